This is an optimization exercise on Yosys and OpenROAD, whose aim is small area, not a production implementation.
Where RTL was checked, it was by simulation tests only, not by an equivalence proof against the original.
Runs are listed by start time; runs that overlapped did not see each other's results, and the first one shown may already differ from the original design.
Some runs may be left out. An edit can pass the tests and still lose a function that they never use.
For runs 14 to 18, only the layout was checked, not whether the RTL still works.
No activity file was given, so power comes from the tool's default toggle rates.

==> flow/design.v <==
package lss_pkg;
    localparam int MAX_POINTS  = 1024;
    localparam int SAMPLE_BITS = 16;
    localparam int CNT_W       = $clog2(MAX_POINTS + 1);
    localparam int OUT_W       = 32;
endpackage
module least_squares_slope_core (
    input  logic                                   clk,
    input  logic                                   rst_n,
    input  logic                                   start,
    output logic                                   busy,
    input  logic signed [lss_pkg::SAMPLE_BITS-1:0] x_value,
    input  logic signed [lss_pkg::SAMPLE_BITS-1:0] y_value,
    input  logic                                   last_pair,
    output logic                                   done,
    output logic signed [lss_pkg::OUT_W-1:0]       slope,
    output logic                                   no_spread,
    output logic                                   saturated,
    output logic                                   overflowed,
    output logic [lss_pkg::CNT_W-1:0]              pair_count
);
    localparam logic [4:0] S_CLR   = 5'd0;    
    localparam logic [4:0] S_IDLE  = 5'd1;    
    localparam logic [4:0] S_SUMX  = 5'd2;    
    localparam logic [4:0] S_SUMY  = 5'd3;    
    localparam logic [4:0] S_TXY   = 5'd4;    
    localparam logic [4:0] S_ADDXY = 5'd5;    
    localparam logic [4:0] S_TXX   = 5'd6;    
    localparam logic [4:0] S_ADDXX = 5'd7;    
    localparam logic [4:0] S_DEN0  = 5'd8;    
    localparam logic [4:0] S_DEN1  = 5'd9;    
    localparam logic [4:0] S_NUM0  = 5'd10;   
    localparam logic [4:0] S_NUM1  = 5'd11;   
    localparam logic [4:0] S_ABS   = 5'd12;   
    localparam logic [4:0] S_INIT  = 5'd13;   
    localparam logic [4:0] S_DIV   = 5'd14;   
    localparam logic [4:0] S_FIN1  = 5'd15;   
    localparam logic [4:0] S_FIN2  = 5'd16;   
    logic [3:0]  t;
    logic [4:0]  st;
    logic [4:0]  j;
    logic        lastp;
    logic [15:0] xr;
    logic [15:0] yr;
    logic [10:0] cnt;
    logic        drop;
    logic        done_r;
    logic [51:0] ra;
    logic [51:0] rb;
    logic [51:0] rc;
    logic [51:0] rd;
    logic [3:0]  ta;
    logic [3:0]  tb;
    logic [3:0]  tc;
    logic [3:0]  td;
    assign ta = ra[3:0];
    assign tb = rb[3:0];
    assign tc = rc[3:0];
    assign td = rd[3:0];
    logic        t_last;
    logic        t_zero;
    assign t_last = (t == 4'd12);
    assign t_zero = (t == 4'd0);
    logic [1:0]  pa;      
    logic [1:0]  pb;      
    logic        pb3;     
    logic        pc3;     
    logic        cy;      
    logic [2:0]  cbd;     
    logic        sxs;     
    logic        rsign;   
    logic        negf;    
    logic        zacc;    
    logic        nzacc;   
    logic        flat_r;
    logic        sat_r;
    logic        use_y;
    logic [3:0]  voff;
    logic [15:0] v;
    logic [3:0]  vk;
    logic [3:0]  vd;
    assign use_y = (st == S_TXY) || (st == S_SUMY);
    assign v     = use_y ? yr : xr;
    assign voff  = (st == S_SUMY) ? 4'd6 : 4'd0;
    assign vk    = t - voff;
    always_comb
    begin
        if (t < voff)
        begin
            vd = 4'd0;
        end
        else if (vk < 4'd4)
        begin
            vd = v[vk[1:0]*4 +: 4];
        end
        else
        begin
            vd = {4{v[15]}};
        end
    end
    logic [3:0] sxd;
    always_comb
    begin
        if (t < 4'd6)
        begin
            sxd = tc;
        end
        else if (t == 4'd6)
        begin
            sxd = {tc[1], tc[1], tc[1:0]};
        end
        else
        begin
            sxd = {4{sxs}};
        end
    end
    logic [3:0] raw;
    always_comb
    begin
        case (st)
            S_SUMX:                    raw = (t < 4'd6) ? vd : (t == 4'd6) ? {2'b00, vd[1:0]} : 4'd0;
            S_SUMY, S_TXY, S_TXX:      raw = vd;
            S_DEN0, S_ABS, S_FIN2:     raw = tb;
            S_NUM0:                    raw = ta;
            S_DEN1, S_NUM1:            raw = sxd;
            default:                   raw = td;
        endcase
    end
    logic [2:0]  trip;
    logic [2:0] xtrip;
    logic [2:0] ntrip;
    logic [16:0] xsh;
    logic [12:0] nsh;
    assign xsh   = {xr, 1'b0};
    assign xtrip = xsh[{j[2:0], 1'b0} +: 3];
    assign nsh   = {1'b0, cnt, 1'b0};
    assign ntrip = (j < 5'd6) ? nsh[{j[2:0], 1'b0} +: 3] : 3'b000;
    logic d_zero;
    logic d_two;
    logic d_neg;
    logic x4;
    always_comb
    begin
        d_zero = 1'b0;
        d_two  = 1'b0;
        d_neg  = 1'b0;
        trip   = 3'b001;
        case (st)
            S_TXY, S_TXX:     trip = xtrip;
            S_DEN0, S_NUM0:   trip = ntrip;
            S_DEN1, S_NUM1:   trip = cbd;
            default:          trip = 3'b001;
        endcase
        d_zero = (trip[2] == trip[1]) && (trip[1] == trip[0]);
        d_two  = (trip[1] == trip[0]) && (trip[2] != trip[1]);
        d_neg  = trip[2];
        case (st)
            S_DEN1, S_NUM1:   d_neg = !trip[2];
            S_ABS, S_FIN2:    d_neg = negf;
            S_INIT:           d_neg = 1'b1;
            S_DIV:            d_neg = !rsign;
            default:          ;
        endcase
        if (d_zero)
        begin
            d_neg = 1'b0;
        end
    end
    assign x4 = (st == S_SUMY);
    logic [1:0] pbe;
    logic [3:0] mag;
    logic [3:0] opb;
    assign pbe = t_zero ? 2'b00 : pb;
    assign mag = x4 ? {raw[1:0], pbe} : d_two ? {raw[2:0], pbe[1]} : raw;
    assign opb = d_zero ? 4'd0 : (d_neg ? ~mag : mag);
    logic [3:0] dtap;
    logic       first;
    logic [3:0] opa;
    logic [1:0] pae;
    logic       bdiv;
    always_comb
    begin
        case (st)
            S_ADDXY, S_INIT, S_DIV:              dtap = ta;
            S_ADDXX, S_NUM0, S_NUM1, S_ABS,
            S_FIN2:                               dtap = tb;
            S_SUMX, S_SUMY:                       dtap = tc;
            default:                              dtap = td;
        endcase
    end
    assign first = ((st == S_TXY) || (st == S_TXX)) ? (j == 5'd7)
                 : ((st == S_DEN0) || (st == S_NUM0)) ? (j == 5'd12) : 1'b0;
    assign pae  = t_zero ? 2'b00 : pa;
    assign bdiv = rb[15] && !j[4];
    always_comb
    begin
        case (st)
            S_TXY, S_TXX, S_DEN0, S_NUM0: opa = first ? 4'd0 : {dtap[1:0], pae};
            S_DIV:                        opa = {dtap[2:0], t_zero ? bdiv : pa[1]};
            S_INIT:                       opa = (t < 4'd9) ? rb[19:16] : 4'd0;
            S_ABS, S_FIN2:                opa = 4'd0;
            default:                      opa = dtap;
        endcase
    end
    logic       cin;
    logic       kill;
    logic [2:0] slo;
    logic [2:0] shi;
    logic [3:0] sum;
    assign cin  = t_zero ? d_neg : cy;
    assign kill = (st == S_SUMX) && (t == 4'd6);
    assign slo  = {1'b0, opa[1:0]} + {1'b0, opb[1:0]} + {2'b00, cin};
    assign shi  = {1'b0, opa[3:2]} + {1'b0, opb[3:2]} + {2'b00, slo[2] && !kill};
    assign sum  = {shi[1:0], slo[1:0]};
    logic [3:0] ina;
    logic [3:0] inb;
    logic [3:0] inc;
    logic [3:0] ind;
    logic [3:0] rotb;
    logic [3:0] cst;
    assign rotb = {tb[2:0], t_zero ? !rsign : pb3};
    assign cst  = flat_r ? 4'h0
                : negf ? ((t == 4'd7) ? 4'h8 : 4'h0)
                : ((t == 4'd7) ? 4'h7 : 4'hF);
    always_comb
    begin
        case (st)
            S_CLR:                   ina = 4'd0;
            S_ADDXY, S_INIT, S_DIV:  ina = sum;
            default:                 ina = ta;
        endcase
        case (st)
            S_CLR:                            inb = 4'd0;
            S_ADDXX, S_NUM0, S_NUM1, S_ABS:   inb = sum;
            S_DIV, S_FIN1:                    inb = rotb;
            S_FIN2:                           inb = (flat_r || sat_r) ? cst : sum;
            default:                          inb = tb;
        endcase
        case (st)
            S_CLR:                   inc = 4'd0;
            S_SUMX, S_SUMY:          inc = sum;
            default:                 inc = tc;
        endcase
        case (st)
            S_TXY, S_TXX, S_DEN0, S_DEN1:  ind = sum;
            default:                       ind = td;
        endcase
    end
    always_ff @(posedge clk)
    begin
        ra <= {ina, ra[51:4]};
        rb <= {inb, rb[51:4]};
        rc <= {inc, rc[51:4]};
        rd <= {ind, rd[51:4]};
    end
    logic [4:0] u;
    logic [2:0] ctrip;
    assign u     = j + ((st == S_NUM0) ? 5'd13 : 5'd0);
    assign ctrip = u[0] ? {tc[3], tc[2], tc[1]} : {tc[1], tc[0], pc3 && (j != 5'd0)};
    always_ff @(posedge clk)
    begin
        pa  <= dtap[3:2];
        pb  <= raw[3:2];
        pb3 <= tb[3];
        pc3 <= tc[3];
        cy  <= shi[2];
        if (t == 4'd6)
        begin
            sxs <= tc[1];
        end
        if (((st == S_DEN0) || (st == S_NUM0)) && (t == u[4:1]))
        begin
            cbd <= (j == 5'd0) ? {ctrip[2:1], 1'b0} : ctrip;
        end
        if ((st == S_NUM1) && t_last)
        begin
            negf <= sum[3];
        end
        if ((st == S_INIT) || (st == S_DIV))
        begin
            if (t_last)
            begin
                rsign <= sum[3];
            end
        end
        if (st == S_INIT)
        begin
            zacc <= (t_zero ? 1'b0 : zacc) || (td != 4'd0);
            if (t_last)
            begin
                flat_r <= !(zacc || (td != 4'd0));
                sat_r  <= (zacc || (td != 4'd0)) && !sum[3];
            end
        end
        if (st == S_FIN1)
        begin
            if (t < 4'd7)
            begin
                nzacc <= (t_zero ? 1'b0 : nzacc) || (rotb != 4'd0);
            end
            if (t == 4'd7)
            begin
                sat_r <= rotb[3] && (!negf || nzacc || (rotb[2:0] != 3'd0));
            end
        end
    end
    logic accept;
    assign busy   = !((st == S_IDLE) && t_last);
    assign accept = start && !busy;
    always_ff @(posedge clk or negedge rst_n)
    begin
        if (!rst_n)
        begin
            t      <= 4'd0;
            st     <= S_CLR;
            done_r <= 1'b0;
        end
        else
        begin
            t      <= t_last ? 4'd0 : t + 4'd1;
            done_r <= (st == S_FIN2) && t_last;
            if (t_last)
            begin
                case (st)
                    S_CLR:   st <= S_IDLE;
                    S_IDLE:
                    begin
                        if (start)
                        begin
                            if (!cnt[10])
                            begin
                                st <= S_SUMX;
                            end
                            else if (last_pair)
                            begin
                                st <= S_DEN0;
                            end
                        end
                    end
                    S_SUMX:  st <= S_SUMY;
                    S_SUMY:  st <= S_TXY;
                    S_TXY:   if (j == 5'd0) st <= S_ADDXY;
                    S_ADDXY: st <= S_TXX;
                    S_TXX:   if (j == 5'd0) st <= S_ADDXX;
                    S_ADDXX: st <= lastp ? S_DEN0 : S_IDLE;
                    S_DEN0:  st <= S_DEN1;
                    S_DEN1:  st <= (j == 5'd0) ? S_NUM0 : S_DEN0;
                    S_NUM0:  st <= S_NUM1;
                    S_NUM1:  st <= (j == 5'd0) ? S_ABS : S_NUM0;
                    S_ABS:   st <= S_INIT;
                    S_INIT:  st <= (!(zacc || (td != 4'd0)) || !sum[3]) ? S_FIN2 : S_DIV;
                    S_DIV:   if (j == 5'd31) st <= S_FIN1;
                    S_FIN1:  st <= S_FIN2;
                    default: st <= S_CLR;
                endcase
            end
        end
    end
    always_ff @(posedge clk)
    begin
        if (accept)
        begin
            xr    <= x_value;
            yr    <= y_value;
            lastp <= last_pair;
        end
        if ((st == S_CLR) && t_last)
        begin
            cnt  <= '0;
            drop <= 1'b0;
        end
        else if (accept)
        begin
            if (!cnt[10])
            begin
                cnt <= cnt + 1'b1;
            end
            else
            begin
                drop <= 1'b1;
            end
        end
        if (t_last)
        begin
            case (st)
                S_SUMY, S_ADDXY:  j <= 5'd7;
                S_TXY, S_TXX:     j <= j - 1'b1;
                S_ADDXX, S_IDLE:  j <= 5'd12;
                S_DEN1, S_NUM1:   j <= (j == 5'd0) ? 5'd12 : j - 1'b1;
                S_INIT:           j <= 5'd0;
                S_DIV:            j <= j + 1'b1;
                default:          ;
            endcase
        end
    end
    assign done       = done_r;
    assign slope      = rb[31:0];
    assign no_spread  = flat_r;
    assign saturated  = sat_r;
    assign overflowed = drop;
    assign pair_count = cnt;
endmodule
==> flow/run.sh <==
#!/bin/bash
# synth_recipe.tcl (not shown) runs the flow's synth.tcl, then flattens the netlist and writes it again
# the make line also repeats each setting of config.mk as NAME=value (left out here)
make -C /OpenROAD-flow-scripts/flow DESIGN_CONFIG=/design/flow/config.mk WORK_HOME=/design/flow/orfs CLKGATE_MAP_FILE= SYNTH_SCRIPT=/design/flow/synth_recipe.tcl finish
==> flow/config.mk <==
export PLATFORM = sky130hd
export DESIGN_NAME = least_squares_slope_core
export DESIGN_NICKNAME = least_squares_slope_core
export VERILOG_FILES = /design/flow/design.v
export SDC_FILE = /design/flow/constraint.sdc
export NUM_CORES = 4
export LEC_CHECK = 0
export CAP_MARGIN = 20
export CORE_MARGIN = 2
export CORE_UTILIZATION = 40
export PLACE_DENSITY = 0.6
export SLEW_MARGIN = 20
==> flow/constraint.sdc <==
create_clock -name core_clock -period 11.0 [get_ports {clk}]
set_input_delay 2.2000 -clock core_clock [delete_from_list [all_inputs] [get_ports {clk}]]
set_output_delay 2.2000 -clock core_clock [all_outputs]
set_load 0.01 [all_outputs]
==> flow_metrics.env, run 1 <==
export IMPL_synth_compound_area_frac=0.126
export IMPL_yosys_warnings=1
export IMPL_drc=0
export IMPL_fin_crit_sh=0.605
export IMPL_met1_length_mm=11.0
export IMPL_post_cts_setup_buffers=0
export IMPL_outcome="timing/DRC/antenna clean"
export IMPL_clock_sinks=285
export IMPL_max_slew_margin=0.290
export IMPL_core_um2=25000
export IMPL_final_common_cell="dfxtp_1"
export IMPL_io_buffer_count=83
export IMPL_cp_start_kind="flip-flop"
export IMPL_ctsResizeCount=0
export IMPL_placed_cells=1211
export IMPL_min_from="ra[4]"
export IMPL_seq_area_frac_synth=0.613
export IMPL_placementRows=58
export IMPL_max_clock_freq_mhz=150
export IMPL_hold_path_class="flip-flop to flip-flop"
export IMPL_startpoint="st[3]"
export IMPL_gp_congestion=0.889
export IMPL_synthArstFlopShare=0.0351
export IMPL_cts_buffer_depth=3
export IMPL_layout_common_cells="dfxtp_1, clkdlybuf4s50_1, nand2_1, nor2_1, edfxtp_1"
export IMPL_period_needed_ps=6650
export IMPL_cts_htree_levels=1
export IMPL_cp_common_cell="fa_1"
export IMPL_tns_ps=0
export IMPL_cts_tree="done"
export IMPL_path_buf_inv=4
export IMPL_synth_comb_area_leader="compound AO/OA/AOI/OAI gates"
export IMPL_dr_max_layer_used="met4"
export IMPL_antenna_cells=0
export IMPL_cp_top_family="simple AND/OR/NAND/NOR gates"
export IMPL_dr_pass1_iters=6
export IMPL_drive_above_1_share=0.0921
export IMPL_syn_num_nets=913
export IMPL_cp_end_kind="flip-flop"
export IMPL_nets=968
export IMPL_fin_util=0.480
export IMPL_initial_utilization=0.405
export IMPL_antenna_found_initial=0
export IMPL_fin_cells=1264
export IMPL_synth_mux_area_frac=0.0489
export IMPL_clk_insertion_delay_late_ps=540
export IMPL_dieArea_um2=26700
export IMPL_vias_per_cell=5.21
export IMPL_wl_met3_mm=1.51
export IMPL_rsz0062_at_grt="no"
export IMPL_hold_buffers=0
export IMPL_slew_viol_final=0
export IMPL_routed_wl_mm=22.7
export IMPL_path_cells="buf_4 -> or3_4 -> nor2_1 -> nand2_1 -> inv_1 -> ha_1 -> fa_1 -> and2_1 -> nor4_1 -> or3_1 -> a22o_1 -> nor3_1 -> a21oi_1 -> mux2i_1 -> fa_1 -> inv_1 -> fa_1 -> nor2b_1 -> fa_1 -> inv_1 -> fa_1 -> or3_1 -> nand3_1 -> a32o_1"
export IMPL_cts_buffers=29
export IMPL_grt_first_pass_wirelength_mm=35.6
export IMPL_wl_per_cell_um=17.9
export IMPL_grt_pass1_vias=6303
export IMPL_ant_nets=0
export IMPL_first_iter_violations=687
export IMPL_synth_top_area_cell="dfxtp_1"
export IMPL_vias=6581
export IMPL_synth_edff_count=47
export IMPL_dp_hpwl_mm=16.2
export IMPL_synth_area_per_cell_um2=11.8
export IMPL_route_met2_wl_mm=9.69
export IMPL_syn_area_um2=10100
export IMPL_p_per_area_nw_per_um2=181
export IMPL_cts_root_buf="clkbuf_16"
export IMPL_synthFlopType="dfxtp_1"
export IMPL_synth_simple_area_share=0.113
export IMPL_crit_required_ps=11470
export IMPL_syn_to_final_growth_pct=18.3
export IMPL_grt_overflow=0
export IMPL_die_h_um=163
export IMPL_grt_start_max_net_pins=41
export IMPL_post_synth_inst_count=857
export IMPL_synth_xor_area_share=0.0181
export IMPL_peakVddDrop_mv=0.107
export IMPL_hold_viol=0
export IMPL_path_clk_slew_ps=60
export IMPL_synth_area_leaders="dfxtp_1, edfxtp_1, buf_4, dfrtp_1, mux2i_1"
export IMPL_die_x_um=163
export IMPL_leakage_nw=4.56
export IMPL_maxCapViolCount=0
export IMPL_crit_fanout=32
export IMPL_tightest_slew_ps=1060
export IMPL_ios=84
export IMPL_finClkSkew_ps=15.5
export IMPL_synthDistinctLibCells=84
export IMPL_cp_slowest_stage_delay_ps=520
export IMPL_path_class="flip-flop to flip-flop"
export IMPL_critPathArrivalTime_ps=7130
export IMPL_reg2reg_from="st[3]"
export IMPL_synth_top_area_frac=0.450
export IMPL_synth_adder_area_share=0.0284
export IMPL_cpMaxStageDelayCell="fa_1"
export IMPL_ys_ff_latch=285
export IMPL_grt_total_usage=0.171
export IMPL_setup_violations=0
-- cell families (layout without fill, tap and decap cells) --
group | after synthesis | in the layout
buf+inv | 100 | 177
fa+ha+maj | 20 | 20
flops | 285 | 285
compound gates | 179 | 179
xor+xnor | 21 | 21
simple gates | 215 | 215
mux | 37 | 37
-- per-stage QoR --
stage	area [um^2]	power (mW)	worst slack, ps	hold slack (ps)
final	12000	2.18	4350	321
after global routing	12000	2.26	3820	327
after floorplan	10100	1.19	5240	310
after detailed placement	11000	1.23	4510	312
after global placement	11000	1.23	4660	310
after CTS	12000	2.20	4440	317
-- cell usage after synthesis, drive strengths merged (6+ instances only) --
cell / instances
dfxtp: 228
buf: 52
nand2: 52
nor2: 50
edfxtp: 47
o21ai: 35
inv: 34
a21oi: 29
mux2i: 20
o211ai: 18
nand3: 17
nor3: 16
ha: 15
clkbuf: 14
xnor2: 12
a22o: 11
nor2b: 11
a31oi: 10
and2: 10
dfrtp: 10
or3: 10
mux2: 9
nand2b: 9
xor2: 9
mux4: 8
and3: 7
o31ai: 7
a211oi: 6
a22oi: 6
o21a: 6
-- final cells by class --
class                           count  area (um^2)
Timing Repair Buffer               90          883
Clock buffer                       38          821
Multi-Input combinational cell    472         3400
Clock inverter                     15          140
Fill cell                        2254        13000
Sequential cell                   285         6230
Inverter                           34          128
Tap cell                          330          413
-- where the power goes --
part           total (mW)  switching, mW  internal [mW]  leakage [nW]
clock network       0.967          0.393          0.573         0.482
logic               0.106         0.0579         0.0479          1.68
registers            1.11         0.0102           1.10          2.40
total                2.18          0.461           1.72          4.56
-- flip-flops by register name, indices dropped and copies added, names as in the netlist, 2 cells and up --
name	count
ra	52
rb	52
rc	52
rd	52
xr	16
yr	16
cnt	11
j	5
st	5
t	4
cbd	3
pa	2
pb	2
-- worst paths after layout --
kind                       depth (start not counted)  slack (ps)      to
setup reg to reg                                  24        4350   st[1]
max in group asynchronous                          1        8520  done_r
setup / recovery                                  24        4350   st[1]
min in group asynchronous                          1        2060   st[0]
hold / removal                                     0         320   ra[0]
hold reg to reg                                    0         320   ra[0]
-- metal layers --
metal  global-route usage  up-vias
met4               0.0410        0
met1                0.258     3162
met3               0.0284       37
li1                     -     3160
met2                0.256      222
met5                    0        -
==> run 2: changes to the inputs <==
--- a/flow/config.mk
+++ b/flow/config.mk
@@ -10,2 +10,4 @@
 export CORE_UTILIZATION = 40
+export CTS_BUF_LIST = sky130_fd_sc_hd__clkbuf_4
+export CTS_CLUSTER_SIZE = 20
 export PLACE_DENSITY = 0.6
==> flow_metrics.env, run 2 <==
export IMPL_maxCapViolCount=0
export IMPL_rsz0062_at_grt="no"
export IMPL_placementRows=58
export IMPL_dr_pass1_iters=10
export IMPL_fin_crit_sh=0.598
export IMPL_syn_num_nets=913
export IMPL_cts_tree="done"
export IMPL_grt_pass1_vias=6737
export IMPL_tightest_slew_ps=1060
export IMPL_cts_buffers=75
export IMPL_ant_nets=0
export IMPL_synth_top_area_cell="dfxtp_1"
export IMPL_multi_input_area_um2=3400
export IMPL_cpMaxStageDelayCell="fa_1"
export IMPL_cts_buffer_depth=3
export IMPL_synth_top_area_frac=0.450
export IMPL_slew_viol_final=0
export IMPL_synthArstFlopShare=0.0351
export IMPL_clock_sinks=285
export IMPL_post_synth_inst_count=857
export IMPL_crit_required_ps=11610
export IMPL_period_needed_ps=6570
export IMPL_layout_common_cells="dfxtp_1, clkbuf_4, clkdlybuf4s50_1, nand2_1, nor2_1"
export IMPL_io_buffer_count=83
export IMPL_vias_per_cell=5.15
export IMPL_post_cts_setup_buffers=0
export IMPL_p_per_area_nw_per_um2=176
export IMPL_max_clock_freq_mhz=152
export IMPL_cp_end_kind="flip-flop"
export IMPL_path_cells="buf_4 -> or3_4 -> nor2_1 -> nand2_1 -> inv_1 -> ha_1 -> fa_1 -> and2_1 -> nor4_1 -> or3_1 -> a22o_1 -> nor3_1 -> a21oi_1 -> mux2i_1 -> fa_1 -> inv_1 -> fa_1 -> nor2b_1 -> fa_1 -> inv_1 -> fa_1 -> or3_1 -> nand3_1 -> a32o_1"
export IMPL_leakage_nw=4.65
export IMPL_gp_congestion=0.889
export IMPL_wl_per_cell_um=17.2
export IMPL_critPathArrivalTime_ps=7180
export IMPL_cp_start_kind="flip-flop"
export IMPL_fin_cells=1341
export IMPL_final_common_cell="dfxtp_1"
export IMPL_synth_edff_count=47
export IMPL_die_x_um=163
export IMPL_yosys_top_cells_count="dfxtp_1, nand2_1, nor2_1"
export IMPL_cts_htree_levels=3
export IMPL_antenna_found_initial=1
export IMPL_dieArea_um2=26700
export IMPL_first_iter_violations=623
export IMPL_initial_utilization=0.405
export IMPL_tns_ps=0
export IMPL_routed_wl_mm=23.1
export IMPL_grt_start_max_net_pins=41
export IMPL_ys_ff_latch=285
export IMPL_cp_common_cell="fa_1"
export IMPL_die_h_um=163
export IMPL_hold_buffers=0
export IMPL_power_mw=2.11
export IMPL_syn_to_final_growth_pct=18.3
export IMPL_hold_viol=0
export IMPL_synthDistinctLibCells=84
export IMPL_placed_cells=1211
export IMPL_vias=6900
export IMPL_num_fill_cells=2332
export IMPL_synth_most_common_cell="dfxtp_1"
export IMPL_peakVddDrop_mv=0.104
export IMPL_hold_path_class="flip-flop to flip-flop"
export IMPL_syn_area_um2=10100
export IMPL_outcome="timing/DRC/antenna clean"
export IMPL_crit_fanout=32
export IMPL_grt_overflow=0
export IMPL_cp_slowest_stage_delay_ps=510
export IMPL_path_clk_slew_ps=70
export IMPL_synth_area_leaders="dfxtp_1, edfxtp_1, buf_4, dfrtp_1, mux2i_1"
export IMPL_seq_area_frac_synth=0.613
export IMPL_ios=84
export IMPL_path_class="flip-flop to flip-flop"
export IMPL_drc=0
export IMPL_synth_area_per_cell_um2=11.8
export IMPL_drive_above_1_share=0.157
export IMPL_max_slew_margin=0.292
export IMPL_setup_violations=0
export IMPL_synthFlopType="dfxtp_1"
export IMPL_cts_root_buf="clkbuf_4"
export IMPL_grt_first_pass_wirelength_mm=36.4
export IMPL_core_um2=25000
export IMPL_dp_hpwl_mm=16.2
export IMPL_ctsResizeCount=0
export IMPL_grt_total_usage=0.178
export IMPL_nets=1014
export IMPL_clk_insertion_delay_late_ps=680
export IMPL_seq_area_um2=6230
export IMPL_finClkSkew_ps=49.2
export IMPL_yosys_warnings=1
## run 2: area by class of cell
class | count | area share
diodes | 1 | 0.000208
clock buffers | 115 | 0.0719
clock inverters | 14 | 0.00781
inverters | 34 | 0.0106
multi-input cells | 472 | 0.283
flip-flops and latches | 285 | 0.518
well taps | 330 | 0.0344
repair buffers | 90 | 0.0736
## run 2: report_power, final
part / leakage, nW / switching, mW / internal, mW / total, mW
logic: 1.68 / 0.0579 / 0.0480 / 0.106
clock network: 0.575 / 0.403 / 0.498 / 0.901
registers: 2.40 / 0.0100 / 1.10 / 1.11
## run 2: per-stage QoR
| step | worst slack [ps] | utilization | cell area [um^2] | hold slack (ps) |
|---|---|---|---|---|
| after detailed placement | 4510 | 0.441 | 11000 | 312 |
| after global routing | 3880 | 0.480 | 12000 | 312 |
| after floorplan | 5240 | - | 10100 | 310 |
| after CTS | 4480 | 0.479 | 12000 | 310 |
| final | 4430 | 0.480 | 12000 | 296 |
| after global placement | 4660 | 0.441 | 11000 | 310 |
## run 2: cell families (layout without fill, tap and decap cells)
family | count (synthesis) | after routing | synth area share
buffers and inverters | 100 | 253 | 0.0523
muxes | 37 | 37 | 0.0489
xor gates and xnor gates | 21 | 21 | 0.0181
AOI/OAI and AO/OA | 179 | 179 | 0.126
adders and majority gates | 20 | 20 | 0.0284
and+or+nand+nor | 215 | 215 | 0.113
DFF | 285 | 285 | 0.613
other | 0 | 1 | 0
## run 2: critical path: cells and delay by family, from the launching register on
kind                       cells  cell delay, ps
and+or+nand+nor               10            2660
muxes                          1             270
DFF                            1             350
adders and majority gates      6            2090
AOI/OAI and AO/OA              3             520
buffers and inverters          4             590
## run 2: worst paths after layout
check                      slack, ps  depth (start not counted)      to   from
max in group asynchronous       8630                          1  done_r  rst_n
max                             4430                         24   st[1]  st[3]
min in group asynchronous       1930                          1   st[4]  rst_n
max reg2reg                     4430                         24   st[1]  st[3]
min reg2reg                      300                          0   rc[0]  rc[4]
min                              300                          0   rc[0]  rc[4]
## run 2: metal layers
layer,vias to the layer above,share of wire,global-route usage,wire (um)
met4,0,0.021,0.0720,484
met3,46,0.076,0.0422,1750
met5,-,0,0,0
met2,272,0.43,0.257,9940
li1,3300,-,-,-
met1,3282,0.47,0.255,10900
==> run 3: changes to the inputs <==
--- a/flow/config.mk
+++ b/flow/config.mk
@@ -10,4 +10,3 @@
 export CORE_UTILIZATION = 40
-export CTS_BUF_LIST = sky130_fd_sc_hd__clkbuf_4
-export CTS_CLUSTER_SIZE = 20
+export CTS_BUF_LIST = sky130_fd_sc_hd__clkbuf_2 sky130_fd_sc_hd__clkbuf_4 sky130_fd_sc_hd__clkbuf_8
 export PLACE_DENSITY = 0.6
==> flow_metrics.env, run 3 <==
export IMPL_outcome="timing/DRC/antenna clean"
export IMPL_grt_pass1_vias=6458
export IMPL_nets=985
export IMPL_p_int_mw=1.73
export IMPL_final_common_cell="dfxtp_1"
export IMPL_grt_first_pass_wirelength_mm=36.0
export IMPL_max_slew_margin=0.293
export IMPL_cp_end_kind="flip-flop"
export IMPL_ys_ff_latch=285
export IMPL_synthFlopType="dfxtp_1"
export IMPL_cp_start_kind="flip-flop"
export IMPL_yosys_top_cells_count="dfxtp_1, nand2_1, nor2_1"
export IMPL_rsz0062_at_grt="no"
export IMPL_leakage_nw=4.62
export IMPL_clock_sinks=285
export IMPL_cts_tree="done"
export IMPL_dr_pass1_iters=7
export IMPL_max_clock_freq_mhz=151
export IMPL_wl_per_cell_um=17.6
export IMPL_drc=0
export IMPL_cpMaxStageDelayCell="fa_1"
export IMPL_tightest_slew_ps=1060
export IMPL_tns_ps=0
export IMPL_worst_slack_ps=4400
export IMPL_cp_slowest_stage_delay_ps=520
export IMPL_placementRows=58
export IMPL_whs_ps=297
export IMPL_antenna_cells=0
export IMPL_ant_nets=0
export IMPL_grt_total_usage=0.174
export IMPL_finClkSkew_ps=51.2
export IMPL_pre_cts_slack_ps=4510
export IMPL_first_iter_violations=752
export IMPL_gp_congestion=0.889
export IMPL_critPathArrivalTime_ps=7080
export IMPL_yosys_warnings=1
export IMPL_post_cts_setup_buffers=0
export IMPL_setup_violations=0
export IMPL_period_needed_ps=6600
export IMPL_initial_utilization=0.405
export IMPL_vias=6712
export IMPL_synthDistinctLibCells=84
export IMPL_antenna_found_initial=0
export IMPL_cts_root_buf="clkbuf_8"
export IMPL_cts_buffers=46
export IMPL_peakVddDrop_mv=0.100
export IMPL_synth_edff_count=47
export IMPL_p_switching_mw=0.471
export IMPL_path_clk_slew_ps=60
export IMPL_synthArstFlopShare=0.0351
export IMPL_hold_path_class="flip-flop to flip-flop"
export IMPL_synth_top_area_cell="dfxtp_1"
export IMPL_vias_per_cell=5.20
export IMPL_syn_num_nets=913
export IMPL_placed_cells=1211
export IMPL_power_mw=2.20
export IMPL_core_um2=25000
export IMPL_maxCapViolCount=0
export IMPL_routed_wl_mm=22.8
export IMPL_crit_fanout=32
export IMPL_path_cells="buf_4 -> or3_4 -> nor2_1 -> nand2_1 -> inv_1 -> ha_1 -> fa_1 -> and2_1 -> nor4_1 -> or3_1 -> a22o_1 -> nor3_1 -> a21oi_1 -> mux2i_1 -> fa_1 -> inv_1 -> fa_1 -> nor2b_1 -> fa_1 -> inv_1 -> fa_1 -> or3_1 -> nand3_1 -> a32o_1"
export IMPL_grt_overflow=0
export IMPL_hold_buffers=0
export IMPL_grt_start_max_net_pins=41
export IMPL_fin_cells=1291
export IMPL_die_x_um=163
export IMPL_layout_common_cells="dfxtp_1, clkdlybuf4s50_1, clkbuf_8, nand2_1, nor2_1"
export IMPL_syn_area_um2=10100
export IMPL_cts_htree_levels=2
export IMPL_hold_viol=0
export IMPL_ctsResizeCount=0
export IMPL_synth_area_per_cell_um2=11.8
export IMPL_combPwrFrac=0.048
export IMPL_cp_common_cell="fa_1"
export IMPL_cts_buffer_depth=3
export IMPL_drive_above_1_share=0.122
export IMPL_synth_area_leaders="dfxtp_1, edfxtp_1, buf_4, dfrtp_1, mux2i_1"
export IMPL_slew_viol_final=0
export IMPL_p_seq_frac=0.502
export IMPL_die_h_um=163
export IMPL_path_class="flip-flop to flip-flop"
export IMPL_dp_hpwl_mm=16.2
export IMPL_dieArea_um2=26700
export IMPL_synth_most_common_cell="dfxtp_1"
export IMPL_io_buffer_count=83
export IMPL_fin_crit_sh=0.600
export IMPL_switching_share=0.214
export IMPL_synth_top_area_frac=0.450
export IMPL_post_synth_inst_count=857
export IMPL_clk_insertion_delay_late_ps=580
export IMPL_power_frac_clock=0.450
export IMPL_p_per_area_nw_per_um2=182
export IMPL_syn_to_final_growth_pct=19.1
export IMPL_crit_required_ps=11470
export IMPL_ios=84
export IMPL_seq_area_frac_synth=0.613
## run 3: cell counts after synthesis
No cell type changed its count.
## run 3: stage by stage
stage               instance area [um^2]  utilization
detailed placement                 11000        0.441
global placement                   11000        0.441
floorplan                          10100            -
global route                       12100        0.483
finish                             12100        0.483
CTS                                12100        0.483
## run 3: layout make-up
type	instances	area, um^2
Inverter	34	128
Sequential cell	285	6230
Clock buffer	68	886
Multi-Input combinational cell	472	3400
Tap cell	330	413
Clock inverter	12	154
Fill cell	2277	12900
Timing Repair Buffer	90	883
## run 3: cell families (layout without fill, tap and decap cells)
kind of cell,count (synthesis),in the layout,synth area share
buffers and inverters,100,204,0.0523
xor gates and xnor gates,21,21,0.0181
and+or+nand+nor,215,215,0.113
DFF,285,285,0.613
muxes,37,37,0.0489
AOI/OAI and AO/OA,179,179,0.126
adders and majority gates,20,20,0.0284
## run 3: worst max-delay path, delay by kind of cell (launching register included)
family | cells | cell delay (ps)
compound gates | 3 | 510
fa+ha+maj | 6 | 2100
buf+inv | 4 | 590
flops | 1 | 350
mux | 1 | 270
simple gates | 10 | 2670
## run 3: path summary, 6_finish.rpt
kind / startpoint / endpoint / slack (ps) / cells past startpoint
min reg2reg: rb[35] / rb[31] / 300 / 0
min: rb[35] / rb[31] / 300 / 0
max in group asynchronous: rst_n / st[3] / 8490 / 1
max reg2reg: st[3] / st[1] / 4400 / 24
min in group asynchronous: rst_n / t[3] / 2030 / 1
max: st[3] / st[1] / 4400 / 24
## run 3: metal layers
layer / wire length [um] / share of wire / GRT usage
met5: 0 / 0 / 0
met4: 421 / 0.018 / 0.0523
met3: 1600 / 0.070 / 0.0378
met2: 9830 / 0.43 / 0.257
met1: 10900 / 0.48 / 0.256
## run 3: power by group through the flow
stage / registers (mW) / logic (mW) / clock network [mW]
after CTS: 1.11 / 0.105 / 1.02
after detailed placement: 1.13 / 0.105 / 0
after floorplan: 1.12 / 0.0667 / 0
after global routing: 1.11 / 0.115 / 1.07
final: 1.11 / 0.106 / 0.991
after global placement: 1.13 / 0.105 / 0
==> run 4: changes to the inputs <==
--- a/flow/design.v
+++ b/flow/design.v
@@ -42,4 +42,2 @@
     logic        lastp;
-    logic [15:0] xr;
-    logic [15:0] yr;
     logic [10:0] cnt;
@@ -66,5 +64,10 @@
     logic        pb3;     
-    logic        pc3;     
+    logic        pw3;     
     logic        cy;      
-    logic [2:0]  cbd;     
+    logic [2:0]  trl;     
+    logic [2:0]  trn;     
+    logic        xsg;     
+    logic        ysg;     
+    logic        dsg;     
+    logic        asg;     
     logic        sxs;     
@@ -76,42 +79,10 @@
     logic        sat_r;
-    logic        use_y;
-    logic [3:0]  voff;
-    logic [15:0] v;
-    logic [3:0]  vk;
-    logic [3:0]  vd;
-    assign use_y = (st == S_TXY) || (st == S_SUMY);
-    assign v     = use_y ? yr : xr;
-    assign voff  = (st == S_SUMY) ? 4'd6 : 4'd0;
-    assign vk    = t - voff;
-    always_comb
-    begin
-        if (t < voff)
-        begin
-            vd = 4'd0;
-        end
-        else if (vk < 4'd4)
-        begin
-            vd = v[vk[1:0]*4 +: 4];
-        end
-        else
-        begin
-            vd = {4{v[15]}};
-        end
-    end
+    logic [3:0] xs;
+    assign xs = (t < 4'd2) ? ra[47:44] : (t < 4'd4) ? rb[39:36] : {4{xsg}};
+    logic [3:0] ys;
+    assign ys = (t < 4'd4) ? rd[35:32] : {4{ysg}};
+    logic [3:0] ys6;
+    assign ys6 = (t < 4'd6) ? 4'd0 : (t < 4'd10) ? rd[11:8] : {4{ysg}};
     logic [3:0] sxd;
-    always_comb
-    begin
-        if (t < 4'd6)
-        begin
-            sxd = tc;
-        end
-        else if (t == 4'd6)
-        begin
-            sxd = {tc[1], tc[1], tc[1:0]};
-        end
-        else
-        begin
-            sxd = {4{sxs}};
-        end
-    end
+    assign sxd = (t < 4'd6) ? tc : (t == 4'd6) ? {tc[1], tc[1], tc[1:0]} : {4{sxs}};
     logic [3:0] raw;
@@ -120,8 +91,12 @@
         case (st)
-            S_SUMX:                    raw = (t < 4'd6) ? vd : (t == 4'd6) ? {2'b00, vd[1:0]} : 4'd0;
-            S_SUMY, S_TXY, S_TXX:      raw = vd;
-            S_DEN0, S_ABS, S_FIN2:     raw = tb;
-            S_NUM0:                    raw = ta;
-            S_DEN1, S_NUM1:            raw = sxd;
-            default:                   raw = td;
+            S_SUMX:           raw = (t < 4'd6) ? xs : (t == 4'd6) ? {2'b00, xs[1:0]} : 4'd0;
+            S_SUMY:           raw = ys6;
+            S_TXY:            raw = ys;
+            S_TXX:            raw = xs;
+            S_ADDXY, S_ADDXX: raw = (t < 4'd8) ? td : {4{dsg}};
+            S_DEN0:           raw = (t < 4'd11) ? tb : 4'd0;
+            S_NUM0:           raw = (t < 4'd11) ? ta : {4{asg}};
+            S_DEN1, S_NUM1:   raw = sxd;
+            S_ABS, S_FIN2:    raw = tb;
+            default:          raw = td;
         endcase
@@ -129,8 +104,4 @@
     logic [2:0]  trip;
-    logic [2:0] xtrip;
-    logic [2:0] ntrip;
-    logic [16:0] xsh;
     logic [12:0] nsh;
-    assign xsh   = {xr, 1'b0};
-    assign xtrip = xsh[{j[2:0], 1'b0} +: 3];
+    logic [2:0]  ntrip;
     assign nsh   = {1'b0, cnt, 1'b0};
@@ -140,14 +111,8 @@
     logic d_neg;
-    logic x4;
     always_comb
     begin
-        d_zero = 1'b0;
-        d_two  = 1'b0;
-        d_neg  = 1'b0;
-        trip   = 3'b001;
         case (st)
-            S_TXY, S_TXX:     trip = xtrip;
-            S_DEN0, S_NUM0:   trip = ntrip;
-            S_DEN1, S_NUM1:   trip = cbd;
-            default:          trip = 3'b001;
+            S_TXY, S_TXX, S_DEN1, S_NUM1: trip = trl;
+            S_DEN0, S_NUM0:               trip = ntrip;
+            default:                      trip = 3'b001;
         endcase
@@ -155,3 +120,2 @@
         d_two  = (trip[1] == trip[0]) && (trip[2] != trip[1]);
-        d_neg  = trip[2];
         case (st)
@@ -161,3 +125,3 @@
             S_DIV:            d_neg = !rsign;
-            default:          ;
+            default:          d_neg = trip[2];
         endcase
@@ -168,3 +132,2 @@
     end
-    assign x4 = (st == S_SUMY);
     logic [1:0] pbe;
@@ -173,3 +136,3 @@
     assign pbe = t_zero ? 2'b00 : pb;
-    assign mag = x4 ? {raw[1:0], pbe} : d_two ? {raw[2:0], pbe[1]} : raw;
+    assign mag = (st == S_SUMY) ? {raw[1:0], pbe} : d_two ? {raw[2:0], pbe[1]} : raw;
     assign opb = d_zero ? 4'd0 : (d_neg ? ~mag : mag);
@@ -183,3 +146,3 @@
         case (st)
-            S_ADDXY, S_INIT, S_DIV:              dtap = ta;
+            S_ADDXY, S_INIT, S_DIV:               dtap = ta;
             S_ADDXX, S_NUM0, S_NUM1, S_ABS,
@@ -220,6 +183,8 @@
     logic [3:0] cst;
-    assign rotb = {tb[2:0], t_zero ? !rsign : pb3};
-    assign cst  = flat_r ? 4'h0
-                : negf ? ((t == 4'd7) ? 4'h8 : 4'h0)
-                : ((t == 4'd7) ? 4'h7 : 4'hF);
+    logic       low11;
+    assign low11 = (t < 4'd11);
+    assign rotb  = {tb[2:0], t_zero ? !rsign : pb3};
+    assign cst   = flat_r ? 4'h0
+                 : negf ? ((t == 4'd7) ? 4'h8 : 4'h0)
+                 : ((t == 4'd7) ? 4'h7 : 4'hF);
     always_comb
@@ -228,3 +193,4 @@
             S_CLR:                   ina = 4'd0;
-            S_ADDXY, S_INIT, S_DIV:  ina = sum;
+            S_ADDXY:                 ina = low11 ? sum : ta;
+            S_INIT, S_DIV:           ina = sum;
             default:                 ina = ta;
@@ -233,3 +199,4 @@
             S_CLR:                            inb = 4'd0;
-            S_ADDXX, S_NUM0, S_NUM1, S_ABS:   inb = sum;
+            S_ADDXX:                          inb = low11 ? sum : tb;
+            S_NUM0, S_NUM1, S_ABS:            inb = sum;
             S_DIV, S_FIN1:                    inb = rotb;
@@ -244,6 +211,9 @@
         case (st)
-            S_TXY, S_TXX, S_DEN0, S_DEN1:  ind = sum;
-            default:                       ind = td;
+            S_TXY, S_TXX:            ind = (t < 4'd8) ? sum : td;
+            S_DEN0, S_DEN1:          ind = sum;
+            default:                 ind = td;
         endcase
     end
+    logic load;
+    assign load = (st == S_IDLE) && t_last;
     always_ff @(posedge clk)
@@ -254,7 +224,22 @@
         rd <= {ind, rd[51:4]};
+        if (load)
+        begin
+            ra[51:44] <= x_value[7:0];
+            rb[51:44] <= x_value[15:8];
+            rd[47:32] <= y_value;
+        end
     end
+    logic       solve0;
+    logic [4:0] tj;
     logic [4:0] u;
-    logic [2:0] ctrip;
-    assign u     = j + ((st == S_NUM0) ? 5'd13 : 5'd0);
-    assign ctrip = u[0] ? {tc[3], tc[2], tc[1]} : {tc[1], tc[0], pc3 && (j != 5'd0)};
+    logic [3:0] w;
+    logic [2:0] wtrip;
+    assign solve0 = (st == S_DEN0) || (st == S_NUM0);
+    assign tj     = solve0 ? j : ((st == S_SUMY) || (st == S_ADDXY)) ? 5'd7 : j - 1'b1;
+    assign u      = tj + ((st == S_NUM0) ? 5'd13 : 5'd0);
+    assign w      = solve0 ? tc : xs;
+    assign wtrip  = {u[0] ? w[3:2] : w[1:0], (u[0] ? w[1] : pw3) && (tj != 5'd0)};
+    logic take;
+    assign take = (solve0 || (st == S_SUMY) || (st == S_ADDXY) || (st == S_TXY) || (st == S_TXX))
+                  && (t == u[4:1]);
     always_ff @(posedge clk)
@@ -264,4 +249,9 @@
         pb3 <= tb[3];
-        pc3 <= tc[3];
+        pw3 <= w[3];
         cy  <= shi[2];
+        if (t == 4'd3)
+        begin
+            xsg <= rb[39];
+            ysg <= rd[35];
+        end
         if (t == 4'd6)
@@ -270,5 +260,17 @@
         end
-        if (((st == S_DEN0) || (st == S_NUM0)) && (t == u[4:1]))
+        if (t == 4'd7)
+        begin
+            dsg <= td[3];
+        end
+        if (t == 4'd10)
+        begin
+            asg <= ta[3];
+        end
+        if (take)
+        begin
+            trn <= wtrip;
+        end
+        if (t_last)
         begin
-            cbd <= (j == 5'd0) ? {ctrip[2:1], 1'b0} : ctrip;
+            trl <= take ? wtrip : trn;
         end
@@ -278,8 +280,5 @@
         end
-        if ((st == S_INIT) || (st == S_DIV))
+        if (((st == S_INIT) || (st == S_DIV)) && t_last)
         begin
-            if (t_last)
-            begin
-                rsign <= sum[3];
-            end
+            rsign <= sum[3];
         end
@@ -306,5 +305,3 @@
     end
-    logic accept;
-    assign busy   = !((st == S_IDLE) && t_last);
-    assign accept = start && !busy;
+    assign busy = !load;
     always_ff @(posedge clk or negedge rst_n)
@@ -360,6 +357,4 @@
     begin
-        if (accept)
+        if (load)
         begin
-            xr    <= x_value;
-            yr    <= y_value;
             lastp <= last_pair;
@@ -371,3 +366,3 @@
         end
-        else if (accept)
+        else if (load && start)
         begin
--- a/flow/config.mk
+++ b/flow/config.mk
@@ -10,3 +10,2 @@
 export CORE_UTILIZATION = 40
-export CTS_BUF_LIST = sky130_fd_sc_hd__clkbuf_2 sky130_fd_sc_hd__clkbuf_4 sky130_fd_sc_hd__clkbuf_8
 export PLACE_DENSITY = 0.6
==> flow_metrics.env, run 4 <==
export IMPL_outcome="timing/DRC/antenna clean"
export IMPL_max_clock_freq_mhz=170
export IMPL_clock_sinks=260
export IMPL_tightest_slew_ps=1060
export IMPL_dieArea_um2=25300
export IMPL_setup_violations=0
export IMPL_core_um2=23500
export IMPL_peakVddDrop_mv=0.138
export IMPL_drive_above_1_share=0.0878
export IMPL_synth_area_per_cell_um2=10.2
export IMPL_crit_required_ps=8800
export IMPL_cp_common_cell="inv_1"
export IMPL_cts_tree="done"
export IMPL_cts_htree_levels=1
export IMPL_synth_most_common_cell="dfxtp_1"
export IMPL_layout_common_cells="dfxtp_1, nand2_1, clkdlybuf4s50_1, nor2_1, a21oi_1"
export IMPL_placementRows=56
export IMPL_initial_utilization=0.409
export IMPL_slew_viol_final=0
export IMPL_cp_slowest_stage_delay_ps=810
export IMPL_synthArstFlopShare=0.0385
export IMPL_syn_num_nets=991
export IMPL_path_class="flip-flop to output port"
export IMPL_antenna_cells=0
export IMPL_synthFlopType="dfxtp_1"
export IMPL_placed_cells=1273
export IMPL_clk_insertion_delay_late_ps=530
export IMPL_dp_hpwl_mm=17.9
export IMPL_syn_to_final_growth_pct=17.5
export IMPL_vias_per_cell=5.23
export IMPL_rsz0062_at_grt="no"
export IMPL_hold_path_class="flip-flop to flip-flop"
export IMPL_seq_area_um2=5450
export IMPL_nets=1031
export IMPL_synthDistinctLibCells=93
export IMPL_syn_area_um2=9630
export IMPL_hold_buffers=0
export IMPL_seq_area_frac_synth=0.565
export IMPL_first_iter_violations=654
export IMPL_multi_input_area_um2=3630
export IMPL_num_fill_cells=2265
export IMPL_cts_buffers=26
export IMPL_whs_ps=317
export IMPL_grt_first_pass_wirelength_mm=38.4
export IMPL_synth_area_leaders="dfxtp_1, edfxtp_1, nand2_1, a21oi_1, buf_4"
export IMPL_finClkSkew_ps=15.3
export IMPL_cts_buffer_depth=3
export IMPL_ys_ff_latch=260
export IMPL_ctsResizeCount=0
export IMPL_wl_per_cell_um=18.6
export IMPL_final_common_cell="dfxtp_1"
export IMPL_ant_nets=0
export IMPL_hold_viol=0
export IMPL_yosys_top_cells_count="dfxtp_1, nand2_1, nor2_1"
export IMPL_grt_overflow=0
export IMPL_crit_fanout=35
export IMPL_cts_root_buf="clkbuf_16"
export IMPL_max_slew_margin=0.286
export IMPL_die_x_um=159
export IMPL_yosys_warnings=1
export IMPL_path_cells="inv_1 -> ha_1 -> nand3_1 -> inv_1 -> nand2_2 -> clkdlybuf4s50_1"
export IMPL_grt_start_max_net_pins=39
export IMPL_dr_pass1_iters=9
export IMPL_synth_top_area_frac=0.480
export IMPL_period_needed_ps=5890
export IMPL_maxCapViolCount=0
export IMPL_fin_util=0.481
export IMPL_critPathArrivalTime_ps=3690
export IMPL_vias=6906
export IMPL_gp_congestion=0.969
export IMPL_routed_wl_mm=24.6
export IMPL_cp_end_kind="output port"
export IMPL_tns_ps=0
export IMPL_fin_cells=1321
export IMPL_die_h_um=159
export IMPL_io_buffer_count=83
export IMPL_leakage_nw=4.45
export IMPL_antenna_found_initial=0
export IMPL_fin_crit_sh=0.536
export IMPL_path_clk_slew_ps=70
export IMPL_ios=84
export IMPL_cpMaxStageDelayCell="dfrtp_1"
export IMPL_p_per_area_nw_per_um2=185
export IMPL_synth_top_area_cell="dfxtp_1"
export IMPL_grt_total_usage=0.191
export IMPL_drc=0
export IMPL_grt_pass1_vias=6599
export IMPL_post_synth_inst_count=942
export IMPL_synth_edff_count=19
export IMPL_post_cts_setup_buffers=0
export IMPL_cp_start_kind="flip-flop"
[run 4: cell types whose count changed after synthesis, moves of 7 or more]
cell	previous run	this run
nand2_1	52	142
edfxtp_1	47	19
a21oi_1	29	55
o211ai_1	18	4
nor2_1	50	62
inv_1	33	22
clkbuf_1	14	22
nand3_1	17	10
[run 4: critical path: cells and delay by family, from the launching register on]
kind / cells / cell delay (ps)
adder cells (fa/ha/maj): 1 / 260
flip-flops: 1 / 810
buffers and inverters: 3 / 1170
AND/OR/NAND/NOR: 2 / 910
[run 4: layout make-up]
type,count,area share
clock buffers,37,0.0694
clock inverters,11,0.00729
inverters,24,0.00795
multi-input cells,579,0.321
flip-flops and latches,260,0.481
well taps,319,0.0352
repair buffers,91,0.0787
[run 4: cell families after synthesis]
group	Yosys count	share of synthesized area
fa+ha+maj	13	0.0200
compound gates	200	0.140
simple gates	314	0.160
xor+xnor	18	0.0164
flops	260	0.565
mux	34	0.0400
buf+inv	103	0.0579
[run 4: layer usage]
| layer | GRT usage | up-vias | share of wire |
|---|---|---|---|
| li1 | - | 3350 | - |
| met1 | 0.256 | 3242 | 0.44 |
| met2 | 0.311 | 257 | 0.46 |
| met3 | 0.0362 | 57 | 0.073 |
| met4 | 0.0657 | 0 | 0.031 |
| met5 | 0 | - | 0 |
[run 4: metrics by stage]
step / instance area, um^2 / setup slack, ps / power [mW]
after floorplan: 9630 / 6350 / 1.19
after global placement: 10500 / 5530 / 1.25
after CTS: 11300 / 5120 / 2.12
after global routing: 11300 / 4810 / 2.18
final: 11300 / 5110 / 2.10
after detailed placement: 10500 / 5360 / 1.25
[run 4: final timing paths]
kind,start,end,slack (ps),cells after the start
worst max-delay path,t[1],busy,5110,6
worst min-delay path,rd[6],rd[2],320,0
worst max register to register,t[1],st[1],5210,20
worst min register to register,rd[6],rd[2],320,0
max in group asynchronous,rst_n,done_r,8610,1
min in group asynchronous,rst_n,t[3],2020,1
[run 4: power breakdown]
group          internal, mW  switching [mW]  total [mW]
Clock                 0.503           0.362       0.865
Combinational        0.0680          0.0867       0.155
Sequential             1.05          0.0337        1.08
Total                  1.62           0.482        2.10
==> run 5: changes to the inputs <==
--- a/flow/config.mk
+++ b/flow/config.mk
@@ -10,2 +10,5 @@
 export CORE_UTILIZATION = 40
+export CTS_BUF_LIST = sky130_fd_sc_hd__clkbuf_16
+export CTS_CLUSTER_DIAMETER = 80
+export CTS_CLUSTER_SIZE = 25
 export PLACE_DENSITY = 0.6
==> flow_metrics.env, run 5 <==
export IMPL_first_iter_violations=673
export IMPL_syn_area_um2=9630
export IMPL_grt_util_met1=0.254
export IMPL_synthDistinctLibCells=93
export IMPL_routed_wl_mm=24.3
export IMPL_p_switching_mw=0.428
export IMPL_drive_above_1_share=0.0686
export IMPL_outcome="timing/DRC/antenna clean"
export IMPL_synth_area_leaders="dfxtp_1, edfxtp_1, nand2_1, a21oi_1, buf_4"
export IMPL_critPathArrivalTime_ps=3650
export IMPL_layout_common_cells="dfxtp_1, nand2_1, clkdlybuf4s50_1, nor2_1, a21oi_1"
export IMPL_hold_buffers=0
export IMPL_vias=6849
export IMPL_post_synth_inst_count=942
export IMPL_clock_sinks=260
export IMPL_cp_start_kind="flip-flop"
export IMPL_dp_hpwl_mm=17.9
export IMPL_drc=0
export IMPL_pre_cts_slack_ps=5360
export IMPL_ys_ff_latch=260
export IMPL_combPwrFrac=0.086
export IMPL_max_clock_freq_mhz=171
export IMPL_leakage_nw=4.24
export IMPL_p_per_area_nw_per_um2=165
export IMPL_crit_required_ps=8800
export IMPL_power_frac_clock=0.315
export IMPL_ios=84
export IMPL_hold_path_class="flip-flop to flip-flop"
export IMPL_initial_utilization=0.409
export IMPL_yosys_warnings=1
export IMPL_maxCapViolCount=0
export IMPL_core_um2=23500
export IMPL_cp_top_family="buffers and inverters"
export IMPL_hold_viol=0
export IMPL_seq_area_frac_synth=0.565
export IMPL_finClkSkew_ps=13.8
export IMPL_tightest_slew_ps=1090
export IMPL_synth_edff_count=19
export IMPL_placementRows=56
export IMPL_die_h_um=159
export IMPL_path_cells="inv_1 -> ha_1 -> nand3_1 -> inv_1 -> nand2_2 -> clkdlybuf4s50_1"
export IMPL_peakVddDrop_mv=0.122
export IMPL_final_common_cell="dfxtp_1"
export IMPL_dr_pass1_iters=5
export IMPL_worst_slack_ps=5150
export IMPL_cp_common_cell="inv_1"
export IMPL_switching_share=0.238
export IMPL_num_fill_cells=2298
export IMPL_grt_busiest_layer="met2"
export IMPL_yosys_top_cells_count="dfxtp_1, nand2_1, nor2_1"
export IMPL_nets=1020
export IMPL_vias_per_cell=5.28
export IMPL_wl_per_cell_um=18.8
export IMPL_grt_total_usage=0.191
export IMPL_slew_viol_final=0
export IMPL_max_slew_margin=0.268
export IMPL_cts_htree_levels=1
export IMPL_cts_root_buf="clkbuf_16"
export IMPL_synth_top_area_frac=0.480
export IMPL_cp_slowest_stage_delay_ps=800
export IMPL_setup_violations=0
export IMPL_path_clk_slew_ps=100
export IMPL_cts_tree="done"
export IMPL_cts_buffer_depth=3
export IMPL_period_needed_ps=5850
export IMPL_die_x_um=159
export IMPL_io_buffer_count=83
export IMPL_antenna_found_initial=0
export IMPL_synth_most_common_cell="dfxtp_1"
export IMPL_antenna_cells=0
export IMPL_grt_overflow=0
export IMPL_post_cts_setup_buffers=0
export IMPL_cts_buffers=15
export IMPL_min_from="rc[43]"
export IMPL_p_int_mw=1.37
export IMPL_syn_num_nets=991
export IMPL_gp_congestion=0.969
export IMPL_use_met3=0.0365
export IMPL_startpoint="t[1]"
export IMPL_grt_start_max_net_pins=39
export IMPL_cp_end_kind="output port"
export IMPL_ant_nets=0
export IMPL_rsz0062_at_grt="no"
export IMPL_tns_ps=0
export IMPL_ctsResizeCount=0
export IMPL_crit_fanout=35
export IMPL_grt_first_pass_wirelength_mm=38.1
export IMPL_dieArea_um2=25300
export IMPL_clk_insertion_delay_late_ps=500
export IMPL_grtUsageMet2=0.311
export IMPL_cpMaxStageDelayCell="dfrtp_1"
export IMPL_synth_area_per_cell_um2=10.2
export IMPL_path_class="flip-flop to output port"
export IMPL_fin_crit_sh=0.532
export IMPL_synthFlopType="dfxtp_1"
export IMPL_path_buf_inv=3
export IMPL_synth_top_area_cell="dfxtp_1"
export IMPL_reg2reg_from="t[1]"
export IMPL_synthArstFlopShare=0.0385
export IMPL_syn_to_final_growth_pct=13.1
export IMPL_p_seq_frac=0.599
export IMPL_grt_pass1_vias=6524
## run 5: worst paths after layout
path | slack (ps) | end | cells past startpoint
worst max-delay path | 5150 | busy | 6
worst min-delay path | 320 | rc[39] | 0
worst max register to register | 5240 | st[1] | 20
worst min register to register | 320 | rc[39] | 0
max in group asynchronous | 8580 | st[1] | 1
min in group asynchronous | 2050 | t[3] | 1
## run 5: cells by family (layout without fill, tap and decap cells)
group | after synthesis | in the layout | synth area share
adder cells (fa/ha/maj) | 13 | 13 | 0.0200
multiplexers | 34 | 34 | 0.0400
AO/OA/AOI/OAI | 200 | 200 | 0.140
buffers and inverters | 103 | 138 | 0.0579
AND/OR/NAND/NOR | 314 | 314 | 0.160
XOR/XNOR | 18 | 18 | 0.0164
flip-flops | 260 | 260 | 0.565
## run 5: final cells by class
| type | instances | area, um^2 | share of cell area |
|---|---|---|---|
| Inverter | 24 | 90.1 | 0.00827 |
| Multi-Input combinational cell | 579 | 3630 | 0.333 |
| Clock inverter | 8 | 67.6 | 0.00620 |
| Clock buffer | 15 | 375 | 0.0344 |
| Timing Repair Buffer | 91 | 891 | 0.0817 |
| Sequential cell | 260 | 5450 | 0.500 |
| Tap cell | 319 | 399 | 0.0366 |
## run 5: routing by layer
layer | vias up | wire length [um]
li1 | 3313 | -
met1 | 3263 | 10800
met2 | 217 | 11300
met3 | 56 | 1470
met4 | 0 | 828
met5 | - | 0
## run 5: power groups by stage
stage / sequential, mW / clock (mW) / combinational, mW
final: 1.08 / 0.567 / 0.155
after global routing: 1.09 / 0.623 / 0.166
after CTS: 1.08 / 0.587 / 0.153
after detailed placement: 1.10 / 0 / 0.151
after global placement: 1.10 / 0 / 0.153
after floorplan: 1.09 / 0 / 0.102
## run 5: worst reg2reg max path, delay by kind of cell (launching register included)
family                     cells  cell delay [ps]
AOI/OAI and AO/OA              8             2030
DFF                            1              650
muxes                          2              390
buffers and inverters          2              140
adders and majority gates      5             1890
and+or+nand+nor                3              600
## run 5: stage by stage
step                std cells  utilization  hold WS [ps]  instance area [um^2]  total power, mW
detailed placement       1273        0.444           312                 10500             1.25
finish                   1296        0.463           324                 10900             1.80
floorplan                 942            -           310                  9630             1.19
global route             1296        0.463           334                 10900             1.88
global placement         1273        0.444           310                 10500             1.25
CTS                      1296        0.463           327                 10900             1.82
==> run 6: changes to the inputs <==
--- a/flow/config.mk
+++ b/flow/config.mk
@@ -10,5 +10,5 @@
 export CORE_UTILIZATION = 40
-export CTS_BUF_LIST = sky130_fd_sc_hd__clkbuf_16
-export CTS_CLUSTER_DIAMETER = 80
-export CTS_CLUSTER_SIZE = 25
+export CTS_BUF_LIST = sky130_fd_sc_hd__clkbuf_8
+export CTS_CLUSTER_DIAMETER = 60
+export CTS_CLUSTER_SIZE = 18
 export PLACE_DENSITY = 0.6
==> flow_metrics.env, run 6 <==
export IMPL_outcome="timing/DRC/antenna clean"
export IMPL_antenna_found_initial=0
export IMPL_cts_buffer_depth=3
export IMPL_synthFlopType="dfxtp_1"
export IMPL_grt_total_usage=0.192
export IMPL_syn_to_final_growth_pct=12.5
export IMPL_rsz0062_at_grt="no"
export IMPL_cp_start_kind="flip-flop"
export IMPL_yosys_warnings=1
export IMPL_yosys_top_cells_count="dfxtp_1, nand2_1, nor2_1"
export IMPL_die_x_um=159
export IMPL_synth_area_per_cell_um2=10.2
export IMPL_cpMaxStageDelayCell="dfrtp_1"
export IMPL_dp_hpwl_mm=17.9
export IMPL_post_cts_setup_buffers=0
export IMPL_syn_num_nets=991
export IMPL_placed_cells=1273
export IMPL_ctsResizeCount=0
export IMPL_routed_wl_mm=24.5
export IMPL_crit_required_ps=8800
export IMPL_ys_ff_latch=260
export IMPL_dr_pass1_iters=5
export IMPL_synth_area_leaders="dfxtp_1, edfxtp_1, nand2_1, a21oi_1, buf_4"
export IMPL_clock_sinks=260
export IMPL_vias_per_cell=5.29
export IMPL_hold_buffers=0
export IMPL_core_um2=23500
export IMPL_hold_path_class="flip-flop to flip-flop"
export IMPL_power_mw=1.74
export IMPL_leakage_nw=4.23
export IMPL_cts_htree_levels=1
export IMPL_vias=6910
export IMPL_cp_end_kind="output port"
export IMPL_seq_area_frac_synth=0.565
export IMPL_dieArea_um2=25300
export IMPL_drive_above_1_share=0.0759
export IMPL_antenna_cells=0
export IMPL_layout_common_cells="dfxtp_1, nand2_1, clkdlybuf4s50_1, nor2_1, a21oi_1"
export IMPL_max_slew_margin=0.288
export IMPL_whs_ps=323
export IMPL_first_iter_violations=663
export IMPL_final_common_cell="dfxtp_1"
export IMPL_grt_first_pass_wirelength_mm=38.2
export IMPL_grt_start_max_net_pins=39
export IMPL_maxCapViolCount=0
export IMPL_synth_top_area_frac=0.480
export IMPL_cp_common_cell="inv_1"
export IMPL_path_class="flip-flop to output port"
export IMPL_cp_slowest_stage_delay_ps=830
export IMPL_synth_top_area_cell="dfxtp_1"
export IMPL_initial_utilization=0.409
export IMPL_path_clk_slew_ps=110
export IMPL_syn_area_um2=9630
export IMPL_cts_tree="done"
export IMPL_pre_cts_slack_ps=5360
export IMPL_die_h_um=159
export IMPL_fin_cells=1307
export IMPL_gp_congestion=0.969
export IMPL_io_buffer_count=83
export IMPL_synth_edff_count=19
export IMPL_hold_viol=0
export IMPL_fin_crit_sh=0.541
export IMPL_slew_viol_final=0
export IMPL_cts_buffers=21
export IMPL_crit_fanout=35
export IMPL_p_per_area_nw_per_um2=161
export IMPL_cts_root_buf="clkbuf_8"
export IMPL_synthDistinctLibCells=93
export IMPL_drc=0
export IMPL_post_synth_inst_count=942
export IMPL_grt_pass1_vias=6535
export IMPL_critPathArrivalTime_ps=3750
export IMPL_path_cells="inv_1 -> ha_1 -> nand3_1 -> inv_1 -> nand2_2 -> clkdlybuf4s50_1"
export IMPL_synthArstFlopShare=0.0385
export IMPL_synth_most_common_cell="dfxtp_1"
export IMPL_placementRows=56
export IMPL_grt_overflow=0
export IMPL_ios=84
export IMPL_nets=1026
export IMPL_peakVddDrop_mv=0.138
export IMPL_ant_nets=0
export IMPL_finClkSkew_ps=11.8
export IMPL_wl_per_cell_um=18.7
export IMPL_tightest_slew_ps=1060
export IMPL_clk_insertion_delay_late_ps=570
export IMPL_period_needed_ps=5950
export IMPL_worst_slack_ps=5050
export IMPL_num_fill_cells=2308
export IMPL_max_clock_freq_mhz=168
export IMPL_tns_ps=0
export IMPL_setup_violations=0
-- run 6: cell families (layout without fill, tap and decap cells) --
family | after synthesis | after routing | share of synthesized area
flops | 260 | 260 | 0.565
mux | 34 | 34 | 0.0400
xor+xnor | 18 | 18 | 0.0164
buf+inv | 103 | 149 | 0.0579
fa+ha+maj | 13 | 13 | 0.0200
compound gates | 200 | 200 | 0.140
simple gates | 314 | 314 | 0.160
-- run 6: power breakdown --
group | total (mW) | switching, mW | internal, mW
clock | 0.511 | 0.319 | 0.192
combinational | 0.154 | 0.0860 | 0.0679
sequential | 1.08 | 0.0333 | 1.05
total | 1.74 | 0.439 | 1.31
-- run 6: cell type report --
cell class	instances	area [um^2]	share of cell area
sequential	260	5450	0.502
multi-input combinational	579	3630	0.335
timing repair buffer	91	891	0.0822
tap	319	399	0.0368
clock buffer	21	289	0.0267
clock inverter	13	97.6	0.00900
inverter	24	90.1	0.00831
-- run 6: critical path, delay by kind of cell (launching register included) --
family                   cells  cell delay (ps)
buffers and inverters        3             1170
AND/OR/NAND/NOR              2              910
flip-flops                   1              830
adder cells (fa/ha/maj)      1              260
-- run 6: final timing paths --
| kind | start | to | slack [ps] | cells past startpoint |
|---|---|---|---|---|
| worst min-delay path | rd[6] | rd[2] | 320 | 0 |
| worst min register to register | rd[6] | rd[2] | 320 | 0 |
| worst max register to register | t[1] | st[1] | 5250 | 20 |
| min in group asynchronous | rst_n | t[3] | 1970 | 1 |
| max in group asynchronous | rst_n | st[1] | 8660 | 1 |
| worst max-delay path | t[1] | busy | 5050 | 6 |
-- run 6: layer usage --
metal / wire [um] / vias to the layer above / GRT usage / part of all wire
met5: 0 / - / 0 / 0
met2: 11100 / 237 / 0.307 / 0.45
li1: - / 3332 / - / -
met4: 892 / 0 / 0.0744 / 0.036
met1: 10900 / 3284 / 0.258 / 0.45
met3: 1570 / 57 / 0.0354 / 0.064
-- run 6: metrics by stage --
step / area (um^2) / utilization
floorplan: 9630 / -
global placement: 10500 / 0.444
detailed placement: 10500 / 0.444
CTS: 10800 / 0.461
global route: 10800 / 0.461
finish: 10800 / 0.461
==> run 7: changes to the inputs <==
==> flow/flow/run.sh (new file) <==
#!/bin/bash
# The standard layout (standard.sh, unchanged synthesis and steps), with one change:
# the port buffers that global placement inserts are made from the smallest buffer cell.
set -euo pipefail
export BUFFER_PORTS_ARGS="-buffer_cell sky130_fd_sc_hd__buf_1"
bash standard.sh > standard.log 2>&1
==> flow/standard.sh (new file) <==
#!/bin/bash
# synth_recipe.tcl (not shown) runs the flow's synth.tcl, then flattens the netlist and writes it again
# the make line also repeats each setting of config.mk as NAME=value (left out here)
make -C /OpenROAD-flow-scripts/flow DESIGN_CONFIG=/design/flow/config.mk WORK_HOME=/design/flow/orfs CLKGATE_MAP_FILE= SYNTH_SCRIPT=/design/flow/synth_recipe.tcl "${@:-finish}"
--- a/flow/config.mk
+++ b/flow/config.mk
@@ -10,5 +10,5 @@
 export CORE_UTILIZATION = 40
-export CTS_BUF_LIST = sky130_fd_sc_hd__clkbuf_8
-export CTS_CLUSTER_DIAMETER = 60
-export CTS_CLUSTER_SIZE = 18
+export CTS_BUF_LIST = sky130_fd_sc_hd__clkbuf_16
+export CTS_CLUSTER_DIAMETER = 80
+export CTS_CLUSTER_SIZE = 25
 export PLACE_DENSITY = 0.6
removed: flow/run.sh
==> flow_metrics.env, run 7 <==
export IMPL_maxCapViolCount=0
export IMPL_first_iter_violations=674
export IMPL_cts_tree="done"
export IMPL_drc=0
export IMPL_dr_pass1_iters=6
export IMPL_crit_fanout=17
export IMPL_cp_common_cell="fa_1"
export IMPL_post_cts_setup_buffers=0
export IMPL_io_buffer_count=83
export IMPL_p_per_area_nw_per_um2=174
export IMPL_ant_nets=0
export IMPL_layout_common_cells="dfxtp_1, nand2_1, buf_1, nor2_1, a21oi_1"
export IMPL_critPathArrivalTime_ps=6250
export IMPL_setup_violations=0
export IMPL_drive_above_1_share=0.0656
export IMPL_tightest_slew_ps=1110
export IMPL_outcome="timing/DRC/antenna clean"
export IMPL_synthDistinctLibCells=93
export IMPL_ctsResizeCount=0
export IMPL_die_x_um=159
export IMPL_cp_start_kind="flip-flop"
export IMPL_cp_end_kind="flip-flop"
export IMPL_dp_hpwl_mm=18.1
export IMPL_syn_area_um2=9630
export IMPL_vias=6982
export IMPL_leakage_nw=4.05
export IMPL_synth_top_area_frac=0.480
export IMPL_path_clk_slew_ps=100
export IMPL_placementRows=56
export IMPL_gp_congestion=0.997
export IMPL_path_class="flip-flop to flip-flop"
export IMPL_yosys_top_cells_count="dfxtp_1, nand2_1, nor2_1"
export IMPL_synth_area_per_cell_um2=10.2
export IMPL_nets=1019
export IMPL_fin_util=0.441
export IMPL_yosys_warnings=1
export IMPL_cts_htree_levels=1
export IMPL_grt_pass1_vias=6577
export IMPL_cp_slowest_stage_delay_ps=650
export IMPL_hold_path_class="flip-flop to flip-flop"
export IMPL_clock_sinks=260
export IMPL_cp_top_family="compound AO/OA/AOI/OAI gates"
export IMPL_synth_most_common_cell="dfxtp_1"
export IMPL_rsz0062_at_grt="no"
export IMPL_wl_per_cell_um=19.1
export IMPL_synthFlopType="dfxtp_1"
export IMPL_grt_first_pass_wirelength_mm=38.3
export IMPL_max_clock_freq_mhz=171
export IMPL_finClkSkew_ps=20.1
export IMPL_core_um2=23500
export IMPL_antenna_cells=0
export IMPL_cpMaxStageDelayCell="dfrtp_1"
export IMPL_grt_total_usage=0.192
export IMPL_antenna_found_initial=0
export IMPL_period_needed_ps=5830
export IMPL_fin_crit_sh=0.530
export IMPL_syn_to_final_growth_pct=7.87
export IMPL_ys_ff_latch=260
export IMPL_path_buf_inv=2
export IMPL_post_synth_inst_count=942
export IMPL_syn_num_nets=991
export IMPL_peakVddDrop_mv=0.104
export IMPL_ios=84
export IMPL_hold_buffers=0
export IMPL_dieArea_um2=25300
export IMPL_cts_buffers=15
export IMPL_final_common_cell="dfxtp_1"
export IMPL_grt_overflow=0
export IMPL_power_mw=1.81
export IMPL_routed_wl_mm=24.8
export IMPL_path_cells="ha_1 -> o21ai_1 -> nor2_1 -> o31ai_1 -> a221oi_1 -> a21oi_1 -> mux2i_1 -> o21ai_0 -> mux2i_1 -> fa_1 -> inv_1 -> fa_1 -> o31a_1 -> fa_1 -> inv_1 -> fa_1 -> or3_1 -> a21oi_1 -> nand2_1 -> o21ai_0"
export IMPL_synth_edff_count=19
export IMPL_hold_viol=0
export IMPL_crit_required_ps=11410
export IMPL_clk_insertion_delay_late_ps=510
export IMPL_synth_top_area_cell="dfxtp_1"
export IMPL_synth_area_leaders="dfxtp_1, edfxtp_1, nand2_1, a21oi_1, buf_4"
export IMPL_cts_buffer_depth=3
export IMPL_initial_utilization=0.409
export IMPL_die_h_um=159
export IMPL_seq_area_frac_synth=0.565
export IMPL_vias_per_cell=5.39
export IMPL_ff2ff_setup_slack_ps=5170
export IMPL_slew_viol_final=0
export IMPL_whs_ps=317
export IMPL_max_slew_margin=0.257
export IMPL_tns_ps=0
export IMPL_cts_root_buf="clkbuf_16"
export IMPL_grt_start_max_net_pins=39
export IMPL_synthArstFlopShare=0.0385
run 7: logic make-up (layout without fill, tap and decap cells):
logic type                 Yosys count  count (layout)  synth area share
xor gates and xnor gates            18              18            0.0164
and+or+nand+nor                    314             314             0.160
buffers and inverters              103             137            0.0579
muxes                               34              34            0.0400
DFF                                260             260             0.565
adders and majority gates           13              13            0.0200
AOI/OAI and AO/OA                  200             200             0.140
run 7: through the flow:
| step | setup slack [ps] | std cells | area, um^2 |
|---|---|---|---|
| 2_1_floorplan | 6350 | 942 | 9630 |
| 3_3_place_gp | 5430 | 1272 | 9930 |
| 3_5_place_dp | 5260 | 1272 | 9930 |
| 4_1_cts | 5230 | 1295 | 10400 |
| 5_1_grt | 4600 | 1295 | 10400 |
| 6_report | 5170 | 1295 | 10400 |
run 7: power by group:
part,internal (mW),leakage [nW],switching [mW]
logic,0.0516,1.61,0.0854
clock network,0.274,0.240,0.316
registers,1.05,2.20,0.0345
run 7: path summary, 6_finish.rpt:
check / from / cells after the start / endpoint
max: t[1] / 20 / st[2]
min: rd[4] / 0 / rd[0]
max reg2reg: t[1] / 20 / st[2]
min reg2reg: rd[4] / 0 / rd[0]
max in group asynchronous: rst_n / 1 / st[3]
min in group asynchronous: rst_n / 1 / t[1]
run 7: layer usage:
metal | routed length, um | share of wire | GRT usage | vias to the layer above
met2 | 11500 | 0.46 | 0.321 | 270
met3 | 1730 | 0.070 | 0.0297 | 52
met1 | 10900 | 0.44 | 0.258 | 3341
li1 | - | - | - | 3319
met4 | 674 | 0.027 | 0.0558 | 0
met5 | 0 | 0 | 0 | -
run 7: cell type report:
class / instances / area (um^2)
Clock inverter: 7 / 62.6
Inverter: 24 / 90.1
Sequential cell: 260 / 5450
Clock buffer: 16 / 400
Fill cell: 2315 / 13200
Timing Repair Buffer: 90 / 364
Multi-Input combinational cell: 579 / 3630
Tap cell: 319 / 399
==> run 8: changes to the inputs <==
--- a/flow/config.mk
+++ b/flow/config.mk
@@ -9,7 +9,7 @@
 export CORE_MARGIN = 2
-export CORE_UTILIZATION = 40
-export CTS_BUF_LIST = sky130_fd_sc_hd__clkbuf_16
-export CTS_CLUSTER_DIAMETER = 80
-export CTS_CLUSTER_SIZE = 25
-export PLACE_DENSITY = 0.6
+export CORE_UTILIZATION = 60
+export CTS_BUF_LIST = sky130_fd_sc_hd__clkbuf_8
+export CTS_CLUSTER_DIAMETER = 60
+export CTS_CLUSTER_SIZE = 18
+export PLACE_DENSITY = 0.75
 export SLEW_MARGIN = 20
==> flow_metrics.env, run 8 <==
export IMPL_outcome="timing/DRC/antenna clean"
export IMPL_cp_start_kind="flip-flop"
export IMPL_crit_fanout=17
export IMPL_io_buffer_count=83
export IMPL_path_class="flip-flop to flip-flop"
export IMPL_vias=7024
export IMPL_drc=0
export IMPL_hold_path_class="flip-flop to flip-flop"
export IMPL_power_mw=1.67
export IMPL_gp_congestion=0.993
export IMPL_drive_above_1_share=0.0703
export IMPL_period_needed_ps=5710
export IMPL_synth_simple_area_share=0.160
export IMPL_synth_area_per_cell_um2=10.2
export IMPL_vias_per_cell=5.86
export IMPL_layout_common_cells="dfxtp_1, nand2_1, buf_1, nor2_1, a21oi_1"
export IMPL_finClkSkew_ps=43.4
export IMPL_wl_per_cell_um=18.6
export IMPL_synthFlopType="dfxtp_1"
export IMPL_antenna_cells=0
export IMPL_synth_area_leaders="dfxtp_1, edfxtp_1, nand2_1, a21oi_1, buf_4"
export IMPL_synth_xor_area_share=0.0164
export IMPL_leakage_nw=3.99
export IMPL_grt_pass1_vias=6093
export IMPL_synthArstFlopShare=0.0385
export IMPL_grt_util_met1=0.374
export IMPL_ios=84
export IMPL_peakVddDrop_mv=0.121
export IMPL_syn_num_nets=991
export IMPL_placementRows=46
export IMPL_ctsResizeCount=0
export IMPL_slew_viol_final=0
export IMPL_design_area_um2=10100
export IMPL_core_um2=15800
export IMPL_synth_top_area_frac=0.480
export IMPL_dpl_cell_area_um2=9810
export IMPL_dp_hpwl_mm=16.3
export IMPL_fin_crit_sh=0.519
export IMPL_crit_required_ps=11470
export IMPL_dieArea_um2=17100
export IMPL_grtUsageMet2=0.396
export IMPL_cts_htree_levels=1
export IMPL_grt_busiest_layer="met2"
export IMPL_cts_tree="done"
export IMPL_rsz0062_at_grt="no"
export IMPL_hold_viol=0
export IMPL_hold_buffers=0
export IMPL_use_met3=0.0371
export IMPL_clock_sinks=260
export IMPL_max_slew_margin=0.349
export IMPL_synthDistinctLibCells=93
export IMPL_ys_ff_latch=260
export IMPL_path_clk_slew_ps=120
export IMPL_die_h_um=131
export IMPL_syn_to_final_growth_pct=5.13
export IMPL_final_common_cell="dfxtp_1"
export IMPL_routed_wl_mm=22.2
export IMPL_grt_overflow=0
export IMPL_initial_utilization=0.611
export IMPL_critPathArrivalTime_ps=6190
export IMPL_p_per_area_nw_per_um2=165
export IMPL_first_iter_violations=738
export IMPL_nets=1024
export IMPL_synth_adder_area_share=0.0200
export IMPL_syn_area_um2=9630
export IMPL_cts_buffers=19
export IMPL_synth_compound_area_frac=0.140
export IMPL_seq_area_frac_synth=0.565
export IMPL_grt_total_usage=0.261
export IMPL_setup_violations=0
export IMPL_antenna_found_initial=0
export IMPL_post_cts_setup_buffers=0
export IMPL_cts_buffer_depth=3
export IMPL_ant_nets=0
export IMPL_tightest_slew_ps=976
export IMPL_yosys_warnings=1
export IMPL_synth_edff_count=19
export IMPL_tns_ps=0
export IMPL_clk_insertion_delay_late_ps=560
export IMPL_cts_root_buf="clkbuf_8"
export IMPL_synth_most_common_cell="dfxtp_1"
export IMPL_synth_top_area_cell="dfxtp_1"
export IMPL_synth_mux_area_frac=0.0400
export IMPL_grt_start_max_net_pins=38
export IMPL_die_x_um=131
export IMPL_post_synth_inst_count=942
export IMPL_yosys_top_cells_count="dfxtp_1, nand2_1, nor2_1"
export IMPL_maxCapViolCount=0
export IMPL_synth_comb_area_leader="simple AND/OR/NAND/NOR gates"
export IMPL_max_clock_freq_mhz=175
export IMPL_dr_pass1_iters=6
export IMPL_cp_end_kind="flip-flop"
export IMPL_grt_first_pass_wirelength_mm=33.9
## run 8: cell types whose count changed in the layout (fill, tap and decap cells not counted)
cell        previous run  this run
clkbuf_8               0        19
clkbuf_16             16         0
buf_4                  7         8
clkinv_2               0         1
clkinv_4               0         1
clkinvlp_4             0         1
inv_1                 25        26
inv_16                 1         0
inv_6                  1         0
## run 8: through the flow
stage	std cells	setup WS [ps]	hold WS, ps	util
after floorplan	942	6350	310	-
after global placement	1170	5540	310	0.622
after detailed placement	1170	5380	312	0.622
after CTS	1198	5420	304	0.642
after global routing	1198	4860	313	0.642
final	1198	5290	301	0.642
## run 8: layout make-up
class	instances	area, um^2
inverter	24	90.1
clock buffer	19	262
timing repair buffer	91	372
clock inverter	9	58.8
sequential	260	5450
tap	216	270
fill	1389	5640
multi-input combinational	579	3630
## run 8: where the power goes
group	internal (mW)	total (mW)	switching, mW
clock	0.167	0.456	0.289
combinational	0.0514	0.136	0.0847
sequential	1.05	1.08	0.0299
total	1.26	1.67	0.404
## run 8: critical path, stage by stage (launching register included)
cell	delay, ps
dfrtp_1	640
ha_1	380
o21ai_1	510
nor2_1	80
o31ai_1	490
a221oi_1	170
a21oi_1	280
mux2i_1	120
o21ai_0	220
mux2i_1	290
fa_1	200
inv_1	50
fa_1	350
o31a_1	120
fa_1	360
inv_1	80
fa_1	540
or3_1	460
o21ai_0	90
nand2_1	70
o21ai_0	150
## run 8: worst paths after layout
| check | from | endpoint | slack [ps] | depth (start not counted) |
|---|---|---|---|---|
| worst max-delay path | t[1] | st[1] | 5290 | 20 |
| worst min-delay path | ra[8] | ra[4] | 300 | 0 |
| worst max register to register | t[1] | st[1] | 5290 | 20 |
| worst min register to register | ra[8] | ra[4] | 300 | 0 |
| max in group asynchronous | rst_n | t[1] | 8940 | 1 |
| min in group asynchronous | rst_n | t[2] | 1630 | 1 |
## run 8: logic make-up after synthesis
logic type	after synthesis
simple gates	314
fa+ha+maj	13
xor+xnor	18
buf+inv	103
compound gates	200
mux	34
flops	260
## run 8: layer usage
| layer | wire, um | vias to the layer above |
|---|---|---|
| met5 | 0 | - |
| met4 | 982 | 0 |
| met3 | 1650 | 61 |
| met2 | 9940 | 307 |
| met1 | 9650 | 3331 |
| li1 | - | 3325 |
==> run 9: changes to the inputs <==
--- a/flow/config.mk
+++ b/flow/config.mk
@@ -9,3 +9,3 @@
 export CORE_MARGIN = 2
-export CORE_UTILIZATION = 60
+export CORE_UTILIZATION = 40
 export CTS_BUF_LIST = sky130_fd_sc_hd__clkbuf_8
@@ -13,3 +13,3 @@
 export CTS_CLUSTER_SIZE = 18
-export PLACE_DENSITY = 0.75
+export PLACE_DENSITY = 0.6
 export SLEW_MARGIN = 20
==> flow_metrics.env, run 9 <==
export IMPL_outcome="timing/DRC/antenna clean"
export IMPL_clock_sinks=260
export IMPL_ctsResizeCount=0
export IMPL_ys_ff_latch=260
export IMPL_min_to="rd[0]"
export IMPL_final_common_cell="dfxtp_1"
export IMPL_yosys_warnings=1
export IMPL_critPathArrivalTime_ps=6340
export IMPL_yosys_top_cells_count="dfxtp_1, nand2_1, nor2_1"
export IMPL_p_seq_frac=0.611
export IMPL_die_h_um=159
export IMPL_hold_viol=0
export IMPL_cts_root_buf="clkbuf_8"
export IMPL_grt_total_usage=0.191
export IMPL_antenna_found_initial=0
export IMPL_crit_required_ps=11480
export IMPL_min_from="rd[4]"
export IMPL_drc=0
export IMPL_wl_per_cell_um=18.9
export IMPL_syn_to_final_growth_pct=7.68
export IMPL_max_slew_margin=0.279
export IMPL_r2r_end="st[2]"
export IMPL_io_buffer_count=83
export IMPL_slew_viol_final=0
export IMPL_hold_path_class="flip-flop to flip-flop"
export IMPL_maxCapViolCount=0
export IMPL_p_int_mw=1.32
export IMPL_gp_congestion=0.997
export IMPL_hold_buffers=0
export IMPL_leakage_nw=4.05
export IMPL_ios=84
export IMPL_dieArea_um2=25300
export IMPL_clk_insertion_delay_late_ps=560
export IMPL_hold_path_depth=0
export IMPL_core_um2=23500
export IMPL_antenna_cells=0
export IMPL_startpoint="t[1]"
export IMPL_post_cts_setup_buffers=0
export IMPL_grt_pass1_vias=6637
export IMPL_cts_htree_levels=1
export IMPL_syn_area_um2=9630
export IMPL_whs_ps=323
export IMPL_synth_top_area_frac=0.480
export IMPL_first_iter_violations=635
export IMPL_setup_violations=0
export IMPL_post_synth_inst_count=942
export IMPL_routed_wl_mm=24.8
export IMPL_cts_buffer_depth=3
export IMPL_peakVddDrop_mv=0.114
export IMPL_finClkSkew_ps=25.8
export IMPL_drive_above_1_share=0.0768
export IMPL_max_clock_freq_mhz=171
export IMPL_synth_most_common_cell="dfxtp_1"
export IMPL_die_x_um=159
export IMPL_vias_per_cell=5.34
export IMPL_vias=6983
export IMPL_placementRows=56
export IMPL_p_switching_mw=0.451
export IMPL_seq_area_frac_synth=0.565
export IMPL_p_per_area_nw_per_um2=170
export IMPL_synth_area_leaders="dfxtp_1, edfxtp_1, nand2_1, a21oi_1, buf_4"
export IMPL_synth_top_area_cell="dfxtp_1"
export IMPL_nets=1026
export IMPL_grt_overflow=0
export IMPL_fin_crit_sh=0.532
export IMPL_synth_edff_count=19
export IMPL_path_clk_slew_ps=110
export IMPL_num_fill_cells=2337
export IMPL_layout_common_cells="dfxtp_1, nand2_1, buf_1, nor2_1, a21oi_1"
export IMPL_path_class="flip-flop to flip-flop"
export IMPL_tns_ps=0
export IMPL_grt_start_max_net_pins=39
export IMPL_dp_hpwl_mm=18.1
export IMPL_ff2ff_setup_slack_ps=5140
export IMPL_syn_num_nets=991
export IMPL_period_needed_ps=5860
export IMPL_power_frac_clock=0.311
export IMPL_dr_pass1_iters=5
export IMPL_cts_buffers=22
export IMPL_cts_tree="done"
export IMPL_cp_end_kind="flip-flop"
export IMPL_switching_share=0.255
export IMPL_initial_utilization=0.409
export IMPL_reg2reg_depth=20
export IMPL_combPwrFrac=0.078
export IMPL_tightest_slew_ps=1070
export IMPL_crit_fanout=17
export IMPL_synth_area_per_cell_um2=10.2
export IMPL_cp_start_kind="flip-flop"
export IMPL_grt_first_pass_wirelength_mm=38.4
export IMPL_rsz0062_at_grt="no"
export IMPL_synthDistinctLibCells=93
export IMPL_synthArstFlopShare=0.0385
export IMPL_reg2reg_from="t[1]"
export IMPL_synthFlopType="dfxtp_1"
export IMPL_ant_nets=0
run 9: changes by cell type in the layout (fill, tap and decap cells not counted), sizes merged:
| cell | delta |
|---|---|
| clkinvlp | -1 |
| inv | +4 |
| buf | -1 |
| clkbuf | +5 |
run 9: layout make-up:
cell class              instances  area [um^2]  share of cell area
flip-flops and latches        260         5450               0.525
multi-input cells             579         3630               0.350
well taps                     319          399              0.0385
repair buffers                 90          364              0.0351
clock buffers                  24          330              0.0318
clock inverters                12          114              0.0110
inverters                      24         90.1             0.00868
run 9: cell families after synthesis:
group                      Yosys count  synth area share
xor gates and xnor gates            18            0.0164
and+or+nand+nor                    314             0.160
adders and majority gates           13            0.0200
AOI/OAI and AO/OA                  200             0.140
DFF                                260             0.565
muxes                               34            0.0400
buffers and inverters              103            0.0579
run 9: worst max path at each step:
stage	slack (ps)	endpoint	cells after the start
global route	4630	st[3]	20
global placement	5430	st[1]	20
CTS	5210	st[1]	20
detailed placement	5260	st[1]	20
finish	5140	st[2]	20
floorplan	6350	st[1]	19
run 9: critical path, stage by stage, from the launching register on:
cell and delay, ps:
dfrtp_1 660, ha_1 390, o21ai_1 530, nor2_1 80
o31ai_1 520, a221oi_1 200, a21oi_1 280, mux2i_1 110
o21ai_0 240, mux2i_1 290, fa_1 210, inv_1 50
fa_1 360, o31a_1 120, fa_1 350, inv_1 70
fa_1 520, or3_1 470, a21oi_1 150, nand2_1 60
o21ai_0 100
run 9: routing by layer:
metal,GRT usage,routed length (um),vias to the layer above
li1,-,-,3334
met1,0.258,10900,3325
met2,0.317,11500,268
met5,0,0,-
met4,0.0566,658,0
met3,0.0318,1720,56
run 9: power by group through the flow:
stage               sequential, mW  clock [mW]  combinational (mW)
floorplan                     1.09           0               0.102
global placement              1.10           0               0.137
detailed placement            1.10           0               0.136
CTS                           1.08       0.569               0.136
global route                  1.09       0.605               0.150
finish                        1.08       0.550               0.138
run 9: through the flow:
stage	area (um^2)	setup slack, ps	power (mW)	util	std cells
3_5_place_dp	9930	5260	1.24	0.422	1272
2_1_floorplan	9630	6350	1.19	-	942
3_3_place_gp	9930	5430	1.24	0.422	1272
4_1_cts	10400	5210	1.79	0.441	1308
6_report	10400	5140	1.77	0.441	1308
5_1_grt	10400	4630	1.85	0.441	1308
==> run 10: changes to the inputs <==
--- a/flow/design.v
+++ b/flow/design.v
@@ -40,3 +40,3 @@
     logic [4:0]  st;
-    logic [4:0]  j;
+    logic [4:0]  j;       
     logic        lastp;
@@ -68,7 +68,3 @@
     logic [2:0]  trn;     
-    logic        xsg;     
-    logic        ysg;     
-    logic        dsg;     
-    logic        asg;     
-    logic        sxs;     
+    logic        sg;      
     logic        rsign;   
@@ -79,26 +75,62 @@
     logic        sat_r;
+    logic st_clr, st_idle, st_sumx, st_sumy, st_txy, st_addxy, st_txx, st_addxx;
+    logic st_den0, st_den1, st_num0, st_num1, st_abs, st_init, st_div, st_fin1, st_fin2;
+    assign st_clr   = (st == S_CLR);
+    assign st_idle  = (st == S_IDLE);
+    assign st_sumx  = (st == S_SUMX);
+    assign st_sumy  = (st == S_SUMY);
+    assign st_txy   = (st == S_TXY);
+    assign st_addxy = (st == S_ADDXY);
+    assign st_txx   = (st == S_TXX);
+    assign st_addxx = (st == S_ADDXX);
+    assign st_den0  = (st == S_DEN0);
+    assign st_den1  = (st == S_DEN1);
+    assign st_num0  = (st == S_NUM0);
+    assign st_num1  = (st == S_NUM1);
+    assign st_abs   = (st == S_ABS);
+    assign st_init  = (st == S_INIT);
+    assign st_div   = (st == S_DIV);
+    assign st_fin1  = (st == S_FIN1);
+    assign st_fin2  = (st == S_FIN2);
     logic [3:0] xs;
-    assign xs = (t < 4'd2) ? ra[47:44] : (t < 4'd4) ? rb[39:36] : {4{xsg}};
-    logic [3:0] ys;
-    assign ys = (t < 4'd4) ? rd[35:32] : {4{ysg}};
-    logic [3:0] ys6;
-    assign ys6 = (t < 4'd6) ? 4'd0 : (t < 4'd10) ? rd[11:8] : {4{ysg}};
-    logic [3:0] sxd;
-    assign sxd = (t < 4'd6) ? tc : (t == 4'd6) ? {tc[1], tc[1], tc[1:0]} : {4{sxs}};
-    logic [3:0] raw;
+    assign xs = (t < 4'd2) ? ra[47:44] : rb[39:36];
+    logic [3:0] src;
+    logic [3:0] topd;
+    logic       sgl1;
     always_comb
     begin
+        sgl1 = 1'b0;
         case (st)
-            S_SUMX:           raw = (t < 4'd6) ? xs : (t == 4'd6) ? {2'b00, xs[1:0]} : 4'd0;
-            S_SUMY:           raw = ys6;
-            S_TXY:            raw = ys;
-            S_TXX:            raw = xs;
-            S_ADDXY, S_ADDXX: raw = (t < 4'd8) ? td : {4{dsg}};
-            S_DEN0:           raw = (t < 4'd11) ? tb : 4'd0;
-            S_NUM0:           raw = (t < 4'd11) ? ta : {4{asg}};
-            S_DEN1, S_NUM1:   raw = sxd;
-            S_ABS, S_FIN2:    raw = tb;
-            default:          raw = td;
+            S_SUMX, S_TXX:   begin src = xs;        topd = 4'd3;  end
+            S_SUMY:          begin src = rd[11:8];  topd = 4'd9;  end
+            S_TXY:           begin src = rd[35:32]; topd = 4'd3;  end
+            S_ADDXY, S_ADDXX:begin src = td;        topd = 4'd7;  end
+            S_DEN0:          begin src = tb;        topd = 4'd10; end
+            S_NUM0:          begin src = ta;        topd = 4'd10; end
+            S_DEN1, S_NUM1:  begin src = tc;        topd = 4'd6;  sgl1 = 1'b1; end
+            S_ABS, S_FIN2:   begin src = tb;        topd = 4'd12; end
+            default:         begin src = td;        topd = 4'd12; end
         endcase
     end
+    logic [3:0] raw;
+    always_comb
+    begin
+        raw = src;
+        if (t > topd)
+        begin
+            raw = {4{sg}};
+        end
+        else if (sgl1 && (t == topd))
+        begin
+            raw = {src[1], src[1], src[1:0]};
+        end
+        if (st_sumx && (t >= 4'd6))
+        begin
+            raw = (t == 4'd6) ? {2'b00, raw[1:0]} : 4'd0;
+        end
+        if (st_sumy && (t < 4'd6))
+        begin
+            raw = 4'd0;
+        end
+    end
     logic [2:0]  trip;
@@ -108,5 +140,2 @@
     assign ntrip = (j < 5'd6) ? nsh[{j[2:0], 1'b0} +: 3] : 3'b000;
-    logic d_zero;
-    logic d_two;
-    logic d_neg;
     always_comb
@@ -114,20 +143,18 @@
         case (st)
-            S_TXY, S_TXX, S_DEN1, S_NUM1: trip = trl;
-            S_DEN0, S_NUM0:               trip = ntrip;
-            default:                      trip = 3'b001;
-        endcase
-        d_zero = (trip[2] == trip[1]) && (trip[1] == trip[0]);
-        d_two  = (trip[1] == trip[0]) && (trip[2] != trip[1]);
-        case (st)
-            S_DEN1, S_NUM1:   d_neg = !trip[2];
-            S_ABS, S_FIN2:    d_neg = negf;
-            S_INIT:           d_neg = 1'b1;
-            S_DIV:            d_neg = !rsign;
-            default:          d_neg = trip[2];
+            S_TXY, S_TXX:     trip = trl;
+            S_DEN1, S_NUM1:   trip = ~trl;
+            S_DEN0, S_NUM0:   trip = ntrip;
+            S_ABS, S_FIN2:    trip = {negf, 2'b00};
+            S_INIT:           trip = 3'b110;
+            S_DIV:            trip = rsign ? 3'b001 : 3'b110;
+            S_CLR:            trip = 3'b000;
+            default:          trip = 3'b001;
         endcase
-        if (d_zero)
-        begin
-            d_neg = 1'b0;
-        end
     end
+    logic d_zero;
+    logic d_two;
+    logic d_neg;
+    assign d_zero = (trip[2] == trip[1]) && (trip[1] == trip[0]);
+    assign d_two  = (trip[1] == trip[0]) && (trip[2] != trip[1]);
+    assign d_neg  = trip[2] && !d_zero;
     logic [1:0] pbe;
@@ -136,3 +163,3 @@
     assign pbe = t_zero ? 2'b00 : pb;
-    assign mag = (st == S_SUMY) ? {raw[1:0], pbe} : d_two ? {raw[2:0], pbe[1]} : raw;
+    assign mag = st_sumy ? {raw[1:0], pbe} : d_two ? {raw[2:0], pbe[1]} : raw;
     assign opb = d_zero ? 4'd0 : (d_neg ? ~mag : mag);
@@ -143,2 +170,3 @@
     logic       bdiv;
+    logic       x4;
     always_comb
@@ -146,22 +174,31 @@
         case (st)
-            S_ADDXY, S_INIT, S_DIV:               dtap = ta;
-            S_ADDXX, S_NUM0, S_NUM1, S_ABS,
-            S_FIN2:                               dtap = tb;
-            S_SUMX, S_SUMY:                       dtap = tc;
-            default:                              dtap = td;
+            S_ADDXY, S_DIV:                        dtap = ta;
+            S_ADDXX, S_NUM0, S_NUM1, S_ABS, S_FIN2: dtap = tb;
+            S_SUMX, S_SUMY:                        dtap = tc;
+            default:                               dtap = td;
         endcase
     end
-    assign first = ((st == S_TXY) || (st == S_TXX)) ? (j == 5'd7)
-                 : ((st == S_DEN0) || (st == S_NUM0)) ? (j == 5'd12) : 1'b0;
-    assign pae  = t_zero ? 2'b00 : pa;
-    assign bdiv = rb[15] && !j[4];
+    assign x4    = st_txy || st_txx || st_den0 || st_num0 || st_clr;
+    assign first = ((st_txy || st_txx) && (j == 5'd6))
+                || ((st_den0 || st_num0) && (j == 5'd12)) || st_clr;
+    assign pae   = t_zero ? 2'b00 : pa;
+    assign bdiv  = rb[15] && !j[4];
     always_comb
     begin
-        case (st)
-            S_TXY, S_TXX, S_DEN0, S_NUM0: opa = first ? 4'd0 : {dtap[1:0], pae};
-            S_DIV:                        opa = {dtap[2:0], t_zero ? bdiv : pa[1]};
-            S_INIT:                       opa = (t < 4'd9) ? rb[19:16] : 4'd0;
-            S_ABS, S_FIN2:                opa = 4'd0;
-            default:                      opa = dtap;
-        endcase
+        if (x4)
+        begin
+            opa = first ? 4'd0 : {dtap[1:0], pae};
+        end
+        else if (st_div)
+        begin
+            opa = {dtap[2:0], t_zero ? bdiv : pa[1]};
+        end
+        else if (st_init)
+        begin
+            opa = (t < 4'd9) ? rb[19:16] : 4'd0;
+        end
+        else
+        begin
+            opa = dtap;
+        end
     end
@@ -173,3 +210,3 @@
     assign cin  = t_zero ? d_neg : cy;
-    assign kill = (st == S_SUMX) && (t == 4'd6);
+    assign kill = st_sumx && (t == 4'd6);
     assign slo  = {1'b0, opa[1:0]} + {1'b0, opb[1:0]} + {2'b00, cin};
@@ -177,6 +214,2 @@
     assign sum  = {shi[1:0], slo[1:0]};
-    logic [3:0] ina;
-    logic [3:0] inb;
-    logic [3:0] inc;
-    logic [3:0] ind;
     logic [3:0] rotb;
@@ -184,3 +217,9 @@
     logic       low11;
+    logic       fixed;
+    logic       we_a;
+    logic       we_b;
+    logic       we_c;
+    logic       we_d;
     assign low11 = (t < 4'd11);
+    assign fixed = flat_r || sat_r;
     assign rotb  = {tb[2:0], t_zero ? !rsign : pb3};
@@ -189,31 +228,17 @@
                  : ((t == 4'd7) ? 4'h7 : 4'hF);
-    always_comb
-    begin
-        case (st)
-            S_CLR:                   ina = 4'd0;
-            S_ADDXY:                 ina = low11 ? sum : ta;
-            S_INIT, S_DIV:           ina = sum;
-            default:                 ina = ta;
-        endcase
-        case (st)
-            S_CLR:                            inb = 4'd0;
-            S_ADDXX:                          inb = low11 ? sum : tb;
-            S_NUM0, S_NUM1, S_ABS:            inb = sum;
-            S_DIV, S_FIN1:                    inb = rotb;
-            S_FIN2:                           inb = (flat_r || sat_r) ? cst : sum;
-            default:                          inb = tb;
-        endcase
-        case (st)
-            S_CLR:                   inc = 4'd0;
-            S_SUMX, S_SUMY:          inc = sum;
-            default:                 inc = tc;
-        endcase
-        case (st)
-            S_TXY, S_TXX:            ind = (t < 4'd8) ? sum : td;
-            S_DEN0, S_DEN1:          ind = sum;
-            default:                 ind = td;
-        endcase
-    end
+    assign we_a = st_clr || (st_addxy && low11) || st_init || st_div;
+    assign we_b = st_clr || (st_addxx && low11) || st_num0 || st_num1 || st_abs
+               || (st_fin2 && !fixed);
+    assign we_c = st_clr || st_sumx || st_sumy;
+    assign we_d = ((st_txy || st_txx) && (t < 4'd8)) || st_den0 || st_den1;
+    logic [3:0] ina;
+    logic [3:0] inb;
+    logic [3:0] inc;
+    logic [3:0] ind;
+    assign ina = we_a ? sum : ta;
+    assign inb = we_b ? sum : (st_div || st_fin1) ? rotb : st_fin2 ? cst : tb;
+    assign inc = we_c ? sum : tc;
+    assign ind = we_d ? sum : td;
     logic load;
-    assign load = (st == S_IDLE) && t_last;
+    assign load = st_idle && t_last;
     always_ff @(posedge clk)
@@ -232,3 +257,2 @@
     logic       solve0;
-    logic [4:0] tj;
     logic [4:0] u;
@@ -236,10 +260,8 @@
     logic [2:0] wtrip;
-    assign solve0 = (st == S_DEN0) || (st == S_NUM0);
-    assign tj     = solve0 ? j : ((st == S_SUMY) || (st == S_ADDXY)) ? 5'd7 : j - 1'b1;
-    assign u      = tj + ((st == S_NUM0) ? 5'd13 : 5'd0);
+    logic       take;
+    assign solve0 = st_den0 || st_num0;
+    assign u      = j + (st_num0 ? 5'd13 : 5'd0);
     assign w      = solve0 ? tc : xs;
-    assign wtrip  = {u[0] ? w[3:2] : w[1:0], (u[0] ? w[1] : pw3) && (tj != 5'd0)};
-    logic take;
-    assign take = (solve0 || (st == S_SUMY) || (st == S_ADDXY) || (st == S_TXY) || (st == S_TXX))
-                  && (t == u[4:1]);
+    assign wtrip  = {u[0] ? w[3:2] : w[1:0], (u[0] ? w[1] : pw3) && (j != 5'd0)};
+    assign take   = (solve0 || st_sumy || st_addxy || st_txy || st_txx) && (t == u[4:1]);
     always_ff @(posedge clk)
@@ -251,18 +273,5 @@
         cy  <= shi[2];
-        if (t == 4'd3)
-        begin
-            xsg <= rb[39];
-            ysg <= rd[35];
-        end
-        if (t == 4'd6)
-        begin
-            sxs <= tc[1];
-        end
-        if (t == 4'd7)
-        begin
-            dsg <= td[3];
-        end
-        if (t == 4'd10)
+        if (t == topd)
         begin
-            asg <= ta[3];
+            sg <= sgl1 ? src[1] : src[3];
         end
@@ -276,3 +285,3 @@
         end
-        if ((st == S_NUM1) && t_last)
+        if (st_num1 && t_last)
         begin
@@ -280,3 +289,3 @@
         end
-        if (((st == S_INIT) || (st == S_DIV)) && t_last)
+        if ((st_init || st_div) && t_last)
         begin
@@ -284,3 +293,3 @@
         end
-        if (st == S_INIT)
+        if (st_init)
         begin
@@ -293,3 +302,3 @@
         end
-        if (st == S_FIN1)
+        if (st_fin1)
         begin
@@ -317,3 +326,3 @@
             t      <= t_last ? 4'd0 : t + 4'd1;
-            done_r <= (st == S_FIN2) && t_last;
+            done_r <= st_fin2 && t_last;
             if (t_last)
@@ -338,5 +347,5 @@
                     S_SUMY:  st <= S_TXY;
-                    S_TXY:   if (j == 5'd0) st <= S_ADDXY;
+                    S_TXY:   if (j == 5'd31) st <= S_ADDXY;
                     S_ADDXY: st <= S_TXX;
-                    S_TXX:   if (j == 5'd0) st <= S_ADDXX;
+                    S_TXX:   if (j == 5'd31) st <= S_ADDXX;
                     S_ADDXX: st <= lastp ? S_DEN0 : S_IDLE;
@@ -361,3 +370,3 @@
         end
-        if ((st == S_CLR) && t_last)
+        if (st_clr && t_last)
         begin
@@ -380,9 +389,10 @@
             case (st)
-                S_SUMY, S_ADDXY:  j <= 5'd7;
-                S_TXY, S_TXX:     j <= j - 1'b1;
-                S_ADDXX, S_IDLE:  j <= 5'd12;
-                S_DEN1, S_NUM1:   j <= (j == 5'd0) ? 5'd12 : j - 1'b1;
+                S_SUMX:           j <= 5'd7;
+                S_TXY:            j <= (j == 5'd31) ? 5'd7 : j - 1'b1;
+                S_IDLE, S_ADDXX:  j <= 5'd12;
+                S_DEN1:           j <= (j == 5'd0) ? 5'd12 : j - 1'b1;
+                S_DEN0, S_NUM0:   j <= j;
                 S_INIT:           j <= 5'd0;
                 S_DIV:            j <= j + 1'b1;
-                default:          ;
+                default:          j <= j - 1'b1;
             endcase
==> flow_metrics.env, run 10 <==
export IMPL_outcome="timing/DRC/antenna clean"
export IMPL_layout_common_cells="dfxtp_1, buf_1, nand2_1, nor2_1, a21oi_1"
export IMPL_antenna_found_initial=0
export IMPL_grt_overflow=0
export IMPL_design_area_um2=10200
export IMPL_critPathArrivalTime_ps=7140
export IMPL_crit_fanout=26
export IMPL_hold_path_class="flip-flop to flip-flop"
export IMPL_placementRows=55
export IMPL_maxCapViolCount=0
export IMPL_cts_root_buf="clkbuf_8"
export IMPL_wl_per_cell_um=18.5
export IMPL_synth_edff_count=15
export IMPL_ff2ff_setup_slack_ps=4290
export IMPL_synthDistinctLibCells=83
export IMPL_yosys_warnings=1
export IMPL_initial_utilization=0.409
export IMPL_die_x_um=157
export IMPL_hold_viol=0
export IMPL_post_synth_inst_count=838
export IMPL_hold_path_depth=0
export IMPL_dr_pass1_iters=7
export IMPL_cts_tree="done"
export IMPL_cp_start_kind="flip-flop"
export IMPL_crit_path_end="st[2]"
export IMPL_cts_buffer_depth=3
export IMPL_clock_sinks=256
export IMPL_finClkSkew_ps=36.5
export IMPL_grt_first_pass_wirelength_mm=34.5
export IMPL_max_clock_freq_mhz=149
export IMPL_syn_area_um2=9330
export IMPL_reg2reg_depth=22
export IMPL_post_cts_setup_buffers=0
export IMPL_antenna_cells=0
export IMPL_core_um2=22800
export IMPL_cts_htree_levels=1
export IMPL_path_clk_slew_ps=100
export IMPL_fin_cells=1209
export IMPL_fin_util=0.446
export IMPL_nets=944
export IMPL_grt_total_usage=0.183
export IMPL_period_needed_ps=6710
export IMPL_switching_share=0.237
export IMPL_drive_above_1_share=0.119
export IMPL_leakage_nw=3.95
export IMPL_placed_cells=1174
export IMPL_gp_congestion=0.933
export IMPL_synth_most_common_cell="dfxtp_1"
export IMPL_power_frac_clock=0.351
export IMPL_crit_required_ps=11430
export IMPL_dpl_cell_area_um2=9650
export IMPL_syn_to_final_growth_pct=8.99
export IMPL_ys_ff_latch=256
export IMPL_grt_pass1_vias=6035
export IMPL_seq_area_frac_synth=0.571
export IMPL_ios=84
export IMPL_dieArea_um2=24600
export IMPL_synth_top_area_frac=0.496
export IMPL_p_seq_frac=0.594
export IMPL_routed_wl_mm=22.4
export IMPL_cts_buffers=22
export IMPL_cp_end_kind="flip-flop"
export IMPL_vias=6300
export IMPL_slew_viol_final=0
export IMPL_hold_buffers=0
export IMPL_final_common_cell="dfxtp_1"
export IMPL_grt_start_max_net_pins=44
export IMPL_setup_violations=0
export IMPL_p_int_mw=1.26
export IMPL_r2r_end="st[2]"
export IMPL_startpoint="st[3]"
export IMPL_synth_area_leaders="dfxtp_1, edfxtp_1, mux2_2, buf_4, dfrtp_1"
export IMPL_reg2reg_from="st[3]"
export IMPL_synth_top_area_cell="dfxtp_1"
export IMPL_ant_nets=0
export IMPL_yosys_top_cells_count="dfxtp_1, nand2_1, nor2_1"
export IMPL_ctsResizeCount=0
export IMPL_synth_area_per_cell_um2=11.1
export IMPL_p_switching_mw=0.390
export IMPL_rsz0062_at_grt="no"
export IMPL_syn_num_nets=895
export IMPL_clk_insertion_delay_late_ps=560
export IMPL_p_per_area_nw_per_um2=162
export IMPL_synthArstFlopShare=0.0391
export IMPL_peakVddDrop_mv=0.192
export IMPL_max_slew_margin=0.382
export IMPL_dp_hpwl_mm=16.0
export IMPL_tightest_slew_ps=924
export IMPL_combPwrFrac=0.055
export IMPL_die_h_um=157
export IMPL_tns_ps=0
export IMPL_io_buffer_count=83
export IMPL_drc=0
export IMPL_path_class="flip-flop to flip-flop"
export IMPL_fin_crit_sh=0.610
export IMPL_first_iter_violations=525
export IMPL_vias_per_cell=5.21
export IMPL_synthFlopType="dfxtp_1"
[run 10: area by class of cell]
class | instances | area (um^2)
fillers | 2202 | 12600
repair buffers | 90 | 382
inverters | 17 | 63.8
clock inverters | 11 | 176
multi-input cells | 500 | 3520
clock buffers | 22 | 303
well taps | 313 | 392
flip-flops and latches | 256 | 5330
[run 10: layer usage]
| layer | routed length [um] | share of wire | vias up | global-route usage |
|---|---|---|---|---|
| li1 | - | - | 3045 | - |
| met1 | 10300 | 0.46 | 2958 | 0.260 |
| met2 | 9860 | 0.44 | 262 | 0.288 |
| met3 | 1670 | 0.075 | 35 | 0.0354 |
| met4 | 505 | 0.023 | 0 | 0.0472 |
| met5 | 0 | 0 | - | 0 |
[run 10: power groups by stage]
stage / Clock, mW / Sequential [mW] / Combinational, mW
finish: 0.578 / 0.980 / 0.0904
global placement: 0 / 1.00 / 0.0891
CTS: 0.602 / 0.981 / 0.0896
detailed placement: 0 / 1.00 / 0.0887
global route: 0.634 / 0.984 / 0.0988
floorplan: 0 / 0.997 / 0.0650
[run 10: worst min path at each step]
stage	from	to
floorplan	ra[4]	ra[0]
global placement	ra[11]	ra[7]
detailed placement	rc[40]	rc[36]
CTS	ra[34]	ra[30]
global route	ra[34]	ra[30]
finish	ra[34]	ra[30]
[run 10: critical path: stages, from the launching register on]
cell	delay, ps
dfrtp_1	700
nor2b_1	640
nor2_1	110
or2_2	340
a21oi_1	150
ha_1	260
o211a_1	140
o21ai_0	400
o21ai_0	190
a211oi_1	320
nand3_1	120
o311ai_1	130
mux2i_1	160
fa_1	490
fa_1	390
o41a_1	140
fa_1	380
fa_1	610
nand2b_1	210
o22ai_1	120
a221oi_1	220
nor2_1	70
mux2_2	280
[run 10: kinds of logic after synthesis]
kind of cell / after synthesis / synth area share
multiplexers: 57 / 0.0661
XOR/XNOR: 17 / 0.0160
AND/OR/NAND/NOR: 218 / 0.129
flip-flops: 256 / 0.571
AO/OA/AOI/OAI: 187 / 0.135
adder cells (fa/ha/maj): 21 / 0.0314
buffers and inverters: 82 / 0.0513
[run 10: per-stage QoR]
step	hold slack, ps	power [mW]	setup slack, ps
after global placement	310	1.09	4280
after detailed placement	312	1.09	4110
after CTS	319	1.67	4050
after floorplan	310	1.06	5320
final	315	1.65	4290
after global routing	318	1.72	3900
==> run 11: changes to the inputs <==
--- a/flow/config.mk
+++ b/flow/config.mk
@@ -9,7 +9,7 @@
 export CORE_MARGIN = 2
-export CORE_UTILIZATION = 40
+export CORE_UTILIZATION = 60
 export CTS_BUF_LIST = sky130_fd_sc_hd__clkbuf_8
-export CTS_CLUSTER_DIAMETER = 60
-export CTS_CLUSTER_SIZE = 18
-export PLACE_DENSITY = 0.6
+export CTS_CLUSTER_DIAMETER = 50
+export CTS_CLUSTER_SIZE = 15
+export PLACE_DENSITY = 0.75
 export SLEW_MARGIN = 20
==> flow_metrics.env, run 11 <==
export IMPL_placed_cells=1050
export IMPL_initial_utilization=0.613
export IMPL_synthDistinctLibCells=83
export IMPL_min_from="rc[8]"
export IMPL_max_clock_freq_mhz=149
export IMPL_synthFlopType="dfxtp_1"
export IMPL_tightest_slew_ps=1000
export IMPL_syn_to_final_growth_pct=6.64
export IMPL_synth_area_leaders="dfxtp_1, edfxtp_1, mux2_2, buf_4, dfrtp_1"
export IMPL_vias_per_cell=5.99
export IMPL_clock_sinks=256
export IMPL_design_area_um2=9940
export IMPL_fin_util=0.654
export IMPL_dpl_cell_area_um2=9500
export IMPL_syn_area_um2=9330
export IMPL_peakVddDrop_mv=0.153
export IMPL_nets=946
export IMPL_hold_buffers=0
export IMPL_placementRows=45
export IMPL_synth_most_common_cell="dfxtp_1"
export IMPL_synth_area_per_cell_um2=11.1
export IMPL_max_slew_margin=0.329
export IMPL_yosys_warnings=1
export IMPL_clk_insertion_delay_late_ps=580
export IMPL_grtUsageMet2=0.481
export IMPL_fin_crit_sh=0.609
export IMPL_use_met3=0.0511
export IMPL_gp_congestion=0.964
export IMPL_syn_num_nets=895
export IMPL_cts_root_buf="clkbuf_8"
export IMPL_power_mw=1.61
export IMPL_synth_top_area_frac=0.496
export IMPL_drc=0
export IMPL_fin_cells=1087
export IMPL_grt_pass1_vias=6374
export IMPL_ant_nets=0
export IMPL_layout_common_cells="dfxtp_1, buf_1, nand2_1, nor2_1, a21oi_1"
export IMPL_final_common_cell="dfxtp_1"
export IMPL_period_needed_ps=6700
export IMPL_cp_start_kind="flip-flop"
export IMPL_synth_edff_count=15
export IMPL_hold_viol=0
export IMPL_path_clk_slew_ps=90
export IMPL_crit_required_ps=11430
export IMPL_synth_top_area_cell="dfxtp_1"
export IMPL_pre_cts_slack_ps=4500
export IMPL_path_class="flip-flop to flip-flop"
export IMPL_drive_above_1_share=0.118
export IMPL_synthArstFlopShare=0.0391
export IMPL_grt_overflow=0
export IMPL_die_h_um=129
export IMPL_cts_buffer_depth=3
export IMPL_die_x_um=129
export IMPL_grt_first_pass_wirelength_mm=36.0
export IMPL_whs_ps=327
export IMPL_rsz0062_at_grt="no"
export IMPL_grt_busiest_layer="met2"
export IMPL_leakage_nw=3.94
export IMPL_outcome="timing/DRC/antenna clean"
export IMPL_yosys_top_cells_count="dfxtp_1, nand2_1, nor2_1"
export IMPL_startpoint="st[3]"
export IMPL_wl_per_cell_um=21.7
export IMPL_crit_fanout=26
export IMPL_cts_buffers=24
export IMPL_first_iter_violations=564
export IMPL_setup_violations=0
export IMPL_cp_end_kind="flip-flop"
export IMPL_routed_wl_mm=23.6
export IMPL_hold_path_class="flip-flop to flip-flop"
export IMPL_grt_util_met1=0.375
export IMPL_critPathArrivalTime_ps=7130
export IMPL_dr_pass1_iters=5
export IMPL_grt_start_max_net_pins=44
export IMPL_slew_viol_final=0
export IMPL_ys_ff_latch=256
export IMPL_reg2reg_from="st[3]"
export IMPL_worst_slack_ps=4300
export IMPL_antenna_cells=0
export IMPL_ctsResizeCount=0
export IMPL_post_cts_setup_buffers=0
export IMPL_grt_total_usage=0.288
export IMPL_ios=84
export IMPL_core_um2=15200
export IMPL_seq_area_frac_synth=0.571
export IMPL_p_per_area_nw_per_um2=162
export IMPL_maxCapViolCount=0
export IMPL_finClkSkew_ps=36.8
export IMPL_vias=6508
export IMPL_io_buffer_count=83
export IMPL_dp_hpwl_mm=17.3
export IMPL_cts_htree_levels=1
export IMPL_post_synth_inst_count=838
export IMPL_dieArea_um2=16600
export IMPL_antenna_found_initial=0
export IMPL_tns_ps=0
export IMPL_cts_tree="done"
[run 11: cell families after synthesis]
logic type	count (synthesis)	share of synthesized area
AOI/OAI and AO/OA	187	0.135
DFF	256	0.571
muxes	57	0.0661
and+or+nand+nor	218	0.129
adders and majority gates	21	0.0314
xor gates and xnor gates	17	0.0160
buffers and inverters	82	0.0513
[run 11: cell type report]
class	instances	area (um^2)
Clock inverter	12	106
Fill cell	1181	5260
Clock buffer	24	330
Sequential cell	256	5330
Timing Repair Buffer	90	362
Tap cell	188	235
Multi-Input combinational cell	500	3520
Inverter	17	63.8
[run 11: path summary, 6_finish.rpt]
| kind | depth (start not counted) | end | slack, ps |
|---|---|---|---|
| setup / recovery | 22 | st[2] | 4300 |
| hold / removal | 0 | rc[4] | 330 |
| setup reg to reg | 22 | st[2] | 4300 |
| hold reg to reg | 0 | rc[4] | 330 |
| max in group asynchronous | 1 | st[1] | 8970 |
| min in group asynchronous | 1 | st[4] | 1620 |
[run 11: per-layer routing]
layer | routed length (um) | vias up
met5 | 0 | -
met4 | 961 | 0
met3 | 1590 | 70
met2 | 11400 | 279
met1 | 9670 | 3119
li1 | - | 3040
[run 11: power breakdown]
part / total (mW) / internal, mW / switching [mW]
logic: 0.0936 / 0.0361 / 0.0575
registers: 0.982 / 0.969 / 0.0128
clock network: 0.537 / 0.216 / 0.321
[run 11: worst max-delay path, cell delays in order, from the launching register on]
cell      delay [ps]
dfrtp_1          700
nor2b_1          640
nor2_1           120
or2_2            320
a21oi_1          210
ha_1             280
o211a_1          140
o21ai_0          360
o21ai_0          170
a211oi_1         310
nand3_1          120
o311ai_1         120
mux2i_1          150
fa_1             480
fa_1             390
o41a_1           130
fa_1             390
fa_1             630
nand2b_1         220
o22ai_1          130
a221oi_1         240
nor2_1            70
mux2_2           270
==> run 12: changes to the inputs <==
--- a/flow/config.mk
+++ b/flow/config.mk
@@ -7,2 +7,3 @@
 export LEC_CHECK = 0
+export ABC_AREA = 1
 export CAP_MARGIN = 20
==> flow_metrics.env, run 12 <==
export IMPL_synthFlopType="dfxtp_1"
export IMPL_worst_slack_ps=4730
export IMPL_yosys_top_cells_count="nand2_1, dfxtp_1, nor2_1"
export IMPL_syn_to_final_growth_pct=7.13
export IMPL_dr_pass1_iters=5
export IMPL_dieArea_um2=16300
export IMPL_num_fill_cells=1302
export IMPL_design_area_um2=9840
export IMPL_synth_top_area_frac=0.504
export IMPL_crit_fanout=7
export IMPL_critPathArrivalTime_ps=6730
export IMPL_synth_area_per_cell_um2=9.06
export IMPL_whs_ps=319
export IMPL_dp_hpwl_mm=17.2
export IMPL_min_from="ra[12]"
export IMPL_reg2reg_depth=31
export IMPL_gp_congestion=0.961
export IMPL_r2r_end="st[3]"
export IMPL_synthDistinctLibCells=52
export IMPL_leakage_nw=4.33
export IMPL_drive_above_1_share=0.0781
export IMPL_finClkSkew_ps=24.3
export IMPL_vias_per_cell=5.42
export IMPL_seq_area_frac_synth=0.580
export IMPL_yosys_warnings=1
export IMPL_cts_buffers=22
export IMPL_die_h_um=128
export IMPL_cp_slowest_stage_delay_ps=760
export IMPL_max_clock_freq_mhz=159
export IMPL_synth_edff_count=15
export IMPL_cts_root_buf="clkbuf_8"
export IMPL_cts_buffer_depth=3
export IMPL_ff2ff_setup_slack_ps=4730
export IMPL_ant_nets=0
export IMPL_synth_most_common_cell="nand2_1"
export IMPL_hold_buffers=0
export IMPL_antenna_cells=0
export IMPL_min_to="ra[8]"
export IMPL_tightest_slew_ps=759
export IMPL_hold_path_depth=0
export IMPL_period_needed_ps=6270
export IMPL_vias=6922
export IMPL_fin_crit_sh=0.570
export IMPL_synth_mux_area_frac=0.00477
export IMPL_synth_top_area_cell="dfxtp_1"
export IMPL_hold_viol=0
export IMPL_path_class="flip-flop to flip-flop"
export IMPL_rsz0062_at_grt="no"
export IMPL_initial_utilization=0.609
export IMPL_p_per_area_nw_per_um2=163
export IMPL_grt_first_pass_wirelength_mm=34.7
export IMPL_ctsResizeCount=0
export IMPL_cp_start_kind="flip-flop"
export IMPL_synth_area_leaders="dfxtp_1, nand2_1, edfxtp_1, nor2_1, inv_1"
export IMPL_synth_xor_area_share=0.0114
export IMPL_synth_simple_area_share=0.212
export IMPL_max_slew_margin=0.490
export IMPL_setup_violations=0
export IMPL_wl_per_cell_um=17.5
export IMPL_ys_ff_latch=256
export IMPL_grt_overflow=0
export IMPL_grt_pass1_vias=6353
export IMPL_drc=0
export IMPL_layout_common_cells="nand2_1, dfxtp_1, nor2_1, inv_1, buf_1"
export IMPL_cts_htree_levels=1
export IMPL_power_mw=1.60
export IMPL_pre_cts_slack_ps=4860
export IMPL_core_um2=15100
export IMPL_final_common_cell="nand2_1"
export IMPL_cp_common_cell="nor2_1"
export IMPL_placementRows=45
export IMPL_syn_num_nets=1070
export IMPL_outcome="timing/DRC/antenna clean"
export IMPL_cp_top_family="adder cells"
export IMPL_die_x_um=128
export IMPL_clock_sinks=256
export IMPL_slew_viol_final=0
export IMPL_dpl_cell_area_um2=9460
export IMPL_path_clk_slew_ps=100
export IMPL_seq_area_um2=5330
export IMPL_synth_compound_area_frac=0.0891
export IMPL_tns_ps=0
export IMPL_routed_wl_mm=22.3
export IMPL_first_iter_violations=535
export IMPL_cp_end_kind="flip-flop"
export IMPL_reg2reg_from="st[2]"
export IMPL_antenna_found_initial=0
export IMPL_cts_tree="done"
export IMPL_clk_insertion_delay_late_ps=540
export IMPL_post_cts_setup_buffers=0
export IMPL_multi_input_area_um2=3210
export IMPL_synthArstFlopShare=0.0391
export IMPL_ios=84
export IMPL_grt_total_usage=0.277
export IMPL_io_buffer_count=83
export IMPL_crit_required_ps=11460
export IMPL_syn_area_um2=9180
export IMPL_synth_comb_area_leader="simple AND/OR/NAND/NOR gates"
export IMPL_nets=1136
export IMPL_path_buf_inv=4
export IMPL_grt_start_max_net_pins=41
export IMPL_cpMaxStageDelayCell="fa_1"
export IMPL_maxCapViolCount=0
export IMPL_peakVddDrop_mv=0.169
export IMPL_hold_path_class="flip-flop to flip-flop"
export IMPL_post_synth_inst_count=1013
export IMPL_synth_adder_area_share=0.0319
[run 12: metal layers]
layer	routed length, um	global-route usage	up-vias
met5	0	0	-
met2	9930	0.437	296
met3	1530	0.0405	43
met1	10300	0.400	3190
li1	-	-	3393
met4	575	0.0827	0
[run 12: final cells by class]
class / count / share of cell area
flip-flops and latches: 256 / 0.541
inverters: 97 / 0.0370
clock inverters: 10 / 0.00572
clock buffers: 23 / 0.0322
well taps: 188 / 0.0239
repair buffers: 86 / 0.0340
multi-input cells: 616 / 0.326
[run 12: cells by family (layout without fill, tap and decap cells)]
family	count (synthesis)	in the layout
buf+inv	141	216
mux	4	4
simple gates	438	438
flops	256	256
xor+xnor	12	12
compound gates	141	141
fa+ha+maj	21	21
[run 12: worst max-delay path by stage]
stage,cells after the start,startpoint,slack [ps],end
floorplan,31,st[2],5820,st[3]
global placement,31,st[2],5070,st[3]
detailed placement,31,st[2],4860,st[3]
CTS,31,st[2],4840,st[3]
global route,31,st[2],4050,st[3]
finish,31,st[2],4730,st[3]
[run 12: where the power goes]
part / internal (mW) / switching [mW]
Combinational: 0.0286 / 0.0607
Sequential: 1.01 / 0.0214
Clock: 0.196 / 0.287
Total: 1.23 / 0.370
[run 12: through the flow]
stage / std cells / utilization
floorplan: 1013 / -
global placement: 1243 / 0.627
detailed placement: 1243 / 0.627
CTS: 1276 / 0.652
global route: 1276 / 0.652
finish: 1276 / 0.652
==> run 13: changes to the inputs <==
--- a/flow/config.mk
+++ b/flow/config.mk
@@ -10,3 +10,3 @@
 export CORE_MARGIN = 2
-export CORE_UTILIZATION = 60
+export CORE_UTILIZATION = 75
 export CTS_BUF_LIST = sky130_fd_sc_hd__clkbuf_8
@@ -14,3 +14,3 @@
 export CTS_CLUSTER_SIZE = 15
-export PLACE_DENSITY = 0.75
+export PLACE_DENSITY = 0.85
 export SLEW_MARGIN = 20
==> flow_metrics.env, run 13 <==
export IMPL_outcome="timing/DRC/antenna clean"
export IMPL_fin_crit_sh=0.579
export IMPL_clk_insertion_delay_late_ps=540
export IMPL_tightest_slew_ps=837
export IMPL_ant_nets=0
export IMPL_crit_fanout=7
export IMPL_antenna_found_initial=1
export IMPL_p_per_area_nw_per_um2=167
export IMPL_path_clk_slew_ps=110
export IMPL_initial_utilization=0.768
export IMPL_hold_path_class="flip-flop to flip-flop"
export IMPL_synthArstFlopShare=0.0391
export IMPL_combPwrFrac=0.057
export IMPL_switching_share=0.239
export IMPL_critPathArrivalTime_ps=6810
export IMPL_power_mw=1.64
export IMPL_startpoint="st[2]"
export IMPL_reg2reg_depth=29
export IMPL_yosys_top_cells_count="nand2_1, dfxtp_1, nor2_1"
export IMPL_vias_per_cell=5.97
export IMPL_cp_top_family="adder cells"
export IMPL_leakage_nw=4.33
export IMPL_dieArea_um2=13100
export IMPL_synth_area_leaders="dfxtp_1, nand2_1, edfxtp_1, nor2_1, inv_1"
export IMPL_ctsResizeCount=0
export IMPL_finClkSkew_ps=23.9
export IMPL_max_slew_margin=0.442
export IMPL_ios=84
export IMPL_crit_required_ps=11440
export IMPL_syn_num_nets=1070
export IMPL_p_seq_frac=0.632
export IMPL_grt_total_usage=0.373
export IMPL_syn_to_final_growth_pct=6.70
export IMPL_cp_start_kind="flip-flop"
export IMPL_cts_tree="done"
export IMPL_synth_most_common_cell="nand2_1"
export IMPL_cts_buffers=22
export IMPL_synthFlopType="dfxtp_1"
export IMPL_vias=7362
export IMPL_p_int_mw=1.25
export IMPL_synthDistinctLibCells=52
export IMPL_gp_congestion=1.03
export IMPL_reg2reg_from="st[2]"
export IMPL_antenna_cells=0
export IMPL_die_h_um=115
export IMPL_ys_ff_latch=256
export IMPL_die_x_um=115
export IMPL_p_switching_mw=0.392
export IMPL_synth_mux_area_frac=0.00477
export IMPL_core_um2=12000
export IMPL_synth_area_per_cell_um2=9.06
export IMPL_synth_xor_area_share=0.0114
export IMPL_max_clock_freq_mhz=157
export IMPL_cts_root_buf="clkbuf_8"
export IMPL_cts_htree_levels=1
export IMPL_seq_area_um2=5330
export IMPL_post_cts_setup_buffers=0
export IMPL_placementRows=40
export IMPL_grt_overflow=0
export IMPL_power_frac_clock=0.311
export IMPL_yosys_warnings=1
export IMPL_cp_common_cell="nor2_1"
export IMPL_ff2ff_setup_slack_ps=4630
export IMPL_synth_compound_area_frac=0.0891
export IMPL_peakVddDrop_mv=0.153
export IMPL_rsz0062_at_grt="no"
export IMPL_crit_path_end="st[3]"
export IMPL_drc=0
export IMPL_grt_start_max_net_pins=41
export IMPL_tns_ps=0
export IMPL_maxCapViolCount=0
export IMPL_post_synth_inst_count=1013
export IMPL_synth_top_area_cell="dfxtp_1"
export IMPL_period_needed_ps=6370
export IMPL_setup_violations=0
export IMPL_nets=1136
export IMPL_layout_common_cells="nand2_1, dfxtp_1, nor2_1, inv_1, buf_1"
export IMPL_seq_area_frac_synth=0.580
export IMPL_hold_buffers=0
export IMPL_dr_pass1_iters=10
export IMPL_num_fill_cells=716
export IMPL_grt_pass1_vias=7227
export IMPL_multi_input_area_um2=3210
export IMPL_synth_top_area_frac=0.504
export IMPL_synth_comb_area_leader="simple AND/OR/NAND/NOR gates"
export IMPL_cp_slowest_stage_delay_ps=750
export IMPL_io_buffer_count=83
export IMPL_first_iter_violations=1019
export IMPL_synth_edff_count=15
export IMPL_slew_viol_final=0
export IMPL_grt_first_pass_wirelength_mm=37.2
export IMPL_hold_viol=0
export IMPL_clock_sinks=256
export IMPL_syn_area_um2=9180
export IMPL_cts_buffer_depth=3
export IMPL_crit_cells=29
export IMPL_synth_adder_area_share=0.0319
export IMPL_path_class="flip-flop to flip-flop"
export IMPL_drive_above_1_share=0.0783
export IMPL_path_buf_inv=4
export IMPL_synth_simple_area_share=0.212
export IMPL_r2r_end="st[3]"
export IMPL_cp_end_kind="flip-flop"
export IMPL_final_common_cell="nand2_1"
export IMPL_cpMaxStageDelayCell="fa_1"
export IMPL_dp_hpwl_mm=18.2
export IMPL_routed_wl_mm=24.4
export IMPL_wl_per_cell_um=19.8
[run 13: cell counts after synthesis]
No cell type changed its count.
[run 13: metal layers]
| metal | vias up | GRT usage | share of wire |
|---|---|---|---|
| li1 | 3395 | - | - |
| met1 | 3365 | 0.465 | 0.37 |
| met2 | 473 | 0.614 | 0.47 |
| met3 | 127 | 0.0799 | 0.098 |
| met4 | 2 | 0.192 | 0.055 |
| met5 | - | 0 | 0.00053 |
[run 13: how the worst min path moves through the flow]
stage                start  endpoint  slack, ps  cells past startpoint
floorplan            ra[4]     ra[0]        310                      0
global placement    ra[16]    ra[12]        310                      0
detailed placement  rc[32]    rc[28]        310                      0
CTS                 ra[17]    ra[13]        330                      0
global route        ra[17]    ra[13]        330                      0
finish              ra[10]     ra[6]        320                      0
[run 13: worst register-to-register path, delay by kind of cell (launching register included)]
kind | cells | cell delay, ps
buf+inv | 4 | 420
fa+ha+maj | 5 | 2170
compound gates | 9 | 1490
flops | 1 | 470
simple gates | 11 | 1740
[run 13: stage by stage]
step / std cells / setup WS [ps] / util / cell area (um^2) / hold WS (ps)
2_1_floorplan: 1013 / 5820 / - / 9180 / 310
3_3_place_gp: 1202 / 5040 / 0.787 / 9410 / 310
3_5_place_dp: 1202 / 4810 / 0.787 / 9410 / 312
4_1_cts: 1233 / 4790 / 0.819 / 9800 / 328
5_1_grt: 1233 / 4240 / 0.819 / 9800 / 326
6_report: 1233 / 4630 / 0.819 / 9800 / 321
[run 13: final cells by class]
cell class,instances,share of cell area
Clock buffer,25,0.0351
Sequential cell,256,0.543
Multi-Input combinational cell,616,0.327
Inverter,97,0.0372
Timing Repair Buffer,86,0.0341
Tap cell,147,0.0188
Clock inverter,6,0.00421
[run 13: power groups by stage]
stage	Combinational, mW	Sequential, mW	Clock [mW]
global placement	0.0837	1.05	0
CTS	0.0891	1.03	0.512
global route	0.0989	1.04	0.544
detailed placement	0.0879	1.05	0
finish	0.0930	1.03	0.510
floorplan	0.0627	1.04	0
[run 13: kinds of logic after synthesis]
kind of cell / Yosys count
and+or+nand+nor: 438
AOI/OAI and AO/OA: 141
xor gates and xnor gates: 12
buffers and inverters: 141
muxes: 4
DFF: 256
adders and majority gates: 21
==> run 14: changes to the inputs <==
--- a/flow/design.v
+++ b/flow/design.v
@@ -42,3 +42,3 @@
     logic        lastp;
-    logic [10:0] cnt;
+    logic [12:0] nr;      
     logic        drop;
@@ -136,6 +136,3 @@
     logic [2:0]  trip;
-    logic [12:0] nsh;
-    logic [2:0]  ntrip;
-    assign nsh   = {1'b0, cnt, 1'b0};
-    assign ntrip = (j < 5'd6) ? nsh[{j[2:0], 1'b0} +: 3] : 3'b000;
+    logic        ncy;     
     always_comb
@@ -145,3 +142,3 @@
             S_DEN1, S_NUM1:   trip = ~trl;
-            S_DEN0, S_NUM0:   trip = ntrip;
+            S_DEN0, S_NUM0:   trip = trn;
             S_ABS, S_FIN2:    trip = {negf, 2'b00};
@@ -241,2 +238,4 @@
     assign ind = we_d ? sum : td;
+    logic nin_c;
+    assign nin_c = t_zero ? 1'b1 : ncy;
     logic load;
@@ -277,9 +276,34 @@
         end
-        if (take)
+        if (solve0)
         begin
-            trn <= wtrip;
+            if (take)
+            begin
+                trl <= wtrip;
+            end
         end
-        if (t_last)
+        else if (st_den1 || st_num1)
         begin
-            trl <= take ? wtrip : trn;
+            if ((({1'b0, t} + 5'd1) == {j[3:0], 1'b0}) && (j != 5'd0))
+            begin
+                trn <= {nr[0], nr[12], nr[11]};
+            end
+            else if (t_last && (j == 5'd0))
+            begin
+                trn <= 3'b000;
+            end
+        end
+        else
+        begin
+            if (take)
+            begin
+                trn <= wtrip;
+            end
+            if (t_last)
+            begin
+                trl <= take ? wtrip : trn;
+                if (st_addxx || st_idle)
+                begin
+                    trn <= 3'b000;
+                end
+            end
         end
@@ -335,3 +359,3 @@
                         begin
-                            if (!cnt[10])
+                            if (!nr[11])
                             begin
@@ -372,16 +396,10 @@
         begin
-            cnt  <= '0;
             drop <= 1'b0;
         end
-        else if (load && start)
+        else if (load && start && nr[11])
         begin
-            if (!cnt[10])
-            begin
-                cnt <= cnt + 1'b1;
-            end
-            else
-            begin
-                drop <= 1'b1;
-            end
+            drop <= 1'b1;
         end
+        nr  <= {st_clr ? 1'b0 : st_sumx ? (nr[0] ^ nin_c) : nr[0], nr[12:1]};
+        ncy <= nr[0] && nin_c;
         if (t_last)
@@ -405,3 +423,3 @@
     assign overflowed = drop;
-    assign pair_count = cnt;
+    assign pair_count = nr[10:0];
 endmodule
--- a/flow/config.mk
+++ b/flow/config.mk
@@ -10,3 +10,3 @@
 export CORE_MARGIN = 2
-export CORE_UTILIZATION = 75
+export CORE_UTILIZATION = 60
 export CTS_BUF_LIST = sky130_fd_sc_hd__clkbuf_8
@@ -14,3 +14,3 @@
 export CTS_CLUSTER_SIZE = 15
-export PLACE_DENSITY = 0.85
+export PLACE_DENSITY = 0.75
 export SLEW_MARGIN = 20
==> flow_metrics.env, run 14 <==
export IMPL_post_synth_inst_count=1010
export IMPL_min_from="ra[16]"
export IMPL_ctsResizeCount=0
export IMPL_initial_utilization=0.607
export IMPL_clk_insertion_delay_late_ps=550
export IMPL_ios=84
export IMPL_routed_wl_mm=21.6
export IMPL_reg2reg_from="st[0]"
export IMPL_grtUsageMet2=0.412
export IMPL_antenna_cells=0
export IMPL_syn_area_um2=9130
export IMPL_ff2ff_setup_slack_ps=4880
export IMPL_path_class="flip-flop to flip-flop"
export IMPL_fin_util=0.653
export IMPL_ys_ff_latch=259
export IMPL_antenna_found_initial=0
export IMPL_vias=6699
export IMPL_grt_overflow=0
export IMPL_reg2reg_depth=33
export IMPL_cp_start_kind="flip-flop"
export IMPL_rsz0062_at_grt="no"
export IMPL_grt_first_pass_wirelength_mm=33.3
export IMPL_r2r_end="st[3]"
export IMPL_cts_tree="done"
export IMPL_path_clk_slew_ps=100
export IMPL_min_to="ra[12]"
export IMPL_hold_viol=0
export IMPL_yosys_warnings=1
export IMPL_slew_viol_final=0
export IMPL_cts_htree_levels=1
export IMPL_ant_nets=0
export IMPL_use_met3=0.0519
export IMPL_crit_required_ps=11420
export IMPL_vias_per_cell=5.30
export IMPL_synthArstFlopShare=0.0386
export IMPL_tns_ps=0
export IMPL_final_common_cell="nand2_1"
export IMPL_cp_common_cell="nand2_1"
export IMPL_gp_congestion=1.03
export IMPL_hold_path_depth=0
export IMPL_leakage_nw=4.46
export IMPL_grt_start_max_net_pins=37
export IMPL_grt_pass1_vias=6205
export IMPL_max_clock_freq_mhz=163
export IMPL_dr_pass1_iters=5
export IMPL_clock_sinks=259
export IMPL_period_needed_ps=6120
export IMPL_wl_per_cell_um=17.1
export IMPL_setup_violations=0
export IMPL_die_x_um=127
export IMPL_grt_busiest_layer="met2"
export IMPL_layout_common_cells="nand2_1, dfxtp_1, inv_1, nor2_1, buf_1"
export IMPL_cp_slowest_stage_delay_ps=660
export IMPL_syn_num_nets=1067
export IMPL_synth_edff_count=18
export IMPL_nets=1121
export IMPL_fin_crit_sh=0.556
export IMPL_first_iter_violations=614
export IMPL_cts_buffers=24
export IMPL_post_cts_setup_buffers=0
export IMPL_maxCapViolCount=0
export IMPL_tightest_slew_ps=833
export IMPL_p_per_area_nw_per_um2=179
export IMPL_placementRows=45
export IMPL_drc=0
export IMPL_yosys_top_cells_count="nand2_1, dfxtp_1, inv_1"
export IMPL_hold_path_class="flip-flop to flip-flop"
export IMPL_cts_buffer_depth=3
export IMPL_seq_area_frac_synth=0.593
export IMPL_cpMaxStageDelayCell="fa_1"
export IMPL_synth_most_common_cell="nand2_1"
export IMPL_syn_to_final_growth_pct=7.51
export IMPL_synth_area_leaders="dfxtp_1, nand2_1, edfxtp_1, inv_1, buf_4"
export IMPL_dieArea_um2=16200
export IMPL_synthDistinctLibCells=45
export IMPL_num_fill_cells=1291
export IMPL_io_buffer_count=83
export IMPL_drive_above_1_share=0.0623
export IMPL_cts_root_buf="clkbuf_8"
export IMPL_grt_util_met1=0.364
export IMPL_critPathArrivalTime_ps=6540
export IMPL_synth_area_per_cell_um2=9.04
export IMPL_hold_buffers=0
export IMPL_dp_hpwl_mm=16.1
export IMPL_synth_top_area_frac=0.506
export IMPL_crit_fanout=8
export IMPL_cp_end_kind="flip-flop"
export IMPL_die_h_um=127
export IMPL_peakVddDrop_mv=0.123
export IMPL_max_slew_margin=0.444
export IMPL_grt_total_usage=0.266
export IMPL_finClkSkew_ps=24.7
export IMPL_outcome="timing/DRC/antenna clean"
export IMPL_core_um2=15000
export IMPL_synth_top_area_cell="dfxtp_1"
export IMPL_synthFlopType="dfxtp_1"
==> run 14: changes by cell type in the layout (fill, tap and decap cells not counted), sizes merged, moves of 4 or more <==
cell / previous run / this run
nor3: 25 / 9
o22ai: 5 / 9
inv: 99 / 112
nor2: 102 / 96
nand3: 52 / 48
o211ai: 11 / 7
==> run 14: critical path: cells and delay by family (launching register included) <==
kind | cells | cell delay, ps
compound gates | 5 | 750
flops | 1 | 460
fa+ha+maj | 5 | 2110
simple gates | 17 | 1970
buf+inv | 6 | 670
==> run 14: metrics by stage <==
stage	std cells	area, um^2	power [mW]	hold WS (ps)	setup WS [ps]
floorplan	1010	9130	1.15	310	6000
global placement	1226	9320	1.18	310	5190
detailed placement	1226	9320	1.18	312	4960
CTS	1264	9820	1.77	320	4950
global route	1264	9820	1.82	317	4310
finish	1264	9820	1.76	315	4880
==> run 14: logic make-up after synthesis <==
group	count (synthesis)	synth area share
AND/OR/NAND/NOR	412	0.190
flip-flops	259	0.593
buffers and inverters	165	0.0862
AO/OA/AOI/OAI	140	0.0866
adder cells (fa/ha/maj)	21	0.0321
XOR/XNOR	12	0.0115
multiplexers	1	0.00110
==> run 14: final cells by class <==
cell class | instances | area (um^2) | share of cell area
clock buffer | 27 | 372 | 0.0378
clock inverter | 11 | 131 | 0.0134
inverter | 108 | 405 | 0.0413
multi-input combinational | 586 | 2930 | 0.299
sequential | 259 | 5420 | 0.552
tap | 188 | 235 | 0.0240
timing repair buffer | 85 | 327 | 0.0333
==> run 14: worst max path at each step <==
stage          slack [ps]  start  endpoint  depth (start not counted)
4_1_cts              4950  st[0]     st[3]                         33
3_5_place_dp         4960  st[0]     st[3]                         33
2_1_floorplan        6000  st[0]     st[4]                         33
6_report             4880  st[0]     st[3]                         33
5_1_grt              4310  st[0]     st[3]                         33
3_3_place_gp         5190  st[0]     st[4]                         33
==> run 14: per-layer routing <==
layer | share of wire | vias up
li1 | - | 3296
met1 | 0.44 | 3027
met2 | 0.43 | 308
met3 | 0.079 | 68
met4 | 0.048 | 0
met5 | 0 | -
==> run 14: power breakdown <==
part           internal, mW  switching (mW)
Sequential             1.03          0.0260
Clock                 0.279           0.314
Combinational        0.0332          0.0698
==> run 15: changes to the inputs <==
==> flow/flow/run.sh (replaced) <==
#!/bin/bash
# The standard layout (standard.sh, unchanged synthesis and steps), with two changes:
# the port buffers that global placement inserts are made from the smallest buffer cell, and
# clock tree synthesis inserts no dummy loads.
set -euo pipefail
export BUFFER_PORTS_ARGS="-buffer_cell sky130_fd_sc_hd__buf_1"
export CTS_ARGS="-sink_clustering_enable -repair_clock_nets -dont_use_dummy_load -buf_list sky130_fd_sc_hd__clkbuf_8 -sink_clustering_size 15 -sink_clustering_max_diameter 50"
bash standard.sh > standard.log 2>&1
==> flow_metrics.env, run 15 <==
export IMPL_outcome="timing/DRC/antenna clean"
export IMPL_synth_area_per_cell_um2=9.04
export IMPL_cp_end_kind="flip-flop"
export IMPL_p_per_area_nw_per_um2=169
export IMPL_dr_pass1_iters=5
export IMPL_cts_buffers=24
export IMPL_drive_above_1_share=0.0527
export IMPL_vias=6706
export IMPL_syn_area_um2=9130
export IMPL_reg2reg_depth=33
export IMPL_worst_slack_ps=4920
export IMPL_clk_insertion_delay_late_ps=550
export IMPL_post_cts_setup_buffers=0
export IMPL_num_fill_cells=1299
export IMPL_synthDistinctLibCells=45
export IMPL_peakVddDrop_mv=0.112
export IMPL_reg2reg_from="st[0]"
export IMPL_leakage_nw=4.37
export IMPL_syn_num_nets=1067
export IMPL_cts_root_buf="clkbuf_8"
export IMPL_wl_per_cell_um=17.1
export IMPL_cts_tree="done"
export IMPL_first_iter_violations=586
export IMPL_cpMaxStageDelayCell="fa_1"
export IMPL_period_needed_ps=6080
export IMPL_yosys_warnings=1
export IMPL_slew_viol_final=0
export IMPL_io_buffer_count=83
export IMPL_drc=0
export IMPL_layout_common_cells="nand2_1, dfxtp_1, inv_1, nor2_1, buf_1"
export IMPL_hold_viol=0
export IMPL_grt_first_pass_wirelength_mm=33.2
export IMPL_ff2ff_setup_slack_ps=4920
export IMPL_dp_hpwl_mm=16.1
export IMPL_syn_to_final_growth_pct=5.62
export IMPL_antenna_found_initial=0
export IMPL_cp_slowest_stage_delay_ps=640
export IMPL_final_common_cell="nand2_1"
export IMPL_cts_buffer_depth=3
export IMPL_core_um2=15000
export IMPL_grt_overflow=0
export IMPL_post_synth_inst_count=1010
export IMPL_hold_path_class="flip-flop to flip-flop"
export IMPL_synth_simple_area_share=0.190
export IMPL_vias_per_cell=5.36
export IMPL_cp_start_kind="flip-flop"
export IMPL_seq_area_frac_synth=0.593
export IMPL_synth_comb_area_leader="simple AND/OR/NAND/NOR gates"
export IMPL_routed_wl_mm=21.4
export IMPL_rsz0062_at_grt="no"
export IMPL_tightest_slew_ps=837
export IMPL_synth_compound_area_frac=0.0866
export IMPL_nets=1121
export IMPL_min_from="rc[46]"
export IMPL_synth_edff_count=18
export IMPL_crit_required_ps=11410
export IMPL_max_slew_margin=0.442
export IMPL_synth_mux_area_frac=0.00110
export IMPL_grt_total_usage=0.265
export IMPL_yosys_top_cells_count="nand2_1, dfxtp_1, inv_1"
export IMPL_cp_common_cell="nand2_1"
export IMPL_ys_ff_latch=259
export IMPL_fin_util=0.642
export IMPL_antenna_cells=0
export IMPL_tns_ps=0
export IMPL_path_clk_slew_ps=90
export IMPL_fin_crit_sh=0.553
export IMPL_pre_cts_slack_ps=4960
export IMPL_hold_path_depth=0
export IMPL_finClkSkew_ps=50.8
export IMPL_clock_sinks=259
export IMPL_placementRows=45
export IMPL_synth_most_common_cell="nand2_1"
export IMPL_grt_pass1_vias=6192
export IMPL_synth_adder_area_share=0.0321
export IMPL_grt_start_max_net_pins=37
export IMPL_hold_buffers=0
export IMPL_max_clock_freq_mhz=164
export IMPL_synth_xor_area_share=0.0115
export IMPL_min_to="rc[42]"
export IMPL_ctsResizeCount=0
export IMPL_setup_violations=0
export IMPL_ant_nets=0
export IMPL_multi_input_area_um2=2930
export IMPL_maxCapViolCount=0
export IMPL_critPathArrivalTime_ps=6490
export IMPL_cts_htree_levels=1
export IMPL_crit_fanout=8
export IMPL_synth_top_area_cell="dfxtp_1"
export IMPL_die_h_um=127
export IMPL_gp_congestion=1.03
export IMPL_die_x_um=127
export IMPL_seq_area_um2=5420
export IMPL_synthArstFlopShare=0.0386
export IMPL_synthFlopType="dfxtp_1"
export IMPL_synth_area_leaders="dfxtp_1, nand2_1, edfxtp_1, inv_1, buf_4"
export IMPL_initial_utilization=0.607
export IMPL_dieArea_um2=16200
export IMPL_synth_top_area_frac=0.506
export IMPL_ios=84
export IMPL_path_class="flip-flop to flip-flop"
export IMPL_r2r_end="st[3]"
[run 15: cell counts after synthesis]
No cell type changed its count.
[run 15: critical path: cells and delay by family, from the launching register on]
| family | cells | cell delay [ps] |
|---|---|---|
| AOI/OAI and AO/OA | 5 | 760 |
| adders and majority gates | 5 | 2090 |
| buffers and inverters | 6 | 670 |
| DFF | 1 | 460 |
| and+or+nand+nor | 17 | 1960 |
[run 15: cell families after synthesis]
kind of cell	Yosys count
AND/OR/NAND/NOR	412
flip-flops	259
buffers and inverters	165
AO/OA/AOI/OAI	140
adder cells (fa/ha/maj)	21
XOR/XNOR	12
multiplexers	1
[run 15: routing by layer]
layer,vias up,part of all wire,wire [um],global-route usage
li1,3282,-,-,-
met1,3052,0.43,9270,0.365
met2,301,0.43,9140,0.405
met3,71,0.086,1850,0.0528
met4,0,0.053,1140,0.126
met5,-,0,0,0
[run 15: report_power, final]
| group | leakage, nW | switching (mW) | internal (mW) |
|---|---|---|---|
| registers | 2.20 | 0.0257 | 1.03 |
| logic | 2.00 | 0.0689 | 0.0332 |
| clock network | 0.173 | 0.277 | 0.195 |
| total | 4.37 | 0.372 | 1.26 |
[run 15: area by class of cell]
type | count | area share
sequential | 259 | 0.561
multi-input combinational | 586 | 0.304
inverter | 108 | 0.0420
clock buffer | 24 | 0.0342
timing repair buffer | 85 | 0.0339
tap | 188 | 0.0244
[run 15: worst max-delay path by stage]
stage | start | to | slack [ps] | depth (start not counted)
after floorplan | st[0] | st[4] | 6000 | 33
final | st[0] | st[3] | 4920 | 33
after global placement | st[0] | st[4] | 5190 | 33
after detailed placement | st[0] | st[3] | 4960 | 33
after CTS | st[0] | st[3] | 4950 | 33
after global routing | st[0] | st[3] | 4310 | 33
[run 15: stage by stage]
step / area (um^2) / hold WS (ps) / power (mW) / cells
2_1_floorplan: 9130 / 310 / 1.15 / 1010
3_3_place_gp: 9320 / 310 / 1.18 / 1226
3_5_place_dp: 9320 / 312 / 1.18 / 1226
4_1_cts: 9650 / 294 / 1.65 / 1250
5_1_grt: 9650 / 302 / 1.70 / 1250
6_report: 9650 / 292 / 1.63 / 1250
==> run 16: changes to the inputs <==
--- a/flow/config.mk
+++ b/flow/config.mk
@@ -8,9 +8,6 @@
 export ABC_AREA = 1
-export CAP_MARGIN = 20
+export CAP_MARGIN = 5
 export CORE_MARGIN = 2
 export CORE_UTILIZATION = 60
-export CTS_BUF_LIST = sky130_fd_sc_hd__clkbuf_8
-export CTS_CLUSTER_DIAMETER = 50
-export CTS_CLUSTER_SIZE = 15
 export PLACE_DENSITY = 0.75
-export SLEW_MARGIN = 20
+export SLEW_MARGIN = 5
==> flow_metrics.env, run 16 <==
export IMPL_outcome="timing/DRC/antenna clean"
export IMPL_routed_wl_mm=21.4
export IMPL_synth_top_area_frac=0.506
export IMPL_path_clk_slew_ps=90
export IMPL_leakage_nw=4.37
export IMPL_p_seq_frac=0.649
export IMPL_wl_per_cell_um=17.1
export IMPL_tns_ps=0
export IMPL_synth_top_area_cell="dfxtp_1"
export IMPL_switching_share=0.227
export IMPL_path_class="flip-flop to flip-flop"
export IMPL_die_h_um=127
export IMPL_synth_comb_area_leader="simple AND/OR/NAND/NOR gates"
export IMPL_cts_buffer_depth=3
export IMPL_met1_length_mm=9.27
export IMPL_ios=84
export IMPL_antenna_found_initial=0
export IMPL_crit_fanout=8
export IMPL_maxCapViolCount=0
export IMPL_dieArea_um2=16200
export IMPL_hold_viol=0
export IMPL_layout_common_cells="nand2_1, dfxtp_1, inv_1, nor2_1, buf_1"
export IMPL_wl_met3_mm=1.85
export IMPL_dr_max_layer_used="met4"
export IMPL_synthDistinctLibCells=45
export IMPL_grt_total_usage=0.265
export IMPL_synth_simple_area_share=0.190
export IMPL_placed_cells=1226
export IMPL_p_per_area_nw_per_um2=169
export IMPL_grt_start_max_net_pins=37
export IMPL_grt_pass1_vias=6192
export IMPL_finClkSkew_ps=50.8
export IMPL_dp_hpwl_mm=16.1
export IMPL_grt_overflow=0
export IMPL_setup_violations=0
export IMPL_max_clock_freq_mhz=164
export IMPL_synth_most_common_cell="nand2_1"
export IMPL_antenna_cells=0
export IMPL_cts_htree_levels=1
export IMPL_yosys_warnings=1
export IMPL_critPathArrivalTime_ps=6490
export IMPL_p_switching_mw=0.372
export IMPL_placementRows=45
export IMPL_syn_to_final_growth_pct=5.62
export IMPL_synth_compound_area_frac=0.0866
export IMPL_fin_crit_sh=0.553
export IMPL_rsz0062_at_grt="no"
export IMPL_initial_utilization=0.607
export IMPL_cp_start_kind="flip-flop"
export IMPL_drive_above_1_share=0.0527
export IMPL_syn_area_um2=9130
export IMPL_synth_xor_area_share=0.0115
export IMPL_tightest_slew_ps=837
export IMPL_io_buffer_count=83
export IMPL_seq_area_frac_synth=0.593
export IMPL_max_slew_margin=0.442
export IMPL_cp_common_cell="nand2_1"
export IMPL_cts_buffers=24
export IMPL_grt_first_pass_wirelength_mm=33.2
export IMPL_slew_viol_final=0
export IMPL_period_needed_ps=6080
export IMPL_cp_top_family="adder cells"
export IMPL_die_x_um=127
export IMPL_hold_path_class="flip-flop to flip-flop"
export IMPL_cp_end_kind="flip-flop"
export IMPL_power_frac_clock=0.289
export IMPL_final_common_cell="nand2_1"
export IMPL_ys_ff_latch=259
export IMPL_hold_buffers=0
export IMPL_path_buf_inv=6
export IMPL_fin_cells=1250
export IMPL_p_int_mw=1.26
export IMPL_synth_area_leaders="dfxtp_1, nand2_1, edfxtp_1, inv_1, buf_4"
export IMPL_crit_required_ps=11410
export IMPL_synth_area_per_cell_um2=9.04
export IMPL_dpl_cell_area_um2=9320
export IMPL_synth_edff_count=18
export IMPL_ant_nets=0
export IMPL_drc=0
export IMPL_clk_insertion_delay_late_ps=550
export IMPL_vias=6706
export IMPL_nets=1121
export IMPL_cts_tree="done"
export IMPL_core_um2=15000
export IMPL_ctsResizeCount=0
export IMPL_dr_pass1_iters=5
export IMPL_post_cts_setup_buffers=0
export IMPL_gp_congestion=1.03
export IMPL_post_synth_inst_count=1010
export IMPL_synth_mux_area_frac=0.00110
export IMPL_first_iter_violations=586
export IMPL_cts_root_buf="clkbuf_8"
export IMPL_clock_sinks=259
export IMPL_cp_slowest_stage_delay_ps=640
export IMPL_synthFlopType="dfxtp_1"
export IMPL_route_met2_wl_mm=9.14
export IMPL_design_area_um2=9650
export IMPL_syn_num_nets=1067
export IMPL_vias_per_cell=5.36
export IMPL_cpMaxStageDelayCell="fa_1"
export IMPL_combPwrFrac=0.062
export IMPL_synthArstFlopShare=0.0386
export IMPL_synth_adder_area_share=0.0321
export IMPL_yosys_top_cells_count="nand2_1, dfxtp_1, inv_1"
export IMPL_peakVddDrop_mv=0.112
## run 16: per-layer routing
| metal | global-route usage | vias up |
|---|---|---|
| met5 | 0 | - |
| met4 | 0.126 | 0 |
| met3 | 0.0528 | 71 |
| met2 | 0.405 | 301 |
| met1 | 0.365 | 3052 |
| li1 | - | 3282 |
## run 16: per-stage QoR
step,setup slack [ps],utilization,hold WS (ps),power (mW)
2_1_floorplan,6000,-,310,1.15
3_3_place_gp,5190,0.620,310,1.18
3_5_place_dp,4960,0.620,312,1.18
4_1_cts,4950,0.642,294,1.65
5_1_grt,4310,0.642,302,1.70
6_report,4920,0.642,292,1.63
## run 16: path summary, 6_finish.rpt
kind | endpoint | slack, ps | depth (start not counted) | startpoint
setup / recovery | st[3] | 4920 | 33 | st[0]
hold / removal | rc[42] | 290 | 0 | rc[46]
setup reg to reg | st[3] | 4920 | 33 | st[0]
hold reg to reg | rc[42] | 290 | 0 | rc[46]
max in group asynchronous | t[2] | 8920 | 1 | rst_n
min in group asynchronous | st[3] | 1630 | 1 | rst_n
## run 16: final cells by class
cell class / count / area (um^2)
timing repair buffer: 85 / 327
clock buffer: 24 / 330
fill: 1299 / 5390
inverter: 108 / 405
multi-input combinational: 586 / 2930
sequential: 259 / 5420
tap: 188 / 235
## run 16: power by group through the flow
stage	Combinational [mW]	Sequential [mW]	Clock, mW
2_1_floorplan	0.0782	1.07	0
3_3_place_gp	0.0997	1.08	0
3_5_place_dp	0.100	1.08	0
4_1_cts	0.100	1.06	0.483
5_1_grt	0.114	1.07	0.518
6_report	0.102	1.06	0.472
## run 16: logic make-up (layout without fill, tap and decap cells)
kind of cell / after synthesis / count (layout)
simple gates: 412 / 412
flops: 259 / 259
buf+inv: 165 / 217
compound gates: 140 / 140
fa+ha+maj: 21 / 21
xor+xnor: 12 / 12
mux: 1 / 1
==> run 17: changes to the inputs <==
--- a/flow/flow/run.sh
+++ b/flow/flow/run.sh
@@ -6,3 +6,3 @@
 export BUFFER_PORTS_ARGS="-buffer_cell sky130_fd_sc_hd__buf_1"
-export CTS_ARGS="-sink_clustering_enable -repair_clock_nets -dont_use_dummy_load -buf_list sky130_fd_sc_hd__clkbuf_8 -sink_clustering_size 15 -sink_clustering_max_diameter 50"
+export CTS_ARGS="-sink_clustering_enable -repair_clock_nets -dont_use_dummy_load -buf_list sky130_fd_sc_hd__clkbuf_8 -sink_clustering_size 22 -sink_clustering_max_diameter 50"
 bash standard.sh > standard.log 2>&1
--- a/flow/config.mk
+++ b/flow/config.mk
@@ -8,6 +8,9 @@
 export ABC_AREA = 1
-export CAP_MARGIN = 5
+export CAP_MARGIN = 20
 export CORE_MARGIN = 2
 export CORE_UTILIZATION = 60
+export CTS_BUF_LIST = sky130_fd_sc_hd__clkbuf_8
+export CTS_CLUSTER_DIAMETER = 50
+export CTS_CLUSTER_SIZE = 15
 export PLACE_DENSITY = 0.75
-export SLEW_MARGIN = 5
+export SLEW_MARGIN = 20
==> flow_metrics.env, run 17 <==
export IMPL_gp_congestion=1.03
export IMPL_ant_nets=0
export IMPL_synth_most_common_cell="nand2_1"
export IMPL_post_synth_inst_count=1010
export IMPL_synthArstFlopShare=0.0386
export IMPL_tns_ps=0
export IMPL_crit_path_end="st[3]"
export IMPL_peakVddDrop_mv=0.172
export IMPL_first_iter_violations=630
export IMPL_die_h_um=127
export IMPL_reg2reg_from="st[0]"
export IMPL_ys_ff_latch=259
export IMPL_reg2reg_depth=33
export IMPL_p_per_area_nw_per_um2=166
export IMPL_cts_tree="done"
export IMPL_max_clock_freq_mhz=163
export IMPL_cpMaxStageDelayCell="fa_1"
export IMPL_layout_common_cells="nand2_1, dfxtp_1, inv_1, nor2_1, buf_1"
export IMPL_worst_slack_ps=4880
export IMPL_grt_total_usage=0.265
export IMPL_outcome="timing/DRC/antenna clean"
export IMPL_vias_per_cell=5.33
export IMPL_core_um2=15000
export IMPL_dieArea_um2=16200
export IMPL_nets=1117
export IMPL_synth_xor_area_share=0.0115
export IMPL_grt_pass1_vias=6111
export IMPL_period_needed_ps=6120
export IMPL_clk_insertion_delay_late_ps=540
export IMPL_ios=84
export IMPL_grt_first_pass_wirelength_mm=33.1
export IMPL_cp_common_cell="nand2_1"
export IMPL_synth_mux_area_frac=0.00110
export IMPL_hold_viol=0
export IMPL_final_common_cell="nand2_1"
export IMPL_synth_area_leaders="dfxtp_1, nand2_1, edfxtp_1, inv_1, buf_4"
export IMPL_path_clk_slew_ps=110
export IMPL_design_area_um2=9590
export IMPL_min_from="rc[46]"
export IMPL_routed_wl_mm=21.3
export IMPL_cts_root_buf="clkbuf_8"
export IMPL_io_buffer_count=83
export IMPL_grt_overflow=0
export IMPL_drc=0
export IMPL_cp_start_kind="flip-flop"
export IMPL_synth_top_area_frac=0.506
export IMPL_cp_slowest_stage_delay_ps=640
export IMPL_rsz0062_at_grt="no"
export IMPL_maxCapViolCount=0
export IMPL_syn_num_nets=1067
export IMPL_synth_edff_count=18
export IMPL_yosys_top_cells_count="nand2_1, dfxtp_1, inv_1"
export IMPL_synth_top_area_cell="dfxtp_1"
export IMPL_cts_buffers=20
export IMPL_fin_util=0.638
export IMPL_vias=6644
export IMPL_initial_utilization=0.607
export IMPL_dpl_cell_area_um2=9320
export IMPL_path_class="flip-flop to flip-flop"
export IMPL_hold_buffers=0
export IMPL_hold_path_class="flip-flop to flip-flop"
export IMPL_antenna_found_initial=0
export IMPL_grt_start_max_net_pins=37
export IMPL_syn_area_um2=9130
export IMPL_whs_ps=276
export IMPL_post_cts_setup_buffers=0
export IMPL_placementRows=45
export IMPL_synth_adder_area_share=0.0321
export IMPL_syn_to_final_growth_pct=5.01
export IMPL_pre_cts_slack_ps=4960
export IMPL_fin_crit_sh=0.557
export IMPL_ctsResizeCount=0
export IMPL_leakage_nw=4.34
export IMPL_dr_pass1_iters=5
export IMPL_synthDistinctLibCells=45
export IMPL_crit_required_ps=11380
export IMPL_clock_sinks=259
export IMPL_r2r_end="st[3]"
export IMPL_cts_htree_levels=1
export IMPL_ff2ff_setup_slack_ps=4880
export IMPL_critPathArrivalTime_ps=6510
export IMPL_drive_above_1_share=0.0491
export IMPL_cts_buffer_depth=3
export IMPL_synth_comb_area_leader="simple AND/OR/NAND/NOR gates"
export IMPL_seq_area_frac_synth=0.593
export IMPL_setup_violations=0
export IMPL_yosys_warnings=1
export IMPL_slew_viol_final=0
export IMPL_synth_simple_area_share=0.190
export IMPL_die_x_um=127
export IMPL_dp_hpwl_mm=16.1
export IMPL_cp_end_kind="flip-flop"
export IMPL_finClkSkew_ps=58.0
export IMPL_synth_area_per_cell_um2=9.04
export IMPL_synth_compound_area_frac=0.0866
export IMPL_synthFlopType="dfxtp_1"
export IMPL_max_slew_margin=0.439
export IMPL_wl_per_cell_um=17.1
export IMPL_startpoint="st[0]"
export IMPL_crit_fanout=8
export IMPL_num_fill_cells=1306
export IMPL_antenna_cells=0
export IMPL_tightest_slew_ps=841
[run 17: changes by cell type in the layout (fill, tap and decap cells not counted), sizes merged]
cell,change
clkbuf,-4
[run 17: through the flow]
stage,power [mW],instances
2_1_floorplan,1.15,1010
3_3_place_gp,1.18,1226
3_5_place_dp,1.18,1226
4_1_cts,1.61,1246
5_1_grt,1.66,1246
6_report,1.59,1246
[run 17: area by class of cell]
class	count	area (um^2)	share of cell area
multi-input cells	586	2930	0.306
clock buffers	20	275	0.0287
well taps	188	235	0.0245
inverters	108	405	0.0423
flip-flops and latches	259	5420	0.565
repair buffers	85	327	0.0341
[run 17: cells by family after synthesis]
| family | Yosys count |
|---|---|
| AO/OA/AOI/OAI | 140 |
| XOR/XNOR | 12 |
| adder cells (fa/ha/maj) | 21 |
| buffers and inverters | 165 |
| flip-flops | 259 |
| multiplexers | 1 |
| AND/OR/NAND/NOR | 412 |
[run 17: routing by layer]
layer  vias to the layer above  routed length (um)  global-route usage
met5                         -                   0                   0
met4                         0                1090               0.119
met3                        71                1770              0.0536
met2                       313                9120               0.407
met1                      2992                9310               0.364
li1                       3268                   -                   -
[run 17: worst max-delay path: cells and delay by family (launching register included)]
family / cells / cell delay, ps
buffers and inverters: 6 / 670
adder cells (fa/ha/maj): 5 / 2090
flip-flops: 1 / 460
AO/OA/AOI/OAI: 5 / 760
AND/OR/NAND/NOR: 17 / 1970
[run 17: power by group]
part / switching [mW] / internal (mW) / leakage [nW]
clock: 0.266 / 0.164 / 0.144
sequential: 0.0256 / 1.03 / 2.20
combinational: 0.0691 / 0.0332 / 2.00
total: 0.361 / 1.23 / 4.34
[run 17: how the worst min path moves through the flow]
stage	end	cells after the start
CTS	rc[42]	0
global route	rc[42]	0
detailed placement	ra[35]	0
floorplan	ra[0]	0
global placement	rb[31]	0
finish	rc[42]	0
==> run 18: changes to the inputs <==
==> flow/flow/run.sh (replaced) <==
#!/bin/bash
# The standard layout (standard.sh, unchanged synthesis and steps), with two changes:
# the port buffers that global placement inserts are made from the smallest buffer cell, and
# clock tree synthesis inserts no dummy loads, and gates off the critical paths are downsized
# after global routing (repair_timing -recover_power).
set -euo pipefail
export BUFFER_PORTS_ARGS="-buffer_cell sky130_fd_sc_hd__buf_1"
export RECOVER_POWER=100
export CTS_ARGS="-sink_clustering_enable -repair_clock_nets -dont_use_dummy_load -buf_list sky130_fd_sc_hd__clkbuf_8 -sink_clustering_size 15 -sink_clustering_max_diameter 50"
bash standard.sh > standard.log 2>&1
==> flow_metrics.env, run 18 <==
export IMPL_core_um2=15000
export IMPL_leakage_nw=4.36
export IMPL_gp_congestion=1.03
export IMPL_vias_per_cell=5.34
export IMPL_placementRows=45
export IMPL_synthFlopType="dfxtp_1"
export IMPL_seq_area_frac_synth=0.593
export IMPL_synth_top_area_frac=0.506
export IMPL_startpoint="st[2]"
export IMPL_grt_start_max_net_pins=37
export IMPL_synthDistinctLibCells=45
export IMPL_reg2reg_from="st[2]"
export IMPL_post_cts_setup_buffers=0
export IMPL_io_buffer_count=83
export IMPL_finClkSkew_ps=48.7
export IMPL_hold_viol=0
export IMPL_crit_path_end="busy"
export IMPL_post_synth_inst_count=1010
export IMPL_yosys_top_cells_count="nand2_1, dfxtp_1, inv_1"
export IMPL_grt_first_pass_wirelength_mm=33.2
export IMPL_dp_hpwl_mm=16.1
export IMPL_nets=1121
export IMPL_ctsResizeCount=0
export IMPL_syn_to_final_growth_pct=5.29
export IMPL_outcome="finished with violations"
export IMPL_grt_overflow=0
export IMPL_critPathArrivalTime_ps=4510
export IMPL_syn_num_nets=1067
export IMPL_ff2ff_setup_slack_ps=4660
export IMPL_cts_htree_levels=1
export IMPL_crit_fanout=36
export IMPL_die_x_um=127
export IMPL_dieArea_um2=16200
export IMPL_routed_wl_mm=21.5
export IMPL_antenna_cells=0
export IMPL_clk_insertion_delay_late_ps=550
export IMPL_pre_cts_slack_ps=4960
export IMPL_wl_per_cell_um=17.2
export IMPL_synth_top_area_cell="dfxtp_1"
export IMPL_synth_most_common_cell="nand2_1"
export IMPL_synth_area_per_cell_um2=9.04
export IMPL_cts_root_buf="clkbuf_8"
export IMPL_dr_pass1_iters=7
export IMPL_max_slew_margin=-0.00834
export IMPL_ys_ff_latch=259
export IMPL_hold_buffers=0
export IMPL_grt_pass1_vias=6192
export IMPL_period_needed_ps=6710
export IMPL_syn_area_um2=9130
export IMPL_maxCapViolCount=1
export IMPL_layout_common_cells="nand2_1, dfxtp_1, inv_1, nor2_1, buf_1"
export IMPL_drc=0
export IMPL_cts_buffers=24
export IMPL_synthArstFlopShare=0.0386
export IMPL_violations="capacitance limit, slew limit"
export IMPL_slew_viol_final=37
export IMPL_cp_start_kind="flip-flop"
export IMPL_num_fill_cells=1306
export IMPL_fin_crit_sh=0.610
export IMPL_setup_violations=0
export IMPL_antenna_found_initial=0
export IMPL_vias=6679
export IMPL_reg2reg_depth=29
export IMPL_first_iter_violations=614
export IMPL_rsz0062_at_grt="no"
export IMPL_synth_area_leaders="dfxtp_1, nand2_1, edfxtp_1, inv_1, buf_4"
export IMPL_drive_above_1_share=0.0433
export IMPL_worst_slack_ps=4290
export IMPL_path_clk_slew_ps=90
export IMPL_p_per_area_nw_per_um2=170
export IMPL_path_class="flip-flop to output port"
export IMPL_yosys_warnings=1
export IMPL_max_clock_freq_mhz=149
export IMPL_cts_buffer_depth=3
export IMPL_ant_nets=0
export IMPL_final_common_cell="nand2_1"
export IMPL_cts_tree="done"
export IMPL_grt_total_usage=0.265
export IMPL_cp_end_kind="output port"
export IMPL_clock_sinks=259
export IMPL_crit_required_ps=8800
export IMPL_ios=84
export IMPL_tightest_slew_ps=1510
export IMPL_peakVddDrop_mv=0.112
export IMPL_initial_utilization=0.607
export IMPL_synth_edff_count=18
export IMPL_die_h_um=127
export IMPL_tns_ps=0
export IMPL_r2r_end="st[3]"
export IMPL_hold_path_class="flip-flop to flip-flop"
## run 18: cell counts after synthesis
No cell type changed its count.
## run 18: stage by stage
step	instance area (um^2)	total power [mW]	instances	utilization	hold slack [ps]
2_1_floorplan	9130	1.15	1010	-	310
5_1_grt	9620	1.70	1250	0.640	302
3_5_place_dp	9320	1.18	1226	0.620	312
6_report	9620	1.64	1250	0.640	293
4_1_cts	9650	1.65	1250	0.642	294
3_3_place_gp	9320	1.18	1226	0.620	310
## run 18: report_power, final
group / internal [mW] / switching, mW / leakage, nW
sequential: 1.03 / 0.0257 / 2.20
clock: 0.195 / 0.278 / 0.173
combinational: 0.0331 / 0.0697 / 1.99
## run 18: per-layer routing
metal | part of all wire | vias up | global-route usage | routed length [um]
met5 | 0 | - | 0 | 0
met4 | 0.051 | 0 | 0.126 | 1090
met3 | 0.087 | 67 | 0.0528 | 1880
met2 | 0.43 | 318 | 0.405 | 9160
met1 | 0.44 | 3017 | 0.365 | 9380
li1 | - | 3277 | - | -
## run 18: worst min path at each step
| stage | to | cells after the start | slack, ps | start |
|---|---|---|---|---|
| floorplan | ra[0] | 0 | 310 | ra[4] |
| global placement | rb[31] | 0 | 310 | rb[35] |
| finish | rc[42] | 0 | 290 | rc[46] |
| detailed placement | ra[35] | 0 | 310 | ra[39] |
| global route | ra[12] | 0 | 300 | ra[16] |
| CTS | rc[42] | 0 | 290 | rc[46] |
## run 18: cells by family (layout without fill, tap and decap cells)
kind of cell               Yosys count  after routing  synth area share
AOI/OAI and AO/OA                  140            140            0.0866
xor gates and xnor gates            12             12            0.0115
adders and majority gates           21             21            0.0321
buffers and inverters              165            217            0.0862
DFF                                259            259             0.593
muxes                                1              1           0.00110
and+or+nand+nor                    412            412             0.190
## run 18: area by class of cell
cell class / instances / area, um^2 / area share
sequential: 259 / 5420 / 0.563
tap: 188 / 235 / 0.0245
inverter: 108 / 405 / 0.0422
multi-input combinational: 586 / 2910 / 0.303
timing repair buffer: 85 / 319 / 0.0332
clock buffer: 24 / 330 / 0.0344
## run 18: worst max-delay path, stage by stage, from the launching register on
cell      delay (ps)
dfrtp_1          490
nor2_1           470
nand2_1          120
nor2_1           230
inv_1            120
nor2_1           230
clkbuf_1        1130
inv_1            860
buf_1            300
==> run 19: changes to the inputs <==
--- a/flow/design.v
+++ b/flow/design.v
@@ -41,5 +41,3 @@
     logic [4:0]  j;       
-    logic        lastp;
     logic [12:0] nr;      
-    logic        drop;
     logic        done_r;
@@ -63,3 +61,2 @@
     logic [1:0]  pb;      
-    logic        pb3;     
     logic        pw3;     
@@ -72,3 +69,2 @@
     logic        zacc;    
-    logic        nzacc;   
     logic        flat_r;
@@ -221,3 +217,3 @@
     assign fixed = flat_r || sat_r;
-    assign rotb  = {tb[2:0], t_zero ? !rsign : pb3};
+    assign rotb  = {tb[2:0], t_zero ? !rsign : pb[1]};
     assign cst   = flat_r ? 4'h0
@@ -252,3 +248,3 @@
             rb[51:44] <= x_value[15:8];
-            rd[47:32] <= y_value;
+            rd[48:32] <= {last_pair, y_value};
         end
@@ -268,4 +264,3 @@
         pa  <= dtap[3:2];
-        pb  <= raw[3:2];
-        pb3 <= tb[3];
+        pb  <= (st_div || st_fin1) ? {tb[3], 1'b0} : raw[3:2];
         pw3 <= w[3];
@@ -287,3 +282,3 @@
             begin
-                trn <= {nr[0], nr[12], nr[11]};
+                trn <= {nr[0], nr[12], nr[11] && (t != 4'd1)};
             end
@@ -330,3 +325,3 @@
             begin
-                nzacc <= (t_zero ? 1'b0 : nzacc) || (rotb != 4'd0);
+                zacc <= (t_zero ? 1'b0 : zacc) || (rotb != 4'd0);
             end
@@ -334,3 +329,3 @@
             begin
-                sat_r <= rotb[3] && (!negf || nzacc || (rotb[2:0] != 3'd0));
+                sat_r <= rotb[3] && (!negf || zacc || (rotb[2:0] != 3'd0));
             end
@@ -374,3 +369,3 @@
                     S_TXX:   if (j == 5'd31) st <= S_ADDXX;
-                    S_ADDXX: st <= lastp ? S_DEN0 : S_IDLE;
+                    S_ADDXX: st <= rd[0] ? S_DEN0 : S_IDLE;
                     S_DEN0:  st <= S_DEN1;
@@ -390,15 +385,4 @@
     begin
-        if (load)
-        begin
-            lastp <= last_pair;
-        end
-        if (st_clr && t_last)
-        begin
-            drop <= 1'b0;
-        end
-        else if (load && start && nr[11])
-        begin
-            drop <= 1'b1;
-        end
-        nr  <= {st_clr ? 1'b0 : st_sumx ? (nr[0] ^ nin_c) : nr[0], nr[12:1]};
+        nr  <= {st_clr ? 1'b0 : st_sumx ? (nr[0] ^ nin_c) : (nr[0] || (load && start && nr[11])),
+                nr[12:1]};
         ncy <= nr[0] && nin_c;
@@ -422,3 +406,3 @@
     assign saturated  = sat_r;
-    assign overflowed = drop;
+    assign overflowed = nr[12];
     assign pair_count = nr[10:0];
==> flow/flow/run.sh (replaced) <==
#!/bin/bash
# The standard layout (standard.sh, unchanged synthesis and steps), with two changes:
# the port buffers that global placement inserts are made from the smallest buffer cell, and
# clock tree synthesis inserts no dummy loads.
set -euo pipefail
export BUFFER_PORTS_ARGS="-buffer_cell sky130_fd_sc_hd__buf_1"
export CTS_ARGS="-sink_clustering_enable -repair_clock_nets -dont_use_dummy_load -buf_list sky130_fd_sc_hd__clkbuf_8 -sink_clustering_size 18 -sink_clustering_max_diameter 50"
bash standard.sh > standard.log 2>&1
==> flow_metrics.env, run 19 <==
export IMPL_dp_hpwl_mm=16.6
export IMPL_fin_cells=1232
export IMPL_p_int_mw=1.19
export IMPL_cp_top_family="simple AND/OR/NAND/NOR gates"
export IMPL_ios=84
export IMPL_synthFlopType="dfxtp_1"
export IMPL_first_iter_violations=646
export IMPL_hold_buffers=0
export IMPL_p_switching_mw=0.345
export IMPL_syn_num_nets=1058
export IMPL_core_um2=14600
export IMPL_ff2ff_setup_slack_ps=4540
export IMPL_syn_area_um2=8980
export IMPL_cpMaxStageDelayCell="fa_1"
export IMPL_clock_sinks=255
export IMPL_hold_viol=0
export IMPL_hold_path_class="flip-flop to flip-flop"
export IMPL_crit_fanout=11
export IMPL_vias=6654
export IMPL_min_from="rd[21]"
export IMPL_cp_end_kind="flip-flop"
export IMPL_path_class="flip-flop to flip-flop"
export IMPL_max_slew_margin=0.347
export IMPL_seq_area_frac_synth=0.591
export IMPL_switching_share=0.225
export IMPL_path_clk_slew_ps=100
export IMPL_initial_utilization=0.616
export IMPL_peakVddDrop_mv=0.186
export IMPL_nets=1108
export IMPL_synthArstFlopShare=0.0392
export IMPL_max_clock_freq_mhz=155
export IMPL_power_frac_clock=0.291
export IMPL_cts_root_buf="clkbuf_8"
export IMPL_cts_buffers=22
export IMPL_post_cts_setup_buffers=0
export IMPL_cp_start_kind="flip-flop"
export IMPL_yosys_warnings=1
export IMPL_combPwrFrac=0.060
export IMPL_synth_top_area_frac=0.513
export IMPL_tns_ps=0
export IMPL_finClkSkew_ps=60.6
export IMPL_rsz0062_at_grt="no"
export IMPL_grt_overflow=0
export IMPL_vias_per_cell=5.40
export IMPL_synth_top_area_cell="dfxtp_1"
export IMPL_reg2reg_from="st[4]"
export IMPL_placementRows=44
export IMPL_ys_ff_latch=255
export IMPL_period_needed_ps=6460
export IMPL_clk_insertion_delay_late_ps=550
export IMPL_drive_above_1_share=0.0420
export IMPL_crit_required_ps=11400
export IMPL_critPathArrivalTime_ps=6860
export IMPL_p_seq_frac=0.649
export IMPL_grt_start_max_net_pins=38
export IMPL_slew_viol_final=0
export IMPL_dieArea_um2=16000
export IMPL_drc=0
export IMPL_dr_pass1_iters=6
export IMPL_synth_area_per_cell_um2=8.98
export IMPL_cp_slowest_stage_delay_ps=570
export IMPL_wl_per_cell_um=17.6
export IMPL_cts_buffer_depth=3
export IMPL_synth_edff_count=15
export IMPL_routed_wl_mm=21.7
export IMPL_io_buffer_count=83
export IMPL_ctsResizeCount=0
export IMPL_final_common_cell="nand2_1"
export IMPL_synth_most_common_cell="nand2_1"
export IMPL_synth_area_leaders="dfxtp_1, nand2_1, edfxtp_1, buf_4, nor2_1"
export IMPL_tightest_slew_ps=976
export IMPL_path_buf_inv=4
export IMPL_setup_violations=0
export IMPL_cts_tree="done"
export IMPL_grt_first_pass_wirelength_mm=34.1
export IMPL_syn_to_final_growth_pct=5.22
export IMPL_cts_htree_levels=1
export IMPL_outcome="timing/DRC/antenna clean"
export IMPL_ant_nets=0
export IMPL_grt_total_usage=0.274
export IMPL_fin_crit_sh=0.587
export IMPL_die_x_um=126
export IMPL_maxCapViolCount=0
export IMPL_layout_common_cells="nand2_1, dfxtp_1, nor2_1, inv_1, buf_1"
export IMPL_grt_pass1_vias=6271
export IMPL_synthDistinctLibCells=49
export IMPL_placed_cells=1210
export IMPL_post_synth_inst_count=1000
export IMPL_leakage_nw=4.29
export IMPL_yosys_top_cells_count="nand2_1, dfxtp_1, nor2_1"
export IMPL_p_per_area_nw_per_um2=162
export IMPL_gp_congestion=0.998
export IMPL_startpoint="st[4]"
export IMPL_antenna_cells=0
export IMPL_die_h_um=126
export IMPL_antenna_found_initial=0
export IMPL_cp_common_cell="nand2_1"
## run 19: changes by cell type in the layout (fill, tap and decap cells not counted), sizes merged, moves of 5 or more
| cell | previous run | this run |
|---|---|---|
| nand3 | 48 | 55 |
| inv | 107 | 90 |
| clkbuf | 27 | 22 |
| o221ai | 0 | 5 |
| a21oi | 41 | 35 |
| nand2 | 246 | 254 |
## run 19: stage by stage
| stage | hold slack, ps | util | instance area (um^2) | setup slack (ps) | total power, mW |
|---|---|---|---|---|---|
| after floorplan | 310 | - | 8980 | 5720 | 1.07 |
| after global placement | 310 | 0.627 | 9150 | 4990 | 1.10 |
| after detailed placement | 312 | 0.627 | 9150 | 4720 | 1.10 |
| after CTS | 260 | 0.648 | 9450 | 4670 | 1.54 |
| after global routing | 260 | 0.648 | 9450 | 4040 | 1.59 |
| final | 261 | 0.648 | 9450 | 4540 | 1.53 |
## run 19: area by class of cell
| type | count | area (um^2) |
|---|---|---|
| clock buffers | 22 | 303 |
| fillers | 1225 | 5140 |
| inverters | 91 | 342 |
| multi-input cells | 596 | 2950 |
| flip-flops and latches | 255 | 5310 |
| well taps | 184 | 230 |
| repair buffers | 84 | 319 |
## run 19: logic make-up after synthesis
kind of cell	Yosys count	share of synthesized area
AND/OR/NAND/NOR	427	0.196
flip-flops	255	0.591
buffers and inverters	149	0.0809
AO/OA/AOI/OAI	133	0.0848
adder cells (fa/ha/maj)	22	0.0340
XOR/XNOR	13	0.0127
multiplexers	1	0.00111
## run 19: power groups by stage
stage          Clock [mW]  Combinational, mW  Sequential, mW
2_1_floorplan           0             0.0648            1.01
3_3_place_gp            0             0.0890            1.01
3_5_place_dp            0             0.0894            1.02
4_1_cts             0.456             0.0902           0.994
5_1_grt             0.486              0.102           0.998
6_report            0.446             0.0918           0.994
## run 19: path summary, 6_finish.rpt
path,end,cells past startpoint
min in group asynchronous,done_r,1
min reg2reg,rd[17],0
max,st[2],35
min,rd[17],0
max reg2reg,st[2],35
max in group asynchronous,t[1],1
## run 19: layer usage
metal,wire length [um],global-route usage,vias up
met5,0,0,-
met4,704,0.0911,0
met3,1650,0.0401,50
met2,9850,0.440,284
met1,9470,0.385,3060
li1,-,-,3260
==> run 20: changes to the inputs <==
--- a/flow/flow/run.sh
+++ b/flow/flow/run.sh
@@ -6,3 +6,3 @@
 export BUFFER_PORTS_ARGS="-buffer_cell sky130_fd_sc_hd__buf_1"
-export CTS_ARGS="-sink_clustering_enable -repair_clock_nets -dont_use_dummy_load -buf_list sky130_fd_sc_hd__clkbuf_8 -sink_clustering_size 18 -sink_clustering_max_diameter 50"
+export CTS_ARGS="-sink_clustering_enable -repair_clock_nets -dont_use_dummy_load -buf_list sky130_fd_sc_hd__clkbuf_8 -sink_clustering_size 15 -sink_clustering_max_diameter 50"
 bash standard.sh > standard.log 2>&1
==> flow_metrics.env, run 20 <==
export IMPL_cts_htree_levels=1
export IMPL_drc=0
export IMPL_grt_start_max_net_pins=38
export IMPL_cts_buffer_depth=3
export IMPL_antenna_cells=0
export IMPL_critPathArrivalTime_ps=6840
export IMPL_ios=84
export IMPL_ctsResizeCount=0
export IMPL_hold_path_class="flip-flop to flip-flop"
export IMPL_hold_buffers=0
export IMPL_fin_util=0.649
export IMPL_syn_area_um2=8980
export IMPL_slew_viol_final=0
export IMPL_p_per_area_nw_per_um2=163
export IMPL_period_needed_ps=6450
export IMPL_synthArstFlopShare=0.0392
export IMPL_reg2reg_depth=35
export IMPL_ant_nets=0
export IMPL_tns_ps=0
export IMPL_cp_common_cell="nand2_1"
export IMPL_dp_hpwl_mm=16.6
export IMPL_seq_area_frac_synth=0.591
export IMPL_placed_cells=1210
export IMPL_final_common_cell="nand2_1"
export IMPL_synthFlopType="dfxtp_1"
export IMPL_maxCapViolCount=0
export IMPL_placementRows=44
export IMPL_cpMaxStageDelayCell="fa_1"
export IMPL_rsz0062_at_grt="no"
export IMPL_tightest_slew_ps=953
export IMPL_synth_top_area_frac=0.513
export IMPL_outcome="timing/DRC/antenna clean"
export IMPL_crit_fanout=11
export IMPL_leakage_nw=4.29
export IMPL_crit_required_ps=11390
export IMPL_peakVddDrop_mv=0.167
export IMPL_grt_overflow=0
export IMPL_yosys_top_cells_count="nand2_1, dfxtp_1, nor2_1"
export IMPL_num_fill_cells=1224
export IMPL_vias_per_cell=5.39
export IMPL_dr_pass1_iters=6
export IMPL_wl_per_cell_um=17.5
export IMPL_ys_ff_latch=255
export IMPL_die_h_um=126
export IMPL_min_to="rd[26]"
export IMPL_power_mw=1.54
export IMPL_cts_root_buf="clkbuf_8"
export IMPL_cp_end_kind="flip-flop"
export IMPL_syn_to_final_growth_pct=5.38
export IMPL_synth_area_per_cell_um2=8.98
export IMPL_max_slew_margin=0.362
export IMPL_synth_most_common_cell="nand2_1"
export IMPL_post_cts_setup_buffers=0
export IMPL_synth_area_leaders="dfxtp_1, nand2_1, edfxtp_1, buf_4, nor2_1"
export IMPL_path_class="flip-flop to flip-flop"
export IMPL_min_from="rd[30]"
export IMPL_reg2reg_from="st[4]"
export IMPL_fin_crit_sh=0.586
export IMPL_die_x_um=126
export IMPL_cts_buffers=23
export IMPL_vias=6648
export IMPL_r2r_end="st[2]"
export IMPL_cp_top_family="simple AND/OR/NAND/NOR gates"
export IMPL_clk_insertion_delay_late_ps=540
export IMPL_routed_wl_mm=21.6
export IMPL_grt_pass1_vias=6290
export IMPL_io_buffer_count=83
export IMPL_antenna_found_initial=0
export IMPL_max_clock_freq_mhz=155
export IMPL_cts_tree="done"
export IMPL_gp_congestion=0.998
export IMPL_yosys_warnings=1
export IMPL_layout_common_cells="nand2_1, dfxtp_1, nor2_1, inv_1, buf_1"
export IMPL_seq_area_um2=5310
export IMPL_post_synth_inst_count=1000
export IMPL_cp_slowest_stage_delay_ps=570
export IMPL_multi_input_area_um2=2950
export IMPL_finClkSkew_ps=48.5
export IMPL_hold_viol=0
export IMPL_dieArea_um2=16000
export IMPL_ff2ff_setup_slack_ps=4550
export IMPL_fin_cells=1233
export IMPL_synth_top_area_cell="dfxtp_1"
export IMPL_hold_path_depth=0
export IMPL_initial_utilization=0.616
export IMPL_cp_start_kind="flip-flop"
export IMPL_nets=1109
export IMPL_clock_sinks=255
export IMPL_first_iter_violations=617
export IMPL_drive_above_1_share=0.0429
export IMPL_core_um2=14600
export IMPL_grt_first_pass_wirelength_mm=34.0
export IMPL_path_clk_slew_ps=90
export IMPL_whs_ps=313
export IMPL_grt_total_usage=0.275
export IMPL_synthDistinctLibCells=49
export IMPL_path_buf_inv=4
export IMPL_setup_violations=0
export IMPL_synth_edff_count=15
export IMPL_syn_num_nets=1058
==> run 20: cell counts after synthesis <==
Identical to the previous run, type by type.
==> run 20: per-stage QoR <==
step / setup WS [ps] / area [um^2]
after CTS: 4640 / 9470
after detailed placement: 4720 / 9150
after global placement: 4990 / 9150
after global routing: 4020 / 9470
final: 4550 / 9470
after floorplan: 5720 / 8980
==> run 20: layout make-up <==
cell class                      instances  share of cell area
Inverter                               91              0.0361
Clock buffer                           23              0.0334
Multi-Input combinational cell        596               0.312
Sequential cell                       255               0.560
Timing Repair Buffer                   84              0.0337
Tap cell                              184              0.0243
==> run 20: logic make-up after synthesis <==
group                      share of synthesized area
DFF                                            0.591
AOI/OAI and AO/OA                             0.0848
buffers and inverters                         0.0809
xor gates and xnor gates                      0.0127
adders and majority gates                     0.0340
and+or+nand+nor                                0.196
muxes                                        0.00111
==> run 20: report_power, final <==
group,internal (mW),total [mW],switching (mW)
sequential,0.978,0.993,0.0156
combinational,0.0294,0.0916,0.0622
clock,0.187,0.456,0.269
total,1.19,1.54,0.347
==> run 20: how the worst max path moves through the flow <==
| stage | slack (ps) | startpoint | to | cells past startpoint |
|---|---|---|---|---|
| 2_1_floorplan | 5720 | st[4] | st[2] | 36 |
| 3_3_place_gp | 4990 | st[4] | st[2] | 35 |
| 3_5_place_dp | 4720 | st[4] | st[2] | 35 |
| 4_1_cts | 4640 | st[4] | st[2] | 35 |
| 5_1_grt | 4020 | st[4] | st[2] | 35 |
| 6_report | 4550 | st[4] | st[2] | 35 |
==> run 20: routing by layer <==
layer,vias up,part of all wire,routed length [um],track usage
li1,3266,-,-,-
met1,3068,0.44,9510,0.382
met2,264,0.45,9680,0.432
met3,50,0.074,1590,0.0447
met4,0,0.038,828,0.112
met5,-,0,0,0
==> run 21: changes to the inputs <==
--- a/flow/config.mk
+++ b/flow/config.mk
@@ -11,5 +11,3 @@
 export CORE_UTILIZATION = 60
-export CTS_BUF_LIST = sky130_fd_sc_hd__clkbuf_8
-export CTS_CLUSTER_DIAMETER = 50
-export CTS_CLUSTER_SIZE = 15
+export GPL_TIMING_DRIVEN = 0
 export PLACE_DENSITY = 0.75
==> flow_metrics.env, run 21 <==
export IMPL_critPathArrivalTime_ps=7120
export IMPL_die_h_um=126
export IMPL_grt_total_usage=0.271
export IMPL_vias_per_cell=5.29
export IMPL_wl_per_cell_um=16.5
export IMPL_synth_area_leaders="dfxtp_1, nand2_1, edfxtp_1, buf_4, nor2_1"
export IMPL_cts_root_buf="clkbuf_8"
export IMPL_synth_top_area_cell="dfxtp_1"
export IMPL_setup_violations=0
export IMPL_ios=84
export IMPL_clk_insertion_delay_late_ps=540
export IMPL_crit_fanout=10
export IMPL_dpl_cell_area_um2=9520
export IMPL_maxCapViolCount=0
export IMPL_synth_edff_count=15
export IMPL_nets=1165
export IMPL_yosys_top_cells_count="nand2_1, dfxtp_1, nor2_1"
export IMPL_max_slew_margin=0.530
export IMPL_fin_cells=1289
export IMPL_outcome="timing/DRC/antenna clean"
export IMPL_cp_slowest_stage_delay_ps=590
export IMPL_ctsResizeCount=0
export IMPL_synth_comb_area_leader="simple AND/OR/NAND/NOR gates"
export IMPL_hold_path_class="flip-flop to flip-flop"
export IMPL_tns_ps=0
export IMPL_p_per_area_nw_per_um2=157
export IMPL_peakVddDrop_mv=0.157
export IMPL_cp_end_kind="flip-flop"
export IMPL_die_x_um=126
export IMPL_syn_area_um2=8980
export IMPL_syn_to_final_growth_pct=9.40
export IMPL_num_fill_cells=1221
export IMPL_syn_num_nets=1058
export IMPL_synth_xor_area_share=0.0127
export IMPL_post_cts_setup_buffers=0
export IMPL_core_um2=14600
export IMPL_fin_crit_sh=0.612
export IMPL_drive_above_1_share=0.0796
export IMPL_final_common_cell="nand2_1"
export IMPL_finClkSkew_ps=69.3
export IMPL_period_needed_ps=6730
export IMPL_ys_ff_latch=255
export IMPL_synth_top_area_frac=0.513
export IMPL_synthArstFlopShare=0.0392
export IMPL_dp_hpwl_mm=16.6
export IMPL_cts_buffers=22
export IMPL_placed_cells=1267
export IMPL_max_clock_freq_mhz=149
export IMPL_grt_pass1_vias=6511
export IMPL_synth_mux_area_frac=0.00111
export IMPL_routed_wl_mm=21.3
export IMPL_worst_slack_ps=4270
export IMPL_synth_adder_area_share=0.0340
export IMPL_cts_buffer_depth=3
export IMPL_grt_overflow=0
export IMPL_antenna_cells=0
export IMPL_slew_viol_final=0
export IMPL_vias=6820
export IMPL_seq_area_frac_synth=0.591
export IMPL_hold_buffers=0
export IMPL_first_iter_violations=581
export IMPL_dr_pass1_iters=5
export IMPL_io_buffer_count=83
export IMPL_initial_utilization=0.616
export IMPL_hold_viol=0
export IMPL_path_class="flip-flop to flip-flop"
export IMPL_rsz0062_at_grt="no"
export IMPL_drc=0
export IMPL_power_mw=1.54
export IMPL_synth_most_common_cell="nand2_1"
export IMPL_synthFlopType="dfxtp_1"
export IMPL_antenna_found_initial=0
export IMPL_tightest_slew_ps=702
export IMPL_synth_area_per_cell_um2=8.98
export IMPL_ant_nets=0
export IMPL_design_area_um2=9830
export IMPL_cts_tree="done"
export IMPL_yosys_warnings=1
export IMPL_synth_compound_area_frac=0.0848
export IMPL_leakage_nw=4.53
export IMPL_gp_congestion=0.961
export IMPL_cpMaxStageDelayCell="fa_1"
export IMPL_layout_common_cells="nand2_1, dfxtp_1, nor2_1, inv_1, buf_1"
export IMPL_synthDistinctLibCells=49
export IMPL_grt_start_max_net_pins=16
export IMPL_cp_start_kind="flip-flop"
export IMPL_grt_first_pass_wirelength_mm=33.9
export IMPL_pre_cts_slack_ps=4430
export IMPL_path_clk_slew_ps=100
export IMPL_clock_sinks=255
export IMPL_placementRows=44
export IMPL_post_synth_inst_count=1000
export IMPL_cts_htree_levels=1
export IMPL_crit_required_ps=11400
export IMPL_cp_common_cell="nand2_1"
export IMPL_dieArea_um2=16000
export IMPL_synth_simple_area_share=0.196
==> run 21: final timing paths <==
path                       slack, ps      to  cells past startpoint   from
max                             4270   st[2]                     36  st[4]
min                              320   rd[1]                      0  rd[5]
max reg2reg                     4270   st[2]                     36  st[4]
min reg2reg                      320   rd[1]                      0  rd[5]
max in group asynchronous       8960    t[1]                      1  rst_n
min in group asynchronous       1610  done_r                      1  rst_n
==> run 21: layout make-up <==
class | count | area (um^2) | area share
sequential | 255 | 5310 | 0.540
multi-input combinational | 596 | 2950 | 0.300
buffer | 58 | 385 | 0.0392
inverter | 91 | 342 | 0.0348
timing repair buffer | 83 | 312 | 0.0317
clock buffer | 22 | 303 | 0.0308
tap | 184 | 230 | 0.0234
==> run 21: logic make-up (layout without fill, tap and decap cells) <==
logic type | count (synthesis) | in the layout
buf+inv | 149 | 254
mux | 1 | 1
fa+ha+maj | 22 | 22
flops | 255 | 255
xor+xnor | 13 | 13
simple gates | 427 | 427
compound gates | 133 | 133
==> run 21: routing by layer <==
layer  GRT usage  share of wire
met1       0.379           0.44
met5           0              0
met3      0.0358          0.076
met2       0.436           0.46
met4      0.0963          0.032
==> run 21: metrics by stage <==
stage                     utilization  hold slack (ps)
final                           0.674              319
after global routing            0.674              330
after CTS                       0.674              317
after detailed placement        0.653              312
after global placement          0.653              310
after floorplan                     -              310
==> run 21: report_power, final <==
group          internal, mW  switching, mW  leakage [nW]
Clock                 0.179          0.266         0.158
Combinational        0.0377         0.0644          2.21
Sequential            0.978         0.0164          2.17
==> run 21: critical path: cells and delay by family, from the launching register on <==
kind,cells,cell delay (ps)
flip-flops,1,440
buffers and inverters,5,430
adder cells (fa/ha/maj),5,2090
AND/OR/NAND/NOR,18,2300
AO/OA/AOI/OAI,8,1340
==> run 22: changes to the inputs <==
--- a/flow/flow/run.sh
+++ b/flow/flow/run.sh
@@ -6,3 +6,3 @@
 export BUFFER_PORTS_ARGS="-buffer_cell sky130_fd_sc_hd__buf_1"
-export CTS_ARGS="-sink_clustering_enable -repair_clock_nets -dont_use_dummy_load -buf_list sky130_fd_sc_hd__clkbuf_8 -sink_clustering_size 15 -sink_clustering_max_diameter 50"
+export CTS_ARGS="-sink_clustering_enable -repair_clock_nets -dont_use_dummy_load -buf_list sky130_fd_sc_hd__clkbuf_4 -sink_clustering_size 13 -sink_clustering_max_diameter 45"
 bash standard.sh > standard.log 2>&1
--- a/flow/config.mk
+++ b/flow/config.mk
@@ -11,3 +11,5 @@
 export CORE_UTILIZATION = 60
-export GPL_TIMING_DRIVEN = 0
+export CTS_BUF_LIST = sky130_fd_sc_hd__clkbuf_8
+export CTS_CLUSTER_DIAMETER = 50
+export CTS_CLUSTER_SIZE = 15
 export PLACE_DENSITY = 0.75
==> flow_metrics.env, run 22 <==
export IMPL_ys_ff_latch=255
export IMPL_cpMaxStageDelayCell="fa_1"
export IMPL_vias=6744
export IMPL_critPathArrivalTime_ps=6930
export IMPL_finClkSkew_ps=56.1
export IMPL_vias_per_cell=5.45
export IMPL_slew_viol_final=0
export IMPL_syn_to_final_growth_pct=4.08
export IMPL_wl_per_cell_um=17.4
export IMPL_gp_congestion=0.998
export IMPL_cp_start_kind="flip-flop"
export IMPL_syn_num_nets=1058
export IMPL_outcome="timing/DRC/antenna clean"
export IMPL_synth_most_common_cell="nand2_1"
export IMPL_synth_area_leaders="dfxtp_1, nand2_1, edfxtp_1, buf_4, nor2_1"
export IMPL_layout_common_cells="nand2_1, dfxtp_1, nor2_1, inv_1, buf_1"
export IMPL_worst_slack_ps=4590
export IMPL_grt_util_met1=0.376
export IMPL_seq_area_frac_synth=0.591
export IMPL_synth_mux_area_frac=0.00111
export IMPL_fin_crit_sh=0.583
export IMPL_cts_buffers=26
export IMPL_hold_viol=0
export IMPL_grt_start_max_net_pins=38
export IMPL_cts_buffer_depth=3
export IMPL_post_synth_inst_count=1000
export IMPL_io_buffer_count=83
export IMPL_grt_pass1_vias=6272
export IMPL_yosys_warnings=1
export IMPL_synth_comb_area_leader="simple AND/OR/NAND/NOR gates"
export IMPL_dieArea_um2=16000
export IMPL_pre_cts_slack_ps=4720
export IMPL_use_met3=0.0531
export IMPL_path_class="flip-flop to flip-flop"
export IMPL_ant_nets=0
export IMPL_synth_simple_area_share=0.196
export IMPL_die_h_um=126
export IMPL_grt_total_usage=0.272
export IMPL_placementRows=44
export IMPL_maxCapViolCount=0
export IMPL_final_common_cell="nand2_1"
export IMPL_synth_area_per_cell_um2=8.98
export IMPL_cts_root_buf="clkbuf_4"
export IMPL_rsz0062_at_grt="no"
export IMPL_first_iter_violations=653
export IMPL_ios=84
export IMPL_synth_xor_area_share=0.0127
export IMPL_synth_edff_count=15
export IMPL_syn_area_um2=8980
export IMPL_peakVddDrop_mv=0.141
export IMPL_grtUsageMet2=0.428
export IMPL_initial_utilization=0.616
export IMPL_crit_required_ps=11520
export IMPL_max_slew_margin=0.384
export IMPL_tightest_slew_ps=923
export IMPL_leakage_nw=4.25
export IMPL_clock_sinks=255
export IMPL_cp_slowest_stage_delay_ps=560
export IMPL_synth_compound_area_frac=0.0848
export IMPL_antenna_found_initial=1
export IMPL_max_clock_freq_mhz=156
export IMPL_cts_htree_levels=1
export IMPL_tns_ps=0
export IMPL_grt_overflow=0
export IMPL_hold_path_class="flip-flop to flip-flop"
export IMPL_period_needed_ps=6410
export IMPL_synthArstFlopShare=0.0392
export IMPL_ctsResizeCount=0
export IMPL_crit_fanout=11
export IMPL_grt_busiest_layer="met2"
export IMPL_synth_top_area_cell="dfxtp_1"
export IMPL_core_um2=14600
export IMPL_dp_hpwl_mm=16.6
export IMPL_cp_common_cell="nand2_1"
export IMPL_synth_adder_area_share=0.0340
export IMPL_hold_buffers=0
export IMPL_dr_pass1_iters=6
export IMPL_yosys_top_cells_count="nand2_1, dfxtp_1, nor2_1"
export IMPL_path_clk_slew_ps=100
export IMPL_clk_insertion_delay_late_ps=660
export IMPL_p_per_area_nw_per_um2=155
export IMPL_synthFlopType="dfxtp_1"
export IMPL_nets=1112
export IMPL_setup_violations=0
export IMPL_grt_first_pass_wirelength_mm=33.7
export IMPL_cts_tree="done"
export IMPL_synthDistinctLibCells=49
export IMPL_drc=0
export IMPL_cp_end_kind="flip-flop"
export IMPL_synth_top_area_frac=0.513
export IMPL_die_x_um=126
export IMPL_routed_wl_mm=21.5
export IMPL_drive_above_1_share=0.0456
export IMPL_post_cts_setup_buffers=0
## run 22: cell counts after synthesis
Identical to the previous run, type by type.
## run 22: area by class of cell
type	instances	area [um^2]
sequential	255	5310
multi-input combinational	596	2950
tap	184	230
antenna	2	5.00
fill	1233	5240
clock buffer	26	195
timing repair buffer	84	319
inverter	91	342
## run 22: final timing paths
check	startpoint	to	slack, ps	cells past startpoint
max	st[4]	st[2]	4590	35
min	rc[50]	rc[46]	270	0
max reg2reg	st[4]	st[2]	4590	35
min reg2reg	rc[50]	rc[46]	270	0
max in group asynchronous	rst_n	st[2]	9020	1
min in group asynchronous	rst_n	done_r	1520	1
## run 22: per-layer routing
metal	wire length [um]	up-vias
li1	-	3289
met1	9340	3099
met2	9640	303
met3	1670	53
met4	825	0
met5	0	-
## run 22: cells by family (layout without fill, tap and decap cells)
kind of cell | count (synthesis) | after routing
and+or+nand+nor | 427 | 427
DFF | 255 | 255
buffers and inverters | 149 | 201
AOI/OAI and AO/OA | 133 | 133
adders and majority gates | 22 | 22
xor gates and xnor gates | 13 | 13
muxes | 1 | 1
other | 0 | 2
## run 22: worst max-delay path, delay by kind of cell, from the launching register on
kind | cells | cell delay [ps]
fa+ha+maj | 5 | 2040
compound gates | 8 | 1240
flops | 1 | 440
buf+inv | 4 | 380
simple gates | 18 | 2190
## run 22: stage by stage
stage / cells / util / area, um^2 / hold WS, ps / total power, mW
final: 1238 / 0.641 / 9350 / 274 / 1.45
after global routing: 1238 / 0.641 / 9350 / 268 / 1.51
after detailed placement: 1210 / 0.627 / 9150 / 312 / 1.10
after global placement: 1210 / 0.627 / 9150 / 310 / 1.10
after floorplan: 1000 / - / 8980 / 310 / 1.07
after CTS: 1236 / 0.640 / 9340 / 278 / 1.46
## run 22: report_power, final
part           leakage [nW]  internal [mW]  total [mW]  switching, mW
logic                  1.96         0.0294      0.0919         0.0625
registers              2.17          0.978       0.993         0.0155
clock network         0.120          0.109       0.367          0.258
total                  4.25           1.12        1.45          0.336
==> run 23: changes to the inputs <==
--- a/flow/flow/run.sh
+++ b/flow/flow/run.sh
@@ -6,3 +6,3 @@
 export BUFFER_PORTS_ARGS="-buffer_cell sky130_fd_sc_hd__buf_1"
-export CTS_ARGS="-sink_clustering_enable -repair_clock_nets -dont_use_dummy_load -buf_list sky130_fd_sc_hd__clkbuf_4 -sink_clustering_size 13 -sink_clustering_max_diameter 45"
+export CTS_ARGS="-sink_clustering_enable -repair_clock_nets -dont_use_dummy_load -buf_list sky130_fd_sc_hd__clkbuf_4 -sink_clustering_size 10 -sink_clustering_max_diameter 40"
 bash standard.sh > standard.log 2>&1
==> flow_metrics.env, run 23 <==
export IMPL_cts_htree_levels=2
export IMPL_cts_tree="done"
export IMPL_whs_ps=294
export IMPL_routed_wl_mm=21.6
export IMPL_max_slew_margin=0.341
export IMPL_rsz0062_at_grt="no"
export IMPL_cp_slowest_stage_delay_ps=560
export IMPL_ant_nets=0
export IMPL_dpl_cell_area_um2=9150
export IMPL_setup_violations=0
export IMPL_finClkSkew_ps=87.5
export IMPL_clk_insertion_delay_late_ps=610
export IMPL_path_clk_slew_ps=100
export IMPL_syn_num_nets=1058
export IMPL_hold_buffers=0
export IMPL_design_area_um2=9420
export IMPL_die_x_um=126
export IMPL_fin_crit_sh=0.588
export IMPL_grt_pass1_vias=6402
export IMPL_synth_most_common_cell="nand2_1"
export IMPL_antenna_found_initial=1
export IMPL_ctsResizeCount=0
export IMPL_grt_first_pass_wirelength_mm=33.9
export IMPL_maxCapViolCount=0
export IMPL_placementRows=44
export IMPL_met1_length_mm=9.35
export IMPL_synth_top_area_cell="dfxtp_1"
export IMPL_outcome="timing/DRC/antenna clean"
export IMPL_synth_area_leaders="dfxtp_1, nand2_1, edfxtp_1, buf_4, nor2_1"
export IMPL_wl_met3_mm=1.73
export IMPL_layout_common_cells="nand2_1, dfxtp_1, nor2_1, inv_1, buf_1"
export IMPL_hold_path_class="flip-flop to flip-flop"
export IMPL_ys_ff_latch=255
export IMPL_p_per_area_nw_per_um2=159
export IMPL_grt_total_usage=0.275
export IMPL_crit_required_ps=11420
export IMPL_wl_per_cell_um=17.3
export IMPL_post_cts_setup_buffers=0
export IMPL_nets=1121
export IMPL_peakVddDrop_mv=0.153
export IMPL_dieArea_um2=16000
export IMPL_initial_utilization=0.616
export IMPL_tightest_slew_ps=984
export IMPL_ios=84
export IMPL_dp_hpwl_mm=16.6
export IMPL_io_buffer_count=83
export IMPL_vias=6753
export IMPL_core_um2=14600
export IMPL_cts_buffers=35
export IMPL_synthDistinctLibCells=49
export IMPL_synth_area_per_cell_um2=8.98
export IMPL_cp_start_kind="flip-flop"
export IMPL_final_common_cell="nand2_1"
export IMPL_first_iter_violations=684
export IMPL_syn_to_final_growth_pct=4.83
export IMPL_drive_above_1_share=0.0537
export IMPL_post_synth_inst_count=1000
export IMPL_leakage_nw=4.29
export IMPL_period_needed_ps=6470
export IMPL_cp_common_cell="nand2_1"
export IMPL_hold_viol=0
export IMPL_cts_buffer_depth=3
export IMPL_dr_pass1_iters=6
export IMPL_tns_ps=0
export IMPL_drc=0
export IMPL_vias_per_cell=5.42
export IMPL_grt_overflow=0
export IMPL_dr_max_layer_used="met4"
export IMPL_synth_edff_count=15
export IMPL_clock_sinks=255
export IMPL_synth_top_area_frac=0.513
export IMPL_seq_area_frac_synth=0.591
export IMPL_path_class="flip-flop to flip-flop"
export IMPL_synthFlopType="dfxtp_1"
export IMPL_critPathArrivalTime_ps=6890
export IMPL_die_h_um=126
export IMPL_syn_area_um2=8980
export IMPL_slew_viol_final=0
export IMPL_cpMaxStageDelayCell="fa_1"
export IMPL_gp_congestion=0.998
export IMPL_yosys_warnings=1
export IMPL_synthArstFlopShare=0.0392
export IMPL_cts_root_buf="clkbuf_4"
export IMPL_yosys_top_cells_count="nand2_1, dfxtp_1, nor2_1"
export IMPL_route_met2_wl_mm=9.60
export IMPL_max_clock_freq_mhz=155
export IMPL_crit_fanout=11
export IMPL_grt_start_max_net_pins=38
export IMPL_cp_end_kind="flip-flop"
-- run 23: cell counts after synthesis --
No cell type changed its count.
-- run 23: kinds of logic after synthesis --
logic type,Yosys count,synth area share
AO/OA/AOI/OAI,133,0.0848
multiplexers,1,0.00111
buffers and inverters,149,0.0809
adder cells (fa/ha/maj),22,0.0340
flip-flops,255,0.591
AND/OR/NAND/NOR,427,0.196
XOR/XNOR,13,0.0127
-- run 23: per-layer routing --
metal  up-vias  global-route usage
met5         -                   0
met3        61              0.0557
li1       3306                   -
met1      3054               0.375
met2       332               0.432
met4         0               0.116
-- run 23: final cells by class --
class | instances | area, um^2
diodes | 2 | 5.00
clock buffers | 35 | 263
fillers | 1228 | 5170
inverters | 91 | 342
multi-input cells | 596 | 2950
flip-flops and latches | 255 | 5310
well taps | 184 | 230
repair buffers | 84 | 319
-- run 23: worst paths after layout --
path                                to  startpoint  cells past startpoint  slack, ps
worst min register to register   rc[1]       rc[5]                      0        290
worst max-delay path             st[2]       st[4]                     35       4530
max in group asynchronous         t[2]       rst_n                      1       8900
worst max register to register   st[2]       st[4]                     35       4530
min in group asynchronous       done_r       rst_n                      1       1590
worst min-delay path             rc[1]       rc[5]                      0        290
-- run 23: power by group --
| group | total, mW | switching [mW] | leakage, nW | internal (mW) |
|---|---|---|---|---|
| Clock | 0.411 | 0.264 | 0.161 | 0.147 |
| Combinational | 0.0921 | 0.0626 | 1.96 | 0.0294 |
| Sequential | 0.993 | 0.0155 | 2.17 | 0.978 |
| Total | 1.50 | 0.342 | 4.29 | 1.15 |
-- run 23: through the flow --
stage | worst slack, ps | power (mW) | util | instances
after CTS | 4610 | 1.51 | 0.645 | 1245
final | 4530 | 1.50 | 0.645 | 1247
after detailed placement | 4720 | 1.10 | 0.627 | 1210
after floorplan | 5720 | 1.07 | - | 1000
after global routing | 3980 | 1.56 | 0.645 | 1247
after global placement | 4990 | 1.10 | 0.627 | 1210
-- run 23: worst max-delay path, delay by kind of cell, from the launching register on --
family | cells | cell delay, ps
AO/OA/AOI/OAI | 8 | 1260
adder cells (fa/ha/maj) | 5 | 2060
buffers and inverters | 4 | 380
flip-flops | 1 | 450
AND/OR/NAND/NOR | 18 | 2190
==> run 24: changes to the inputs <==
==> flow/flow/run.sh (replaced) <==
#!/bin/bash
# The standard layout with these changes:
# - synthesis is the standard flow's own script (synth_recipe.tcl) with one addition: ABC maps the logic with
#   flow/abc_area.script (deeper area optimisation) instead of ORFS's abc_area.script; the
#   registers, their names and cell types are those of the standard synthesis;
# - the port buffers that global placement inserts are made from the smallest buffer cell;
# - clock tree synthesis inserts no dummy loads and builds the tree from clkbuf_4 cells.
# Each tool's output goes to a log of its own in this folder (synth.log, layout.log) and, as in
# the standard flow, to ORFS's logs under orfs/logs.
set -euo pipefail
here=$(pwd)
export MY_ABC_SCRIPT="$here/flow/abc_area.script"
export BUFFER_PORTS_ARGS="-buffer_cell sky130_fd_sc_hd__buf_1"
export CTS_ARGS="-sink_clustering_enable -repair_clock_nets -dont_use_dummy_load -buf_list sky130_fd_sc_hd__clkbuf_4 -sink_clustering_size 10 -sink_clustering_max_diameter 40"

# synth_recipe.tcl with a wrapper around abc that swaps in our script
{
  head -n 1 synth_recipe.tcl
  cat <<'TCL'
proc abc {args} {
  set i [lsearch -exact $args -script]
  if {$i >= 0} {
    lset args [expr {$i + 1}] $::env(MY_ABC_SCRIPT)
  }
  yosys abc {*}$args
}
TCL
  tail -n +2 synth_recipe.tcl
} > own_synth.tcl
sed "s#SYNTH_SCRIPT=[^ ]*#SYNTH_SCRIPT=$here/own_synth.tcl#" standard.sh > own_synth.sh
grep -q "SYNTH_SCRIPT=$here/own_synth.tcl" own_synth.sh

bash own_synth.sh synth > synth.log 2>&1
bash standard.sh > layout.log 2>&1
==> flow/flow/abc_area.script (new file) <==
strash
&get -n
&deepsyn -T 90
&put
dch -f
amap
topo
stime -c
buffer -c
dnsize -c
==> flow_metrics.env, run 24 <==
export IMPL_cp_end_kind="flip-flop"
export IMPL_num_fill_cells=1098
export IMPL_cp_slowest_stage_delay_ps=630
export IMPL_drc=0
export IMPL_seq_area_frac_synth=0.636
export IMPL_dr_pass1_iters=16
export IMPL_vias_per_cell=6.01
export IMPL_post_synth_inst_count=787
export IMPL_io_buffer_count=83
export IMPL_die_x_um=122
export IMPL_rsz0062_at_grt="no"
export IMPL_slew_viol_final=0
export IMPL_cp_start_kind="flip-flop"
export IMPL_clock_sinks=255
export IMPL_finClkSkew_ps=101
export IMPL_wl_per_cell_um=21.9
export IMPL_antenna_found_initial=0
export IMPL_cts_buffer_depth=3
export IMPL_tightest_slew_ps=1060
export IMPL_path_class="flip-flop to flip-flop"
export IMPL_synth_top_area_frac=0.552
export IMPL_gp_congestion=1.03
export IMPL_ys_ff_latch=255
export IMPL_crit_cells=29
export IMPL_ant_nets=0
export IMPL_placementRows=43
export IMPL_synth_top_area_cell="dfxtp_1"
export IMPL_maxCapViolCount=0
export IMPL_initial_utilization=0.608
export IMPL_nets=914
export IMPL_ios=84
export IMPL_grt_first_pass_wirelength_mm=34.5
export IMPL_hold_path_depth=0
export IMPL_clk_insertion_delay_late_ps=630
export IMPL_synthFlopType="dfxtp_1"
export IMPL_cp_top_family="simple AND/OR/NAND/NOR gates"
export IMPL_grt_pass1_vias=6027
export IMPL_max_slew_margin=0.294
export IMPL_antenna_cells=0
export IMPL_synth_area_per_cell_um2=10.6
export IMPL_cts_tree="done"
export IMPL_die_h_um=122
export IMPL_vias=6216
export IMPL_drive_above_1_share=0.0527
export IMPL_post_cts_setup_buffers=0
export IMPL_syn_num_nets=845
export IMPL_routed_wl_mm=22.7
export IMPL_syn_to_final_growth_pct=5.61
export IMPL_dp_hpwl_mm=17.0
export IMPL_grt_start_max_net_pins=33
export IMPL_hold_path_class="flip-flop to flip-flop"
export IMPL_ctsResizeCount=0
export IMPL_setup_violations=0
export IMPL_cts_htree_levels=2
export IMPL_hold_buffers=0
export IMPL_synth_edff_count=15
export IMPL_yosys_warnings=1
export IMPL_synthDistinctLibCells=44
export IMPL_yosys_top_cells_count="dfxtp_1, nor2_1, inv_1"
export IMPL_crit_fanout=12
export IMPL_grt_overflow=0
export IMPL_synth_area_leaders="dfxtp_1, edfxtp_1, nor2_1, buf_4, inv_1"
export IMPL_crit_required_ps=11550
export IMPL_hold_viol=0
export IMPL_path_clk_slew_ps=100
export IMPL_synth_most_common_cell="dfxtp_1"
export IMPL_reg2reg_depth=29
export IMPL_path_buf_inv=4
export IMPL_final_common_cell="dfxtp_1"
export IMPL_tns_ps=0
export IMPL_period_needed_ps=6840
export IMPL_critPathArrivalTime_ps=7390
export IMPL_cts_root_buf="clkbuf_4"
export IMPL_cp_common_cell="nor2_1"
export IMPL_fin_crit_sh=0.622
export IMPL_first_iter_violations=750
export IMPL_max_clock_freq_mhz=146
export IMPL_synthArstFlopShare=0.0392
export IMPL_cts_buffers=36
export IMPL_core_um2=13700
export IMPL_grt_total_usage=0.315
export IMPL_syn_area_um2=8350
export IMPL_outcome="timing/DRC/antenna clean"
export IMPL_layout_common_cells="dfxtp_1, nor2_1, inv_1, buf_1, nand2_1"
export IMPL_dieArea_um2=14900
export IMPL_cpMaxStageDelayCell="fa_1"
run 24: area by class of cell:
class	instances	area (um^2)	area share
flip-flops and latches	255	5310	0.602
multi-input cells	392	2360	0.268
well taps	180	225	0.0256
inverters	85	319	0.0362
repair buffers	86	334	0.0379
clock buffers	36	270	0.0307
run 24: cells by family after synthesis:
family          synth area share
simple gates              0.0859
buf+inv                   0.0823
compound gates             0.158
fa+ha+maj                 0.0366
xor+xnor                 0.00105
flops                      0.636
run 24: worst paths after layout:
kind	start	to	slack (ps)
worst max-delay path	st[2]	st[2]	4160
worst max register to register	st[2]	st[2]	4160
worst min-delay path	rc[6]	rc[2]	260
worst min register to register	rc[6]	rc[2]	260
max in group asynchronous	rst_n	st[4]	9010
min in group asynchronous	rst_n	done_r	1560
run 24: per-layer routing:
metal  GRT usage  wire (um)
met1       0.404       9090
met2       0.527      10900
met3      0.0749       2070
met4       0.102        626
met5           0          0
run 24: metrics by stage:
step	instances	hold WS [ps]	util	setup slack, ps	cell area, um^2
floorplan	787	310	-	5450	8350
global placement	998	310	0.623	4440	8540
detailed placement	998	312	0.623	4350	8540
CTS	1034	267	0.642	4270	8810
global route	1034	259	0.642	3630	8810
finish	1034	262	0.642	4160	8810
run 24: worst reg2reg max path, delay by kind of cell (launching register included):
| kind | cells | cell delay (ps) |
|---|---|---|
| compound gates | 7 | 890 |
| buf+inv | 4 | 370 |
| fa+ha+maj | 5 | 2140 |
| flops | 1 | 570 |
| simple gates | 13 | 2830 |
Power of run 24 is not shown: the default activity estimate is doubtful for this run.
==> run 25: changes to the inputs <==
==> flow/flow/abc_area.script (replaced) <==
strash
&get -n
&deepsyn -T 90
&put
dch -f
amap
topo
stime -c
dnsize -c
==> flow_metrics.env, run 25 <==
export IMPL_critPathArrivalTime_ps=7480
export IMPL_clock_sinks=255
export IMPL_cts_root_buf="clkbuf_4"
export IMPL_yosys_warnings=1
export IMPL_cts_buffers=34
export IMPL_cp_slowest_stage_delay_ps=630
export IMPL_synth_most_common_cell="dfxtp_1"
export IMPL_clk_insertion_delay_late_ps=630
export IMPL_crit_fanout=12
export IMPL_tightest_slew_ps=1050
export IMPL_hold_buffers=0
export IMPL_final_common_cell="dfxtp_1"
export IMPL_max_slew_margin=0.279
export IMPL_synthDistinctLibCells=41
export IMPL_grt_overflow=0
export IMPL_outcome="timing/DRC/antenna clean"
export IMPL_seq_area_frac_synth=0.639
export IMPL_cp_common_cell="nor2_1"
export IMPL_cts_buffer_depth=3
export IMPL_cp_end_kind="flip-flop"
export IMPL_ios=84
export IMPL_dp_hpwl_mm=17.3
export IMPL_cts_tree="done"
export IMPL_tns_ps=0
export IMPL_hold_path_class="flip-flop to flip-flop"
export IMPL_synth_edff_count=15
export IMPL_die_h_um=122
export IMPL_drc=0
export IMPL_crit_required_ps=11510
export IMPL_synthFlopType="dfxtp_1"
export IMPL_dieArea_um2=14800
export IMPL_cp_start_kind="flip-flop"
export IMPL_setup_violations=0
export IMPL_vias_per_cell=6.00
export IMPL_drive_above_1_share=0.0445
export IMPL_max_clock_freq_mhz=144
export IMPL_grt_pass1_vias=5882
export IMPL_wl_per_cell_um=22.0
export IMPL_hold_viol=0
export IMPL_syn_to_final_growth_pct=5.98
export IMPL_finClkSkew_ps=79.8
export IMPL_gp_congestion=0.969
export IMPL_synth_xor_area_share=0.00106
export IMPL_synth_top_area_cell="dfxtp_1"
export IMPL_grt_start_max_net_pins=33
export IMPL_maxCapViolCount=0
export IMPL_synth_area_leaders="dfxtp_1, edfxtp_1, nor2_1, buf_4, clkinv_1"
export IMPL_dr_pass1_iters=5
export IMPL_synthArstFlopShare=0.0392
export IMPL_ctsResizeCount=0
export IMPL_nets=913
export IMPL_layout_common_cells="dfxtp_1, nor2_1, clkinv_1, buf_1, nand2_1"
export IMPL_path_clk_slew_ps=100
export IMPL_synth_adder_area_share=0.0368
export IMPL_synth_compound_area_frac=0.159
export IMPL_io_buffer_count=83
export IMPL_fin_crit_sh=0.633
export IMPL_placementRows=42
export IMPL_cpMaxStageDelayCell="fa_1"
export IMPL_rsz0062_at_grt="no"
export IMPL_period_needed_ps=6960
export IMPL_grt_first_pass_wirelength_mm=33.3
export IMPL_synth_comb_area_leader="compound AO/OA/AOI/OAI gates"
export IMPL_synth_area_per_cell_um2=10.7
export IMPL_syn_area_um2=8300
export IMPL_vias=6178
export IMPL_first_iter_violations=697
export IMPL_post_cts_setup_buffers=0
export IMPL_grt_total_usage=0.306
export IMPL_slew_viol_final=0
export IMPL_synth_top_area_frac=0.555
export IMPL_ys_ff_latch=255
export IMPL_routed_wl_mm=22.6
export IMPL_core_um2=13400
export IMPL_post_synth_inst_count=775
export IMPL_path_class="flip-flop to flip-flop"
export IMPL_initial_utilization=0.619
export IMPL_synth_simple_area_share=0.0864
export IMPL_syn_num_nets=833
export IMPL_die_x_um=122
export IMPL_antenna_found_initial=1
export IMPL_yosys_top_cells_count="dfxtp_1, nor2_1, clkinv_1"
export IMPL_fin_util=0.656
export IMPL_synth_mux_area_frac=0
export IMPL_cts_htree_levels=2
export IMPL_ant_nets=0
==> run 25: kinds of logic (layout without fill, tap and decap cells) <==
group / Yosys count / in the layout
adder cells (fa/ha/maj): 22 / 22
other: 0 / 1
AO/OA/AOI/OAI: 198 / 198
AND/OR/NAND/NOR: 171 / 171
buffers and inverters: 128 / 206
flip-flops: 255 / 255
XOR/XNOR: 1 / 1
==> run 25: worst paths after layout <==
check,from,end,slack [ps],cells past startpoint
worst max-delay path,st[3],st[2],4040,27
worst min-delay path,rc[24],rc[20],290,0
worst max register to register,st[3],st[2],4040,27
worst min register to register,rc[24],rc[20],290,0
max in group asynchronous,rst_n,t[2],8950,1
min in group asynchronous,rst_n,st[3],1590,1
==> run 25: cell type report <==
type / count / area, um^2
flip-flops and latches: 255 / 5310
fillers: 1057 / 4600
multi-input cells: 392 / 2350
repair buffers: 87 / 342
inverters: 85 / 319
clock buffers: 34 / 255
well taps: 176 / 220
diodes: 1 / 2.50
==> run 25: per-layer routing <==
| metal | global-route usage | share of wire | wire, um | up-vias |
|---|---|---|---|---|
| met2 | 0.497 | 0.47 | 10700 | 349 |
| met5 | 0 | 0 | 0 | - |
| met4 | 0.117 | 0.035 | 792 | 0 |
| li1 | - | - | - | 2821 |
| met1 | 0.405 | 0.41 | 9330 | 2941 |
| met3 | 0.0618 | 0.080 | 1810 | 67 |
==> run 25: critical path: cells and delay by family, from the launching register on <==
family,cells,cell delay [ps]
adder cells (fa/ha/maj),5,2150
buffers and inverters,4,660
flip-flops,1,510
AO/OA/AOI/OAI,5,670
AND/OR/NAND/NOR,13,2830
==> run 25: stage by stage <==
step / hold WS, ps / area [um^2] / instances / setup WS (ps)
final: 288 / 8800 / 1030 / 4040
after floorplan: 310 / 8300 / 775 / 5200
after CTS: 294 / 8790 / 1029 / 4200
after detailed placement: 312 / 8540 / 995 / 4260
after global placement: 310 / 8540 / 995 / 4410
after global routing: 292 / 8800 / 1030 / 3540
Power of run 25 is not shown: the default activity estimate is doubtful for this run.
==> run 26: changes to the inputs <==
--- a/flow/flow/run.sh
+++ b/flow/flow/run.sh
@@ -13,3 +13,3 @@
 export BUFFER_PORTS_ARGS="-buffer_cell sky130_fd_sc_hd__buf_1"
-export CTS_ARGS="-sink_clustering_enable -repair_clock_nets -dont_use_dummy_load -buf_list sky130_fd_sc_hd__clkbuf_4 -sink_clustering_size 10 -sink_clustering_max_diameter 40"
+export CTS_ARGS="-sink_clustering_enable -repair_clock_nets -dont_use_dummy_load -buf_list sky130_fd_sc_hd__clkbuf_4 -sink_clustering_size 12 -sink_clustering_max_diameter 40"
 
==> flow_metrics.env, run 26 <==
export IMPL_gp_congestion=0.969
export IMPL_cts_buffer_depth=3
export IMPL_rsz0062_at_grt="no"
export IMPL_vias_per_cell=6.00
export IMPL_vias=6153
export IMPL_cts_tree="done"
export IMPL_clk_insertion_delay_late_ps=690
export IMPL_clock_sinks=255
export IMPL_ctsResizeCount=0
export IMPL_post_cts_setup_buffers=0
export IMPL_synth_most_common_cell="dfxtp_1"
export IMPL_ff2ff_setup_slack_ps=4040
export IMPL_drc=0
export IMPL_finClkSkew_ps=87.7
export IMPL_min_from="rc[50]"
export IMPL_post_synth_inst_count=775
export IMPL_ios=84
export IMPL_hold_buffers=0
export IMPL_synth_top_area_frac=0.555
export IMPL_hold_path_class="flip-flop to flip-flop"
export IMPL_max_clock_freq_mhz=144
export IMPL_cpMaxStageDelayCell="nor2_1"
export IMPL_reg2reg_depth=27
export IMPL_r2r_end="st[2]"
export IMPL_io_buffer_count=83
export IMPL_synth_edff_count=15
export IMPL_grt_total_usage=0.302
export IMPL_grt_start_max_net_pins=33
export IMPL_synthFlopType="dfxtp_1"
export IMPL_routed_wl_mm=22.5
export IMPL_layout_common_cells="dfxtp_1, nor2_1, clkinv_1, buf_1, nand2_1"
export IMPL_grt_pass1_vias=5879
export IMPL_outcome="timing/DRC/antenna clean"
export IMPL_ant_nets=0
export IMPL_synth_area_leaders="dfxtp_1, edfxtp_1, nor2_1, buf_4, clkinv_1"
export IMPL_seq_area_frac_synth=0.639
export IMPL_yosys_warnings=1
export IMPL_hold_path_depth=0
export IMPL_maxCapViolCount=0
export IMPL_cp_slowest_stage_delay_ps=620
export IMPL_cp_common_cell="nor2_1"
export IMPL_nets=908
export IMPL_synth_top_area_cell="dfxtp_1"
export IMPL_path_class="flip-flop to flip-flop"
export IMPL_initial_utilization=0.619
export IMPL_core_um2=13400
export IMPL_die_h_um=122
export IMPL_yosys_top_cells_count="dfxtp_1, nor2_1, clkinv_1"
export IMPL_cp_start_kind="flip-flop"
export IMPL_max_slew_margin=0.299
export IMPL_grt_overflow=0
export IMPL_drive_above_1_share=0.0389
export IMPL_fin_crit_sh=0.633
export IMPL_ys_ff_latch=255
export IMPL_critPathArrivalTime_ps=7510
export IMPL_path_clk_slew_ps=110
export IMPL_cts_buffers=29
export IMPL_grt_first_pass_wirelength_mm=33.2
export IMPL_tightest_slew_ps=1030
export IMPL_fin_cells=1025
export IMPL_cts_root_buf="clkbuf_4"
export IMPL_dp_hpwl_mm=17.3
export IMPL_syn_to_final_growth_pct=5.53
export IMPL_synthArstFlopShare=0.0392
export IMPL_antenna_found_initial=1
export IMPL_syn_area_um2=8300
export IMPL_crit_required_ps=11550
export IMPL_placed_cells=995
export IMPL_first_iter_violations=628
export IMPL_synthDistinctLibCells=41
export IMPL_placementRows=42
export IMPL_slew_viol_final=0
export IMPL_final_common_cell="dfxtp_1"
export IMPL_period_needed_ps=6960
export IMPL_dieArea_um2=14800
export IMPL_die_x_um=122
export IMPL_hold_viol=0
export IMPL_setup_violations=0
export IMPL_syn_num_nets=833
export IMPL_min_to="rc[46]"
export IMPL_tns_ps=0
export IMPL_wl_per_cell_um=22.0
export IMPL_dr_pass1_iters=10
export IMPL_cts_htree_levels=1
export IMPL_reg2reg_from="st[3]"
export IMPL_crit_fanout=12
export IMPL_synth_area_per_cell_um2=10.7
export IMPL_cp_end_kind="flip-flop"
[run 26: cell counts after synthesis]
Identical to the previous run, type by type.
[run 26: cell families (layout without fill, tap and decap cells)]
family / Yosys count / after routing / synth area share
and+or+nand+nor: 171 / 171 / 0.0864
DFF: 255 / 255 / 0.639
AOI/OAI and AO/OA: 198 / 198 / 0.159
other: 0 / 1 / 0
adders and majority gates: 22 / 22 / 0.0368
buffers and inverters: 128 / 201 / 0.0773
xor gates and xnor gates: 1 / 1 / 0.00106
[run 26: layout make-up]
cell class	instances	area (um^2)
Inverter	85	319
Fill cell	1050	4640
Sequential cell	255	5310
Clock buffer	29	218
Multi-Input combinational cell	392	2350
Antenna cell	1	2.50
Timing Repair Buffer	87	342
Tap cell	176	220
[run 26: worst max-delay path by stage]
stage | startpoint | slack, ps | endpoint | cells past startpoint
floorplan | st[2] | 5200 | st[3] | 28
CTS | st[3] | 4190 | st[2] | 27
finish | st[3] | 4040 | st[2] | 27
detailed placement | st[3] | 4260 | st[2] | 27
global route | st[3] | 3550 | st[2] | 27
global placement | st[2] | 4410 | st[3] | 27
[run 26: routing by layer]
layer / GRT usage / vias up / wire, um / share of wire
met5: 0 / - / 0 / 0
met1: 0.402 / 2953 / 9320 / 0.41
met4: 0.118 / 0 / 890 / 0.039
met2: 0.487 / 322 / 10600 / 0.47
met3: 0.0627 / 68 / 1750 / 0.078
li1: - / 2810 / - / -
[run 26: worst max-delay path: cells and delay by family, from the launching register on]
family / cells / cell delay (ps)
compound gates: 5 / 680
fa+ha+maj: 5 / 2140
flops: 1 / 500
simple gates: 13 / 2890
buf+inv: 4 / 670
[run 26: per-stage QoR]
| stage | setup WS [ps] | hold slack (ps) | utilization | instance area, um^2 |
|---|---|---|---|---|
| 6_report | 4040 | 271 | 0.654 | 8760 |
| 2_1_floorplan | 5200 | 310 | - | 8300 |
| 4_1_cts | 4190 | 275 | 0.654 | 8760 |
| 3_5_place_dp | 4260 | 312 | 0.637 | 8540 |
| 3_3_place_gp | 4410 | 310 | 0.637 | 8540 |
| 5_1_grt | 3550 | 265 | 0.654 | 8760 |
Power of run 26 is not shown: the default activity estimate is doubtful for this run.
==> run 27: changes to the inputs <==
==> flow/flow/run.sh (replaced) <==
#!/bin/bash
# The standard layout with these changes:
# - synthesis is the standard flow's own script (synth_recipe.tcl) with two changes: ABC maps the logic with
#   flow/abc_area.script (deeper area optimisation) instead of ORFS's abc_area.script, and the
#   adders are left to ABC rather than mapped to the adder cells first (ADDER_MAP_FILE empty);
#   the registers, their names and cell types are those of the standard synthesis;
# - the port buffers that global placement inserts are made from the smallest buffer cell;
# - clock tree synthesis inserts no dummy loads and builds the tree from clkbuf_4 cells.
# Each tool's output goes to a log of its own in this folder (synth.log, layout.log) and, as in
# the standard flow, to ORFS's logs under orfs/logs.
set -euo pipefail
here=$(pwd)
export MY_ABC_SCRIPT="$here/flow/abc_area.script"
export BUFFER_PORTS_ARGS="-buffer_cell sky130_fd_sc_hd__buf_1"
export CTS_ARGS="-sink_clustering_enable -repair_clock_nets -dont_use_dummy_load -buf_list sky130_fd_sc_hd__clkbuf_4 -sink_clustering_size 10 -sink_clustering_max_diameter 40"

# synth_recipe.tcl with a wrapper around abc that swaps in our script
{
  head -n 1 synth_recipe.tcl
  cat <<'TCL'
proc abc {args} {
  set i [lsearch -exact $args -script]
  if {$i >= 0} {
    lset args [expr {$i + 1}] $::env(MY_ABC_SCRIPT)
  }
  yosys abc {*}$args
}
TCL
  tail -n +2 synth_recipe.tcl
} > own_synth.tcl
sed "s#SYNTH_SCRIPT=[^ ]*#SYNTH_SCRIPT=$here/own_synth.tcl ADDER_MAP_FILE=#" standard.sh > own_synth.sh
grep -q "SYNTH_SCRIPT=$here/own_synth.tcl ADDER_MAP_FILE=" own_synth.sh

bash own_synth.sh synth > synth.log 2>&1
bash standard.sh > layout.log 2>&1
==> flow_metrics.env, run 27 <==
export IMPL_cp_start_kind="flip-flop"
export IMPL_fin_util=0.653
export IMPL_synthDistinctLibCells=42
export IMPL_combPwrFrac=0.096
export IMPL_rsz0062_at_grt="no"
export IMPL_p_switching_mw=0.451
export IMPL_r2r_end="st[3]"
export IMPL_hold_buffers=0
export IMPL_placementRows=42
export IMPL_yosys_top_cells_count="dfxtp_1, nor2_1, clkinv_1"
export IMPL_drc=0
export IMPL_clock_sinks=255
export IMPL_fin_crit_sh=0.643
export IMPL_ys_ff_latch=255
export IMPL_slew_viol_final=0
export IMPL_grt_pass1_vias=6176
export IMPL_final_common_cell="dfxtp_1"
export IMPL_syn_to_final_growth_pct=6.36
export IMPL_crit_fanout=9
export IMPL_power_mw=1.76
export IMPL_max_clock_freq_mhz=141
export IMPL_first_iter_violations=937
export IMPL_grt_total_usage=0.325
export IMPL_grt_first_pass_wirelength_mm=35.3
export IMPL_synth_top_area_frac=0.566
export IMPL_syn_num_nets=808
export IMPL_die_x_um=120
export IMPL_synth_area_per_cell_um2=10.5
export IMPL_cts_tree="done"
export IMPL_syn_area_um2=8130
export IMPL_cp_end_kind="flip-flop"
export IMPL_p_int_mw=1.31
export IMPL_whs_ps=290
export IMPL_post_cts_setup_buffers=0
export IMPL_ant_nets=0
export IMPL_p_per_area_nw_per_um2=204
export IMPL_cts_htree_levels=2
export IMPL_period_needed_ps=7080
export IMPL_fin_cells=1029
export IMPL_reg2reg_from="st[1]"
export IMPL_antenna_found_initial=1
export IMPL_synth_adder_area_share=0
export IMPL_die_h_um=120
export IMPL_ff2ff_setup_slack_ps=3920
export IMPL_grt_start_max_net_pins=33
export IMPL_ctsResizeCount=0
export IMPL_crit_required_ps=11460
export IMPL_dpl_cell_area_um2=8390
export IMPL_io_buffer_count=83
export IMPL_synth_xor_area_share=0
export IMPL_reg2reg_depth=22
export IMPL_cts_buffer_depth=3
export IMPL_yosys_warnings=1
export IMPL_wl_per_cell_um=22.5
export IMPL_initial_utilization=0.614
export IMPL_critPathArrivalTime_ps=7540
export IMPL_maxCapViolCount=0
export IMPL_gp_congestion=0.989
export IMPL_dr_pass1_iters=7
export IMPL_ios=84
export IMPL_synthFlopType="dfxtp_1"
export IMPL_worst_slack_ps=3920
export IMPL_seq_area_frac_synth=0.653
export IMPL_vias=6314
export IMPL_outcome="timing/DRC/antenna clean"
export IMPL_placed_cells=994
export IMPL_peakVddDrop_mv=0.165
export IMPL_grt_overflow=0
export IMPL_leakage_nw=3.28
export IMPL_core_um2=13200
export IMPL_finClkSkew_ps=105
export IMPL_synth_area_leaders="dfxtp_1, edfxtp_1, nor2_1, buf_4, clkinv_1"
export IMPL_hold_path_class="flip-flop to flip-flop"
export IMPL_min_from="rb[32]"
export IMPL_synth_top_area_cell="dfxtp_1"
export IMPL_startpoint="st[1]"
export IMPL_min_to="rb[28]"
export IMPL_p_seq_frac=0.668
export IMPL_vias_per_cell=6.14
export IMPL_power_frac_clock=0.236
export IMPL_nets=890
export IMPL_hold_viol=0
export IMPL_drive_above_1_share=0.0481
export IMPL_dieArea_um2=14500
export IMPL_tightest_slew_ps=1030
export IMPL_synth_mux_area_frac=0
export IMPL_hold_path_depth=0
export IMPL_synth_compound_area_frac=0.174
export IMPL_cts_buffers=34
export IMPL_clk_insertion_delay_late_ps=640
export IMPL_design_area_um2=8650
export IMPL_cts_root_buf="clkbuf_4"
export IMPL_layout_common_cells="dfxtp_1, nor2_1, buf_1, clkinv_1, nand2_1"
export IMPL_pre_cts_slack_ps=4150
export IMPL_synth_comb_area_leader="compound AO/OA/AOI/OAI gates"
export IMPL_synthArstFlopShare=0.0392
export IMPL_synth_simple_area_share=0.0963
export IMPL_synth_most_common_cell="dfxtp_1"
export IMPL_path_class="flip-flop to flip-flop"
export IMPL_tns_ps=0
export IMPL_dp_hpwl_mm=17.5
export IMPL_routed_wl_mm=23.1
export IMPL_setup_violations=0
export IMPL_max_slew_margin=0.294
export IMPL_synth_edff_count=15
export IMPL_path_clk_slew_ps=100
export IMPL_post_synth_inst_count=772
export IMPL_switching_share=0.256
run 27: changes by cell type in the layout (fill, tap and decap cells not counted), moves of 4 or more:
cell,previous run,this run
nor2_1,88,113
ha_1,18,0
a21oi_1,36,24
a22oi_1,12,5
a211oi_1,1,6
a221o_1,0,5
a31oi_1,13,8
clkbuf_4,29,34
a222oi_1,3,7
fa_1,4,0
nand4_1,5,1
or2_0,4,0
run 27: worst max path at each step:
stage	to	slack, ps	depth (start not counted)
finish	st[3]	3920	22
global route	st[3]	3630	22
CTS	st[3]	4120	22
detailed placement	st[3]	4150	22
global placement	st[3]	3570	22
floorplan	st[3]	6400	29
run 27: power by group through the flow:
stage	Combinational [mW]	Clock, mW	Sequential, mW
after floorplan	0.150	0	1.16
after global placement	0.161	0	1.18
after detailed placement	0.163	0	1.20
after CTS	0.165	0.423	1.18
after global routing	0.179	0.462	1.19
final	0.168	0.416	1.18
run 27: worst max-delay path: stages, from the launching register on:
cell and delay, ps:
dfrtp_1 550, clkinv_1 450, nor3_2 800, clkinv_1 480
nor2_1 690, clkinv_1 430, o221ai_1 310, a31oi_1 80
nor2_1 370, o22ai_1 190, a21o_1 230, nor2_1 140
nor2_1 80, nor2_1 140, o22a_1 180, o22ai_1 90
and2_0 200, nor2_1 460, nor3_1 140, o21ai_0 220
nand2_1 130, a31o_1 270, o311ai_0 310
run 27: cells by family (layout without fill, tap and decap cells):
family	Yosys count	count (layout)
DFF	255	255
buffers and inverters	125	205
and+or+nand+nor	193	193
other	0	1
AOI/OAI and AO/OA	199	199
run 27: final cells by class:
type,count,area (um^2)
antenna,1,2.50
fill,1062,4600
tap,176,220
sequential,255,5310
timing repair buffer,89,357
multi-input combinational,392,2200
clock buffer,34,255
inverter,82,308
run 27: per-layer routing:
layer | global-route usage | vias to the layer above | part of all wire
li1 | - | 2840 | -
met4 | 0.131 | 0 | 0.036
met1 | 0.419 | 2948 | 0.40
met3 | 0.0858 | 88 | 0.097
met5 | 0 | - | 0
met2 | 0.524 | 438 | 0.47
==> run 28: changes to the inputs <==
--- a/flow/flow/run.sh
+++ b/flow/flow/run.sh
@@ -14,3 +14,3 @@
 export BUFFER_PORTS_ARGS="-buffer_cell sky130_fd_sc_hd__buf_1"
-export CTS_ARGS="-sink_clustering_enable -repair_clock_nets -dont_use_dummy_load -buf_list sky130_fd_sc_hd__clkbuf_4 -sink_clustering_size 10 -sink_clustering_max_diameter 40"
+export CTS_ARGS="-sink_clustering_enable -repair_clock_nets -dont_use_dummy_load -buf_list sky130_fd_sc_hd__clkbuf_4 -sink_clustering_size 9 -sink_clustering_max_diameter 35"
 
==> flow_metrics.env, run 28 <==
export IMPL_routed_wl_mm=22.9
export IMPL_placementRows=42
export IMPL_grt_pass1_vias=6236
export IMPL_p_seq_frac=0.661
export IMPL_wl_per_cell_um=22.2
export IMPL_seq_area_frac_synth=0.653
export IMPL_critPathArrivalTime_ps=7550
export IMPL_fin_util=0.655
export IMPL_yosys_top_cells_count="dfxtp_1, nor2_1, clkinv_1"
export IMPL_use_met3=0.0892
export IMPL_dp_hpwl_mm=17.5
export IMPL_drc=0
export IMPL_core_um2=13200
export IMPL_reg2reg_depth=22
export IMPL_drive_above_1_share=0.0526
export IMPL_synthFlopType="dfxtp_1"
export IMPL_synthArstFlopShare=0.0392
export IMPL_grt_overflow=0
export IMPL_grt_busiest_layer="met2"
export IMPL_p_per_area_nw_per_um2=205
export IMPL_dpl_cell_area_um2=8390
export IMPL_nets=894
export IMPL_tns_ps=0
export IMPL_design_area_um2=8680
export IMPL_p_switching_mw=0.452
export IMPL_slew_viol_final=0
export IMPL_dr_pass1_iters=14
export IMPL_antenna_found_initial=2
export IMPL_leakage_nw=3.30
export IMPL_grt_start_max_net_pins=33
export IMPL_yosys_warnings=1
export IMPL_synth_area_leaders="dfxtp_1, edfxtp_1, nor2_1, buf_4, clkinv_1"
export IMPL_clk_insertion_delay_late_ps=640
export IMPL_layout_common_cells="dfxtp_1, nor2_1, buf_1, clkinv_1, nand2_1"
export IMPL_synth_edff_count=15
export IMPL_pre_cts_slack_ps=4150
export IMPL_ys_ff_latch=255
export IMPL_cp_slowest_stage_delay_ps=830
export IMPL_die_x_um=120
export IMPL_grtUsageMet2=0.520
export IMPL_power_frac_clock=0.245
export IMPL_ios=84
export IMPL_hold_viol=0
export IMPL_synth_top_area_frac=0.566
export IMPL_fin_cells=1034
export IMPL_peakVddDrop_mv=0.176
export IMPL_rsz0062_at_grt="no"
export IMPL_combPwrFrac=0.094
export IMPL_initial_utilization=0.614
export IMPL_cts_root_buf="clkbuf_4"
export IMPL_ctsResizeCount=0
export IMPL_switching_share=0.254
export IMPL_syn_area_um2=8130
export IMPL_grt_total_usage=0.321
export IMPL_finClkSkew_ps=105
export IMPL_first_iter_violations=974
export IMPL_path_clk_slew_ps=100
export IMPL_outcome="timing/DRC/antenna clean"
export IMPL_syn_to_final_growth_pct=6.76
export IMPL_final_common_cell="dfxtp_1"
export IMPL_cp_common_cell="nor2_1"
export IMPL_max_slew_margin=0.352
export IMPL_cp_start_kind="flip-flop"
export IMPL_crit_required_ps=11470
export IMPL_path_cells="clkinv_1 -> nor3_2 -> clkinv_1 -> nor2_1 -> clkinv_1 -> o221ai_1 -> a31oi_1 -> nor2_1 -> o22ai_1 -> a21o_1 -> nor2_1 -> nor2_1 -> nor2_1 -> o22a_1 -> o22ai_1 -> and2_0 -> nor2_1 -> nor3_1 -> o21ai_0 -> nand2_1 -> a31o_1 -> o311ai_0"
export IMPL_synth_most_common_cell="dfxtp_1"
export IMPL_hold_buffers=0
export IMPL_post_cts_setup_buffers=0
export IMPL_gp_congestion=0.989
export IMPL_vias_per_cell=6.09
export IMPL_max_clock_freq_mhz=141
export IMPL_cts_buffers=38
export IMPL_fin_crit_sh=0.643
export IMPL_placed_cells=994
export IMPL_die_h_um=120
export IMPL_whs_ps=283
export IMPL_cts_buffer_depth=3
export IMPL_ant_nets=0
export IMPL_cts_tree="done"
export IMPL_hold_path_class="flip-flop to flip-flop"
export IMPL_period_needed_ps=7080
export IMPL_cts_htree_levels=2
export IMPL_synth_top_area_cell="dfxtp_1"
export IMPL_dieArea_um2=14500
export IMPL_p_int_mw=1.33
export IMPL_maxCapViolCount=0
export IMPL_post_synth_inst_count=772
export IMPL_clock_sinks=255
export IMPL_vias=6293
export IMPL_power_mw=1.78
export IMPL_cp_end_kind="flip-flop"
export IMPL_synth_area_per_cell_um2=10.5
export IMPL_grt_util_met1=0.406
export IMPL_grt_first_pass_wirelength_mm=34.9
export IMPL_io_buffer_count=83
export IMPL_crit_fanout=9
export IMPL_synthDistinctLibCells=42
export IMPL_cpMaxStageDelayCell="nor3_2"
export IMPL_hold_path_depth=0
export IMPL_setup_violations=0
export IMPL_syn_num_nets=808
export IMPL_path_class="flip-flop to flip-flop"
export IMPL_worst_slack_ps=3920
export IMPL_tightest_slew_ps=948
## run 28: cell counts after synthesis
Identical to the previous run, type by type.
## run 28: power groups by stage
stage                     Combinational [mW]  Sequential [mW]  Clock, mW
after CTS                              0.164             1.18      0.444
after detailed placement               0.163             1.20          0
after global placement                 0.161             1.18          0
final                                  0.167             1.18      0.436
after floorplan                        0.150             1.16          0
after global routing                   0.179             1.19      0.480
## run 28: routing by layer
layer	up-vias	wire, um	part of all wire
met4	0	921	0.040
met5	-	0	0
met2	426	10600	0.46
li1	2846	-	-
met3	103	2560	0.11
met1	2918	8870	0.39
## run 28: layout make-up
type / instances / area [um^2]
Antenna cell: 2 / 5.00
Clock buffer: 38 / 285
Fill cell: 1074 / 4560
Inverter: 82 / 308
Multi-Input combinational cell: 392 / 2200
Sequential cell: 255 / 5310
Tap cell: 176 / 220
Timing Repair Buffer: 89 / 357
## run 28: cell families after synthesis
logic type / Yosys count / synth area share
flops: 255 / 0.653
simple gates: 193 / 0.0963
buf+inv: 125 / 0.0776
compound gates: 199 / 0.174
## run 28: path summary, 6_finish.rpt
check | startpoint | slack [ps] | to
worst max-delay path | st[1] | 3920 | st[3]
worst min-delay path | rd[4] | 280 | rd[0]
worst max register to register | st[1] | 3920 | st[3]
worst min register to register | rd[4] | 280 | rd[0]
max in group asynchronous | rst_n | 8830 | t[0]
min in group asynchronous | rst_n | 1640 | st[3]
## run 28: worst max-delay path, delay by kind of cell, from the launching register on
kind	cells	cell delay (ps)
AND/OR/NAND/NOR	10	3150
AO/OA/AOI/OAI	9	1870
buffers and inverters	3	1370
flip-flops	1	550
==> run 29: changes to the inputs <==
--- a/flow/flow/run.sh
+++ b/flow/flow/run.sh
@@ -7,3 +7,3 @@
 # - the port buffers that global placement inserts are made from the smallest buffer cell;
-# - clock tree synthesis inserts no dummy loads and builds the tree from clkbuf_4 cells.
+# - clock tree synthesis inserts no dummy loads and builds the tree from clkbuf_4 cells in small clusters.
 # Each tool's output goes to a log of its own in this folder (synth.log, layout.log) and, as in
==> flow_metrics.env, run 29 <==
export IMPL_outcome="timing/DRC/antenna clean"
export IMPL_routed_wl_mm=22.9
export IMPL_fin_util=0.655
export IMPL_cp_end_kind="flip-flop"
export IMPL_cts_htree_levels=2
export IMPL_grt_total_usage=0.321
export IMPL_pre_cts_slack_ps=4150
export IMPL_gp_congestion=0.989
export IMPL_slew_viol_final=0
export IMPL_synth_edff_count=15
export IMPL_synthDistinctLibCells=42
export IMPL_initial_utilization=0.614
export IMPL_fin_crit_sh=0.643
export IMPL_seq_area_frac_synth=0.653
export IMPL_grt_overflow=0
export IMPL_ctsResizeCount=0
export IMPL_post_synth_inst_count=772
export IMPL_cp_start_kind="flip-flop"
export IMPL_core_um2=13200
export IMPL_grt_first_pass_wirelength_mm=34.9
export IMPL_vias=6293
export IMPL_combPwrFrac=0.094
export IMPL_max_slew_margin=0.352
export IMPL_synth_top_area_frac=0.566
export IMPL_period_needed_ps=7080
export IMPL_first_iter_violations=974
export IMPL_switching_share=0.254
export IMPL_cts_buffers=38
export IMPL_tightest_slew_ps=948
export IMPL_tns_ps=0
export IMPL_antenna_found_initial=2
export IMPL_critPathArrivalTime_ps=7550
export IMPL_crit_required_ps=11470
export IMPL_crit_fanout=9
export IMPL_synthFlopType="dfxtp_1"
export IMPL_synthArstFlopShare=0.0392
export IMPL_yosys_warnings=1
export IMPL_hold_path_class="flip-flop to flip-flop"
export IMPL_path_class="flip-flop to flip-flop"
export IMPL_drive_above_1_share=0.0526
export IMPL_clock_sinks=255
export IMPL_syn_to_final_growth_pct=6.76
export IMPL_finClkSkew_ps=105
export IMPL_final_common_cell="dfxtp_1"
export IMPL_clk_insertion_delay_late_ps=640
export IMPL_grt_pass1_vias=6236
export IMPL_ys_ff_latch=255
export IMPL_syn_area_um2=8130
export IMPL_path_clk_slew_ps=100
export IMPL_peakVddDrop_mv=0.176
export IMPL_p_int_mw=1.33
export IMPL_ant_nets=0
export IMPL_p_switching_mw=0.452
export IMPL_worst_slack_ps=3920
export IMPL_die_h_um=120
export IMPL_maxCapViolCount=0
export IMPL_setup_violations=0
export IMPL_max_clock_freq_mhz=141
export IMPL_leakage_nw=3.30
export IMPL_dp_hpwl_mm=17.5
export IMPL_dr_pass1_iters=14
export IMPL_ios=84
export IMPL_synth_area_leaders="dfxtp_1, edfxtp_1, nor2_1, buf_4, clkinv_1"
export IMPL_cts_root_buf="clkbuf_4"
export IMPL_synth_area_per_cell_um2=10.5
export IMPL_io_buffer_count=83
export IMPL_p_per_area_nw_per_um2=205
export IMPL_design_area_um2=8680
export IMPL_cts_tree="done"
export IMPL_nets=894
export IMPL_die_x_um=120
export IMPL_syn_num_nets=808
export IMPL_power_frac_clock=0.245
export IMPL_layout_common_cells="dfxtp_1, nor2_1, buf_1, clkinv_1, nand2_1"
export IMPL_post_cts_setup_buffers=0
export IMPL_placementRows=42
export IMPL_cts_buffer_depth=3
export IMPL_hold_buffers=0
export IMPL_vias_per_cell=6.09
export IMPL_drc=0
export IMPL_p_seq_frac=0.661
export IMPL_yosys_top_cells_count="dfxtp_1, nor2_1, clkinv_1"
export IMPL_rsz0062_at_grt="no"
export IMPL_hold_viol=0
export IMPL_grt_start_max_net_pins=33
export IMPL_dieArea_um2=14500
export IMPL_wl_per_cell_um=22.2
export IMPL_synth_most_common_cell="dfxtp_1"
export IMPL_synth_top_area_cell="dfxtp_1"
export IMPL_dpl_cell_area_um2=8390
export IMPL_num_fill_cells=1074
==> run 29: cell counts after synthesis <==
Identical to the previous run, type by type.
==> run 29: metrics by stage <==
step / hold WS (ps) / instances / power (mW)
finish: 283 / 1034 / 1.78
global route: 242 / 1033 / 1.85
CTS: 282 / 1032 / 1.78
detailed placement: 312 / 994 / 1.36
global placement: 310 / 994 / 1.34
floorplan: 310 / 772 / 1.31
==> run 29: layer usage <==
| metal | share of wire | GRT usage | vias to the layer above | wire length (um) |
|---|---|---|---|---|
| met4 | 0.040 | 0.134 | 0 | 921 |
| met3 | 0.11 | 0.0892 | 103 | 2560 |
| met2 | 0.46 | 0.520 | 426 | 10600 |
| met5 | 0 | 0 | - | 0 |
| li1 | - | - | 2846 | - |
| met1 | 0.39 | 0.406 | 2918 | 8870 |
==> run 29: worst paths after layout <==
kind                       startpoint  endpoint  slack, ps  cells after the start
max                             st[1]     st[3]       3920                     22
min                             rd[4]     rd[0]        280                      0
max reg2reg                     st[1]     st[3]       3920                     22
min reg2reg                     rd[4]     rd[0]        280                      0
max in group asynchronous       rst_n      t[0]       8830                      1
min in group asynchronous       rst_n     st[3]       1640                      1
==> run 29: kinds of logic after synthesis <==
logic type / Yosys count / synth area share
compound gates: 199 / 0.174
buf+inv: 125 / 0.0776
flops: 255 / 0.653
simple gates: 193 / 0.0963
==> run 29: area by class of cell <==
type                            instances  area, um^2  share of cell area
Timing Repair Buffer                   89         357              0.0411
Tap cell                              176         220              0.0254
Clock buffer                           38         285              0.0329
Inverter                               82         308              0.0355
Multi-Input combinational cell        392        2200               0.253
Antenna cell                            2        5.00            0.000577
Sequential cell                       255        5310               0.611
==> run 29: worst max-delay path: stages (launching register included) <==
cell      delay, ps
dfrtp_1         550
clkinv_1        460
nor3_2          830
clkinv_1        490
nor2_1          690
clkinv_1        420
o221ai_1        310
a31oi_1          80
nor2_1          390
o22ai_1         190
a21o_1          220
nor2_1          140
nor2_1           80
nor2_1          130
o22a_1          180
o22ai_1          90
and2_0          200
nor2_1          430
nor3_1          130
o21ai_0         210
nand2_1         130
a31o_1          270
o311ai_0        320
==> run 29: power groups by stage <==
stage	clock, mW	sequential [mW]	combinational, mW
floorplan	0	1.16	0.150
global placement	0	1.18	0.161
detailed placement	0	1.20	0.163
CTS	0.444	1.18	0.164
global route	0.480	1.19	0.179
finish	0.436	1.18	0.167

-- re-timing with driven ports --
The results above use ideal ports. As a check the final layouts listed here were re-extracted and re-timed, cells and wires unchanged. Step 1 sets driving cells, clkbuf_16 on the clock port and buf_2 on the other inputs (assumed; they add their load-dependent delay and slew). Step 2 also shifts input and output timing later by t, the mid clock arrival at the registers, as if the neighbouring blocks saw the same clock. Three values: ideal, step 1, step 2; two values: the first two.
run | t (ns) | setup WS [ns] | worst hold slack (ns) | worst setup path at the end | pins driven straight from the clock port
run 1 | 0.576 | 4.347 / 4.347 / 4.347 | 0.321 / 0.321 / 0.321 | register to register | 1
run 2 | 0.699 | 4.427 / 4.427 / 4.427 | 0.296 / 0.296 / 0.296 | register to register | 1
run 3 | 0.596 | 4.398 / 4.398 / 4.398 | 0.297 / 0.297 / 0.297 | register to register | 1
run 4 | 0.569 | 5.108 / 5.061 / 5.209 | 0.317 / 0.317 / 0.317 | register to register | 1
run 5 | 0.538 | 5.150 / 5.104 / 5.244 | 0.324 / 0.324 / 0.324 | register to register | 1
run 6 | 0.602 | 5.053 / 5.011 / 5.247 | 0.323 / 0.323 / 0.323 | register to register | 1
run 7 | 0.542 | 5.165 / 5.165 / 5.165 | 0.317 / 0.317 / 0.317 | register to register | 1
run 8 | 0.578 | 5.290 / 5.290 / 5.290 | 0.301 / 0.301 / 0.301 | register to register | 1
run 9 | 0.585 | 5.144 / 5.144 / 5.144 | 0.323 / 0.323 / 0.323 | register to register | 1
run 10 | 0.587 | 4.291 / 4.291 / 4.291 | 0.315 / 0.315 / 0.315 | register to register | 1
run 11 | 0.595 | 4.303 / 4.303 / 4.303 | 0.327 / 0.327 / 0.327 | register to register | 1
run 12 | 0.563 | 4.728 / 4.728 / 4.728 | 0.319 / 0.319 / 0.319 | register to register | 1
run 13 | 0.562 | 4.627 / 4.627 / 4.627 | 0.321 / 0.321 / 0.321 | register to register | 1
run 14 | 0.581 | 4.879 / 4.879 / 4.879 | 0.315 / 0.315 / 0.315 | register to register | 1
run 15 | 0.564 | 4.920 / 4.920 / 4.920 | 0.292 / 0.292 / 0.292 | register to register | 1
run 16 | 0.564 | 4.920 / 4.920 / 4.920 | 0.292 / 0.292 / 0.292 | register to register | 1
run 17 | 0.548 | 4.877 / 4.877 / 4.877 | 0.276 / 0.276 / 0.276 | register to register | 1
run 18 | 0.566 | 4.285 / 4.246 / 4.665 | 0.293 / 0.293 / 0.293 | register to register | 1
run 19 | 0.555 | 4.544 / 4.544 / 4.544 | 0.261 / 0.261 / 0.261 | register to register | 1
run 20 | 0.555 | 4.550 / 4.550 / 4.550 | 0.313 / 0.313 / 0.313 | register to register | 1
run 21 | 0.548 | 4.273 / 4.273 / 4.273 | 0.319 / 0.319 / 0.319 | register to register | 1
run 22 | 0.675 | 4.590 / 4.590 / 4.590 | 0.274 / 0.274 / 0.274 | register to register | 1
run 23 | 0.611 | 4.533 / 4.533 / 4.533 | 0.294 / 0.294 / 0.294 | register to register | 1
run 24 | 0.617 | 4.162 / 4.162 / 4.162 | 0.262 / 0.262 / 0.262 | register to register | 1
run 25 | 0.625 | 4.036 / 4.036 / 4.036 | 0.288 / 0.288 / 0.288 | register to register | 1
run 26 | 0.682 | 4.039 / 4.039 / 4.039 | 0.271 / 0.271 / 0.271 | register to register | 1
run 27 | 0.625 | 3.922 / 3.922 / 3.922 | 0.290 / 0.290 / 0.290 | register to register | 1
run 28 | 0.629 | 3.922 / 3.922 / 3.922 | 0.283 / 0.283 / 0.283 | register to register | 1
run 29 | 0.629 | 3.922 / 3.922 / 3.922 | 0.283 / 0.283 / 0.283 | register to register | 1
